This is an optimization exercise on Yosys and OpenROAD, whose aim is small area, a short achievable clock period and few clock cycles, not a production implementation. Function was checked by simulation only, so behaviour that the tests miss may differ from the original. The runs stand in the order in which they began. Some may have run side by side, so a run need not build on the results above it, and the first need not be the original design. Some runs may be left out. An edit can pass the tests and still lose a function that they never use. Power and IR drop assume default switching activity.

--- design/flow/design.v ---
package tcprc_pkg;
  localparam int unsigned PACKET_BYTES = 1024;
  localparam int unsigned Q_W    = 32;
  localparam int unsigned ACK_W  = 32;
  localparam int unsigned XFER_W = 48;
  localparam int unsigned DUP_W  = 8;
  localparam int unsigned K_W    = 33;
  localparam logic [Q_W-1:0] ONE_Q        = 32'h0001_0000;
  localparam logic [Q_W-1:0] RESET_WINDOW = 32'h0004_0000;
  localparam logic [Q_W-1:0] RESET_THRESH = 32'h0040_0000;
  localparam logic [Q_W-1:0] MIN_THRESH   = 32'h0002_0000;
  localparam logic [Q_W-1:0] FR_FLOOR     = 32'h0004_0000;
  localparam logic [Q_W-1:0] FR_INFLATE   = 32'h0003_0000;
  localparam logic [DUP_W-1:0] DUP_TRIGGER = 8'd3;
  localparam logic [DUP_W-1:0] DUP_MAX     = 8'd255;
  typedef enum logic [1:0] {
    PH_SLOW_START    = 2'd0,
    PH_CONG_AVOID    = 2'd1,
    PH_FAST_RECOVERY = 2'd2
  } phase_t;
  localparam int unsigned DIV_NUM_W = 18;
  localparam int unsigned DIV_DEN_W = 17;
  localparam int unsigned DIV_STEPS = DIV_NUM_W;
  localparam int unsigned DIV_CW    = $clog2(DIV_STEPS);
  typedef struct packed {
    logic                 start;
    logic [DIV_NUM_W-1:0] num;
    logic [DIV_DEN_W-1:0] den;
  } div_req_t;
  typedef struct packed {
    logic                 done;
    logic [DIV_NUM_W-1:0] quo;
  } div_rsp_t;
endpackage
import tcprc_pkg::*;
module tcprc_div (
  input  logic     clk,
  input  logic     rst_n,
  input  tcprc_pkg::div_req_t req,
  output tcprc_pkg::div_rsp_t rsp
);
  logic [DIV_DEN_W-1:0] rem_r;
  logic [DIV_NUM_W-1:0] quo_r;
  logic [DIV_DEN_W-1:0] den_r;
  logic [DIV_CW-1:0]    cnt_r;
  logic                 busy_r;
  logic                 done_r;
  logic [DIV_DEN_W:0]   partial;
  logic [DIV_DEN_W+1:0] diff;
  logic                 fits;
  assign partial = {rem_r, quo_r[DIV_NUM_W-1]};
  assign diff    = {1'b0, partial} - {2'b00, den_r};
  assign fits    = !diff[DIV_DEN_W+1];
  always_ff @(posedge clk) begin
    if (!rst_n) begin
      busy_r <= 1'b0;
      done_r <= 1'b0;
      cnt_r  <= '0;
    end else if (req.start) begin
      rem_r  <= '0;
      quo_r  <= req.num;
      den_r  <= req.den;
      cnt_r  <= '0;
      busy_r <= 1'b1;
      done_r <= 1'b0;
    end else if (busy_r) begin
      rem_r <= fits ? diff[DIV_DEN_W-1:0] : partial[DIV_DEN_W-1:0];
      quo_r <= {quo_r[DIV_NUM_W-2:0], fits};
      cnt_r <= cnt_r + 1'b1;
      if (cnt_r == DIV_CW'(DIV_STEPS - 1)) begin
        busy_r <= 1'b0;
        done_r <= 1'b1;
      end
    end else begin
      done_r <= 1'b0;
    end
  end
  assign rsp.done = done_r;
  assign rsp.quo  = quo_r;
endmodule
import tcprc_pkg::*;
module tcp_reno_congestion_window_top (
  input  logic              clk,
  input  logic              rst_n,
  input  logic              cfg_wr_en,
  input  logic [47:0]       cfg_wr_data,    
  input  logic              in_tvalid,
  output logic              in_tready,
  input  logic [31:0]       in_tdata,       
  input  logic [0:0]        in_tuser,       
  output logic              out_tvalid,
  input  logic              out_tready,
  output logic [87:0]       out_tdata       
);
  typedef enum logic [3:0] {
    S_IDLE, S_EVAL, S_STEP, S_SS_ADD, S_CA_RECIP, S_CA_NEED, S_CA_MUL, S_CA_ADD, S_FIN
  } state_t;
  function automatic logic [Q_W-1:0] halve_floor2(input logic [Q_W-1:0] w);
    logic [Q_W-1:0] h;
    h = w >> 1;
    halve_floor2 = (h < MIN_THRESH) ? MIN_THRESH : h;
  endfunction
  function automatic logic [Q_W-1:0] sat34(input logic [Q_W+1:0] s);
    sat34 = (s[Q_W+1:Q_W] != 2'b00) ? '1 : s[Q_W-1:0];
  endfunction
  state_t              state_r, state_nxt;
  logic [Q_W-1:0]      w_r, w_nxt;
  logic [Q_W-1:0]      thr_r, thr_nxt;
  logic [DUP_W-1:0]    dup_r, dup_nxt;
  logic [ACK_W-1:0]    base_r, base_nxt;
  tcprc_pkg::phase_t   phase_r, phase_nxt;
  logic                fin_r, fin_nxt;
  logic                rtx_r, rtx_nxt;
  logic [XFER_W-1:0]   xfer_r;
  logic                act_r, act_nxt;
  logic [ACK_W-1:0]    ack_r, ack_nxt;
  logic [K_W-1:0]      k_r, k_nxt;
  logic [DIV_NUM_W-1:0] t_r, t_nxt;
  logic [DIV_DEN_W-1:0] d_r, d_nxt;
  logic [DIV_NUM_W+DIV_DEN_W-1:0] prod_r, prod_nxt;
  logic                ss_last_r, ss_last_nxt;
  logic                out_valid_r, out_valid_nxt;
  logic [87:0]         out_data_r, out_data_nxt;
  tcprc_pkg::div_req_t div_req;
  tcprc_pkg::div_rsp_t div_rsp;
  logic [XFER_W:0]     ack_bytes;
  logic                final_hit;
  logic [DUP_W-1:0]    dup_inc;
  logic [Q_W-1:0]      thr_h;
  logic [16:0]         ss_need;
  logic [15:0]         n_eff;
  logic [15:0]         n_inc;
  logic [K_W-1:0]      need_num;
  logic [Q_W+1:0]      sum_w;
  tcprc_div u_div (
    .clk   (clk),
    .rst_n (rst_n),
    .req   (div_req),
    .rsp   (div_rsp)
  );
  assign ack_bytes = (XFER_W+1)'(ack_r) * (XFER_W+1)'(PACKET_BYTES);
  assign final_hit = ack_bytes >= {1'b0, xfer_r};
  assign dup_inc   = (dup_r == DUP_MAX) ? dup_r : dup_r + 1'b1;
  assign thr_h     = halve_floor2(w_r);
  always_comb begin
    logic [K_W-1:0] up;
    up = K_W'(thr_r - w_r) + K_W'(ONE_Q - 32'd1);
    ss_need = (w_r < thr_r) ? up[K_W-1:16] : 17'd1;
  end
  assign n_eff = (w_r[31:16] == 16'd0) ? 16'd1 : w_r[31:16];
  assign n_inc = n_eff + 16'd1;
  assign need_num = {1'b0, n_inc, 16'h0000} - {1'b0, w_r}
                  + K_W'(div_rsp.quo[DIV_DEN_W-1:0]) - K_W'(1);
  assign in_tready  = (state_r == S_IDLE);
  assign out_tvalid = out_valid_r;
  assign out_tdata  = out_data_r;
  always_comb begin
    state_nxt     = state_r;
    w_nxt         = w_r;
    thr_nxt       = thr_r;
    dup_nxt       = dup_r;
    base_nxt      = base_r;
    phase_nxt     = phase_r;
    fin_nxt       = fin_r;
    rtx_nxt       = rtx_r;
    act_nxt       = act_r;
    ack_nxt       = ack_r;
    k_nxt         = k_r;
    t_nxt         = t_r;
    d_nxt         = d_r;
    prod_nxt      = prod_r;
    ss_last_nxt   = ss_last_r;
    out_data_nxt  = out_data_r;
    out_valid_nxt = out_valid_r && !out_tready;
    div_req       = '0;
    sum_w         = '0;
    unique case (state_r)
      S_IDLE: begin
        if (in_tvalid) begin
          act_nxt   = in_tuser[0];
          ack_nxt   = in_tdata;
          state_nxt = S_EVAL;
        end
      end
      S_EVAL: begin
        rtx_nxt   = 1'b0;
        state_nxt = S_FIN;
        if (fin_r) begin
        end else if (act_r) begin
          thr_nxt   = thr_h;
          w_nxt     = ONE_Q;
          dup_nxt   = '0;
          phase_nxt = PH_SLOW_START;
          rtx_nxt   = 1'b1;
        end else if (final_hit) begin
          fin_nxt = 1'b1;
        end else if (ack_r >= base_r) begin
          k_nxt     = K_W'(ack_r - base_r) + K_W'(1);
          dup_nxt   = '0;
          base_nxt  = ack_r + 32'd1;
          state_nxt = S_STEP;
        end else if (ack_r == base_r - 32'd1) begin
          dup_nxt = dup_inc;
          if (phase_r == PH_FAST_RECOVERY) begin
            w_nxt = sat34((Q_W+2)'(w_r) + (Q_W+2)'(ONE_Q));
          end else if (dup_inc == DUP_TRIGGER) begin
            thr_nxt   = thr_h;
            w_nxt     = sat34((Q_W+2)'(thr_h) + (Q_W+2)'(FR_INFLATE));
            phase_nxt = PH_FAST_RECOVERY;
            rtx_nxt   = 1'b1;
          end
        end
      end
      S_STEP: begin
        if (k_r == '0) begin
          state_nxt = S_FIN;
        end else begin
          unique case (phase_r)
            PH_FAST_RECOVERY: begin
              w_nxt     = (thr_r < FR_FLOOR) ? FR_FLOOR : thr_r;
              phase_nxt = PH_CONG_AVOID;
              k_nxt     = k_r - K_W'(1);
            end
            PH_SLOW_START: begin
              if (k_r < K_W'(ss_need)) begin
                t_nxt       = k_r[DIV_NUM_W-1:0];
                ss_last_nxt = 1'b0;
              end else begin
                t_nxt       = DIV_NUM_W'(ss_need);
                ss_last_nxt = 1'b1;
              end
              state_nxt = S_SS_ADD;
            end
            PH_CONG_AVOID: begin
              if (n_eff == 16'hFFFF) begin
                w_nxt = sat34((Q_W+2)'(w_r) + (Q_W+2)'(k_r));
                k_nxt = '0;
              end else begin
                div_req.start = 1'b1;
                div_req.num   = DIV_NUM_W'(ONE_Q);
                div_req.den   = DIV_DEN_W'(n_eff);
                state_nxt     = S_CA_RECIP;
              end
            end
            default: state_nxt = S_FIN;
          endcase
        end
      end
      S_SS_ADD: begin
        sum_w = (Q_W+2)'(w_r) + (Q_W+2)'({t_r, 16'h0000});
        w_nxt = sat34(sum_w);
        k_nxt = k_r - K_W'(t_r);
        if (ss_last_r || sat34(sum_w) >= thr_r) begin
          phase_nxt = PH_CONG_AVOID;
        end
        state_nxt = S_STEP;
      end
      S_CA_RECIP: begin
        if (div_rsp.done) begin
          d_nxt         = div_rsp.quo[DIV_DEN_W-1:0];
          div_req.start = 1'b1;
          div_req.num   = need_num[DIV_NUM_W-1:0];
          div_req.den   = div_rsp.quo[DIV_DEN_W-1:0];
          state_nxt     = S_CA_NEED;
        end
      end
      S_CA_NEED: begin
        if (div_rsp.done) begin
          t_nxt     = (k_r < K_W'(div_rsp.quo)) ? k_r[DIV_NUM_W-1:0] : div_rsp.quo;
          state_nxt = S_CA_MUL;
        end
      end
      S_CA_MUL: begin
        prod_nxt  = (DIV_NUM_W+DIV_DEN_W)'(t_r) * (DIV_NUM_W+DIV_DEN_W)'(d_r);
        state_nxt = S_CA_ADD;
      end
      S_CA_ADD: begin
        sum_w     = (Q_W+2)'(w_r) + (Q_W+2)'(prod_r);
        w_nxt     = sat34(sum_w);
        k_nxt     = k_r - K_W'(t_r);
        state_nxt = S_STEP;
      end
      S_FIN: begin
        if (!out_valid_r || out_tready) begin
          out_data_nxt  = {4'b0000, fin_r, rtx_r, base_r, phase_r, thr_r, w_r[31:16]};
          out_valid_nxt = 1'b1;
          state_nxt     = S_IDLE;
        end
      end
      default: state_nxt = S_IDLE;
    endcase
  end
  always_ff @(posedge clk) begin
    if (!rst_n) begin
      state_r     <= S_IDLE;
      w_r         <= RESET_WINDOW;
      thr_r       <= RESET_THRESH;
      dup_r       <= '0;
      base_r      <= 32'd1;
      phase_r     <= PH_SLOW_START;
      fin_r       <= 1'b0;
      rtx_r       <= 1'b0;
      out_valid_r <= 1'b0;
      xfer_r      <= '0;
    end else begin
      state_r     <= state_nxt;
      w_r         <= w_nxt;
      thr_r       <= thr_nxt;
      dup_r       <= dup_nxt;
      base_r      <= base_nxt;
      phase_r     <= phase_nxt;
      fin_r       <= fin_nxt;
      rtx_r       <= rtx_nxt;
      out_valid_r <= out_valid_nxt;
      if (cfg_wr_en) begin
        xfer_r <= cfg_wr_data;
      end
    end
    act_r      <= act_nxt;
    ack_r      <= ack_nxt;
    k_r        <= k_nxt;
    t_r        <= t_nxt;
    d_r        <= d_nxt;
    prod_r     <= prod_nxt;
    ss_last_r  <= ss_last_nxt;
    out_data_r <= out_data_nxt;
  end
endmodule
--- design/flow/run.sh ---
#!/bin/bash
# synth_recipe.tcl (not shown) runs the flow's synth.tcl, then flattens the netlist and writes it again
# the make line also repeats each setting of config.mk as NAME=value (left out here)
make -C /OpenROAD-flow-scripts/flow DESIGN_CONFIG=/design/flow/config.mk WORK_HOME=/design/flow/orfs CLKGATE_MAP_FILE= SYNTH_SCRIPT=/design/flow/synth_recipe.tcl finish
--- design/flow/config.mk ---
export PLATFORM = sky130hd
export DESIGN_NAME = tcp_reno_congestion_window_top
export DESIGN_NICKNAME = tcp_reno_congestion_window_top
export VERILOG_FILES = /design/flow/design.v
export SDC_FILE = /design/flow/constraint.sdc
export NUM_CORES = 4
export LEC_CHECK = 0
export CAP_MARGIN = 20
export CORE_MARGIN = 2
export CORE_UTILIZATION = 40
export SLEW_MARGIN = 20
--- design/flow/constraint.sdc ---
create_clock -name core_clock -period 8.5 [get_ports {clk}]
set_input_delay 1.7000 -clock core_clock [delete_from_list [all_inputs] [get_ports {clk}]]
set_output_delay 1.7000 -clock core_clock [all_outputs]
set_load 0.01 [all_outputs]
==> results of run 1 <==
metal layers:
layer  global-route usage  wire (µm)  up-vias  part of all wire
met3               0.0418       9220      311             0.066
met2                0.413      65400     1300              0.47
met1                0.312      57600    18000              0.41
met4                0.113       7280        2             0.052
li1                     -          -    17300                 -
met5                    0         13        -          0.000093
cell families after synthesis:
| group | after synthesis |
|---|---|
| AOI/OAI and AO/OA | 1077 |
| xor gates and xnor gates | 281 |
| DFF | 438 |
| other | 1 |
| buffers and inverters | 784 |
| adders and majority gates | 776 |
| and+or+nand+nor | 1446 |
| muxes | 78 |
cell usage after synthesis (61+ instances only):
library cell	n
sky130_fd_sc_hd__a211oi_1	73
sky130_fd_sc_hd__a21o_1	102
sky130_fd_sc_hd__a21oi_1	250
sky130_fd_sc_hd__and2_1	115
sky130_fd_sc_hd__clkbuf_1	170
sky130_fd_sc_hd__dfxtp_1	167
sky130_fd_sc_hd__edfxtp_1	271
sky130_fd_sc_hd__fa_1	261
sky130_fd_sc_hd__ha_1	515
sky130_fd_sc_hd__inv_1	584
sky130_fd_sc_hd__mux2i_1	75
sky130_fd_sc_hd__nand2_1	479
sky130_fd_sc_hd__nand3_1	121
sky130_fd_sc_hd__nand4_1	61
sky130_fd_sc_hd__nor2_1	318
sky130_fd_sc_hd__nor3_1	77
sky130_fd_sc_hd__o21ai_0	213
sky130_fd_sc_hd__xnor2_1	194
sky130_fd_sc_hd__xor2_1	87
where the power goes:
part | total (µW) | switching (µW) | internal (µW)
clock network | 2470 | 1110 | 1360
registers | 3070 | 408 | 2660
logic | 7040 | 4230 | 2800
total | 12600 | 5750 | 6830
state kept, by name, summed over array words and instances, names as in the netlist, 2 cells and up:
signal       count
xfer_r          48
k_r             33
thr_r           31
t_r             18
d_r             17
u_div.den_r     17
u_div.rem_r     17
prod_r          34
dup_r            8
u_div.quo_r     18
base_r          32
u_div.cnt_r      5
state_r          4
out_data_r      83
w_r             32
phase_r          2
ack_r           32
per-stage QoR:
stage,util,hold WS [ns],instance area (µm²),power (µW)
after floorplan,-,0.403,43700,7850
after global placement,0.433,0.416,47000,10000
after detailed placement,0.433,0.433,47000,10100
after CTS,0.451,0.445,48900,12600
after global routing,0.451,0.461,48900,13500
final,0.451,0.440,48900,12600
final timing paths:
path / from / endpoint / slack [ns] / cells past startpoint
worst min-delay path: rtx_r / out_data_r[82] / 0.44 / 0
worst min register to register: rtx_r / out_data_r[82] / 0.44 / 0
worst max register to register: t_r[6] / prod_r[32] / 0.89 / 22
worst max-delay path: t_r[6] / prod_r[32] / 0.89 / 22
layout by cell type, fill, tap and decap left out, types with 29 or more instances in the layout:
cell type,count
sky130_fd_sc_hd__o22ai_1,29
sky130_fd_sc_hd__nor3_1,75
sky130_fd_sc_hd__and3_1,43
sky130_fd_sc_hd__nand2b_1,46
sky130_fd_sc_hd__clkdlybuf4s50_1,168
sky130_fd_sc_hd__a211oi_1,73
sky130_fd_sc_hd__o31ai_1,32
sky130_fd_sc_hd__nor2b_1,46
sky130_fd_sc_hd__clkbuf_16,57
sky130_fd_sc_hd__xnor2_1,194
sky130_fd_sc_hd__a21oi_1,250
sky130_fd_sc_hd__and2_1,115
sky130_fd_sc_hd__a21o_1,102
sky130_fd_sc_hd__edfxtp_1,271
sky130_fd_sc_hd__nand3_1,121
sky130_fd_sc_hd__o21ai_0,213
sky130_fd_sc_hd__dfxtp_1,167
sky130_fd_sc_hd__o211ai_1,33
sky130_fd_sc_hd__o221ai_1,37
sky130_fd_sc_hd__buf_4,75
sky130_fd_sc_hd__xor2_1,87
sky130_fd_sc_hd__nand2_1,479
sky130_fd_sc_hd__nor4_1,31
sky130_fd_sc_hd__nand4_1,61
sky130_fd_sc_hd__fa_1,261
sky130_fd_sc_hd__nor2_1,313
sky130_fd_sc_hd__ha_1,515
sky130_fd_sc_hd__inv_1,583
sky130_fd_sc_hd__mux2i_1,75
sky130_fd_sc_hd__o21a_1,31
final cells by class:
type,instances,area (µm²),area share
Multi-Input combinational cell,3663,29300,0.599
Sequential cell,438,11500,0.235
Timing Repair Buffer,246,2280,0.0466
Inverter,588,2210,0.0452
Tap cell,1414,1770,0.0362
Clock buffer,61,1460,0.0299
Clock inverter,45,438,0.00895
Antenna cell,1,2.50,0.0000511
==> reports/results.txt, run 1 <==
The flow ran to the end and the layout has no timing, DRC or antenna violations. In this run the clock root is driven by a sky130_fd_sc_hd__clkbuf_16. The die is 335 µm wide. The initial core utilization was 0.403; the area of the core region was 109000 µm².

For this run, the top clock speed supported by timing is 131 MHz. The number of nets in the layout is 5855, and the number of buffers and inverters on the critical path is 3. The tightest slew margin relative to the limit is 0.194, and the share of synthesized registers carrying an async set or reset is 0. The tools report the number of buffers inserted for hold repair after clock tree synthesis as 0. Of all cell types, the one taking the most synthesized area is sky130_fd_sc_hd__edfxtp_1. Synthesis handed over a netlist of 4881 instances.

Cell count after placement: 6348. In the final timing run, aggregate negative setup slack is 0 ns. The wire length reported by the detailed router was 140000 µm. For the register area share after synthesis, the log shows 0.263. The clock passes through at most 3 buffers. Yosys printed 2 warnings. Clock tree synthesis inserted a total of 56 buffers.

The post-synthesis simple-gate area fraction works out to 0.159. The post-CTS clock slew at the launch and capture registers of the worst setup and hold paths was 0.06 ns; the total setup buffers inserted after CTS was 0. The I/O pin total was 176; the count of placed standard cells in the final layout, fillers left out was 6456.

For this design, the sink count on the clock tree is 438. After the first detailed-routing iteration, the DRC count stood at 3057. The number of buffer cells added on primary ports works out to 170.

The H-tree generated during clock tree synthesis spans 2 levels. After detailed routing, the number of remaining DRC violations is 0. TritonCTS built the clock tree. The total standard cell area after synthesis was 43700 µm².

The worst setup path is captured at a flop. The post-synthesis mux area share came out at 0.0180. The area share of the largest cell type after synthesis was 0.186.

Routability-driven placement finished with a final weighted congestion of 0.998. The post-cts sizing count is 0. The count of maximum capacitance violations was 0; the number of enable-type register cells in the synthesized netlist was 271.

The global-route wire length before repair was 216000 µm. For this run, the leading register cell type out of synthesis is sky130_fd_sc_hd__edfxtp_1. Before CTS, the worst setup slack after placement is 1.00 ns. Walking the worst path, the cells encountered are nand2_1, fa_1, inv_1, fa_1, fa_1, inv_1, fa_1, fa_1, inv_1, fa_1, ha_1, a21oi_1, nand2_1, a21oi_1, nor3b_1, a211oi_1, o21a_1, a211oi_1, o211a_1, o21bai_1, a21oi_1, xnor2_1.

The power density normalized to cell area works out to 257 nW/µm². The measured slew at the worst slew-check pin was 1.19 ns. In this design, the critical path's most frequently occurring cell is sky130_fd_sc_hd__fa_1. By area, the combinational part of the netlist is dominated by adder cells.

In this run the static leakage power is 0.0208 µW. The run gives 10600 as the number of fillers in the final layout. The total vias in the final route is 36900. On the worst path, the slowest cell contributes a delay of 0.91 ns.

STA puts the critical path data required time at 8.87 ns. Entering global routing, the biggest net connects 86 pins. The xor/xnor cell area share of the yosys netlist is 0.0563.

The count of final hold-check violations is 0. The category of cells accounting for the largest share of critical-path delay is adder cells. In this run the worst hold path is classified as flop to flop. The run gives 3 as the number of antenna violations at the first check in global routing.

After global routing the overflow that remains totals 0. Via count of the first global-routing pass: 36600. The complex-gate fraction of the synthesized area was 0.168. At the worst endpoint, the arrival time is 7.98 ns.

The highest fanout seen on the critical path is 19, and the all-layer global routing usage is 0.247. Kind of launch point of the worst setup path: a flop. Sorting the synthesized cells by area gives the leading types as sky130_fd_sc_hd__edfxtp_1 (19%), sky130_fd_sc_hd__ha_1 (15%), sky130_fd_sc_hd__fa_1 (12%). The share of final-layout standard cells stronger than drive strength 1 works out to 0.0518. The number of distinct library cells after synthesis came out at 98. Final setup violation count: 0. Setup repair after global routing left no endpoint under its margin. Once detail routing completed, the nets flagged for antenna violations numbered 0. The via-per-instance ratio is 5.72.

The synthesized flop and latch total works out to 438. The worst-skew pair later-pin latency was 0.71 ns; the share of the clock period used by the worst path was 0.895. Start-to-end type of the worst setup path: flop to flop. The slowest stage of the critical path is the sky130_fd_sc_hd__edfxtp_1 cell. The post-route minimum period was 7.61 ns. The least setup slack across all paths after layout was 0.891 ns; the setup clock skew after layout was 0.0918 ns.

The tools report the HPWL after detailed placement as 109000 µm. The die is 335 µm tall. The logs give 121 for the placement row count and 0.000261 V for the peak supply drop. The first detailed-routing pass took 6 iterations. Growth of design area from synthesis to finish: 12.0%. Average routed wire per standard cell: 21.6 µm.

The adder and majority gate portion of the synthesized area was 0.267; the synthesized area per cell was 8.95 µm². For the max-slew violation count, the log shows 0. The die covers 112000 µm².
Testbench counts, summed over its fixed seeds: cycles 487,078.
==> run 2: changes to the inputs <==
==> design/flow/design.v (replaced) <==
package tcprc_pkg;
  localparam logic [31:0] ONE_Q        = 32'h0001_0000;
  localparam logic [31:0] RESET_WINDOW = 32'h0004_0000;
  localparam logic [31:0] RESET_THRESH = 32'h0040_0000;
  localparam logic [31:0] MIN_THRESH   = 32'h0002_0000;
  localparam logic [31:0] FR_FLOOR     = 32'h0004_0000;
  localparam logic [31:0] FR_INFLATE   = 32'h0003_0000;
  localparam logic [7:0]  DUP_TRIGGER  = 8'd3;
  localparam logic [7:0]  DUP_MAX      = 8'd255;
  localparam logic [1:0] PH_SLOW_START    = 2'd0;
  localparam logic [1:0] PH_CONG_AVOID    = 2'd1;
  localparam logic [1:0] PH_FAST_RECOVERY = 2'd2;
endpackage
module tcprc_recip (
  input  logic [5:0]  n,
  output logic [22:0] q
);
  logic [63:0] hit;
  always_comb begin
    for (int i = 0; i < 64; i++) hit[i] = (n == 6'(i));
  end
  assign q[0] = hit[3] | hit[5] | hit[9] | hit[10] | hit[11] | hit[12] | hit[13] | hit[14] | hit[15] | hit[17] | hit[19] | hit[23] | hit[25] | hit[27] | hit[29] | hit[33] | hit[34] | hit[37] | hit[44] | hit[48] | hit[49] | hit[51] | hit[54] | hit[55] | hit[57] | hit[58] | hit[62];
  assign q[1] = hit[5] | hit[6] | hit[7] | hit[17] | hit[22] | hit[24] | hit[27] | hit[29] | hit[31] | hit[34] | hit[37] | hit[40] | hit[41] | hit[47] | hit[50] | hit[55] | hit[56] | hit[59] | hit[61];
  assign q[2] = hit[3] | hit[11] | hit[12] | hit[17] | hit[20] | hit[25] | hit[28] | hit[34] | hit[36] | hit[38] | hit[40] | hit[41] | hit[43] | hit[48] | hit[50] | hit[51] | hit[52] | hit[53] | hit[54] | hit[55] | hit[57] | hit[59] | hit[60];
  assign q[3] = hit[6] | hit[10] | hit[14] | hit[17] | hit[18] | hit[19] | hit[20] | hit[24] | hit[25] | hit[26] | hit[27] | hit[30] | hit[36] | hit[37] | hit[38] | hit[41] | hit[42] | hit[49] | hit[50] | hit[52] | hit[54] | hit[57] | hit[58];
  assign q[4] = hit[3] | hit[5] | hit[7] | hit[9] | hit[10] | hit[12] | hit[13] | hit[15] | hit[18] | hit[19] | hit[21] | hit[25] | hit[26] | hit[27] | hit[29] | hit[35] | hit[36] | hit[38] | hit[39] | hit[41] | hit[42] | hit[43] | hit[44] | hit[45] | hit[46] | hit[47] | hit[48] | hit[49] | hit[50] | hit[53] | hit[54] | hit[56] | hit[57] | hit[59] | hit[61] | hit[63];
  assign q[5] = hit[5] | hit[6] | hit[9] | hit[13] | hit[18] | hit[19] | hit[21] | hit[22] | hit[23] | hit[24] | hit[25] | hit[27] | hit[28] | hit[37] | hit[38] | hit[40] | hit[41] | hit[43] | hit[45] | hit[47] | hit[49] | hit[52] | hit[54] | hit[55] | hit[57] | hit[58] | hit[61] | hit[62];
  assign q[6] = hit[3] | hit[9] | hit[11] | hit[12] | hit[14] | hit[19] | hit[20] | hit[26] | hit[27] | hit[29] | hit[31] | hit[33] | hit[35] | hit[37] | hit[40] | hit[43] | hit[44] | hit[47] | hit[48] | hit[52] | hit[53] | hit[57] | hit[58] | hit[59] | hit[60];
  assign q[7] = hit[6] | hit[7] | hit[10] | hit[13] | hit[20] | hit[22] | hit[24] | hit[26] | hit[29] | hit[30] | hit[33] | hit[34] | hit[37] | hit[38] | hit[39] | hit[43] | hit[44] | hit[45] | hit[46] | hit[52] | hit[53] | hit[54] | hit[55] | hit[56];
  assign q[8] = hit[3] | hit[5] | hit[10] | hit[11] | hit[12] | hit[13] | hit[15] | hit[17] | hit[19] | hit[22] | hit[23] | hit[26] | hit[27] | hit[28] | hit[33] | hit[34] | hit[35] | hit[36] | hit[43] | hit[44] | hit[45] | hit[46] | hit[47] | hit[48] | hit[49] | hit[50] | hit[51];
  assign q[9] = hit[5] | hit[6] | hit[11] | hit[13] | hit[14] | hit[17] | hit[18] | hit[22] | hit[23] | hit[24] | hit[25] | hit[33] | hit[34] | hit[35] | hit[36] | hit[37] | hit[38] | hit[39] | hit[40] | hit[41] | hit[42];
  assign q[10] = hit[3] | hit[7] | hit[9] | hit[11] | hit[12] | hit[17] | hit[18] | hit[19] | hit[20] | hit[21] | hit[33] | hit[34] | hit[35] | hit[36] | hit[37] | hit[38] | hit[39] | hit[40] | hit[41] | hit[42] | hit[43] | hit[44] | hit[45] | hit[46] | hit[47] | hit[48] | hit[49] | hit[50] | hit[51] | hit[52] | hit[53] | hit[54] | hit[55] | hit[56] | hit[57] | hit[58] | hit[59] | hit[60] | hit[61] | hit[62] | hit[63];
  assign q[11] = hit[6] | hit[9] | hit[10] | hit[17] | hit[18] | hit[19] | hit[20] | hit[21] | hit[22] | hit[23] | hit[24] | hit[25] | hit[26] | hit[27] | hit[28] | hit[29] | hit[30] | hit[31] | hit[32];
  assign q[12] = hit[3] | hit[5] | hit[9] | hit[10] | hit[11] | hit[12] | hit[13] | hit[14] | hit[15] | hit[16];
  assign q[13] = hit[5] | hit[6] | hit[7] | hit[8];
  assign q[14] = hit[3] | hit[4];
  assign q[15] = hit[2];
  assign q[16] = hit[0] | hit[1];
  assign q[17] = hit[3] | hit[5] | hit[9] | hit[11] | hit[13] | hit[15] | hit[17] | hit[19] | hit[23] | hit[25] | hit[27] | hit[29] | hit[33] | hit[37] | hit[49] | hit[51] | hit[55] | hit[57];
  assign q[18] = hit[7] | hit[9] | hit[10] | hit[13] | hit[14] | hit[25] | hit[27] | hit[31] | hit[33] | hit[34] | hit[41] | hit[47] | hit[49] | hit[54] | hit[55] | hit[57] | hit[58] | hit[59] | hit[61] | hit[62];
  assign q[19] = hit[6] | hit[9] | hit[10] | hit[12] | hit[19] | hit[22] | hit[27] | hit[33] | hit[43] | hit[44] | hit[49] | hit[50] | hit[53] | hit[55] | hit[58] | hit[59] | hit[61];
  assign q[20] = hit[11] | hit[23] | hit[25] | hit[29] | hit[33] | hit[37] | hit[38] | hit[53] | hit[55] | hit[57] | hit[59];
  assign q[21] = hit[18] | hit[20] | hit[21] | hit[22] | hit[24] | hit[26] | hit[28] | hit[29] | hit[30] | hit[33] | hit[34] | hit[35] | hit[36] | hit[38] | hit[39] | hit[40] | hit[41] | hit[42] | hit[44] | hit[45] | hit[47] | hit[48] | hit[49] | hit[52] | hit[53] | hit[55] | hit[56] | hit[58] | hit[60] | hit[61] | hit[63];
  assign q[22] = hit[46] | hit[50] | hit[54] | hit[57] | hit[58] | hit[59];
endmodule
module tcprc_div (
  input  logic        mul,     
  input  logic [16:0] a,       
  input  logic [16:0] q,       
  input  logic [16:0] dv,      
  output logic [16:0] a_nxt,
  output logic [16:0] q_nxt
);
  logic [17:0] opa;
  logic [18:0] opb;
  logic [18:0] sum;
  assign opa = mul ? {a, 1'b0} : {a, q[16]};
  assign opb = mul ? {2'b00, q[16] ? dv : 17'd0} : ~{2'b00, dv};
  assign sum = {1'b0, opa} + opb + {18'd0, !mul};
  always_comb begin
    q_nxt = {q[15:0], !mul && !sum[18]};
    if (mul || !sum[18]) a_nxt = sum[16:0];
    else                 a_nxt = opa[16:0];
  end
endmodule
import tcprc_pkg::*;
module tcp_reno_congestion_window_top (
  input  logic              clk,
  input  logic              rst_n,
  input  logic              cfg_wr_en,
  input  logic [47:0]       cfg_wr_data,    
  input  logic              in_tvalid,
  output logic              in_tready,
  input  logic [31:0]       in_tdata,       
  input  logic [0:0]        in_tuser,       
  output logic              out_tvalid,
  input  logic              out_tready,
  output logic [87:0]       out_tdata       
);
  localparam logic [15:0] NF = 16'd61;    
  localparam logic [3:0] B_SEG = 4'd0, B_D1 = 4'd1, B_D2 = 4'd2, B_GX = 4'd3,
                         B_DEC = 4'd4, B_MK = 4'd5, B_MUL = 4'd6, B_ADD = 4'd7,
                         B_UPD = 4'd8;
  localparam logic [2:0] U_IDLE = 3'd0, U_A = 3'd1, U_B = 3'd2, U_C1 = 3'd3, U_C2 = 3'd4;
  logic [15:0] wn_r, wf_r;
  logic [31:0] thr_r, base_r;
  logic [7:0]  dup_r;
  logic [1:0]  phase_r;
  logic        fin_r, rtx_r, ov_r;
  logic [37:0] xhi_r;       
  logic        xlz_r;       
  logic        busy_r;
  logic [3:0]  bs_r;
  logic [32:0] km1_r;       
  logic        cv_r;        
  logic [2:0]  us_r;
  logic [5:0]  remm1_r;     
  logic [16:0] d_r;         
  logic [16:0] a_r;         
  logic [16:0] q_r;         
  logic [16:0] ex_r;        
  logic [1:0]  cx_r;        
  logic [4:0]  cnt_r;
  logic [32:0] ku_x, ku_y;
  logic        ku_cin;
  logic [33:0] ku_sum;
  logic        ku_ones, ku_ge;
  assign ku_sum  = {1'b0, ku_x} + {1'b0, ~ku_y} + {33'd0, ku_cin};
  assign ku_ones = &ku_sum[32:0];
  assign ku_ge   = ku_sum[33] | ku_ones;
  logic        accept, acc_busy;
  logic [32:0] ack_p1;
  logic        final_hit, is_new, is_dup;
  logic [7:0]  dup_inc;
  logic [31:0] thr_h;
  assign in_tready  = !busy_r && (!ov_r || out_tready);
  assign accept     = in_tvalid && in_tready;
  assign out_tvalid = ov_r;
  assign out_tdata  = {4'b0000, fin_r, rtx_r, base_r, phase_r, thr_r, wn_r};
  assign final_hit = {7'd0, in_tdata, xlz_r} >= {xhi_r, 1'b1};
  assign ack_p1    = {1'b0, in_tdata} + 33'd1;
  assign is_new    = ku_sum[33];
  assign is_dup    = ku_ones;
  assign acc_busy  = accept && !fin_r && !in_tuser[0] && !final_hit && is_new;
  assign dup_inc   = (dup_r == DUP_MAX) ? dup_r : dup_r + 8'd1;
  assign thr_h     = (wn_r[15:2] == 14'd0) ? MIN_THRESH : {1'b0, wn_r, wf_r[15:1]};
  logic [16:0] ss_m;        
  logic [16:0] ssm_n;
  logic [15:0] ss_needm1;   
  assign ssm_n     = {1'b0, thr_h[31:16]} + {16'd0, thr_h[15:0] != 16'd0};
  assign ss_needm1 = ss_m[15:0] + ~wn_r;
  logic [15:0] tn, tf;
  logic        t_fast;
  always_comb begin
    unique case (phase_r)
      PH_SLOW_START: begin
        tn = ss_m[15:0];
        tf = 16'd0;
      end
      PH_FAST_RECOVERY: begin
        tn = (thr_r[31:18] == 14'd0) ? 16'd4 : thr_r[31:16];
        tf = (thr_r[31:18] == 14'd0) ? 16'd0 : thr_r[15:0];
      end
      default: begin
        tn = wn_r;
        tf = wf_r;
      end
    endcase
  end
  assign t_fast = (tn != 16'd0) && (tn <= NF);
  logic [5:0]  rom_a_r, rom_a_n;
  logic [22:0] rom_q;
  logic [16:0] rom_d;
  logic [5:0]  rom_rm;
  tcprc_recip u_recip (.n(rom_a_r), .q(rom_q));
  assign rom_d  = rom_q[16:0];
  assign rom_rm = rom_q[22:17];
  logic [16:0] ch_g, ch_e;
  logic        ch_plus, ch_minus;
  assign ch_g     = ex_r + (cx_r[0] ? q_r : (cx_r[1] ? ~q_r : 17'd0)) + {16'd0, cx_r[1]};
  assign ch_e     = {1'b0, ch_g[15:0]} - {11'd0, rom_rm};
  assign ch_plus  = ch_e[16];
  assign ch_minus = !ch_e[16] && ({1'b0, ch_e[15:0]} >= rom_d);
  logic        s_mul;
  logic [16:0] s_dv, s_a, s_q;
  tcprc_div u_div (
    .mul   (s_mul),
    .a     (a_r),
    .q     (q_r),
    .dv    (s_dv),
    .a_nxt (s_a),
    .q_nxt (s_q)
  );
  logic        in_fast, fast_ok;
  logic [15:0] kd;
  logic [15:0] wa_a, wa_b;
  logic [15:0] wa_sum;
  logic [15:0] wf_b;
  logic        wf_cin;
  logic [16:0] wf_sum;
  assign in_fast = (wn_r != 16'd0) && (wn_r <= NF);
  assign fast_ok = cv_r && in_fast;
  assign kd      = km1_r[5:0] * d_r[15:0] + d_r[15:0];
  assign wa_a    = (!busy_r && phase_r != PH_FAST_RECOVERY) ? thr_h[31:16] : wn_r;
  assign wa_b    = (busy_r && phase_r == PH_SLOW_START) ? km1_r[15:0] :
                   ((!busy_r && phase_r != PH_FAST_RECOVERY) ? 16'd2 : 16'd0);
  assign wa_sum  = wa_a + wa_b + 16'd1;
  assign wf_sum  = {1'b0, wf_r} + {1'b0, wf_b} + {16'd0, wf_cin};
  logic [15:0] wn_n, wf_n;
  logic [31:0] thr_n, base_n;
  logic [7:0]  dup_n;
  logic [1:0]  phase_n;
  logic        fin_n, rtx_n, busy_n;
  logic [3:0]  bs_n;
  logic [32:0] km1_n;
  logic        cv_n;
  logic [2:0]  us_n;
  logic [5:0]  remm1_n;
  logic [16:0] d_n, a_n, q_n, ex_n;
  logic [1:0]  cx_n;
  logic [4:0]  cnt_n;
  logic        t_chg;       
  logic        thr_ld;      
  logic        fast_use;    
  logic        done;
  always_comb begin
    wn_n    = wn_r;
    wf_n    = wf_r;
    thr_n   = thr_r;
    base_n  = base_r;
    dup_n   = dup_r;
    phase_n = phase_r;
    fin_n   = fin_r;
    rtx_n   = rtx_r;
    busy_n  = busy_r;
    bs_n    = bs_r;
    km1_n   = (busy_r && (bs_r == B_D1 || bs_r == B_D2 || bs_r == B_GX || bs_r == B_DEC ||
                          (bs_r == B_SEG && phase_r == PH_CONG_AVOID && wn_r != 16'hFFFF && !fast_ok)))
              ? km1_r : ku_sum[32:0];
    cv_n    = cv_r;
    us_n    = us_r;
    remm1_n = remm1_r;
    rom_a_n = rom_a_r;
    d_n     = d_r;
    a_n     = a_r;
    q_n     = q_r;
    ex_n    = ex_r;
    cx_n    = cx_r;
    cnt_n   = cnt_r;
    t_chg   = 1'b0;
    thr_ld  = 1'b0;
    fast_use = 1'b0;
    done    = 1'b0;
    s_mul   = 1'b0;
    s_dv    = d_r;
    ku_x    = km1_r;
    ku_y    = 33'd0;
    ku_cin  = 1'b0;
    wf_b    = kd;
    wf_cin  = 1'b0;
    if (!busy_r) begin
      ku_x   = {1'b0, in_tdata};
      ku_y   = {1'b0, base_r};
      ku_cin = 1'b1;
    end
    if (accept) begin
      rtx_n = 1'b0;
      if (fin_r) begin
      end else if (in_tuser[0]) begin
        thr_n   = thr_h;
        thr_ld  = 1'b1;
        wn_n    = 16'd1;
        wf_n    = 16'd0;
        dup_n   = '0;
        phase_n = PH_SLOW_START;
        rtx_n   = 1'b1;
        t_chg   = 1'b1;
      end else if (final_hit) begin
        fin_n = 1'b1;
      end else if (is_new) begin
        dup_n  = '0;
        base_n = ack_p1[31:0];
        busy_n = 1'b1;
        bs_n   = B_SEG;
      end else if (is_dup) begin
        dup_n = dup_inc;
        if (phase_r == PH_FAST_RECOVERY) begin
          if (wn_r == 16'hFFFF) wf_n = 16'hFFFF;
          else wn_n = wa_sum;
        end else if (dup_inc == DUP_TRIGGER) begin
          thr_n   = thr_h;
          thr_ld  = 1'b1;
          wn_n    = wa_sum;
          wf_n    = thr_h[15:0];
          phase_n = PH_FAST_RECOVERY;
          rtx_n   = 1'b1;
          t_chg   = 1'b1;
        end
      end
    end
    if (busy_r) begin
      unique case (bs_r)
        B_SEG: begin
          unique case (phase_r)
            PH_FAST_RECOVERY: begin
              {wn_n, wf_n} = (thr_r[31:18] == 14'd0) ? FR_FLOOR : thr_r;
              phase_n = PH_CONG_AVOID;
              done    = ku_ones;
            end
            PH_SLOW_START: begin
              ku_y = {17'd0, ss_needm1};
              if (ku_ge) begin
                if (ss_m[16]) begin
                  wn_n = 16'hFFFF;
                  wf_n = 16'hFFFF;
                end else begin
                  wn_n = ss_m[15:0];
                end
                phase_n = PH_CONG_AVOID;
                done    = ku_ones;
              end else begin
                wn_n = wa_sum;
                done = 1'b1;
              end
            end
            default: begin
              ku_y = {27'd0, remm1_r};
              if (wn_r == 16'hFFFF) begin
                wf_b   = km1_r[15:0];
                wf_cin = 1'b1;
                wf_n   = (km1_r[32:16] != 17'd0 || wf_sum[16]) ? 16'hFFFF : wf_sum[15:0];
                t_chg  = 1'b1;
                done   = 1'b1;
              end else if (fast_ok) begin
                fast_use = 1'b1;
                if (ku_ge) begin
                  wn_n    = wa_sum;
                  wf_n    = a_r[15:0];
                  remm1_n = wn_r[5:0] + {{5{cx_r[1]}}, cx_r[1] | cx_r[0]};
                  rom_a_n = rom_a_r + 6'd1;
                  d_n     = q_r;
                  a_n     = ch_g;
                  ex_n    = ch_e;
                  q_n     = rom_d;
                  cx_n    = {ch_minus, ch_plus};
                  done    = ku_ones;
                end else begin
                  wf_n    = wf_sum[15:0];
                  remm1_n = remm1_r + ~km1_r[5:0];
                  done    = 1'b1;
                end
              end else if (!in_fast) begin
                a_n   = '0;
                q_n   = 17'h10000;
                cnt_n = 5'd16;
                bs_n  = B_D1;
              end
            end
          endcase
        end
        B_D1: begin
          s_dv  = {1'b0, (wn_r == 16'd0) ? 16'd1 : wn_r};
          a_n   = s_a;
          q_n   = s_q;
          cnt_n = cnt_r - 5'd1;
          if (cnt_r == 5'd0) begin
            d_n   = s_q;
            a_n   = '0;
            q_n   = {1'b0, ~wf_r};
            cnt_n = 5'd16;
            bs_n  = B_D2;
          end
        end
        B_D2: begin
          a_n   = s_a;
          q_n   = s_q;
          cnt_n = cnt_r - 5'd1;
          if (cnt_r == 5'd0) bs_n = B_GX;
        end
        B_GX: begin
          ku_x = {16'd0, d_r};
          ku_y = {16'd0, a_r};
          a_n  = ku_sum[16:0];
          bs_n = B_DEC;
        end
        B_DEC: begin
          ku_y = {16'd0, q_r};
          bs_n = ku_ge ? B_UPD : B_MK;
        end
        B_UPD: begin
          ku_y  = {16'd0, q_r};
          wn_n  = wa_sum;
          wf_n  = a_r[15:0];
          t_chg = 1'b1;
          bs_n  = B_SEG;
          done  = ku_ones;
        end
        B_MK: begin
          ku_y   = '1;
          ku_cin = 1'b1;
          a_n    = '0;
          q_n    = ku_sum[16:0];
          cnt_n  = 5'd16;
          bs_n   = B_MUL;
        end
        B_MUL: begin
          s_mul = 1'b1;
          a_n   = s_a;
          q_n   = s_q;
          cnt_n = cnt_r - 5'd1;
          if (cnt_r == 5'd0) bs_n = B_ADD;
        end
        B_ADD: begin
          wf_b  = a_r[15:0];
          wf_n  = wf_sum[15:0];
          t_chg = 1'b1;
          done  = 1'b1;
        end
        default: ;
      endcase
    end
    if (done) begin
      busy_n = 1'b0;
      bs_n   = B_SEG;
    end
    if (t_chg) begin
      cv_n    = 1'b0;
      us_n    = U_A;
      rom_a_n = in_tuser[0] ? ssm_n[5:0] : ((thr_h[31:18] == 14'd0) ? 6'd4 : thr_h[21:16]);
    end else if (!fast_use && !(busy_r && bs_r != B_SEG)) begin
      unique case (us_r)
        U_IDLE: begin
          if (!cv_r) rom_a_n = tn[5:0];
          if (!cv_r && t_fast) us_n = U_A;
        end
        U_A: begin
          d_n  = rom_d;
          cx_n = '0;
          if (!t_fast) begin
            us_n = U_IDLE;
          end else if (tf == 16'd0) begin
            ex_n = '0;
            q_n  = '0;
            us_n = U_C1;
          end else begin
            a_n   = {7'd0, tf[15:6]};
            q_n   = {tf[5:0], 11'd0};
            cnt_n = 5'd5;
            us_n  = U_B;
          end
        end
        U_B: begin
          a_n   = s_a;
          q_n   = s_q;
          cnt_n = cnt_r - 5'd1;
          if (cnt_r == 5'd0) begin
            ex_n = s_a;
            us_n = U_C1;
          end
        end
        U_C1: begin
          remm1_n = tn[5:0] + ~q_r[5:0];
          rom_a_n = rom_a_r + 6'd1;
          ex_n    = ch_e;
          cx_n    = {ch_minus, ch_plus};
          q_n     = rom_d;
          us_n    = U_C2;
        end
        default: begin  
          remm1_n = remm1_r + {{5{cx_r[1]}}, cx_r[1] | cx_r[0]};
          rom_a_n = rom_a_r + 6'd1;
          d_n  = q_r;
          a_n  = ch_g;
          ex_n = ch_e;
          q_n  = rom_d;
          cx_n = {ch_minus, ch_plus};
          cv_n = 1'b1;
          us_n = U_IDLE;
        end
      endcase
    end
  end
  always_ff @(posedge clk) begin
    if (!rst_n) begin
      wn_r    <= 16'd4;
      wf_r    <= 16'd0;
      thr_r   <= RESET_THRESH;
      ss_m    <= 17'd64;
      dup_r   <= '0;
      base_r  <= 32'd1;
      phase_r <= PH_SLOW_START;
      fin_r   <= 1'b0;
      rtx_r   <= 1'b0;
      ov_r    <= 1'b0;
      xhi_r   <= '0;
      xlz_r   <= 1'b1;
      busy_r  <= 1'b0;
      bs_r    <= B_SEG;
      cv_r    <= 1'b0;
      us_r    <= U_IDLE;
    end else begin
      wn_r    <= wn_n;
      wf_r    <= wf_n;
      thr_r   <= thr_n;
      if (thr_ld) ss_m <= ssm_n;
      dup_r   <= dup_n;
      base_r  <= base_n;
      phase_r <= phase_n;
      fin_r   <= fin_n;
      rtx_r   <= rtx_n;
      ov_r    <= accept ? !acc_busy : (done ? 1'b1 : (ov_r && !out_tready));
      busy_r  <= busy_n;
      bs_r    <= bs_n;
      cv_r    <= cv_n;
      us_r    <= us_n;
      if (cfg_wr_en) begin
        xhi_r <= cfg_wr_data[47:10];
        xlz_r <= cfg_wr_data[9:0] == 10'd0;
      end
    end
    km1_r   <= km1_n;
    remm1_r <= remm1_n;
    rom_a_r <= rom_a_n;
    d_r     <= d_n;
    a_r     <= a_n;
    q_r     <= q_n;
    ex_r    <= ex_n;
    cx_r    <= cx_n;
    cnt_r   <= cnt_n;
  end
endmodule
==> run 2 against run 1 <==
  * Global-route usage is 16 points higher
  * Clock power decreased by 25%
  * First-iteration DRC count increased by 58%
  * Maximum frequency down 7.5%
  * Synthesized cell count decreased by 5.6%
  * Core utilization grew 1.3 points
  * Sequential power is 28% lower
  * Non-clock buffer count grew 128
  * Flip-flop and latch count down 146
  * Die area fell by 25%
  * Critical endpoint is now q_r[10]
  * Largest cell class unchanged
  * Largest power group unchanged
==> reports/results.txt, run 2 <==
The tree is rooted in a sky130_fd_sc_hd__clkbuf_16. For the maximum buffer depth of the clock tree, the log shows 3. The post-synthesis mux area share was 0.0299; the highest fanout seen on the critical path was 16. Power density normalized to cell area: 427 nW/µm². For the pin with the worst max-slew slack, the measured transition is 1.19 ns. The overall die height is 289 µm, and the share of final-layout standard cells stronger than drive strength 1 is 0.0776. STA classifies the critical path startpoint as a flop. The synthesized area per cell was 7.06 µm²; the signal arrival time at the worst endpoint was 8.73 ns.

The logs give 4608 for the number of instances in the synthesized netlist and 83700 µm² for the full die area. By area, the combinational part of the netlist is dominated by compound AO/OA/AOI/OAI gates. The count of cells along the worst register-to-register path is 33, and the final global-route overflow total is 0.

The largest registers in the layout are xhi_r (38), km1_r (33), base_r (32). The via count of the first global-routing pass was 36200; the global-route wire length before repair was 251000 µm. The H-tree generated during clock tree synthesis spans 2 levels. The cell depth of the worst hold path is 2, and the average routed wire per standard cell is 29.9 µm.

For the area of the core region, the log shows 80500 µm². The detailed-router iteration count before antenna repair is 6, and the total cell area at the placement stage is 35900 µm². The routed design has 173000 µm of wire. The library cells used most frequently in the layout, excluding fill and tap cells, are sky130_fd_sc_hd__nor2_1 (529), sky130_fd_sc_hd__nand2_1 (506), sky130_fd_sc_hd__a21oi_1 (437), sky130_fd_sc_hd__o21ai_0 (349), sky130_fd_sc_hd__dfxtp_1 (257).

The adder and majority gate portion of the synthesized area works out to 0.126. In this run the tool buffered the top-level ports with 170 buffer cells. Once layout is done, the placed cells without fillers occupy 37400 µm². sky130_fd_sc_hd__dfxtp_1 takes more of the synthesized area than any other cell. The all-layer global routing usage is 0.405. The tightest slew margin relative to the limit is 0.200, and the post-synthesis simple-gate area fraction is 0.214.

Sorting the synthesized cells by area gives the leading types as sky130_fd_sc_hd__dfxtp_1 (16%), sky130_fd_sc_hd__ha_1 (8.2%), sky130_fd_sc_hd__a21oi_1 (6.7%). Setup repair after global routing left no endpoint under its margin. The count of final hold-check violations was 0; the width of the die was 289 µm. The logs give 0.404 ns for the worst slack at placement and 32500 µm² for the total standard cell area after synthesis. The area share of the largest cell type after synthesis works out to 0.159. The register with the most flip-flops in the layout has 38 of them. After layout, the worst setup slack is 0.276 ns. For the worst-skew pair, the clock arrives at the later sink with an insertion delay of 0.60 ns.

Ranked by flip-flop count, first place goes to xhi_r. In the post-synthesis netlist, the cell with the most instances is sky130_fd_sc_hd__nor2_1. TritonCTS built the clock tree. The most used cell along the critical path was sky130_fd_sc_hd__o21ai_0. After detailed routing, the number of remaining DRC violations is 0. Entering global routing, the biggest net connects 65 pins. The synthesized design contains 292 register bits. Summed over all nets, wire length on met2 after detailed routing comes to 74700 µm.

The placement row count was 104; the setup clock skew after layout was 0.0244 ns. The max-slew violation count is 0, and the final sum of negative setup slack is 0 ns. The run gives 0.000526 V as the peak supply drop. For the number of distinct library cells after synthesis, the log shows 106. Clock-pin slew was measured on the worst setup and hold paths at 0.07 ns.

The run gives 4839 as the number of DRC violations after detailed-routing iteration 0. The HPWL after detailed placement is 133000 µm, and the number of nets in the layout is 5069. The via-per-instance ratio was 6.64; the length of routed wiring on met1 was 64800 µm. The slowest stage cell on the critical path is sky130_fd_sc_hd__or4_4. For this design the static power due to leakage is 0.0148 µW. The required arrival time at the worst endpoint was 9.01 ns; the routed length on met3 was 20600 µm. STA classifies the critical path endpoint as a flop.

The highest metal layer carrying signal wires in the routed design is met5. The I/O pin total came out at 176. The complex-gate fraction of the synthesized area came out at 0.319. The share of synthesized registers carrying an async set or reset is 0, and the count of synthesis-stage warnings from yosys is 3. The logs give 122 MHz for the maximum clock rate and 0.455 ns for the worst-case hold slack. Buffers inserted during clock tree synthesis total 41. Leaving out fill and tap cells, the most frequent cell in the layout is sky130_fd_sc_hd__nor2_1. Setup violations remaining at the end of the flow were counted as 0.

Initial core utilization: 0.404. The flow ran to the end and the layout has no timing, DRC or antenna violations. The start-to-end type of the worst setup path is flop to flop.

The register area share after synthesis was 0.190; the growth of design area from synthesis to finish was 14.8%. Detailed routing inserted a total of 38500 vias. The number of antenna violations at the first check in global routing came out at 5. Subtracting the final worst setup slack from the clock period gives 8.22 ns. At the end of routability-driven placement, the weighted congestion stood at 1.07. Counting flops with a built-in enable in the synthesized netlist gives 33. The class of the tightest hold or removal check is flop to flop.

The xor/xnor cell area share of the yosys netlist was 0.0500; the number of fillers in the final layout was 8319. In this run the remaining antenna-violating nets after routing total 0. The number of clock sinks seen by CTS is 292, and the share of the clock period used by the worst path is 0.968. Max-cap violations in this run came to 0.

The largest single stage delay on the critical path is 0.78 ns. After synthesis, the most frequently instantiated cells are sky130_fd_sc_hd__nor2_1 (535), sky130_fd_sc_hd__nand2_1 (506), sky130_fd_sc_hd__a21oi_1 (438), sky130_fd_sc_hd__o21ai_0 (350), sky130_fd_sc_hd__clkbuf_1 (260). Most used flip-flop cell after synthesis: sky130_fd_sc_hd__dfxtp_1.
## run 2: changes by cell type after synthesis, sizes merged, moves of 79 or more
cell,before,now
a21oi,250,442
and2,115,36
edfxtp,271,33
a22oi,10,101
nor2,318,538
inv,585,239
o21ai,215,378
ha,515,213
dfxtp,167,259
clkbuf,170,260
fa,261,72
## run 2: logic make-up after synthesis
kind of cell / Yosys count
compound gates: 1614
simple gates: 1557
buf+inv: 576
flops: 292
fa+ha+maj: 286
xor+xnor: 185
mux: 97
other cells: 1
## run 2: what timing repair did
item / in CTS / in global routing
hold buffers: 0 / 0
gates resized for setup: 0 / 5
setup buffers: 0 / 0
endpoints found under the setup margin: 0 / 51
## run 2: layout make-up
cell class,instances,area [µm²],area share
clock inverters,18,206,0.00552
multi-input cells,3744,24200,0.648
repair buffers,374,3310,0.0887
diodes,6,15.0,0.000402
clock buffers,57,1190,0.0317
flip-flops and latches,292,6180,0.165
well taps,1060,1330,0.0355
inverters,245,922,0.0247
## run 2: where the power goes
part / internal [µW] / leakage (µW) / switching, µW / total, µW
Combinational: 3950 / 0.0117 / 7940 / 11900
Clock: 1070 / 0.000686 / 782 / 1850
Sequential: 1710 / 0.00247 / 485 / 2200
## run 2: worst max-delay path, delay by kind of cell (launching register included)
| kind | cells | cell delay [ns] |
|---|---|---|
| buffers and inverters | 5 | 0.93 |
| XOR/XNOR | 2 | 0.54 |
| adder cells (fa/ha/maj) | 3 | 0.87 |
| AND/OR/NAND/NOR | 8 | 2.11 |
| AO/OA/AOI/OAI | 15 | 3.33 |
| flip-flops | 1 | 0.31 |
## run 2: per-stage QoR
stage / std cells / power [µW] / utilization
2_1_floorplan: 4612 / 8640 / -
3_3_place_gp: 5714 / 13600 / 0.446
3_5_place_dp: 5714 / 13500 / 0.446
4_1_cts: 5789 / 15400 / 0.463
5_1_grt: 5790 / 16600 / 0.464
6_report: 5796 / 15900 / 0.464
## run 2: worst paths after layout
| path | startpoint | endpoint | slack [ns] |
|---|---|---|---|
| worst max-delay path | wn_r[0] | q_r[10] | 0.28 |
| worst max register to register | wn_r[0] | q_r[10] | 0.28 |
| worst min-delay path | rtx_r | rtx_r | 0.45 |
| worst min register to register | rtx_r | rtx_r | 0.45 |
## run 2: per-layer routing
layer	up-vias	track usage
li1	16900	-
met1	18300	0.492
met2	2599	0.627
met3	668	0.117
met4	2	0.257
met5	-	0
Testbench counts for the RTL of run 2, summed over its fixed seeds: cycles 26,646.
==> run 3: changes to the inputs <==
--- a/design/flow/design.v
+++ b/design/flow/design.v
@@ -81,7 +81,7 @@
   localparam logic [3:0] B_SEG = 4'd0, B_D1 = 4'd1, B_D2 = 4'd2, B_GX = 4'd3,
                          B_DEC = 4'd4, B_MK = 4'd5, B_MUL = 4'd6, B_ADD = 4'd7,
                          B_UPD = 4'd8;
-  localparam logic [2:0] U_IDLE = 3'd0, U_A = 3'd1, U_B = 3'd2, U_C1 = 3'd3, U_C2 = 3'd4;
+  localparam logic [1:0] U_IDLE = 2'd0, U_B = 2'd1, U_C1 = 2'd2, U_C2 = 2'd3;
   logic [15:0] wn_r, wf_r;
   logic [31:0] thr_r, base_r;
   logic [7:0]  dup_r;
@@ -93,7 +93,7 @@
   logic [3:0]  bs_r;
   logic [32:0] km1_r;       
   logic        cv_r;        
-  logic [2:0]  us_r;
+  logic [1:0]  us_r;
   logic [5:0]  remm1_r;     
   logic [16:0] d_r;         
   logic [16:0] a_r;         
@@ -104,10 +104,10 @@
   logic [32:0] ku_x, ku_y;
   logic        ku_cin;
   logic [33:0] ku_sum;
-  logic        ku_ones, ku_ge;
+  logic        ku_eq, ku_ge;
   assign ku_sum  = {1'b0, ku_x} + {1'b0, ~ku_y} + {33'd0, ku_cin};
-  assign ku_ones = &ku_sum[32:0];
-  assign ku_ge   = ku_sum[33] | ku_ones;
+  assign ku_eq   = ku_x == ku_y;
+  assign ku_ge   = ku_sum[33] | ku_eq;
   logic        accept, acc_busy;
   logic [32:0] ack_p1;
   logic        final_hit, is_new, is_dup;
@@ -120,15 +120,15 @@
   assign final_hit = {7'd0, in_tdata, xlz_r} >= {xhi_r, 1'b1};
   assign ack_p1    = {1'b0, in_tdata} + 33'd1;
   assign is_new    = ku_sum[33];
-  assign is_dup    = ku_ones;
+  assign is_dup    = ack_p1[31:0] == base_r;
   assign acc_busy  = accept && !fin_r && !in_tuser[0] && !final_hit && is_new;
   assign dup_inc   = (dup_r == DUP_MAX) ? dup_r : dup_r + 8'd1;
   assign thr_h     = (wn_r[15:2] == 14'd0) ? MIN_THRESH : {1'b0, wn_r, wf_r[15:1]};
   logic [16:0] ss_m;        
   logic [16:0] ssm_n;
   logic [15:0] ss_needm1;   
+  logic [15:0] ssn_n;
   assign ssm_n     = {1'b0, thr_h[31:16]} + {16'd0, thr_h[15:0] != 16'd0};
-  assign ss_needm1 = ss_m[15:0] + ~wn_r;
   logic [15:0] tn, tf;
   logic        t_fast;
   always_comb begin
@@ -194,7 +194,10 @@
   logic [3:0]  bs_n;
   logic [32:0] km1_n;
   logic        cv_n;
-  logic [2:0]  us_n;
+  logic [1:0]  us_n;
+  logic [15:0] st_tn, st_tf;
+  logic        st_ok;
+  logic        chg_to, chg_tr;    
   logic [5:0]  remm1_n;
   logic [16:0] d_n, a_n, q_n, ex_n;
   logic [1:0]  cx_n;
@@ -228,7 +231,10 @@
     cx_n    = cx_r;
     cnt_n   = cnt_r;
     t_chg   = 1'b0;
+    chg_to  = 1'b0;
+    chg_tr  = 1'b0;
     thr_ld  = 1'b0;
+    ssn_n   = ss_needm1;
     fast_use = 1'b0;
     done    = 1'b0;
     s_mul   = 1'b0;
@@ -249,12 +255,14 @@
       end else if (in_tuser[0]) begin
         thr_n   = thr_h;
         thr_ld  = 1'b1;
+        ssn_n   = thr_h[31:16] + {15'h7FFF, thr_h[15:0] != 16'd0};
         wn_n    = 16'd1;
         wf_n    = 16'd0;
         dup_n   = '0;
         phase_n = PH_SLOW_START;
         rtx_n   = 1'b1;
         t_chg   = 1'b1;
+        chg_to  = 1'b1;
       end else if (final_hit) begin
         fin_n = 1'b1;
       end else if (is_new) begin
@@ -275,6 +283,7 @@
           phase_n = PH_FAST_RECOVERY;
           rtx_n   = 1'b1;
           t_chg   = 1'b1;
+          chg_tr  = 1'b1;
         end
       end
     end
@@ -285,7 +294,7 @@
             PH_FAST_RECOVERY: begin
               {wn_n, wf_n} = (thr_r[31:18] == 14'd0) ? FR_FLOOR : thr_r;
               phase_n = PH_CONG_AVOID;
-              done    = ku_ones;
+              done    = ku_eq;
             end
             PH_SLOW_START: begin
               ku_y = {17'd0, ss_needm1};
@@ -297,10 +306,11 @@
                   wn_n = ss_m[15:0];
                 end
                 phase_n = PH_CONG_AVOID;
-                done    = ku_ones;
+                done    = ku_eq;
               end else begin
-                wn_n = wa_sum;
-                done = 1'b1;
+                wn_n  = wa_sum;
+                ssn_n = ss_needm1 + ~km1_r[15:0];
+                done  = 1'b1;
               end
             end
             default: begin
@@ -323,7 +333,7 @@
                   ex_n    = ch_e;
                   q_n     = rom_d;
                   cx_n    = {ch_minus, ch_plus};
-                  done    = ku_ones;
+                  done    = ku_eq;
                 end else begin
                   wf_n    = wf_sum[15:0];
                   remm1_n = remm1_r + ~km1_r[5:0];
@@ -373,7 +383,7 @@
           wf_n  = a_r[15:0];
           t_chg = 1'b1;
           bs_n  = B_SEG;
-          done  = ku_ones;
+          done  = ku_eq;
         end
         B_MK: begin
           ku_y   = '1;
@@ -404,32 +414,46 @@
       bs_n   = B_SEG;
     end
     if (t_chg) begin
-      cv_n    = 1'b0;
-      us_n    = U_A;
-      rom_a_n = in_tuser[0] ? ssm_n[5:0] : ((thr_h[31:18] == 14'd0) ? 6'd4 : thr_h[21:16]);
-    end else if (!fast_use && !(busy_r && bs_r != B_SEG)) begin
+      cv_n = 1'b0;
+      us_n = U_IDLE;
+      if (chg_to) begin
+        st_tn = ssm_n[15:0];
+        st_tf = 16'd0;
+        st_ok = !ssm_n[16];
+      end else begin
+        st_tn = (thr_h[31:18] == 14'd0) ? 16'd4 : thr_h[31:16];
+        st_tf = (thr_h[31:18] == 14'd0) ? 16'd0 : thr_h[15:0];
+        st_ok = chg_tr;
+      end
+    end else begin
+      st_tn = tn;
+      st_tf = tf;
+      st_ok = !cv_r && us_r == U_IDLE && !fast_use && !(busy_r && bs_r != B_SEG);
+    end
+    st_ok = st_ok && (st_tn != 16'd0) && (st_tn <= NF);
+    if (st_ok) begin
+      rom_a_n = st_tn[5:0];
+      cx_n    = '0;
+      if (st_tf == 16'd0) begin
+        ex_n = '0;
+        q_n  = '0;
+        us_n = U_C1;
+      end else if (st_tn[15:4] == 12'd0) begin
+        a_n   = {5'd0, st_tf[15:4]};
+        q_n   = {st_tf[3:0], 13'd0};
+        cnt_n = 5'd3;
+        us_n  = U_B;
+      end else begin
+        a_n   = {7'd0, st_tf[15:6]};
+        q_n   = {st_tf[5:0], 11'd0};
+        cnt_n = 5'd5;
+        us_n  = U_B;
+      end
+    end else if (!t_chg && !fast_use && !(busy_r && bs_r != B_SEG)) begin
       unique case (us_r)
-        U_IDLE: begin
-          if (!cv_r) rom_a_n = tn[5:0];
-          if (!cv_r && t_fast) us_n = U_A;
-        end
-        U_A: begin
-          d_n  = rom_d;
-          cx_n = '0;
-          if (!t_fast) begin
-            us_n = U_IDLE;
-          end else if (tf == 16'd0) begin
-            ex_n = '0;
-            q_n  = '0;
-            us_n = U_C1;
-          end else begin
-            a_n   = {7'd0, tf[15:6]};
-            q_n   = {tf[5:0], 11'd0};
-            cnt_n = 5'd5;
-            us_n  = U_B;
-          end
-        end
+        U_IDLE: ;
         U_B: begin
+          s_dv  = rom_d;
           a_n   = s_a;
           q_n   = s_q;
           cnt_n = cnt_r - 5'd1;
@@ -466,6 +490,7 @@
       wf_r    <= 16'd0;
       thr_r   <= RESET_THRESH;
       ss_m    <= 17'd64;
+      ss_needm1 <= 16'd59;
       dup_r   <= '0;
       base_r  <= 32'd1;
       phase_r <= PH_SLOW_START;
@@ -483,6 +508,7 @@
       wf_r    <= wf_n;
       thr_r   <= thr_n;
       if (thr_ld) ss_m <= ssm_n;
+      ss_needm1 <= ssn_n;
       dup_r   <= dup_n;
       base_r  <= base_n;
       phase_r <= phase_n;
--- a/design/flow/config.mk
+++ b/design/flow/config.mk
@@ -6,6 +6,8 @@
 export NUM_CORES = 4
 export LEC_CHECK = 0
 export CAP_MARGIN = 20
+export CELL_PAD_IN_SITES_DETAIL_PLACEMENT = 1
 export CORE_MARGIN = 2
-export CORE_UTILIZATION = 40
+export CORE_UTILIZATION = 35
+export SETUP_SLACK_MARGIN = 2.5
 export SLEW_MARGIN = 20
==> run 3 against run 2 <==
  * Die area is 17% higher
  * Critical path depth is 1 higher
  * Sequential power is 14% higher
  * Still clean on timing, DRC and antenna
  * Flip-flop and latch count is 15 higher
  * Combinational power is 17% higher
  * Critical endpoint is now a_r[1]
  * Worst setup slack better by 0.44 ns
  * Via count is 8.7% higher
  * Register-to-register slack better by 0.44 ns
==> reports/results.txt, run 3 <==
The most used flip-flop cell after synthesis was sky130_fd_sc_hd__dfxtp_1. The number of antenna violations at the first check in global routing is 15, and the highest cell delay on the worst timing path is 0.55 ns. The via count of the first global-routing pass was 40900. The first global-routing pass estimated 270000 µm of wire.

Summed over all layers, the global routing overflow is 0. The largest registers in the layout are xhi_r (38), km1_r (33), base_r (32). By area the synthesized netlist is led by sky130_fd_sc_hd__dfxtp_1 (16%), sky130_fd_sc_hd__ha_1 (8.1%), sky130_fd_sc_hd__a21oi_1 (6.2%).

Most common cell after layout, fill and taps aside: sky130_fd_sc_hd__nor2_1. Max-cap violations in this run came to 0. The logs give 0 for the max-slew violation count and 113 for the placement row count. The longest clock path from root to sink contains 3 buffers. The number of buffer cells added on primary ports works out to 170.

The logs give 0 for the count of final hold-check violations and 0.353 for the initial core utilization. The capturing element type of the critical path was a flop. STA puts the critical path data required time at 8.97 ns. In this run the worst path has a maximum fanout of 21. The run gives 78300 µm as the routed wire length on met2. Sorting the synthesized cells by how often they occur yields sky130_fd_sc_hd__nor2_1 (511), sky130_fd_sc_hd__nand2_1 (449), sky130_fd_sc_hd__a21oi_1 (416), sky130_fd_sc_hd__clkbuf_1 (290), sky130_fd_sc_hd__dfxtp_1 (274).

The flow ran to the end and the layout has no timing, DRC or antenna violations. The number of different library cells used by synthesis comes to 97. The clock network power share is 0.108, and the worst slack at placement is -0.419 ns. sky130_fd_sc_hd__nor2_1 is the most common cell in the netlist. The library cells used most frequently in the layout, excluding fill and tap cells, are sky130_fd_sc_hd__nor2_1 (483), sky130_fd_sc_hd__nand2_1 (433), sky130_fd_sc_hd__buf_4 (431), sky130_fd_sc_hd__a21oi_1 (379), sky130_fd_sc_hd__dfxtp_1 (261). The logs give 0.137 for the portion of total power attributed to sequential cells and 43400 µm² for the finished layout cell area. The run gives 0.458 as the share of the core filled with cells in the final layout.

For the length of routed wiring on met1, the log shows 69900 µm. The biggest area contributor in the post-synthesis netlist is sky130_fd_sc_hd__dfxtp_1. Yosys printed 3 warnings.

The static leakage came out at 0.0170 µW. The tightest hold path in the finished design has a slack of 0.485 ns. The logs give 176 for the I/O pin total and 92 for the maximum number of pins on one net before global-route repair. The run gives 0.755 as the share of power burned in combinational logic. The worst-case IR drop observed on VDD is 0.000263 V.

Setup repair after global routing could not meet its margin everywhere. The number of buffers created by CTS is 42. The start-to-end type of the worst setup path was flop to flop. The growth of design area from synthesis to finish was 29.7%.

After synthesis the cells add up to 33500 µm². Register area share after synthesis: 0.194. At the end of the flow, the number of nets in the layout was 5363.

The share of final-layout standard cells stronger than drive strength 1 was 0.209; the total internal power was 8500 µW. The area share of the largest cell type after synthesis is 0.164, and the power density normalized to cell area is 424 nW/µm². The synthesized area per cell came out at 7.27 µm².

The share of synthesized registers carrying an async set or reset is 0, and the all-layer global routing usage is 0.363. The flip-flop count of the largest register after layout works out to 38. The detailed-router iteration count before antenna repair was 7; the switching share of total power was 0.538.

The congestion estimate from routability-driven global placement came to 1.08. The master cell of the clock root buffer was sky130_fd_sc_hd__clkbuf_16. The number of levels in the clock H-tree was 2. The area of the core region is 94900 µm². The logs give 190000 µm for the wire length reported by the detailed router and 128 MHz for the maximum clock rate. The routed length on met3 is 25500 µm, and the measured slew at the worst slew-check pin is 1.28 ns.

The tightest slew margin relative to the limit was 0.145. Setup slack on the critical path of the routed design comes to 0.712 ns. The class of the tightest hold or removal check is flop to flop. The clock drives 307 sinks.

Once detailed placement completed, the half-perimeter wirelength came to 132000 µm. After detailed routing, no signal wire sits above met5. For the final setup violation count, the log shows 0. For this run, design rule violations remaining after detail routing come to 0. The kind of launch point of the worst setup path is a flop. After synthesis the netlist holds a flip-flop and latch count of 307. Dividing the detail-routed via count by the number of cells gives 6.65. The worst-skew pair later-pin latency came out at 0.64 ns.

For the switching component of the power, the log shows 9890 µW. The residual antenna-violating net count after detailed routing is 0, and the average routed wire per standard cell is 30.2 µm. The synthesized design contains 33 enable-type register cells.

For the worst setup path, the data arrival time is 8.25 ns. The number of DRC violations after detailed-routing iteration 0 was 5895; the width of the die was 313 µm. The tools report the number of buffers inserted for hold repair after clock tree synthesis as 0. The floorplan step defined a die boundary enclosing 98100 µm². The post-route minimum period is 7.79 ns. After clock tree synthesis, the clock-pin slew on the worst setup and hold paths is 0.06 ns. The register with the most flip-flops in the final layout is xhi_r.

Counting every instance in the synthesized netlist gives 4601. On the final layout, the worst clock skew is 0.0583 ns. TritonCTS built the clock tree. The total cell area at the placement stage is 38200 µm². The share of the clock period used by the worst path is 0.916, and the total vias in the final route is 41800.

The overall die height is 313 µm. Slowest stage cell on the critical path: sky130_fd_sc_hd__or4_4.
-- run 3: cell count changes after synthesis, sizes merged, moves of 17 or more --
cell | previous run | this run
a211oi | 103 | 86
a21oi | 442 | 416
a22oi | 101 | 66
clkbuf | 260 | 291
inv | 239 | 213
mux2 | 3 | 34
mux2i | 94 | 145
nand2 | 510 | 450
nor2 | 538 | 513
nor2b | 21 | 43
o21ai | 378 | 286
xnor2 | 124 | 150
-- run 3: through the flow --
step / TNS [ns] / cells / power [µW]
floorplan: 0 / 4605 / 9100
global placement: -4.14 / 6018 / 13100
detailed placement: -9.91 / 6018 / 13400
CTS: 0 / 6220 / 16800
global route: 0 / 6287 / 18900
finish: 0 / 6294 / 18400
-- run 3: worst max-delay path, delay by kind of cell (launching register included) --
family          cells  cell delay (ns)
simple gates       10             1.79
flops               1             0.41
buf+inv             6             1.00
fa+ha+maj           2             0.76
mux                 2             0.40
compound gates     14             3.22
-- run 3: path summary, 6_finish.rpt --
kind	startpoint	endpoint	slack (ns)	cells past startpoint
hold reg to reg	rtx_r	rtx_r	0.49	2
hold / removal	rtx_r	rtx_r	0.49	2
setup reg to reg	bs_r[3]	a_r[1]	0.71	34
setup / recovery	bs_r[3]	a_r[1]	0.71	34
-- run 3: kinds of logic after synthesis --
kind of cell    count (synthesis)  synth area share
flops                         307             0.194
other cells                     1          0.000112
compound gates               1462             0.284
fa+ha+maj                     288             0.124
xor+xnor                      220            0.0584
simple gates                 1574             0.218
buf+inv                       570            0.0666
mux                           179            0.0548
-- run 3: power groups by stage --
| stage | Sequential [µW] | Combinational, µW | Clock, µW |
|---|---|---|---|
| 2_1_floorplan | 2100 | 7000 | 0 |
| 3_3_place_gp | 2470 | 10700 | 0 |
| 3_5_place_dp | 2470 | 10900 | 0 |
| 4_1_cts | 2420 | 12400 | 1980 |
| 5_1_grt | 2500 | 14400 | 2030 |
| 6_report | 2510 | 13900 | 1990 |
-- run 3: layout make-up --
cell class,instances,area (µm²)
Clock inverter,23,300
Tap cell,1265,1580
Multi-Input combinational cell,3732,27000
Sequential cell,307,6510
Antenna cell,8,20.0
Clock buffer,53,1150
Fill cell,11500,51500
Timing Repair Buffer,690,6050
Inverter,216,818
-- run 3: what timing repair did --
action | in CTS | in global routing
cloned | 4 | 2
gates resized for setup | 441 | 195
setup buffers | 122 | 62
endpoints found under the setup margin | 116 | 127
pin swaps | 134 | 81
-- run 3: metal layers --
layer  track usage  vias up
met1         0.444    20200
li1              -    17500
met3         0.123      944
met5             0        -
met2         0.536     3122
met4         0.247       14
Testbench counts for the RTL of run 3, summed over its fixed seeds: cycles 25,326.
==> run 4: changes to the inputs <==
--- a/design/flow/design.v
+++ b/design/flow/design.v
@@ -108,20 +108,29 @@
   assign ku_sum  = {1'b0, ku_x} + {1'b0, ~ku_y} + {33'd0, ku_cin};
   assign ku_eq   = ku_x == ku_y;
   assign ku_ge   = ku_sum[33] | ku_eq;
-  logic        accept, acc_busy;
-  logic [32:0] ack_p1;
-  logic        final_hit, is_new, is_dup;
+  logic        rv_r, r_act_r, r_fin_r;
+  logic [31:0] r_ackp1_r;   
+  logic [32:0] r_km1_r;     
+  logic        take, take_new, cap, seg_act;
+  logic [31:0] in_ackp1;
+  logic [31:0] base_eff;
+  logic [32:0] in_diff;
+  logic        in_final;
+  logic [32:0] km1_cur;
   logic [7:0]  dup_inc;
   logic [31:0] thr_h;
-  assign in_tready  = !busy_r && (!ov_r || out_tready);
-  assign accept     = in_tvalid && in_tready;
+  assign take       = rv_r && !busy_r && (!ov_r || out_tready);
+  assign take_new   = take && !fin_r && !r_act_r && !r_fin_r && !r_km1_r[32];
+  assign seg_act    = busy_r || take_new;
+  assign in_tready  = !rv_r || take;
+  assign cap        = in_tvalid && in_tready;
   assign out_tvalid = ov_r;
   assign out_tdata  = {4'b0000, fin_r, rtx_r, base_r, phase_r, thr_r, wn_r};
-  assign final_hit = {7'd0, in_tdata, xlz_r} >= {xhi_r, 1'b1};
-  assign ack_p1    = {1'b0, in_tdata} + 33'd1;
-  assign is_new    = ku_sum[33];
-  assign is_dup    = ack_p1[31:0] == base_r;
-  assign acc_busy  = accept && !fin_r && !in_tuser[0] && !final_hit && is_new;
+  assign in_ackp1  = in_tdata + 32'd1;
+  assign base_eff  = take_new ? r_ackp1_r : base_r;
+  assign in_diff   = {1'b0, in_tdata} - {1'b0, base_eff};
+  assign in_final  = {7'd0, in_tdata, xlz_r} >= {xhi_r, 1'b1};
+  assign km1_cur   = busy_r ? km1_r : r_km1_r;
   assign dup_inc   = (dup_r == DUP_MAX) ? dup_r : dup_r + 8'd1;
   assign thr_h     = (wn_r[15:2] == 14'd0) ? MIN_THRESH : {1'b0, wn_r, wf_r[15:1]};
   logic [16:0] ss_m;        
@@ -180,10 +189,10 @@
   logic [16:0] wf_sum;
   assign in_fast = (wn_r != 16'd0) && (wn_r <= NF);
   assign fast_ok = cv_r && in_fast;
-  assign kd      = km1_r[5:0] * d_r[15:0] + d_r[15:0];
-  assign wa_a    = (!busy_r && phase_r != PH_FAST_RECOVERY) ? thr_h[31:16] : wn_r;
-  assign wa_b    = (busy_r && phase_r == PH_SLOW_START) ? km1_r[15:0] :
-                   ((!busy_r && phase_r != PH_FAST_RECOVERY) ? 16'd2 : 16'd0);
+  assign kd      = km1_cur[5:0] * d_r[15:0] + d_r[15:0];
+  assign wa_a    = (!seg_act && phase_r != PH_FAST_RECOVERY) ? thr_h[31:16] : wn_r;
+  assign wa_b    = (seg_act && phase_r == PH_SLOW_START) ? km1_cur[15:0] :
+                   ((!seg_act && phase_r != PH_FAST_RECOVERY) ? 16'd2 : 16'd0);
   assign wa_sum  = wa_a + wa_b + 16'd1;
   assign wf_sum  = {1'b0, wf_r} + {1'b0, wf_b} + {16'd0, wf_cin};
   logic [15:0] wn_n, wf_n;
@@ -217,9 +226,9 @@
     rtx_n   = rtx_r;
     busy_n  = busy_r;
     bs_n    = bs_r;
-    km1_n   = (busy_r && (bs_r == B_D1 || bs_r == B_D2 || bs_r == B_GX || bs_r == B_DEC ||
-                          (bs_r == B_SEG && phase_r == PH_CONG_AVOID && wn_r != 16'hFFFF && !fast_ok)))
-              ? km1_r : ku_sum[32:0];
+    km1_n   = ((busy_r && (bs_r == B_D1 || bs_r == B_D2 || bs_r == B_GX || bs_r == B_DEC)) ||
+               (seg_act && bs_r == B_SEG && phase_r == PH_CONG_AVOID && wn_r != 16'hFFFF && !fast_ok))
+              ? km1_cur : ku_sum[32:0];
     cv_n    = cv_r;
     us_n    = us_r;
     remm1_n = remm1_r;
@@ -239,20 +248,15 @@
     done    = 1'b0;
     s_mul   = 1'b0;
     s_dv    = d_r;
-    ku_x    = km1_r;
+    ku_x    = km1_cur;
     ku_y    = 33'd0;
     ku_cin  = 1'b0;
     wf_b    = kd;
     wf_cin  = 1'b0;
-    if (!busy_r) begin
-      ku_x   = {1'b0, in_tdata};
-      ku_y   = {1'b0, base_r};
-      ku_cin = 1'b1;
-    end
-    if (accept) begin
+    if (take) begin
       rtx_n = 1'b0;
       if (fin_r) begin
-      end else if (in_tuser[0]) begin
+      end else if (r_act_r) begin
         thr_n   = thr_h;
         thr_ld  = 1'b1;
         ssn_n   = thr_h[31:16] + {15'h7FFF, thr_h[15:0] != 16'd0};
@@ -263,14 +267,13 @@
         rtx_n   = 1'b1;
         t_chg   = 1'b1;
         chg_to  = 1'b1;
-      end else if (final_hit) begin
+      end else if (r_fin_r) begin
         fin_n = 1'b1;
-      end else if (is_new) begin
+      end else if (!r_km1_r[32]) begin
         dup_n  = '0;
-        base_n = ack_p1[31:0];
+        base_n = r_ackp1_r;
         busy_n = 1'b1;
-        bs_n   = B_SEG;
-      end else if (is_dup) begin
+      end else if (&r_km1_r) begin
         dup_n = dup_inc;
         if (phase_r == PH_FAST_RECOVERY) begin
           if (wn_r == 16'hFFFF) wf_n = 16'hFFFF;
@@ -287,7 +290,7 @@
         end
       end
     end
-    if (busy_r) begin
+    if (seg_act) begin
       unique case (bs_r)
         B_SEG: begin
           unique case (phase_r)
@@ -309,16 +312,16 @@
                 done    = ku_eq;
               end else begin
                 wn_n  = wa_sum;
-                ssn_n = ss_needm1 + ~km1_r[15:0];
+                ssn_n = ss_needm1 + ~km1_cur[15:0];
                 done  = 1'b1;
               end
             end
             default: begin
               ku_y = {27'd0, remm1_r};
               if (wn_r == 16'hFFFF) begin
-                wf_b   = km1_r[15:0];
+                wf_b   = km1_cur[15:0];
                 wf_cin = 1'b1;
-                wf_n   = (km1_r[32:16] != 17'd0 || wf_sum[16]) ? 16'hFFFF : wf_sum[15:0];
+                wf_n   = (km1_cur[32:16] != 17'd0 || wf_sum[16]) ? 16'hFFFF : wf_sum[15:0];
                 t_chg  = 1'b1;
                 done   = 1'b1;
               end else if (fast_ok) begin
@@ -336,7 +339,7 @@
                   done    = ku_eq;
                 end else begin
                   wf_n    = wf_sum[15:0];
-                  remm1_n = remm1_r + ~km1_r[5:0];
+                  remm1_n = remm1_r + ~km1_cur[5:0];
                   done    = 1'b1;
                 end
               end else if (!in_fast) begin
@@ -500,6 +503,7 @@
       xhi_r   <= '0;
       xlz_r   <= 1'b1;
       busy_r  <= 1'b0;
+      rv_r    <= 1'b0;
       bs_r    <= B_SEG;
       cv_r    <= 1'b0;
       us_r    <= U_IDLE;
@@ -514,8 +518,9 @@
       phase_r <= phase_n;
       fin_r   <= fin_n;
       rtx_r   <= rtx_n;
-      ov_r    <= accept ? !acc_busy : (done ? 1'b1 : (ov_r && !out_tready));
+      ov_r    <= (take && !take_new) || done || (ov_r && !out_tready);
       busy_r  <= busy_n;
+      rv_r    <= cap || (rv_r && !take);
       bs_r    <= bs_n;
       cv_r    <= cv_n;
       us_r    <= us_n;
@@ -525,6 +530,12 @@
       end
     end
     km1_r   <= km1_n;
+    if (cap) begin
+      r_ackp1_r <= in_ackp1;
+      r_act_r <= in_tuser[0];
+      r_km1_r <= in_diff;
+      r_fin_r <= in_final;
+    end
     remm1_r <= remm1_n;
     rom_a_r <= rom_a_n;
     d_r     <= d_n;
--- a/design/flow/config.mk
+++ b/design/flow/config.mk
@@ -6,8 +6,6 @@
 export NUM_CORES = 4
 export LEC_CHECK = 0
 export CAP_MARGIN = 20
-export CELL_PAD_IN_SITES_DETAIL_PLACEMENT = 1
 export CORE_MARGIN = 2
-export CORE_UTILIZATION = 35
-export SETUP_SLACK_MARGIN = 2.5
+export CORE_UTILIZATION = 40
 export SLEW_MARGIN = 20
==> run 4 against run 3 <==
  * Count of clock-buffer cells in the layout is 23 higher
  * Synthesized area rose by 10%
  * Critical path depth fell by 8
  * Sequential share of layout area rose by 4.4 points
  * Final cell count decreased by 1.2%
  * Largest power group unchanged
==> reports/results.txt, run 4 <==
The tightest slew margin relative to the limit was 0.193. The number of cells on the worst reg-to-reg path is 30. The synthesized design contains 67 enable-type register cells. The tools report the maximum buffer depth of the clock tree as 3.

The top cell type by total area after synthesis was sky130_fd_sc_hd__dfxtp_1. Cell depth of the worst hold path: 1. The tree is rooted in a sky130_fd_sc_hd__clkbuf_16.

The area share of the largest cell type after synthesis is 0.167. The most repeated cell in the gate-level netlist after synthesis was sky130_fd_sc_hd__nand2_1. The synthesized netlist occupies a cell area of 36800 µm². The share of synthesized registers carrying an async set or reset is 0, and the slack of the worst reg-to-reg path is 0.82 ns. In this run the power spent charging and discharging nets is 6800 µW. The tightest hold path in the finished design has a slack of 0.471 ns.

The logs give 3 for the count of synthesis-stage warnings from yosys and 5398 for the number of nets in the layout. The via count of the first global-routing pass was 38200. The largest registers in the layout are xhi_r (38), km1_r (33), r_km1_r (33). At the worst endpoint, the required time is 9.01 ns. Clock skew on the completed layout was measured at 0.0461 ns. Among all stages on the critical path, the largest delay is contributed by sky130_fd_sc_hd__nand3_1.

The worst register-to-register path ends at wf_r[12]. Routability congestion estimate from global placement: 1.08. For the register area share after synthesis, the log shows 0.222.

The growth of design area from synthesis to finish is 14.5%, and the measured slew at the worst slew-check pin is 1.20 ns. The run gives 40400 as the total vias in the final route. The most used flip-flop cell after synthesis was sky130_fd_sc_hd__dfxtp_1. In this run the most critical hold path is launched from ex_r[0].

The die covers 94600 µm². By area the synthesized netlist is led by sky130_fd_sc_hd__dfxtp_1 (17%), sky130_fd_sc_hd__ha_1 (8.4%), sky130_fd_sc_hd__nand2_1 (5.8%). The number of hold buffers added after CTS was 0. The tools report the clock network power share as 0.165.

The flow ran to the end and the layout has no timing, DRC or antenna violations. Final global-route overflow total: 0. The commonest cells after synthesis are sky130_fd_sc_hd__nand2_1 (569), sky130_fd_sc_hd__nor2_1 (474), sky130_fd_sc_hd__a21oi_1 (381), sky130_fd_sc_hd__dfxtp_1 (308), sky130_fd_sc_hd__o21ai_0 (295). Once the clock tree was built, the setup fixing pass inserted 0 buffers. The top cell types in the final layout, fill and taps aside, are sky130_fd_sc_hd__nand2_1 (569), sky130_fd_sc_hd__nor2_1 (472), sky130_fd_sc_hd__a21oi_1 (381), sky130_fd_sc_hd__dfxtp_1 (305), sky130_fd_sc_hd__o21ai_0 (293). Setup violations remaining at the end of the flow were counted as 0. Max-cap violations in this run came to 0. Once detail routing completed, the nets flagged for antenna violations numbered 0.

The initial core utilization is 0.403. Clock tree synthesis inserted a total of 49 buffers. Setup repair after global routing left no endpoint under its margin.

The share of final-layout standard cells stronger than drive strength 1 was 0.0837; the number of distinct library cells after synthesis was 111. Class of the tightest hold or removal check: flop to flop. The area of the core region came out at 91500 µm².

The share of the clock period used by the worst path was 0.908. STA classifies the critical path startpoint as a primary input. The synthesized flop and latch total works out to 375.

The most used cell along the critical path is sky130_fd_sc_hd__o21ai_0. Summed over all failing endpoints, the final setup total negative slack is 0 ns. In this run the vertical extent of the chip is 308 µm. In the routed design, unresolved DRC markers number 0. The launch point of the worst reg-to-reg path is busy_r. In the routed layout, each cell is associated on average with a via count of 6.50. After clock tree synthesis, the clock-pin slew on the worst setup and hold paths is 0.06 ns. Post-cts sizing count: 0.

The switching share of total power works out to 0.517. In this run the mean area of a mapped cell was 7.58 µm². STA puts the critical path data arrival time at 8.22 ns. Across the whole layout, storage elements account for 8180 µm². The tools report the count of final hold-check violations as 0. For the max-slew violation count, the log shows 0.

The register with the most flip-flops in the layout has 38 of them. The highest cell delay on the worst timing path is 0.53 ns, and the maximum number of pins on one net before global-route repair is 62. The all-layer global routing usage came out at 0.356.

Before antenna repair, the detailed router went through 9 iterations. TritonCTS built the clock tree. The tools report the I/O pin total as 176.

The logs give 0.630 for the share of power burned in combinational logic and 4863 for the number of instances in the synthesized netlist. The most common cell after layout, fill and taps aside was sky130_fd_sc_hd__nand2_1. The worst hold path endpoint was ex_r[0]. CTS saw 375 sinks.

For this design the static power due to leakage is 0.0170 µW. Number of fillers in the final layout: 9195. The multi-input combinational cells in the finished layout cover a total of 26700 µm². Summed over all layers, the routed wires come to 174000 µm.

The setup path with the least slack is of type primary input to flop. More flip-flops sit in one register than any other, and that register is xhi_r. The tools report the portion of total power attributed to sequential cells as 0.205. Measured along the x axis, the die boundary spans 308 µm.

Once detailed placement completed, the half-perimeter wirelength came to 134000 µm. The total cell area at the placement stage came out at 40500 µm². In this run the number of H-tree levels came out at 2.

The tools report the peak supply drop as 0.000179 V. The finished layout cell area came out at 42200 µm². The number of DRC violations after detailed-routing iteration 0 is 4965. The maximum clock rate was 130 MHz.

The power consumption came out at 13100 µW. The internal portion of the total power is 6340 µW. The first global-routing pass estimated 253000 µm of wire. Row generation in the floorplan step produced 111 rows. STA classifies the critical path endpoint as a flop. The number of buffer cells added on primary ports came out at 170. Along the worst path, the maximum fanout reaches 10.

Post-route minimum period: 7.71 ns. The worst-skew pair later-pin latency came out at 0.66 ns. Number of antenna violations at the first check in global routing: 4. The power density normalized to cell area is 311 nW/µm², and the average routed wire per standard cell is 27.9 µm.
## run 4: cells by family (layout without fill, tap and decap cells)
kind of cell / Yosys count / count (layout) / synth area share
AND/OR/NAND/NOR: 1670 / 1670 / 0.210
AO/OA/AOI/OAI: 1527 / 1527 / 0.278
buffers and inverters: 541 / 704 / 0.0572
flip-flops: 375 / 375 / 0.222
adder cells (fa/ha/maj): 321 / 321 / 0.124
XOR/XNOR: 235 / 235 / 0.0559
multiplexers: 193 / 193 / 0.0536
other: 1 / 6 / 0.000102
## run 4: worst max path at each step
stage                     from        to  slack (ns)
global placement    out_tready    a_r[4]        0.40
detailed placement  out_tready    a_r[1]        0.33
finish              out_tready    a_r[1]        0.79
global route            busy_r   wf_r[9]        0.21
floorplan               busy_r  wf_r[12]        1.27
CTS                     busy_r  wf_r[12]        0.92
## run 4: power groups by stage
stage | Sequential [µW] | Combinational, µW | Clock (µW)
2_1_floorplan | 2350 | 5360 | 0
3_3_place_gp | 2690 | 7940 | 0
3_5_place_dp | 2680 | 7940 | 0
4_1_cts | 2650 | 7990 | 2180
5_1_grt | 2700 | 8890 | 2240
6_report | 2700 | 8280 | 2160
## run 4: layout make-up
| cell class | instances | share of cell area |
|---|---|---|
| multi-input combinational | 3951 | 0.632 |
| inverter | 220 | 0.0196 |
| timing repair buffer | 394 | 0.0802 |
| antenna | 1 | 0.0000593 |
| tap | 1186 | 0.0352 |
| clock inverter | 14 | 0.00480 |
| clock buffer | 76 | 0.0343 |
| sequential | 375 | 0.194 |
## run 4: stage by stage
| stage | utilization | instances | worst slack, ns |
|---|---|---|---|
| after floorplan | - | 4867 | 1.27 |
| after global placement | 0.443 | 6125 | 0.395 |
| after detailed placement | 0.443 | 6125 | 0.325 |
| after CTS | 0.461 | 6215 | 0.919 |
| after global routing | 0.461 | 6216 | 0.209 |
| final | 0.461 | 6217 | 0.786 |
## run 4: worst max-delay path: cells and delay by family
kind | cells | cell delay [ns]
AOI/OAI and AO/OA | 12 | 2.31
muxes | 2 | 0.51
adders and majority gates | 2 | 0.61
buffers and inverters | 4 | 1.09
and+or+nand+nor | 6 | 1.98
## run 4: metal layers
metal / track usage / share of wire
met3: 0.104 / 0.12
met5: 0 / 0.00028
met4: 0.229 / 0.077
met2: 0.536 / 0.42
met1: 0.444 / 0.39
Testbench counts for the RTL of run 4, summed over its fixed seeds: cycles 21,567.
==> run 5: changes to the inputs <==
--- a/design/flow/design.v
+++ b/design/flow/design.v
@@ -95,6 +95,7 @@
   logic        cv_r;        
   logic [1:0]  us_r;
   logic [5:0]  remm1_r;     
+  logic [5:0]  j_r;         
   logic [16:0] d_r;         
   logic [16:0] a_r;         
   logic [16:0] q_r;         
@@ -108,7 +109,8 @@
   assign ku_sum  = {1'b0, ku_x} + {1'b0, ~ku_y} + {33'd0, ku_cin};
   assign ku_eq   = ku_x == ku_y;
   assign ku_ge   = ku_sum[33] | ku_eq;
-  logic        rv_r, r_act_r, r_fin_r;
+  logic        rv_r, r_act_r, r_fin_r, r_dup_r;
+  logic        r_needw;     
   logic [31:0] r_ackp1_r;   
   logic [32:0] r_km1_r;     
   logic        take, take_new, cap, seg_act;
@@ -119,7 +121,9 @@
   logic [32:0] km1_cur;
   logic [7:0]  dup_inc;
   logic [31:0] thr_h;
-  assign take       = rv_r && !busy_r && (!ov_r || out_tready);
+  assign r_needw    = !fin_r && (r_act_r || (!r_fin_r && r_dup_r &&
+                       phase_r != PH_FAST_RECOVERY && dup_inc == DUP_TRIGGER));
+  assign take       = rv_r && !busy_r && (!ov_r || out_tready) && !(j_r != 6'd0 && r_needw);
   assign take_new   = take && !fin_r && !r_act_r && !r_fin_r && !r_km1_r[32];
   assign seg_act    = busy_r || take_new;
   assign in_tready  = !rv_r || take;
@@ -189,7 +193,7 @@
   logic [16:0] wf_sum;
   assign in_fast = (wn_r != 16'd0) && (wn_r <= NF);
   assign fast_ok = cv_r && in_fast;
-  assign kd      = km1_cur[5:0] * d_r[15:0] + d_r[15:0];
+  assign kd      = j_r * d_r[15:0];
   assign wa_a    = (!seg_act && phase_r != PH_FAST_RECOVERY) ? thr_h[31:16] : wn_r;
   assign wa_b    = (seg_act && phase_r == PH_SLOW_START) ? km1_cur[15:0] :
                    ((!seg_act && phase_r != PH_FAST_RECOVERY) ? 16'd2 : 16'd0);
@@ -208,6 +212,7 @@
   logic        st_ok;
   logic        chg_to, chg_tr;    
   logic [5:0]  remm1_n;
+  logic [5:0]  j_n;
   logic [16:0] d_n, a_n, q_n, ex_n;
   logic [1:0]  cx_n;
   logic [4:0]  cnt_n;
@@ -253,6 +258,8 @@
     ku_cin  = 1'b0;
     wf_b    = kd;
     wf_cin  = 1'b0;
+    j_n     = 6'd0;
+    if (j_r != 6'd0) wf_n = wf_sum[15:0];
     if (take) begin
       rtx_n = 1'b0;
       if (fin_r) begin
@@ -273,7 +280,7 @@
         dup_n  = '0;
         base_n = r_ackp1_r;
         busy_n = 1'b1;
-      end else if (&r_km1_r) begin
+      end else if (r_dup_r) begin
         dup_n = dup_inc;
         if (phase_r == PH_FAST_RECOVERY) begin
           if (wn_r == 16'hFFFF) wf_n = 16'hFFFF;
@@ -338,7 +345,7 @@
                   cx_n    = {ch_minus, ch_plus};
                   done    = ku_eq;
                 end else begin
-                  wf_n    = wf_sum[15:0];
+                  j_n     = km1_cur[5:0] + 6'd1;
                   remm1_n = remm1_r + ~km1_cur[5:0];
                   done    = 1'b1;
                 end
@@ -504,6 +511,7 @@
       xlz_r   <= 1'b1;
       busy_r  <= 1'b0;
       rv_r    <= 1'b0;
+      j_r     <= 6'd0;
       bs_r    <= B_SEG;
       cv_r    <= 1'b0;
       us_r    <= U_IDLE;
@@ -521,6 +529,7 @@
       ov_r    <= (take && !take_new) || done || (ov_r && !out_tready);
       busy_r  <= busy_n;
       rv_r    <= cap || (rv_r && !take);
+      j_r     <= j_n;
       bs_r    <= bs_n;
       cv_r    <= cv_n;
       us_r    <= us_n;
@@ -534,6 +543,7 @@
       r_ackp1_r <= in_ackp1;
       r_act_r <= in_tuser[0];
       r_km1_r <= in_diff;
+      r_dup_r <= &in_diff;
       r_fin_r <= in_final;
     end
     remm1_r <= remm1_n;
==> run 5 against run 4 <==
  * Combinational power fell by 27%
  * Maximum frequency increased by 0.43%
  * Largest cell class unchanged
  * Critical endpoint is now a_r[7]
  * Die area fell by 0.48%
  * Core utilization shrank 0.13 points
  * Synthesized area fell by 0.49%
  * Still clean
  * Final area down 0.58%
  * Flip-flop and latch count rose by 7
  * Worst setup slack improved by 0.033 ns
==> reports/results.txt, run 5 <==
The synthesized design contains 68 enable-type register cells. The run gives 0.87 ns as the slack of the worst reg-to-reg path. The tightest min-delay check is of the flop to flop type. The post-synthesis simple-gate area fraction was 0.209; the setup clock skew after layout was 0.0312 ns.

Post-synthesis mux area share: 0.0656. Entering global routing, the biggest net connects 87 pins. Yosys instantiated no cell more often than sky130_fd_sc_hd__nor2_1. For this run, the post-layout net count is 5362.

The worst-skew pair later-pin latency was 0.65 ns. The logs give 176 for the I/O pin total and 94100 µm² for the full die area. Xor/xnor cell area share of the yosys netlist: 0.0537. From left edge to right edge, the die measures 307 µm. STA classifies the critical path endpoint as a flop. The synthesized area per cell was 7.51 µm². Count of synthesis-stage warnings from yosys: 3. The start-to-end type of the worst setup path is primary input to flop. The maximum clock rate came out at 130 MHz. STA puts the critical path data required time at 9.00 ns. The logs give 5 for the number of antenna violations at the first check in global routing and 36700 µm² for the total standard cell area after synthesis.

In this run, placement finished with an instance count of 6105. Tightest slew margin relative to the limit: 0.178. In the final layout, the registers with the most flip-flops are xhi_r (38), km1_r (33), r_km1_r (33). Across the run, the number of max-cap violations was 0.

The register bank with the most flops was xhi_r. The H-tree generated during clock tree synthesis spans 2 levels. The complex-gate fraction of the synthesized area is 0.272. Most used flip-flop cell after synthesis: sky130_fd_sc_hd__dfxtp_1. From bottom edge to top edge, the die measures 307 µm.

For the static leakage, the log shows 0.0165 µW. The adder and majority gate portion of the synthesized area came out at 0.117. The final sum of negative setup slack is 0 ns. After detailed routing, the average wire length per cell comes to 27.4 µm. Dividing the detail-routed via count by the number of cells gives 6.43.

The peak supply drop is 0.000181 V. Clock tree synthesis selected as its root buffer the cell sky130_fd_sc_hd__clkbuf_16. The final setup violation count is 0. Setup repair after global routing left no endpoint under its margin. The power consumption was 11100 µW; the total DRC errors in the routed layout was 0. Leaving out fill and tap cells, the most frequent cells in the layout are sky130_fd_sc_hd__nor2_1 (533), sky130_fd_sc_hd__nand2_1 (500), sky130_fd_sc_hd__a21oi_1 (444), sky130_fd_sc_hd__o21ai_0 (337), sky130_fd_sc_hd__dfxtp_1 (311).

Share of final-layout standard cells stronger than drive strength 1: 0.0790. The via count of the first global-routing pass was 37000; the global-route wire length before repair was 247000 µm. The synthesized design contains 382 register bits. The run gives 49 as the number of buffers created by CTS. The wire length reported by the detailed router came out at 170000 µm. The share of the clock period used by the worst path was 0.904; the HPWL after detailed placement was 126000 µm.

Summed over all layers, the global routing overflow is 0. The register with the most flip-flops in the layout has 38 of them. Once the clock tree was built, the resizer swapped 0 gates to a different size. The residual antenna-violating net count after detailed routing is 0, and the area share of the largest cell type after synthesis is 0.171.

For the number of buffers inserted for hold repair after clock tree synthesis, the log shows 0. The run gives 0.348 as the all-layer global routing usage. The count of placed standard cells in the final layout, fillers left out came out at 6201. In this run, the number of DRC markers left after iteration 0 of detailed routing was 5255. The total vias in the final route came out at 39900. Along the worst path, the maximum fanout reaches 14. The pre-antenna-repair detailed-routing pass consisted of 9 iterations. Share of synthesized registers carrying an async set or reset: 0.

Dividing total power by cell area gives a power density of 266 nW/µm². The top cell type by total area after synthesis was sky130_fd_sc_hd__dfxtp_1. The run finished with no timing, DRC or antenna violations. For the register area share after synthesis, the log shows 0.227.

The measured slew at the worst slew-check pin was 1.22 ns. The tools report the max-slew violation count as 0. The tools report the maximum buffer depth of the clock tree as 3. For the worst setup path, the data arrival time is 8.18 ns. The area of the core region is 91200 µm². After synthesis, the most frequently instantiated cells are sky130_fd_sc_hd__nor2_1 (534), sky130_fd_sc_hd__nand2_1 (501), sky130_fd_sc_hd__a21oi_1 (448), sky130_fd_sc_hd__o21ai_0 (338), sky130_fd_sc_hd__dfxtp_1 (314).

After clock tree synthesis, the clock-pin slew on the worst setup and hold paths is 0.06 ns. Post-CTS timing repair inserted 0 buffers for setup. CTS saw 382 sinks.

Row generation in the floorplan step produced 111 rows. By area the synthesized netlist is led by sky130_fd_sc_hd__dfxtp_1 (17%), sky130_fd_sc_hd__ha_1 (8.4%), sky130_fd_sc_hd__a21oi_1 (6.1%). After layout, the minimum clock period comes to 7.68 ns. Relative to the synthesized area, the layout overhead comes to 14.4%. During placement, the flow inserted port buffers numbering 170. The initial core utilization came out at 0.402. The count of final hold-check violations was 0. TritonCTS built the clock tree. The cell count after synthesis came out at 4880.

The kind of launch point of the worst setup path was a primary input. The dominant combinational cell family by area after synthesis was compound AO/OA/AOI/OAI gates. In this run, distinct cell masters in the synthesized netlist total 95. The library cell used most frequently in the layout, excluding fill and tap cells, is sky130_fd_sc_hd__nor2_1.

The congestion estimate from routability-driven global placement came to 1.05.
run 5: changes by cell type after synthesis, moves of 20 or more:
cell / change
sky130_fd_sc_hd__nor2_1: +60
sky130_fd_sc_hd__a211oi_1: +26
sky130_fd_sc_hd__a21oi_1: +67
sky130_fd_sc_hd__mux2i_1: +27
sky130_fd_sc_hd__clkbuf_1: +22
sky130_fd_sc_hd__a22oi_1: +23
sky130_fd_sc_hd__a31oi_1: -20
sky130_fd_sc_hd__nand3_1: +47
sky130_fd_sc_hd__nand2_1: -68
sky130_fd_sc_hd__o211ai_1: -23
sky130_fd_sc_hd__o21ai_0: +43
sky130_fd_sc_hd__inv_1: -24
sky130_fd_sc_hd__nor3_1: -25
run 5: final timing paths:
path,startpoint,cells past startpoint,end
max,out_tready,18,a_r[7]
min,ex_r[9],2,ex_r[9]
max reg2reg,d_r[5],28,wf_r[5]
min reg2reg,ex_r[9],2,ex_r[9]
run 5: per-layer routing:
| layer | vias to the layer above | track usage | share of wire |
|---|---|---|---|
| met5 | - | 0.00310 | 0.00041 |
| met4 | 6 | 0.220 | 0.075 |
| met3 | 631 | 0.0990 | 0.12 |
| met2 | 2443 | 0.513 | 0.41 |
| met1 | 18800 | 0.445 | 0.40 |
| li1 | 18000 | - | - |
run 5: report_power, final:
group          internal (µW)  switching [µW]  total (µW)  leakage (µW)
registers               2150             556        2700       0.00323
clock network           1410             965        2380      0.000873
logic                   2150            3920        6060        0.0124
run 5: logic make-up after synthesis:
logic type	Yosys count
buffers and inverters	522
adders and majority gates	306
and+or+nand+nor	1666
AOI/OAI and AO/OA	1545
DFF	382
xor gates and xnor gates	225
muxes	233
other	1
run 5: cell type report:
cell class	count	area, µm²
repair buffers	362	3150
well taps	1186	1480
fillers	9221	49300
clock inverters	34	502
clock buffers	58	1300
inverters	195	737
multi-input cells	3980	26400
diodes	4	10.0
flip-flops and latches	382	8330
run 5: critical path, stage by stage:
cell                              delay, ns
sky130_fd_sc_hd__clkdlybuf4s50_1       0.46
sky130_fd_sc_hd__nor2b_1               0.08
sky130_fd_sc_hd__nor3_2                0.57
sky130_fd_sc_hd__a21oi_1               0.26
sky130_fd_sc_hd__a21oi_2               0.26
sky130_fd_sc_hd__buf_4                 0.30
sky130_fd_sc_hd__nand2_1               0.38
sky130_fd_sc_hd__ha_1                  0.55
sky130_fd_sc_hd__nand4_1               0.22
sky130_fd_sc_hd__nor4_1                0.46
sky130_fd_sc_hd__and4_1                0.39
sky130_fd_sc_hd__nand3b_1              0.23
sky130_fd_sc_hd__o31a_1                0.65
sky130_fd_sc_hd__nand3_1               0.51
sky130_fd_sc_hd__nand2_1               0.41
sky130_fd_sc_hd__nand2_1               0.26
sky130_fd_sc_hd__a22oi_1               0.27
sky130_fd_sc_hd__o221ai_1              0.16
run 5: through the flow:
step                      hold WS (ns)  utilization  worst slack, ns  area [µm²]
final                            0.448        0.460            0.819       41900
after global routing             0.468        0.460            0.547       41900
after CTS                        0.452        0.460             1.00       41900
after detailed placement         0.442        0.440            0.448       40100
after global placement           0.443        0.440            0.602       40100
after floorplan                  0.422            -             2.02       36700
Testbench counts for the RTL of run 5, summed over its fixed seeds: cycles 21,921.
==> run 6: changes to the inputs <==
--- a/design/flow/design.v
+++ b/design/flow/design.v
@@ -19,29 +19,29 @@
   always_comb begin
     for (int i = 0; i < 64; i++) hit[i] = (n == 6'(i));
   end
-  assign q[0] = hit[3] | hit[5] | hit[9] | hit[10] | hit[11] | hit[12] | hit[13] | hit[14] | hit[15] | hit[17] | hit[19] | hit[23] | hit[25] | hit[27] | hit[29] | hit[33] | hit[34] | hit[37] | hit[44] | hit[48] | hit[49] | hit[51] | hit[54] | hit[55] | hit[57] | hit[58] | hit[62];
-  assign q[1] = hit[5] | hit[6] | hit[7] | hit[17] | hit[22] | hit[24] | hit[27] | hit[29] | hit[31] | hit[34] | hit[37] | hit[40] | hit[41] | hit[47] | hit[50] | hit[55] | hit[56] | hit[59] | hit[61];
-  assign q[2] = hit[3] | hit[11] | hit[12] | hit[17] | hit[20] | hit[25] | hit[28] | hit[34] | hit[36] | hit[38] | hit[40] | hit[41] | hit[43] | hit[48] | hit[50] | hit[51] | hit[52] | hit[53] | hit[54] | hit[55] | hit[57] | hit[59] | hit[60];
-  assign q[3] = hit[6] | hit[10] | hit[14] | hit[17] | hit[18] | hit[19] | hit[20] | hit[24] | hit[25] | hit[26] | hit[27] | hit[30] | hit[36] | hit[37] | hit[38] | hit[41] | hit[42] | hit[49] | hit[50] | hit[52] | hit[54] | hit[57] | hit[58];
-  assign q[4] = hit[3] | hit[5] | hit[7] | hit[9] | hit[10] | hit[12] | hit[13] | hit[15] | hit[18] | hit[19] | hit[21] | hit[25] | hit[26] | hit[27] | hit[29] | hit[35] | hit[36] | hit[38] | hit[39] | hit[41] | hit[42] | hit[43] | hit[44] | hit[45] | hit[46] | hit[47] | hit[48] | hit[49] | hit[50] | hit[53] | hit[54] | hit[56] | hit[57] | hit[59] | hit[61] | hit[63];
-  assign q[5] = hit[5] | hit[6] | hit[9] | hit[13] | hit[18] | hit[19] | hit[21] | hit[22] | hit[23] | hit[24] | hit[25] | hit[27] | hit[28] | hit[37] | hit[38] | hit[40] | hit[41] | hit[43] | hit[45] | hit[47] | hit[49] | hit[52] | hit[54] | hit[55] | hit[57] | hit[58] | hit[61] | hit[62];
-  assign q[6] = hit[3] | hit[9] | hit[11] | hit[12] | hit[14] | hit[19] | hit[20] | hit[26] | hit[27] | hit[29] | hit[31] | hit[33] | hit[35] | hit[37] | hit[40] | hit[43] | hit[44] | hit[47] | hit[48] | hit[52] | hit[53] | hit[57] | hit[58] | hit[59] | hit[60];
-  assign q[7] = hit[6] | hit[7] | hit[10] | hit[13] | hit[20] | hit[22] | hit[24] | hit[26] | hit[29] | hit[30] | hit[33] | hit[34] | hit[37] | hit[38] | hit[39] | hit[43] | hit[44] | hit[45] | hit[46] | hit[52] | hit[53] | hit[54] | hit[55] | hit[56];
-  assign q[8] = hit[3] | hit[5] | hit[10] | hit[11] | hit[12] | hit[13] | hit[15] | hit[17] | hit[19] | hit[22] | hit[23] | hit[26] | hit[27] | hit[28] | hit[33] | hit[34] | hit[35] | hit[36] | hit[43] | hit[44] | hit[45] | hit[46] | hit[47] | hit[48] | hit[49] | hit[50] | hit[51];
+  assign q[0] = hit[3] | hit[5] | hit[9] | hit[10] | hit[11] | hit[12] | hit[13] | hit[14] | hit[15] | hit[17] | hit[19] | hit[23] | hit[25] | hit[27] | hit[29] | hit[33] | hit[34] | hit[37] | hit[44];
+  assign q[1] = hit[5] | hit[6] | hit[7] | hit[17] | hit[22] | hit[24] | hit[27] | hit[29] | hit[31] | hit[34] | hit[37] | hit[40] | hit[41] | hit[47];
+  assign q[2] = hit[3] | hit[11] | hit[12] | hit[17] | hit[20] | hit[25] | hit[28] | hit[34] | hit[36] | hit[38] | hit[40] | hit[41] | hit[43];
+  assign q[3] = hit[6] | hit[10] | hit[14] | hit[17] | hit[18] | hit[19] | hit[20] | hit[24] | hit[25] | hit[26] | hit[27] | hit[30] | hit[36] | hit[37] | hit[38] | hit[41] | hit[42];
+  assign q[4] = hit[3] | hit[5] | hit[7] | hit[9] | hit[10] | hit[12] | hit[13] | hit[15] | hit[18] | hit[19] | hit[21] | hit[25] | hit[26] | hit[27] | hit[29] | hit[35] | hit[36] | hit[38] | hit[39] | hit[41] | hit[42] | hit[43] | hit[44] | hit[45] | hit[46] | hit[47];
+  assign q[5] = hit[5] | hit[6] | hit[9] | hit[13] | hit[18] | hit[19] | hit[21] | hit[22] | hit[23] | hit[24] | hit[25] | hit[27] | hit[28] | hit[37] | hit[38] | hit[40] | hit[41] | hit[43] | hit[45] | hit[47];
+  assign q[6] = hit[3] | hit[9] | hit[11] | hit[12] | hit[14] | hit[19] | hit[20] | hit[26] | hit[27] | hit[29] | hit[31] | hit[33] | hit[35] | hit[37] | hit[40] | hit[43] | hit[44] | hit[47];
+  assign q[7] = hit[6] | hit[7] | hit[10] | hit[13] | hit[20] | hit[22] | hit[24] | hit[26] | hit[29] | hit[30] | hit[33] | hit[34] | hit[37] | hit[38] | hit[39] | hit[43] | hit[44] | hit[45] | hit[46];
+  assign q[8] = hit[3] | hit[5] | hit[10] | hit[11] | hit[12] | hit[13] | hit[15] | hit[17] | hit[19] | hit[22] | hit[23] | hit[26] | hit[27] | hit[28] | hit[33] | hit[34] | hit[35] | hit[36] | hit[43] | hit[44] | hit[45] | hit[46] | hit[47];
   assign q[9] = hit[5] | hit[6] | hit[11] | hit[13] | hit[14] | hit[17] | hit[18] | hit[22] | hit[23] | hit[24] | hit[25] | hit[33] | hit[34] | hit[35] | hit[36] | hit[37] | hit[38] | hit[39] | hit[40] | hit[41] | hit[42];
-  assign q[10] = hit[3] | hit[7] | hit[9] | hit[11] | hit[12] | hit[17] | hit[18] | hit[19] | hit[20] | hit[21] | hit[33] | hit[34] | hit[35] | hit[36] | hit[37] | hit[38] | hit[39] | hit[40] | hit[41] | hit[42] | hit[43] | hit[44] | hit[45] | hit[46] | hit[47] | hit[48] | hit[49] | hit[50] | hit[51] | hit[52] | hit[53] | hit[54] | hit[55] | hit[56] | hit[57] | hit[58] | hit[59] | hit[60] | hit[61] | hit[62] | hit[63];
+  assign q[10] = hit[3] | hit[7] | hit[9] | hit[11] | hit[12] | hit[17] | hit[18] | hit[19] | hit[20] | hit[21] | hit[33] | hit[34] | hit[35] | hit[36] | hit[37] | hit[38] | hit[39] | hit[40] | hit[41] | hit[42] | hit[43] | hit[44] | hit[45] | hit[46] | hit[47];
   assign q[11] = hit[6] | hit[9] | hit[10] | hit[17] | hit[18] | hit[19] | hit[20] | hit[21] | hit[22] | hit[23] | hit[24] | hit[25] | hit[26] | hit[27] | hit[28] | hit[29] | hit[30] | hit[31] | hit[32];
   assign q[12] = hit[3] | hit[5] | hit[9] | hit[10] | hit[11] | hit[12] | hit[13] | hit[14] | hit[15] | hit[16];
   assign q[13] = hit[5] | hit[6] | hit[7] | hit[8];
   assign q[14] = hit[3] | hit[4];
   assign q[15] = hit[2];
   assign q[16] = hit[0] | hit[1];
-  assign q[17] = hit[3] | hit[5] | hit[9] | hit[11] | hit[13] | hit[15] | hit[17] | hit[19] | hit[23] | hit[25] | hit[27] | hit[29] | hit[33] | hit[37] | hit[49] | hit[51] | hit[55] | hit[57];
-  assign q[18] = hit[7] | hit[9] | hit[10] | hit[13] | hit[14] | hit[25] | hit[27] | hit[31] | hit[33] | hit[34] | hit[41] | hit[47] | hit[49] | hit[54] | hit[55] | hit[57] | hit[58] | hit[59] | hit[61] | hit[62];
-  assign q[19] = hit[6] | hit[9] | hit[10] | hit[12] | hit[19] | hit[22] | hit[27] | hit[33] | hit[43] | hit[44] | hit[49] | hit[50] | hit[53] | hit[55] | hit[58] | hit[59] | hit[61];
-  assign q[20] = hit[11] | hit[23] | hit[25] | hit[29] | hit[33] | hit[37] | hit[38] | hit[53] | hit[55] | hit[57] | hit[59];
-  assign q[21] = hit[18] | hit[20] | hit[21] | hit[22] | hit[24] | hit[26] | hit[28] | hit[29] | hit[30] | hit[33] | hit[34] | hit[35] | hit[36] | hit[38] | hit[39] | hit[40] | hit[41] | hit[42] | hit[44] | hit[45] | hit[47] | hit[48] | hit[49] | hit[52] | hit[53] | hit[55] | hit[56] | hit[58] | hit[60] | hit[61] | hit[63];
-  assign q[22] = hit[46] | hit[50] | hit[54] | hit[57] | hit[58] | hit[59];
+  assign q[17] = hit[3] | hit[5] | hit[9] | hit[11] | hit[13] | hit[15] | hit[17] | hit[19] | hit[23] | hit[25] | hit[27] | hit[29] | hit[33] | hit[37];
+  assign q[18] = hit[7] | hit[9] | hit[10] | hit[13] | hit[14] | hit[25] | hit[27] | hit[31] | hit[33] | hit[34] | hit[41] | hit[47];
+  assign q[19] = hit[6] | hit[9] | hit[10] | hit[12] | hit[19] | hit[22] | hit[27] | hit[33] | hit[43] | hit[44];
+  assign q[20] = hit[11] | hit[23] | hit[25] | hit[29] | hit[33] | hit[37] | hit[38];
+  assign q[21] = hit[18] | hit[20] | hit[21] | hit[22] | hit[24] | hit[26] | hit[28] | hit[29] | hit[30] | hit[33] | hit[34] | hit[35] | hit[36] | hit[38] | hit[39] | hit[40] | hit[41] | hit[42] | hit[44] | hit[45] | hit[47];
+  assign q[22] = hit[46];
 endmodule
 module tcprc_div (
   input  logic        mul,     
@@ -77,7 +77,7 @@
   input  logic              out_tready,
   output logic [87:0]       out_tdata       
 );
-  localparam logic [15:0] NF = 16'd61;    
+  localparam logic [15:0] NF = 16'd45;    
   localparam logic [3:0] B_SEG = 4'd0, B_D1 = 4'd1, B_D2 = 4'd2, B_GX = 4'd3,
                          B_DEC = 4'd4, B_MK = 4'd5, B_MUL = 4'd6, B_ADD = 4'd7,
                          B_UPD = 4'd8;
@@ -199,6 +199,45 @@
                    ((!seg_act && phase_r != PH_FAST_RECOVERY) ? 16'd2 : 16'd0);
   assign wa_sum  = wa_a + wa_b + 16'd1;
   assign wf_sum  = {1'b0, wf_r} + {1'b0, wf_b} + {16'd0, wf_cin};
+  always_comb begin
+    ku_x   = km1_cur;
+    ku_y   = 33'd0;
+    ku_cin = 1'b0;
+    wf_b   = kd;
+    wf_cin = 1'b0;
+    s_mul  = 1'b0;
+    s_dv   = d_r;
+    if (!busy_r || bs_r == B_SEG) begin
+      unique case (phase_r)
+        PH_SLOW_START: ku_y = {17'd0, ss_needm1};
+        PH_CONG_AVOID: begin
+          ku_y = {27'd0, remm1_r};
+          if (wn_r == 16'hFFFF && (busy_r || (!r_act_r && !r_fin_r && !r_km1_r[32]))) begin
+            wf_b   = km1_cur[15:0];
+            wf_cin = 1'b1;
+          end
+        end
+        default: ;
+      endcase
+      if (us_r == U_B) s_dv = rom_d;
+    end else begin
+      unique case (bs_r)
+        B_D1:  s_dv = {1'b0, (wn_r == 16'd0) ? 16'd1 : wn_r};
+        B_GX:  begin
+          ku_x = {16'd0, d_r};
+          ku_y = {16'd0, a_r};
+        end
+        B_DEC, B_UPD: ku_y = {16'd0, q_r};
+        B_MK:  begin
+          ku_y   = '1;
+          ku_cin = 1'b1;
+        end
+        B_MUL: s_mul = 1'b1;
+        B_ADD: wf_b = a_r[15:0];
+        default: ;
+      endcase
+    end
+  end
   logic [15:0] wn_n, wf_n;
   logic [31:0] thr_n, base_n;
   logic [7:0]  dup_n;
@@ -251,13 +290,6 @@
     ssn_n   = ss_needm1;
     fast_use = 1'b0;
     done    = 1'b0;
-    s_mul   = 1'b0;
-    s_dv    = d_r;
-    ku_x    = km1_cur;
-    ku_y    = 33'd0;
-    ku_cin  = 1'b0;
-    wf_b    = kd;
-    wf_cin  = 1'b0;
     j_n     = 6'd0;
     if (j_r != 6'd0) wf_n = wf_sum[15:0];
     if (take) begin
@@ -307,7 +339,6 @@
               done    = ku_eq;
             end
             PH_SLOW_START: begin
-              ku_y = {17'd0, ss_needm1};
               if (ku_ge) begin
                 if (ss_m[16]) begin
                   wn_n = 16'hFFFF;
@@ -324,10 +355,7 @@
               end
             end
             default: begin
-              ku_y = {27'd0, remm1_r};
               if (wn_r == 16'hFFFF) begin
-                wf_b   = km1_cur[15:0];
-                wf_cin = 1'b1;
                 wf_n   = (km1_cur[32:16] != 17'd0 || wf_sum[16]) ? 16'hFFFF : wf_sum[15:0];
                 t_chg  = 1'b1;
                 done   = 1'b1;
@@ -359,7 +387,6 @@
           endcase
         end
         B_D1: begin
-          s_dv  = {1'b0, (wn_r == 16'd0) ? 16'd1 : wn_r};
           a_n   = s_a;
           q_n   = s_q;
           cnt_n = cnt_r - 5'd1;
@@ -378,17 +405,13 @@
           if (cnt_r == 5'd0) bs_n = B_GX;
         end
         B_GX: begin
-          ku_x = {16'd0, d_r};
-          ku_y = {16'd0, a_r};
           a_n  = ku_sum[16:0];
           bs_n = B_DEC;
         end
         B_DEC: begin
-          ku_y = {16'd0, q_r};
           bs_n = ku_ge ? B_UPD : B_MK;
         end
         B_UPD: begin
-          ku_y  = {16'd0, q_r};
           wn_n  = wa_sum;
           wf_n  = a_r[15:0];
           t_chg = 1'b1;
@@ -396,22 +419,18 @@
           done  = ku_eq;
         end
         B_MK: begin
-          ku_y   = '1;
-          ku_cin = 1'b1;
           a_n    = '0;
           q_n    = ku_sum[16:0];
           cnt_n  = 5'd16;
           bs_n   = B_MUL;
         end
         B_MUL: begin
-          s_mul = 1'b1;
           a_n   = s_a;
           q_n   = s_q;
           cnt_n = cnt_r - 5'd1;
           if (cnt_r == 5'd0) bs_n = B_ADD;
         end
         B_ADD: begin
-          wf_b  = a_r[15:0];
           wf_n  = wf_sum[15:0];
           t_chg = 1'b1;
           done  = 1'b1;
@@ -463,7 +482,6 @@
       unique case (us_r)
         U_IDLE: ;
         U_B: begin
-          s_dv  = rom_d;
           a_n   = s_a;
           q_n   = s_q;
           cnt_n = cnt_r - 5'd1;
--- a/design/flow/config.mk
+++ b/design/flow/config.mk
@@ -7,5 +7,5 @@
 export LEC_CHECK = 0
 export CAP_MARGIN = 20
 export CORE_MARGIN = 2
-export CORE_UTILIZATION = 40
+export CORE_UTILIZATION = 55
 export SLEW_MARGIN = 20
==> run 6 against run 5 <==
  * Count of clock-buffer cells in the layout is 5 higher
  * Still clean on timing, DRC and antenna
  * Largest cell class unchanged
  * Combinational power decreased by 8.3%
  * Clock power decreased by 11%
  * Critical path type is now flop to flop
==> reports/results.txt, run 6 <==
Required arrival time at the worst endpoint: 9.00 ns. The total setup buffers inserted after CTS is 0. Setup repair after global routing left no endpoint under its margin. The worst hold path passes through 2 cells.

Clock latency on the worst-skew pair, taken at its later pin, is 0.65 ns. The library cell used most frequently in the layout, excluding fill and tap cells, is sky130_fd_sc_hd__nand2_1. The max-slew violation count is 0. For the count of final hold-check violations, the log shows 0.

The run gives 1.15 ns as the slack of the worst reg-to-reg path. In this run the number of H-tree levels came out at 2. The peak supply drop is 0.000161 V. The run finished with no timing, DRC or antenna violations. The share of synthesized registers carrying an async set or reset was 0; the via-per-instance ratio was 6.90. The number of instances in the synthesized netlist is 4722, and the post-cts sizing count is 0.

The share of final-layout standard cells stronger than drive strength 1 was 0.0687. The layout has 5953 filler cells. All-layer global routing usage: 0.458. Walking the worst path, the cells encountered are nor2b_1, and2_1, nand2_1, ha_1, nand3_1, nor4_1, nand3_1, nor4_2, nor2b_1, a21oi_1, buf_4, nand2_1, a21o_1, a22oi_1, o21ai_0. Number of clock sinks seen by CTS: 382. The power density normalized to cell area is 255 nW/µm², and the flip-flop count of the largest register after layout is 38.

Yosys mapped a number of flops with a built-in enable equal to 68. The detailed-router iteration count before antenna repair came out at 11. In the final timing run, aggregate negative setup slack is 0 ns.

The maximum buffer depth of the clock tree was 3; the register area share after synthesis was 0.232. Counting instances in the post-synthesis netlist gives the leading cell types as sky130_fd_sc_hd__nand2_1 (524), sky130_fd_sc_hd__nor2_1 (501), sky130_fd_sc_hd__a21oi_1 (416), sky130_fd_sc_hd__dfxtp_1 (314), sky130_fd_sc_hd__o21ai_0 (269). The tools report the maximum number of pins on one net before global-route repair as 93. The residual antenna-violating net count after detailed routing is 0, and the I/O pin total is 176. The synthesized area per cell came out at 7.59 µm². The share of the clock period used by the worst path is 0.865.

TritonCTS built the clock tree. The slowest stage cell on the critical path was sky130_fd_sc_hd__nor4_2. Capturing element type of the critical path: a flop. The average routed wire per standard cell is 28.0 µm, and the HPWL after detailed placement is 119000 µm.

Counting cells, the worst reg-to-reg path comes to 15. Overall die height: 259 µm. The highest cell delay on the worst timing path came out at 0.82 ns. The tightest slew margin relative to the limit was 0.163. The tightest min-delay check is of the flop to flop type. For the setup clock skew after layout, the log shows 0.0433 ns.

The top cell types in the final layout, fill and taps aside, are sky130_fd_sc_hd__nand2_1 (524), sky130_fd_sc_hd__nor2_1 (501), sky130_fd_sc_hd__a21oi_1 (414), sky130_fd_sc_hd__dfxtp_1 (311), sky130_fd_sc_hd__o21ai_0 (269). The measured slew at the worst slew-check pin works out to 1.25 ns. Counting distinct cell types in the post-synthesis netlist gives 109. The area share of the largest cell type after synthesis is 0.175. Input and output buffers added on the ports amount to 170. The congestion estimate from routability-driven global placement came to 1.09. In this run, synthesis produced a sequential element count of 382. The start-to-end type of the worst setup path was flop to flop. The master cell of the clock root buffer is sky130_fd_sc_hd__clkbuf_16.

For this run, design rule violations remaining after detail routing come to 0. Global routing finished with a remaining overflow of 0. The total vias in the final route is 39100. The number of DRC violations after detailed-routing iteration 0 is 5735. The number of antenna violations at the first check in global routing was 5; the number of buffers created by CTS was 46.

The run gives 3 as the count of synthesis-stage warnings from yosys. The tool flagged a number of max-cap violations equal to 0. The register bank with the most flops is xhi_r.

The total cell area at the placement stage was 38500 µm²; the highest fanout seen on the critical path was 18. Maximum clock rate: 136 MHz. In this run the standard cell core region covers 64500 µm². Summed over all instances, the cell type with the most area after synthesis is sky130_fd_sc_hd__dfxtp_1. For the via count of the first global-routing pass, the log shows 36000. The worst setup path is launched from a flop. Measured along the x axis, the die boundary spans 259 µm.

The wire length reported by the detailed router came out at 158000 µm. For the full die area, the log shows 67200 µm². By area the synthesized netlist is led by sky130_fd_sc_hd__dfxtp_1 (18%), sky130_fd_sc_hd__ha_1 (8.6%), sky130_fd_sc_hd__a21oi_1 (5.8%). The initial core utilization was 0.556.

The most repeated cell in the gate-level netlist after synthesis is sky130_fd_sc_hd__nand2_1. The post-route minimum period is 7.35 ns, and the post-CTS clock slew at the launch and capture registers of the worst setup and hold paths is 0.06 ns. In this run, post-CTS hold repair placed 0 buffers. The finished layout cell area was 40000 µm². The most used flip-flop cell after synthesis was sky130_fd_sc_hd__dfxtp_1. The final setup violation count is 0. The logs give 0.0162 µW for the static leakage and 233000 µm for the global-route wire length before repair. Relative to the synthesized area, the layout overhead comes to 11.7%.

The largest registers in the layout are xhi_r (38), km1_r (33), r_km1_r (33). The total standard cell area after synthesis is 35800 µm², and the placement row count is 93. The number of nets in the layout was 5159; the signal arrival time at the worst endpoint was 7.86 ns.
-- run 6: cell types whose count changed after synthesis, sizes merged, moves of 22 or more --
cell and change:
a21o +25, a21oi -33, a22oi +27, a31oi +22
mux2i -30, nand2 +26, nand3 -33, nor2 -32
o21ai -67
-- run 6: metrics by stage --
| step | std cells | util | setup slack (ns) | hold WS, ns | total power, µW |
|---|---|---|---|---|---|
| 3_5_place_dp | 5574 | 0.596 | 1.37 | 0.444 | 7750 |
| 4_1_cts | 5656 | 0.621 | 1.30 | 0.452 | 9890 |
| 2_1_floorplan | 4726 | - | 2.26 | 0.427 | 5800 |
| 6_report | 5657 | 0.621 | 1.15 | 0.461 | 10200 |
| 5_1_grt | 5656 | 0.621 | 0.705 | 0.483 | 10600 |
| 3_3_place_gp | 5574 | 0.596 | 1.48 | 0.435 | 7700 |
-- run 6: final cells by class --
type	count	area (µm²)	share of cell area
Multi-Input combinational cell	3827	25500	0.638
Sequential cell	382	8330	0.208
Timing Repair Buffer	319	2820	0.0703
Clock buffer	63	1290	0.0321
Tap cell	855	1070	0.0267
Inverter	191	719	0.0180
Clock inverter	19	270	0.00675
Antenna cell	1	2.50	0.0000625
-- run 6: cell families after synthesis --
kind of cell / count (synthesis) / share of synthesized area
AO/OA/AOI/OAI: 1479 / 0.270
buffers and inverters: 517 / 0.0578
AND/OR/NAND/NOR: 1612 / 0.208
flip-flops: 382 / 0.232
multiplexers: 186 / 0.0530
XOR/XNOR: 239 / 0.0584
adder cells (fa/ha/maj): 306 / 0.120
other: 1 / 0.000105
-- run 6: path summary, 6_finish.rpt --
path | from | to
worst min register to register | ss_m[1] | ss_m[1]
worst min-delay path | ss_m[1] | ss_m[1]
worst max register to register | bs_r[2] | d_r[5]
worst max-delay path | bs_r[2] | d_r[5]
-- run 6: worst max-delay path, delay by kind of cell, from the launching register on --
kind,cells,cell delay [ns]
DFF,1,0.67
buffers and inverters,1,0.23
and+or+nand+nor,9,4.45
adders and majority gates,1,0.70
AOI/OAI and AO/OA,4,1.16
-- run 6: metal layers --
metal	vias up	track usage	share of wire
met1	18200	0.584	0.38
met4	6	0.313	0.085
met3	804	0.149	0.13
met5	-	0	0.00068
li1	17300	-	-
met2	2791	0.656	0.40
-- run 6: power by group --
group / internal, µW / switching [µW]
Clock: 1220 / 909
Combinational: 1930 / 3630
Sequential: 2140 / 381
Total: 5290 / 4920
Testbench counts for the RTL of run 6, summed over its fixed seeds: cycles 21,921.
==> run 7: changes to the inputs <==
--- a/design/flow/config.mk
+++ b/design/flow/config.mk
@@ -7,5 +7,5 @@
 export LEC_CHECK = 0
 export CAP_MARGIN = 20
 export CORE_MARGIN = 2
-export CORE_UTILIZATION = 55
+export CORE_UTILIZATION = 62
 export SLEW_MARGIN = 20
==> run 7 against run 6 <==
  * Still clean on timing, DRC and antenna
  * Maximum frequency is 4.3% lower
  * Routed wire length is 1.9% lower
  * Worst setup slack worse by 0.33 ns
  * Final cell count is 1.6% lower
  * Count of clock-buffer cells in the layout is 1 lower
  * Critical path depth is 12 higher
  * Synthesized area stayed put
  * Power is 0.39% lower
  * Register-to-register slack worse by 0.33 ns
  * Clock skew is 0.018 ns lower
  * Sequential share of layout area is 0.064 points higher
  * Global-route usage is 4.5 points higher
  * Highest routed layer unchanged
==> reports/results.txt, run 7 <==
Summing every instance area after synthesis gives 35800 µm². The full die area was 59700 µm²; the area share of the largest cell type after synthesis was 0.175. The HPWL after detailed placement is 114000 µm, and the maximum buffer depth of the clock tree is 3.

The top cell type by total area after synthesis was sky130_fd_sc_hd__dfxtp_1. Before CTS, the worst setup slack after placement is 1.35 ns. The xor/xnor cell area share of the yosys netlist came out at 0.0584. The number of levels in the clock H-tree came out at 2. For the finished layout, the period the worst path requires is 7.68 ns. The commonest cells after synthesis are sky130_fd_sc_hd__nand2_1 (524), sky130_fd_sc_hd__nor2_1 (501), sky130_fd_sc_hd__a21oi_1 (416), sky130_fd_sc_hd__dfxtp_1 (314), sky130_fd_sc_hd__o21ai_0 (269). The complex-gate fraction of the synthesized area was 0.270.

For the worst-skew pair, the clock arrives at the later sink with an insertion delay of 0.63 ns. Clock-pin slew was measured on the worst setup and hold paths at 0.07 ns. For the final routed database, the setup TNS stands at 0 ns. The maximum clock rate came out at 130 MHz.

The tools report the count of placed standard cells in the final layout, fillers left out as 5564. By area the synthesized netlist is led by sky130_fd_sc_hd__dfxtp_1 (18%), sky130_fd_sc_hd__ha_1 (8.6%), sky130_fd_sc_hd__a21oi_1 (5.8%). The all-layer global routing usage is 0.503.

Dividing the detail-routed wire length by the instance count gives 27.9 µm. The logs give 57400 µm² for the area of the core region and 229000 µm for the global-route wire length before repair. The tools report the count of final hold-check violations as 0. Register bank with the most flops: xhi_r.

Counting tap cells, the placed design contains a total of 5475 instances. The routability congestion estimate from global placement is 1.13, and the share of power burned in combinational logic is 0.537. The floorplan has 88 rows. The top cell types in the final layout, fill and taps aside, are sky130_fd_sc_hd__nand2_1 (524), sky130_fd_sc_hd__nor2_1 (501), sky130_fd_sc_hd__a21oi_1 (413), sky130_fd_sc_hd__dfxtp_1 (311), sky130_fd_sc_hd__o21ai_0 (269). The max-slew violation count was 0. Highest fanout seen on the critical path: 17. For the total setup buffers inserted after CTS, the log shows 0. Clock tree synthesis inserted a total of 45 buffers. The detailed router placed 39700 vias in this run. The share of the clock period used by the worst path is 0.904. The Yosys step of the flow raised 3 warnings.

After detailed routing, the total wire length is 155000 µm. Summed over all cells, the static leakage comes to 0.0162 µW. Max-cap violations in this run came to 0.

In this run, the number of DRC markers left after iteration 0 of detailed routing was 6378. The worst register-to-register path begins at j_r[0]. In this run the most critical hold path is launched from ss_m[1]. The logs give 0.201 for the tightest slew margin relative to the limit and 176 for the I/O pin total. The maximum number of pins on one net before global-route repair was 88. The flow ran to the end and the layout has no timing, DRC or antenna violations. The number of antenna violations at the first check in global routing is 12. Initial core utilization: 0.625. After clock tree synthesis, the repair step resized 0 gates.

The synthesized area per cell works out to 7.59 µm². The measured slew at the worst slew-check pin is 1.19 ns, and the finished layout cell area is 39900 µm². The register area share after synthesis is 0.232. The die is 244 µm tall. The portion of total power attributed to sequential cells was 0.255; the number of clock sinks seen by CTS was 382.

The clock network power share came out at 0.208. The run gives 5150 as the number of nets in the layout. The power density normalized to cell area works out to 255 nW/µm². The number of buffers inserted for hold repair after clock tree synthesis was 0; the total DRC errors in the routed layout was 0. STA classifies the critical path endpoint as a flop. The via-per-instance ratio was 7.13; the share of final-layout standard cells stronger than drive strength 1 was 0.0686. The tools report the required arrival time at the worst endpoint as 9.00 ns. The setup path with the least slack is of type flop to flop. Across the VDD grid, the largest voltage drop is 0.000337 V. The synthesized design contains 68 enable-type register cells.

The run gives 0 as the final setup violation count. Kind of launch point of the worst setup path: a flop. The width of the die was 244 µm. Setup repair after global routing left no endpoint under its margin.

Counting flops and latches in the post-synthesis netlist gives 382. The via count of the first global-routing pass was 36400. The most common cell after layout, fill and taps aside was sky130_fd_sc_hd__nand2_1. The register with the most flip-flops in the layout has 38 of them.

The post-synthesis simple-gate area fraction is 0.208, and the adder and majority gate portion of the synthesized area is 0.120. In the final layout, the registers with the most flip-flops are xhi_r (38), km1_r (33), r_km1_r (33). In the post-route analysis, the smallest setup slack over all paths is 0.818 ns.

The netlist uses 109 different library cells. Residual antenna-violating net count after detailed routing: 0. For this run, the leading register cell type out of synthesis is sky130_fd_sc_hd__dfxtp_1. The first detailed-routing pass took 12 iterations. Clock skew on the completed layout was measured at 0.0252 ns. Class of the tightest hold or removal check: flop to flop.

The root buffer cell chosen for the clock tree is sky130_fd_sc_hd__clkbuf_16. Internal power comes to 5260 µW. The share of synthesized registers carrying an async set or reset was 0. The analysis attributes to net switching a power of 4900 µW.

The switching share of total power came out at 0.482. In this run the cell area measured after placement is 38300 µm². The most repeated cell in the gate-level netlist after synthesis was sky130_fd_sc_hd__nand2_1. The post-synthesis mux area share came out at 0.0530. The signal arrival time at the worst endpoint is 8.18 ns.

The number of buffer cells added on primary ports is 170. The critical path starts at j_r[0]. After synthesis, the largest family of logic cells by area is compound AO/OA/AOI/OAI gates. Synthesis produced a netlist whose cell count is 4722. Summed over all layers, the global routing overflow is 0. TritonCTS built the clock tree. From synthesis to final layout, the design area changed by 11.3%.
## run 7: final cells by class
cell class              count  area (µm²)
well taps                 765         957
fillers                  4798       17500
multi-input cells        3827       25500
diodes                      6        15.0
flip-flops and latches    382        8330
inverters                 191         719
clock inverters            20         303
clock buffers              62        1280
repair buffers            311        2760
## run 7: path summary, 6_finish.rpt
kind	end	slack, ns	cells after the start
min reg2reg	ss_m[1]	0.45	2
max	wf_r[3]	0.82	27
min	ss_m[1]	0.45	2
max reg2reg	wf_r[3]	0.82	27
## run 7: routing by layer
layer,track usage,part of all wire
met1,0.617,0.36
met2,0.709,0.39
met3,0.206,0.15
met4,0.359,0.095
met5,0.0139,0.0013
## run 7: power by group through the flow
stage	Clock (µW)	Combinational (µW)	Sequential, µW
3_5_place_dp	0	5070	2570
2_1_floorplan	0	3470	2330
5_1_grt	2170	5770	2590
6_report	2110	5460	2590
3_3_place_gp	0	4990	2570
4_1_cts	2100	5120	2540
## run 7: stage by stage
step                      hold WS, ns  total power [µW]  utilization
final                           0.454             10200        0.695
after global routing            0.485             10500        0.695
after CTS                       0.451              9760        0.695
after detailed placement        0.443              7650        0.667
after global placement          0.435              7560        0.667
after floorplan                 0.427              5800            -
## run 7: cells by family after synthesis
family,count (synthesis)
AO/OA/AOI/OAI,1479
XOR/XNOR,239
adder cells (fa/ha/maj),306
buffers and inverters,517
flip-flops,382
multiplexers,186
other,1
AND/OR/NAND/NOR,1612
## run 7: critical path: stages, from the launching register on
cell	delay, ns
sky130_fd_sc_hd__dfxtp_1	0.76
sky130_fd_sc_hd__and2_1	0.23
sky130_fd_sc_hd__fa_1	0.41
sky130_fd_sc_hd__inv_1	0.08
sky130_fd_sc_hd__fa_1	0.43
sky130_fd_sc_hd__fa_1	0.55
sky130_fd_sc_hd__inv_1	0.05
sky130_fd_sc_hd__ha_1	0.33
sky130_fd_sc_hd__nor2b_1	0.14
sky130_fd_sc_hd__o21ai_0	0.21
sky130_fd_sc_hd__a21oi_1	0.12
sky130_fd_sc_hd__o21ai_0	0.18
sky130_fd_sc_hd__nand2b_1	0.12
sky130_fd_sc_hd__a21o_1	0.19
sky130_fd_sc_hd__a21oi_1	0.26
sky130_fd_sc_hd__o211ai_1	0.14
sky130_fd_sc_hd__a31oi_1	0.23
sky130_fd_sc_hd__xnor2_1	0.14
sky130_fd_sc_hd__a221oi_1	0.28
sky130_fd_sc_hd__ha_1	0.32
sky130_fd_sc_hd__a21oi_1	0.23
sky130_fd_sc_hd__nand4_1	0.12
sky130_fd_sc_hd__a21oi_1	0.73
sky130_fd_sc_hd__o2111ai_1	0.33
sky130_fd_sc_hd__nor2_1	0.44
sky130_fd_sc_hd__a221oi_1	0.17
sky130_fd_sc_hd__a211oi_1	0.27
sky130_fd_sc_hd__nor2_1	0.06
==> run 8: changes to the inputs <==
--- a/design/flow/design.v
+++ b/design/flow/design.v
@@ -96,6 +96,8 @@
   logic [1:0]  us_r;
   logic [5:0]  remm1_r;     
   logic [5:0]  j_r;         
+  logic [15:0] kd_r;        
+  logic        fp_r;
   logic [16:0] d_r;         
   logic [16:0] a_r;         
   logic [16:0] q_r;         
@@ -123,7 +125,7 @@
   logic [31:0] thr_h;
   assign r_needw    = !fin_r && (r_act_r || (!r_fin_r && r_dup_r &&
                        phase_r != PH_FAST_RECOVERY && dup_inc == DUP_TRIGGER));
-  assign take       = rv_r && !busy_r && (!ov_r || out_tready) && !(j_r != 6'd0 && r_needw);
+  assign take       = rv_r && !busy_r && (!ov_r || out_tready) && !((j_r != 6'd0 || fp_r) && r_needw);
   assign take_new   = take && !fin_r && !r_act_r && !r_fin_r && !r_km1_r[32];
   assign seg_act    = busy_r || take_new;
   assign in_tready  = !rv_r || take;
@@ -203,7 +205,7 @@
     ku_x   = km1_cur;
     ku_y   = 33'd0;
     ku_cin = 1'b0;
-    wf_b   = kd;
+    wf_b   = kd_r;
     wf_cin = 1'b0;
     s_mul  = 1'b0;
     s_dv   = d_r;
@@ -252,6 +254,7 @@
   logic        chg_to, chg_tr;    
   logic [5:0]  remm1_n;
   logic [5:0]  j_n;
+  logic        fp_n;
   logic [16:0] d_n, a_n, q_n, ex_n;
   logic [1:0]  cx_n;
   logic [4:0]  cnt_n;
@@ -291,7 +294,8 @@
     fast_use = 1'b0;
     done    = 1'b0;
     j_n     = 6'd0;
-    if (j_r != 6'd0) wf_n = wf_sum[15:0];
+    fp_n    = j_r != 6'd0;
+    if (fp_r) wf_n = wf_sum[15:0];
     if (take) begin
       rtx_n = 1'b0;
       if (fin_r) begin
@@ -364,6 +368,7 @@
                 if (ku_ge) begin
                   wn_n    = wa_sum;
                   wf_n    = a_r[15:0];
+                  fp_n    = 1'b0;
                   remm1_n = wn_r[5:0] + {{5{cx_r[1]}}, cx_r[1] | cx_r[0]};
                   rom_a_n = rom_a_r + 6'd1;
                   d_n     = q_r;
@@ -530,6 +535,7 @@
       busy_r  <= 1'b0;
       rv_r    <= 1'b0;
       j_r     <= 6'd0;
+      fp_r    <= 1'b0;
       bs_r    <= B_SEG;
       cv_r    <= 1'b0;
       us_r    <= U_IDLE;
@@ -548,6 +554,7 @@
       busy_r  <= busy_n;
       rv_r    <= cap || (rv_r && !take);
       j_r     <= j_n;
+      fp_r    <= fp_n;
       bs_r    <= bs_n;
       cv_r    <= cv_n;
       us_r    <= us_n;
@@ -557,6 +564,7 @@
       end
     end
     km1_r   <= km1_n;
+    kd_r    <= kd;
     if (cap) begin
       r_ackp1_r <= in_ackp1;
       r_act_r <= in_tuser[0];
--- a/design/flow/config.mk
+++ b/design/flow/config.mk
@@ -7,5 +7,5 @@
 export LEC_CHECK = 0
 export CAP_MARGIN = 20
 export CORE_MARGIN = 2
-export CORE_UTILIZATION = 62
+export CORE_UTILIZATION = 55
 export SLEW_MARGIN = 20
==> run 8 against run 7 <==
  * Still clean
  * Clock power up 9%
  * Power up 14%
  * Critical path depth down 10
  * Flip-flop and latch count is 17 higher
==> reports/results.txt, run 8 <==
At the end of routability-driven placement, the weighted congestion stood at 1.11. The layout has 6018 filler cells. Summed over all failing endpoints, the final setup total negative slack is 0 ns. The count of buffers added on input and output ports is 170. By count the netlist is led by sky130_fd_sc_hd__nand2_1 (583), sky130_fd_sc_hd__nor2_1 (520), sky130_fd_sc_hd__a21oi_1 (464), sky130_fd_sc_hd__dfxtp_1 (331), sky130_fd_sc_hd__o21ai_0 (308).

The most common cell in the synthesized netlist is sky130_fd_sc_hd__nand2_1. The cell depth of the worst hold path is 2, and the synthesized area per cell is 7.50 µm². Area of the core region: 65500 µm².

The all-layer global routing usage came out at 0.451. Leaving out fill and tap cells, the most frequent cell in the layout is sky130_fd_sc_hd__nand2_1. In this run the number of H-tree levels came out at 2. The netlist uses 103 different library cells.

TritonCTS built the clock tree. The share of the clock period used by the worst path was 0.880; the number of instances in the synthesized netlist was 4831. The power density normalized to cell area is 284 nW/µm².

Number of antenna violations at the first check in global routing: 8. The final setup violation count is 0, and the static leakage is 0.0161 µW. Register area share after synthesis: 0.239. The tools report the tightest slew margin relative to the limit as 0.206.

The path class of the tightest hold or removal check is flop to flop. For this run, the number of standard cells in the final layout without fillers is 5817. The signal arrival time at the worst endpoint was 8.06 ns. The logs give 0 for the max-slew violation count and 0 for the total DRC errors in the routed layout. The first global-routing pass estimated 232000 µm of wire. In this run the critical register-to-register path is launched from bs_r[0]. The count of synthesis-stage warnings from yosys was 3; the overall die height was 261 µm. The flow ran to the end and the layout has no timing, DRC or antenna violations.

The via count of the first global-routing pass is 36200. After detailed routing, the average wire length per cell comes to 27.1 µm. Setup repair after global routing left no endpoint under its margin.

After synthesis the netlist holds a flip-flop and latch count of 399. Along the worst path, the maximum fanout reaches 32. For this design, the CTS-stage hold fixing added 0 buffers. STA puts the critical path data required time at 9.08 ns.

The capturing element type of the critical path was a flop. In this run the remaining antenna-violating nets after routing total 0. Gates resized during post-CTS repair numbered 0.

By area the synthesized netlist is led by sky130_fd_sc_hd__dfxtp_1 (18%), sky130_fd_sc_hd__ha_1 (8.5%), sky130_fd_sc_hd__a21oi_1 (6.4%). The tools report the number of buffers created by CTS as 49. Entering global routing, the biggest net connects 76 pins. After layout, the minimum clock period comes to 7.48 ns. For the peak supply drop, the log shows 0.000268 V. Share of final-layout standard cells stronger than drive strength 1: 0.0665.

The largest total area in the synthesized netlist belongs to sky130_fd_sc_hd__dfxtp_1. The tools report the total standard cell area after synthesis as 36300 µm². For the full die area, the log shows 68000 µm². The tools report the wire length reported by the detailed router as 157000 µm. The total setup buffers inserted after CTS came out at 0. The worst register-to-register path ends at wn_r[9].

The count of cells along the worst register-to-register path was 17; the placement row count was 94. At the later pin of the worst-skew pair, clock insertion delay measures 0.66 ns. Max-cap violations in this run came to 0. The logs give 5402 for the number of DRC violations after detailed-routing iteration 0 and 0.553 for the initial core utilization. The register with the most flip-flops in the layout has 38 of them. The share of synthesized registers carrying an async set or reset was 0; the maximum buffer depth of the clock tree was 3.

Across all layers, the routed design uses 39300 vias. The worst setup path is launched from a flop. For the HPWL after detailed placement, the log shows 119000 µm. Counting every sink on the clock net gives 399. In this run the horizontal extent of the chip is 261 µm.

For this run, the top clock speed supported by timing is 134 MHz. After the last flow step, the layout net total stands at 5299. For hold timing, the worst endpoint is ss_m[1]. The tools report the launch point of the worst hold path as ss_m[1].

During I/O placement, the number of pins put on the boundary was 176. Start-to-end type of the worst setup path: flop to flop. The area share of the largest cell type after synthesis is 0.183. The first detailed-routing pass ran for 10 iterations.

The via-per-instance ratio was 6.75. In this run, placement finished with an instance count of 5720. The library cells used most frequently in the layout, excluding fill and tap cells, are sky130_fd_sc_hd__nand2_1 (582), sky130_fd_sc_hd__nor2_1 (517), sky130_fd_sc_hd__a21oi_1 (464), sky130_fd_sc_hd__dfxtp_1 (328), sky130_fd_sc_hd__o21ai_0 (308).

Global routing finished with a remaining overflow of 0. For flop-to-flop paths, the worst setup slack is 1.02 ns. The post-CTS clock slew at the launch and capture registers of the worst setup and hold paths works out to 0.07 ns. Register bank with the most flops: xhi_r. Clock tree synthesis selected as its root buffer the cell sky130_fd_sc_hd__clkbuf_16.

In the final layout, the registers with the most flip-flops are xhi_r (38), km1_r (33), r_km1_r (33). The share of the core filled with cells in the final layout was 0.623; the growth of design area from synthesis to finish was 12.6%. The most used flip-flop cell after synthesis is sky130_fd_sc_hd__dfxtp_1. Measured slew at the worst slew-check pin: 1.19 ns. The count of final hold-check violations came out at 0.

The synthesized design contains 68 enable-type register cells. Across the routed clock network, the largest skew measured is 0.0508 ns. The design draws 11600 µW.
[run 8: area by class of cell]
type	instances	area (µm²)	share of cell area
multi-input combinational	3944	25700	0.631
sequential	399	8670	0.212
timing repair buffer	330	2900	0.0711
clock buffer	65	1360	0.0332
tap	864	1080	0.0265
inverter	183	689	0.0169
clock inverter	27	370	0.00907
antenna	5	12.5	0.000306
[run 8: how the worst max path moves through the flow]
stage | from | endpoint | slack [ns] | cells past startpoint
finish | bs_r[0] | wn_r[9] | 1.02 | 17
global route | wn_r[14] | a_r[2] | 0.73 | 22
CTS | wn_r[14] | a_r[2] | 1.40 | 22
detailed placement | out_tready | r_dup_r | 1.09 | 20
global placement | out_tready | r_dup_r | 1.13 | 20
floorplan | out_tready | r_dup_r | 2.36 | 19
[run 8: power breakdown]
group	switching (µW)	leakage (µW)	total [µW]	internal, µW
sequential	510	0.00337	2760	2250
combinational	4220	0.0119	6530	2310
clock	948	0.000845	2290	1340
total	5680	0.0161	11600	5910
[run 8: cells by family after synthesis]
kind of cell,synth area share
and+or+nand+nor,0.215
AOI/OAI and AO/OA,0.266
buffers and inverters,0.0532
DFF,0.239
adders and majority gates,0.118
xor gates and xnor gates,0.0563
muxes,0.0523
other,0.000103
[run 8: stage by stage]
stage               setup WS (ns)  cell area, µm²  hold slack, ns
CTS                          1.40           40800           0.447
finish                       1.02           40800           0.454
global placement             1.13           39100           0.434
floorplan                    2.36           36300           0.427
detailed placement           1.09           39100           0.439
global route                0.731           40800           0.495
[run 8: critical path: stages (launching register included)]
cell and delay [ns]:
sky130_fd_sc_hd__dfxtp_1 0.83, sky130_fd_sc_hd__nand2_1 0.13, sky130_fd_sc_hd__nor3_1 0.27, sky130_fd_sc_hd__nand2_1 0.68, sky130_fd_sc_hd__nand2_1 0.26, sky130_fd_sc_hd__o21a_1 0.17
sky130_fd_sc_hd__inv_1 0.06, sky130_fd_sc_hd__fa_1 0.38, sky130_fd_sc_hd__nand3b_1 0.19, sky130_fd_sc_hd__a21oi_1 0.27, sky130_fd_sc_hd__o21ai_0 0.29, sky130_fd_sc_hd__a2111oi_4 0.55
sky130_fd_sc_hd__a2111oi_4 0.21, sky130_fd_sc_hd__nor2_1 0.61, sky130_fd_sc_hd__nand3_1 0.87, sky130_fd_sc_hd__a21oi_1 1.24, sky130_fd_sc_hd__a22oi_1 0.23, sky130_fd_sc_hd__o21ai_0 0.14
[run 8: layer usage]
layer  vias up  wire length, µm  GRT usage  part of all wire
li1      17700                -          -                 -
met2      2567            66100      0.674              0.42
met5         -               54          0           0.00034
met1     18300            58400      0.554              0.37
met4         8            13400      0.319             0.085
met3       743            19400      0.133              0.12
Testbench counts for the RTL of run 8, summed over its fixed seeds: cycles 22,399.

static timing again, ports no longer ideal:
The flow's constraints put no driver on any port. The routed layouts listed below were extracted and timed again, unchanged, in two steps.
Step 1, drivers: a clkbuf_16 drives clk and a buf_2 each remaining input, both assumed.
Step 2 also shifts input and output timing later by t, the mid clock arrival at the registers, as if the neighbouring blocks saw the same clock.
Slacks: no drivers / after step 1 / after step 2; pairs: no drivers / after step 1.
run	t (ns)	slack for setup (ns)	clock arrival spread, ns	worst data-port slew with drivers (ns)
run 1	0.727	0.891 / 0.891 / 0.891	0.094 / 0.093	0.07
run 2	0.661	0.276 / 0.276 / 0.276	0.025 / 0.025	0.07
run 3	0.686	0.712 / 0.712 / 0.174	0.059 / 0.059	0.08
run 4	0.706	0.786 / 0.818 / 0.126	0.046 / 0.046	0.06
run 5	0.706	0.819 / 0.857 / 0.151	0.031 / 0.031	0.07
run 6	0.693	1.148 / 1.148 / 1.148	0.044 / 0.044	0.07
run 7	0.680	0.818 / 0.818 / 0.818	0.026 / 0.025	0.06
run 8	0.708	1.018 / 1.018 / 0.977	0.051 / 0.050	0.08
After both steps every run listed still meets setup and hold. The setup slack of run 5, which loses most, moves by +0.038 ns with the drivers and by -0.668 ns with both steps.
